What follows belongs to an exercise in optimizing a design on an open flow for small area and a short achievable clock period; a production flow would make more cautious choices. At most, simulation tests tie the RTL to the original design; equivalence was not proved. The runs stand in the order in which they began. Some may have run side by side, so a run need not build on the results above it, and the first need not be the original design. Some runs may be left out. An edit can pass the tests and still lose a function that they never use. Function not checked in runs 2 to 6, 12, 13, 17, 19 to 21 and 24: the RTL went through the layout flow alone. Power is estimated from default activity; no workload was simulated.

==> flow/design.v <==
`default_nettype none
package BackEndPkg;
    localparam int DataMemWords = 64;
    localparam int DataMemAddrBits = $clog2(DataMemWords);
    localparam logic [31:0] LinkOffset = 32'd8;
    typedef enum logic [3:0] {
        AluAdd  = 4'd0,
        AluSub  = 4'd1,
        AluAnd  = 4'd2,
        AluOr   = 4'd3,
        AluXor  = 4'd4,
        AluNor  = 4'd5,
        AluSlt  = 4'd6,
        AluSltu = 4'd7,
        AluSll  = 4'd8,
        AluSrl  = 4'd9,
        AluSra  = 4'd10,
        AluLui  = 4'd11
    } AluOp;
    typedef enum logic [1:0] {
        SelWord = 2'd0,
        SelHalf = 2'd1,
        SelByte = 2'd2
    } ByteSel;
    typedef enum logic [1:0] {
        WbAlu  = 2'd0,
        WbMem  = 2'd1,
        WbLink = 2'd2
    } WbSrc;
    typedef struct packed {
        AluOp        Op;
        logic [31:0] OperandA;
        logic [31:0] OperandB;
        logic [31:0] StoreData;
        logic [31:0] Pc;
        logic [4:0]  RegDest;
        logic        RegWrite;
        logic        MemRead;
        logic        MemWrite;
        logic        SignedLoad;
        ByteSel      Width;
        WbSrc        Source;
    } IssueBundle;
    typedef struct packed {
        logic [31:0] AluResult;
        logic [31:0] StoreData;
        logic [31:0] Pc;
        logic [4:0]  RegDest;
        logic        RegWrite;
        logic        MemRead;
        logic        MemWrite;
        logic        SignedLoad;
        ByteSel      Width;
        WbSrc        Source;
    } ExMemBundle;
    typedef struct packed {
        logic [31:0] AluResult;
        logic [31:0] LoadData;
        logic [31:0] Pc;
        logic [4:0]  RegDest;
        logic        RegWrite;
        WbSrc        Source;
    } MemWbBundle;
    typedef struct packed {
        logic        Enable;
        logic [4:0]  Dest;
        logic [31:0] Data;
    } RegWritePort;
endpackage
`default_nettype wire
`default_nettype none
module ExecuteUnit (
    input  var BackEndPkg::IssueBundle Issue,
    input  wire logic                  IssueValid,
    output var BackEndPkg::ExMemBundle Result
);
    logic [4:0]  shiftAmount;
    logic [31:0] aluValue;
    logic        signedLess;
    logic        unsignedLess;
    assign shiftAmount  = Issue.OperandB[4:0];
    assign signedLess   = $signed(Issue.OperandA) < $signed(Issue.OperandB);
    assign unsignedLess = Issue.OperandA < Issue.OperandB;
    always_comb begin
        case (Issue.Op)
            BackEndPkg::AluAdd: begin
                aluValue = Issue.OperandA + Issue.OperandB;
            end
            BackEndPkg::AluSub: begin
                aluValue = Issue.OperandA - Issue.OperandB;
            end
            BackEndPkg::AluAnd: begin
                aluValue = Issue.OperandA & Issue.OperandB;
            end
            BackEndPkg::AluOr: begin
                aluValue = Issue.OperandA | Issue.OperandB;
            end
            BackEndPkg::AluXor: begin
                aluValue = Issue.OperandA ^ Issue.OperandB;
            end
            BackEndPkg::AluNor: begin
                aluValue = ~(Issue.OperandA | Issue.OperandB);
            end
            BackEndPkg::AluSlt: begin
                aluValue = {31'd0, signedLess};
            end
            BackEndPkg::AluSltu: begin
                aluValue = {31'd0, unsignedLess};
            end
            BackEndPkg::AluSll: begin
                aluValue = Issue.OperandA << shiftAmount;
            end
            BackEndPkg::AluSrl: begin
                aluValue = Issue.OperandA >> shiftAmount;
            end
            BackEndPkg::AluSra: begin
                aluValue = $unsigned($signed(Issue.OperandA) >>> shiftAmount);
            end
            BackEndPkg::AluLui: begin
                aluValue = Issue.OperandB << 16;
            end
            default: begin
                aluValue = 32'd0;
            end
        endcase
    end
    always_comb begin
        Result.AluResult  = aluValue;
        Result.StoreData  = Issue.StoreData;
        Result.Pc         = Issue.Pc;
        Result.RegDest    = Issue.RegDest;
        Result.SignedLoad = Issue.SignedLoad;
        Result.Width      = Issue.Width;
        Result.Source     = Issue.Source;
        Result.RegWrite   = Issue.RegWrite & IssueValid;
        Result.MemRead    = Issue.MemRead & IssueValid;
        Result.MemWrite   = Issue.MemWrite & IssueValid;
    end
endmodule
`default_nettype wire
`default_nettype none
module ExMemReg (
    input  wire logic                  Clock,
    input  wire logic                  rst,
    input  var BackEndPkg::ExMemBundle Incoming,
    output var BackEndPkg::ExMemBundle Outgoing
);
    always_ff @(posedge Clock) begin
        if (rst) begin
            Outgoing <= '0;
        end else begin
            Outgoing <= Incoming;
        end
    end
endmodule
`default_nettype wire
`default_nettype none
module DataMemoryStage (
    input  wire logic                  Clock,
    input  var BackEndPkg::ExMemBundle Access,
    output var BackEndPkg::MemWbBundle Completed
);
    logic [31:0] memArray [BackEndPkg::DataMemWords];
    logic [BackEndPkg::DataMemAddrBits-1:0] wordIndex;
    logic [1:0]  lane;
    logic [3:0]  laneEnable;
    logic [31:0] laneData;
    logic [31:0] readWord;
    logic [31:0] shiftedWord;
    logic [31:0] loadValue;
    assign wordIndex = Access.AluResult[BackEndPkg::DataMemAddrBits+1:2];
    assign lane      = Access.AluResult[1:0];
    always_comb begin
        case (Access.Width)
            BackEndPkg::SelHalf: begin
                laneEnable = lane[1] ? 4'b1100 : 4'b0011;
                laneData   = {2{Access.StoreData[15:0]}};
            end
            BackEndPkg::SelByte: begin
                laneEnable = 4'b0001 << lane;
                laneData   = {4{Access.StoreData[7:0]}};
            end
            default: begin
                laneEnable = 4'b1111;
                laneData   = Access.StoreData;
            end
        endcase
    end
    always_ff @(posedge Clock) begin
        if (Access.MemWrite) begin
            for (int i = 0; i < 4; i++) begin
                if (laneEnable[i]) begin
                    memArray[wordIndex][i*8 +: 8] <= laneData[i*8 +: 8];
                end
            end
        end
    end
    assign readWord = memArray[wordIndex];
    assign shiftedWord = readWord >> {lane, 3'b000};
    always_comb begin
        case (Access.Width)
            BackEndPkg::SelHalf: begin
                if (Access.SignedLoad) begin
                    loadValue = {{16{shiftedWord[15]}}, shiftedWord[15:0]};
                end else begin
                    loadValue = {16'd0, shiftedWord[15:0]};
                end
            end
            BackEndPkg::SelByte: begin
                if (Access.SignedLoad) begin
                    loadValue = {{24{shiftedWord[7]}}, shiftedWord[7:0]};
                end else begin
                    loadValue = {24'd0, shiftedWord[7:0]};
                end
            end
            default: begin
                loadValue = readWord;
            end
        endcase
    end
    always_comb begin
        Completed.AluResult = Access.AluResult;
        Completed.LoadData  = Access.MemRead ? loadValue : 32'd0;
        Completed.Pc        = Access.Pc;
        Completed.RegDest   = Access.RegDest;
        Completed.RegWrite  = Access.RegWrite;
        Completed.Source    = Access.Source;
    end
endmodule
`default_nettype wire
`default_nettype none
module WritebackStage (
    input  wire logic                   Clock,
    input  wire logic                   rst,
    input  var BackEndPkg::MemWbBundle  Completed,
    output var BackEndPkg::RegWritePort WriteBack
);
    BackEndPkg::MemWbBundle stage;
    logic [31:0]            writeData;
    always_ff @(posedge Clock) begin
        if (rst) begin
            stage <= '0;
        end else begin
            stage <= Completed;
        end
    end
    always_comb begin
        case (stage.Source)
            BackEndPkg::WbMem: begin
                writeData = stage.LoadData;
            end
            BackEndPkg::WbLink: begin
                writeData = stage.Pc + BackEndPkg::LinkOffset;
            end
            default: begin
                writeData = stage.AluResult;
            end
        endcase
    end
    assign WriteBack.Data   = writeData;
    assign WriteBack.Enable = stage.RegWrite && (stage.RegDest != 5'd0);
    assign WriteBack.Dest   = stage.RegDest;
endmodule
`default_nettype wire
`default_nettype none
module BackEnd (
    input  wire logic         Clock,
    input  wire logic         rst,
    input  wire logic [144:0] Issue,
    input  wire logic         IssueValid,
    output wire logic [37:0]  WriteBack
);
    BackEndPkg::IssueBundle  issueBundle;
    BackEndPkg::RegWritePort writeBackPort;
    BackEndPkg::ExMemBundle executed;
    BackEndPkg::ExMemBundle memAccess;
    BackEndPkg::MemWbBundle memDone;
    assign issueBundle = Issue;
    assign WriteBack   = writeBackPort;
    ExecuteUnit i_ExecuteUnit (
        .Issue      (issueBundle),
        .IssueValid (IssueValid),
        .Result     (executed)
    );
    ExMemReg i_ExMemReg (
        .Clock    (Clock),
        .rst      (rst),
        .Incoming (executed),
        .Outgoing (memAccess)
    );
    DataMemoryStage i_DataMemoryStage (
        .Clock     (Clock),
        .Access    (memAccess),
        .Completed (memDone)
    );
    WritebackStage i_WritebackStage (
        .Clock     (Clock),
        .rst       (rst),
        .Completed (memDone),
        .WriteBack (writeBackPort)
    );
endmodule
`default_nettype wire
==> flow/run.sh <==
#!/bin/bash
# synth_recipe.tcl (not shown) runs the flow's synth.tcl, then flattens the netlist and writes it again
# the make line also repeats each setting of config.mk as NAME=value (left out here)
make -C /OpenROAD-flow-scripts/flow DESIGN_CONFIG=/design/flow/config.mk WORK_HOME=/design/flow/orfs CLKGATE_MAP_FILE= SYNTH_SCRIPT=/design/flow/synth_recipe.tcl finish
==> flow/config.mk <==
export PLATFORM = sky130hd
export DESIGN_NAME = BackEnd
export DESIGN_NICKNAME = BackEnd
export VERILOG_FILES = /design/flow/design.v
export SDC_FILE = /design/flow/constraint.sdc
export NUM_CORES = 4
export LEC_CHECK = 0
export CAP_MARGIN = 20
export CORE_MARGIN = 2
export CORE_UTILIZATION = 22
export PLACE_DENSITY = 0.35
export SLEW_MARGIN = 20
export SYNTH_MEMORY_MAX_BITS = 16384
==> flow/constraint.sdc <==
create_clock -name core_clock -period 5.0 [get_ports {Clock}]
set_input_delay 1.0000 -clock core_clock [delete_from_list [all_inputs] [get_ports {Clock}]]
set_output_delay 1.0000 -clock core_clock [all_outputs]
set_load 0.01 [all_outputs]
==> flow_summary.yaml, run 1 <==
logic_synthesis:
  yosysWarnings: 4
  ys.flop_type: "edfxtp_1"
  ys_ff_latch: 2261
  yosys.area_share.adder: 0.01459
  synth_xor_area_frac: 0.003208
  synth_comb_area_leader: "compound AO/OA/AOI/OAI gates"
  syn_area_um2: 92820
  syn_area_per_cell_um2: 14.67
  async_reset_ff_frac: 0
  synth-edff-count: 2048
  ys_seq_area_frac: 0.7085
  synth-compound-area-share: 0.1405
  synthSimpleGateAreaFrac: 0.07051
  netlist_instances: 6325
  synth_fp_nets: 6580
  synth.mux.area_fraction: 0.03379
  synth.distinct_cells: 95
power_and_ir_drop:
  power_density_nw_per_um2: 399.3
  ir_drop_mv: 0.2482
  p_sw_frac: 0.2616
  p_leak_nw: 34.16
  internal_power_mw: 33.53
  switchingPower_mw: 11.88
  power_frac_comb: 0.115
  pwr-share-clk: 0.424
  seqPwrFrac: 0.461
finish:
  multi_input_area_um2: 24710
  fillCellCount: 42905
  regArea_um2: 65790
  fin_nets: 7194
  syn_to_final_growth_pct: 22.54
  drive_above_1_share: 0.1712
setup_path:
  rr_worst_depth: 13
  slowest_delay_ns: 0.69
  cp_cell_sequence: "buf_4, mux4_2, mux2i_1, buf_4, o22ai_1, or3_1, nor3_1, buf_4, mux4_2, nor2_1, o2111ai_4, buf_4, o21ai_1"
  critPathCaptureType: "flip-flop"
  worstPathMaxFanout: 22
  cp_num_cells: 13
  crit_type: "reg -> reg"
  path_delay_family: "buffers and inverters"
  cp_common_cell: "buf_4"
  required_ns: 5.72
  critical_path_arrival_ns: 5.57
  critical-path-slowest-cell: "dfxtp_4"
  cp-start-kind: "flip-flop"
  timing.critical_path.buf_inv: 4
placement:
  gp_congestion: 0.8519
  io_buffer_count: 185
  hpwl_mm: 267.8
routing:
  dr.pass1.iters: 7
  drc: 0
  wl_per_cell_um: 30.82
  vias: 61923
  drt_iter0_markers: 6160
  viasPerCell: 4.837
  ant_nets: 0
  routed_wl_mm: 394.6
outcome:
  status: "timing/DRC/antenna clean"
grt:
  track_usage: 0.1791
  antenna_found_initial: 41
  grt_overflow: 0
  grt_pass1_wl_mm: 535.8
  grt_pass1_vias: 61715
  grt_start_max_net_pins: 93
clock_network:
  clock_sinks: 2261
  htree_levels: 5
  clock_latency_ns: 0.90
  post_cts_buffers: 0
  tritoncts: "built"
  cts_buffers: 273
  root_buffer: "clkbuf_16"
  clk_path_buf_depth: 4
  clkSlewWorstSetupHoldPaths_ns: 0.05
floorplan:
  die_area_um2: 427100
  core_area_um2: 420200
  start_util: 0.2209
  die_y_um: 653.5
  die_w_um: 653.5
  placementRows: 238
  io_pins: 186
job:
  max-cap-violations: 0
timing:
  fin_crit_sh: 0.9703
  hold_viol: 0
  holdWs_ns: 0.4389
  period_needed_ns: 4.851
  worst_slew_pin_slew_ns: 1.143
  slew_headroom: 0.2365
  final.setup.tns_ns: 0
  slew_viol_final: 0
  fmax_mhz: 206.1
  setup_viol: 0
  clock_skew_ns: 0.03815
worst_hold_path:
  hold_path_class: "reg -> reg"
  holdPathStages: 1
## through the flow
step	cell area (um2)	utilization	total power, mW	setup slack, ns	cells
after floorplan	92820	-	23.83	0.3838	6325
after global placement	105100	0.2501	26.60	0.1232	12303
after detailed placement	105100	0.2501	26.60	0.08209	12303
after CTS	113700	0.2705	45.91	0.003991	12788
after global routing	113700	0.2706	46.87	-0.002469	12791
final	113700	0.2707	45.41	0.1485	12803
## logic make-up (layout without fill, tap and decap cells)
group,count (synthesis),count (layout)
and+or+nand+nor,1297,1297
adders and majority gates,107,107
buffers and inverters,600,1424
xor gates and xnor gates,34,34
muxes,225,225
DFF,2261,2261
other,0,14
AOI/OAI and AO/OA,1801,1801
## cell usage in the layout, fill, tap and decap left out, types with 24 or more instances in the layout
cell type,netlist,routed
a211oi_1,34,34
a21oi_1,205,205
a221oi_1,149,149
a222oi_1,42,42
a22o_1,187,171
a22oi_1,579,579
a31oi_1,154,152
and3_1,33,32
buf_12,0,45
buf_4,38,577
clkbuf_1,215,63
clkbuf_16,0,275
clkdlybuf4s50_1,0,179
clkinv_1,2,49
clkinv_2,0,43
dfxtp_1,213,202
edfxtp_1,2048,2048
ha_1,105,103
inv_1,127,127
mux2_2,47,47
mux2i_1,112,112
mux4_2,66,66
nand2_1,246,242
nand3_1,62,61
nand4_1,84,84
nand4b_1,28,28
nor2_1,456,450
nor2b_1,159,158
nor3_1,55,52
nor4_1,33,26
o21ai_0,172,159
o22ai_1,52,52
xnor2_1,24,24
## synth_stat cells (127+ instances only)
cell type     n  area share
o21ai_0     172      0.0093
edfxtp_1   2048        0.66
inv_1       127      0.0051
nand2_1     246      0.0099
nor2b_1     159       0.011
a22oi_1     579       0.047
a22o_1      187       0.018
a31oi_1     154       0.010
dfxtp_1     213       0.046
a21oi_1     205       0.011
clkbuf_1    215      0.0087
a221oi_1    149       0.014
nor2_1      456       0.018
buf_2       168      0.0091
## repair_timing
item                                    CTS  global route
resized for setup                         3             4
cloned                                    0             0
endpoints found under the setup margin    3             9
hold buffers                              0             0
## sequential cells by signal (all words and copies together), names as in the netlist
name	count
i_ExMemReg.Outgoing	109
i_DataMemoryStage.memArray	2048
i_WritebackStage.stage	104
## routing by layer
layer  up-vias  global-route usage  share of wire
met2      2057              0.2904           0.47
met4        12             0.04114          0.021
met3       373             0.02874          0.056
li1      26569                   -              -
met5         -                   0        0.00017
met1     32912              0.2497           0.46
## power by group through the flow
stage               Combinational, mW  Sequential, mW  Clock (mW)
floorplan                        2.52            21.3           0
global placement                 5.26            21.3           0
detailed placement               5.26            21.3           0
CTS                              5.27            20.9        19.7
global route                     5.52            20.9        20.4
finish                           5.22            20.9        19.2
## final timing paths
path / start / to / slack (ns)
worst max-delay path: i_ExMemReg.Outgoing[80]$_SDFF_PP0_ / i_WritebackStage.stage[67]$_SDFF_PP0_ / 0.15
worst min-delay path: i_ExMemReg.Outgoing[40]$_SDFF_PP0_ / i_WritebackStage.stage[35]$_SDFF_PP0_ / 0.44
worst max register to register: i_ExMemReg.Outgoing[80]$_SDFF_PP0_ / i_WritebackStage.stage[67]$_SDFF_PP0_ / 0.15
worst min register to register: i_ExMemReg.Outgoing[40]$_SDFF_PP0_ / i_WritebackStage.stage[35]$_SDFF_PP0_ / 0.44
## final cells by class
| type | instances | area share |
|---|---|---|
| diodes | 14 | 0.0003080 |
| clock buffers | 349 | 0.06386 |
| clock inverters | 136 | 0.01151 |
| inverters | 133 | 0.004389 |
| multi-input cells | 3464 | 0.2173 |
| flip-flops and latches | 2261 | 0.5784 |
| well taps | 5640 | 0.06204 |
| repair buffers | 806 | 0.06223 |
==> run 2: changes to the inputs <==
==> flow/design.v (replaced) <==
`default_nettype none
package BackEndPkg;
    localparam int DataMemWords = 64;
    localparam int DataMemAddrBits = $clog2(DataMemWords);
    localparam logic [31:0] LinkOffset = 32'd8;
    typedef enum logic [3:0] {
        AluAdd  = 4'd0,
        AluSub  = 4'd1,
        AluAnd  = 4'd2,
        AluOr   = 4'd3,
        AluXor  = 4'd4,
        AluNor  = 4'd5,
        AluSlt  = 4'd6,
        AluSltu = 4'd7,
        AluSll  = 4'd8,
        AluSrl  = 4'd9,
        AluSra  = 4'd10,
        AluLui  = 4'd11
    } AluOp;
    typedef enum logic [1:0] {
        SelWord = 2'd0,
        SelHalf = 2'd1,
        SelByte = 2'd2
    } ByteSel;
    typedef enum logic [1:0] {
        WbAlu  = 2'd0,
        WbMem  = 2'd1,
        WbLink = 2'd2
    } WbSrc;
    typedef struct packed {
        AluOp        Op;
        logic [31:0] OperandA;
        logic [31:0] OperandB;
        logic [31:0] StoreData;
        logic [31:0] Pc;
        logic [4:0]  RegDest;
        logic        RegWrite;
        logic        MemRead;
        logic        MemWrite;
        logic        SignedLoad;
        ByteSel      Width;
        WbSrc        Source;
    } IssueBundle;
    typedef struct packed {
        logic [31:0] AluResult;
        logic [31:0] StoreData;
        logic [31:0] Pc;
        logic [4:0]  RegDest;
        logic        RegWrite;
        logic        MemRead;
        logic        MemWrite;
        logic        SignedLoad;
        ByteSel      Width;
        WbSrc        Source;
    } ExMemBundle;
    typedef struct packed {
        logic [31:0] AluResult;
        logic [31:0] LoadData;
        logic [31:0] Pc;
        logic [4:0]  RegDest;
        logic        RegWrite;
        WbSrc        Source;
    } MemWbBundle;
    typedef struct packed {
        logic        Enable;
        logic [4:0]  Dest;
        logic [31:0] Data;
    } RegWritePort;
endpackage
`default_nettype wire
`default_nettype none
module BackEnd (
    input  wire logic         Clock,
    input  wire logic         rst,
    input  wire logic [144:0] Issue,
    input  wire logic         IssueValid,
    output wire logic [37:0]  WriteBack
);
    localparam int Words = BackEndPkg::DataMemWords;
    BackEndPkg::IssueBundle iss;
    assign iss = Issue;
    logic [31:0] opA, opB;
    assign opA = iss.OperandA;
    assign opB = iss.OperandB;
    logic [4:0]  shamt;
    logic [31:0] sum, diff, shl, shr;
    logic        signedLess, unsignedLess;
    logic [31:0] aluValue;
    assign shamt        = opB[4:0];
    assign sum          = opA + opB;
    assign diff         = opA - opB;
    assign signedLess   = $signed(opA) < $signed(opB);
    assign unsignedLess = opA < opB;
    assign shl          = opA << shamt;
    assign shr          = 32'($signed({iss.Op[1] & opA[31], opA}) >>> shamt);
    always_comb begin
        case (iss.Op)
            BackEndPkg::AluAdd:  aluValue = sum;
            BackEndPkg::AluSub:  aluValue = diff;
            BackEndPkg::AluAnd:  aluValue = opA & opB;
            BackEndPkg::AluOr:   aluValue = opA | opB;
            BackEndPkg::AluXor:  aluValue = opA ^ opB;
            BackEndPkg::AluNor:  aluValue = ~(opA | opB);
            BackEndPkg::AluSlt:  aluValue = {31'd0, signedLess};
            BackEndPkg::AluSltu: aluValue = {31'd0, unsignedLess};
            BackEndPkg::AluSll:  aluValue = shl;
            BackEndPkg::AluSrl:  aluValue = shr;
            BackEndPkg::AluSra:  aluValue = shr;
            BackEndPkg::AluLui:  aluValue = {opB[15:0], 16'd0};
            default:             aluValue = 32'd0;
        endcase
    end
    logic        accept;
    logic        isLoad, isStore, isWord, isHalf, isByte;
    logic [1:0]  lane;
    logic [31:0] storeLanes;
    logic [31:0] passValue;
    logic [3:0]  laneWrite;
    logic [Words-1:0] wordSel;
    assign accept  = IssueValid & ~rst;
    assign isLoad  = iss.MemRead;
    assign isStore = iss.MemWrite;
    assign isWord  = iss.Width == BackEndPkg::SelWord;
    assign isHalf  = iss.Width == BackEndPkg::SelHalf;
    assign isByte  = iss.Width == BackEndPkg::SelByte;
    assign lane    = aluValue[1:0];
    always_comb begin
        case (iss.Width)
            BackEndPkg::SelHalf: storeLanes = {2{iss.StoreData[15:0]}};
            BackEndPkg::SelByte: storeLanes = {4{iss.StoreData[7:0]}};
            default:             storeLanes = iss.StoreData;
        endcase
    end
    always_comb begin
        if (isStore)
            passValue = storeLanes;
        else if (iss.Source == BackEndPkg::WbLink)
            passValue = iss.Pc + BackEndPkg::LinkOffset;
        else
            passValue = aluValue;
    end
    always_comb begin
        if (isHalf)
            laneWrite = lane[1] ? 4'b1100 : 4'b0011;
        else if (isByte)
            laneWrite = 4'b0001 << lane;
        else
            laneWrite = 4'b1111;
    end
    always_comb begin
        for (int w = 0; w < Words; w++)
            wordSel[w] = aluValue[7:2] == 6'(w);
    end
    logic [3:0] sel0Lane;
    logic       sel1Lane1, sel1Lane3, sel1Fill;
    logic       selHiLane, selHiFill;
    logic [3:0] fillLane;
    always_comb begin
        sel0Lane  = isLoad ? (4'b0001 << lane) : 4'b0000;
        sel1Lane1 = isLoad & ~isByte & ~lane[1];
        sel1Lane3 = isLoad & ~isByte & lane[1];
        sel1Fill  = isLoad & isByte;
        selHiLane = isLoad & isWord;
        selHiFill = isLoad & ~isWord;
        fillLane  = 4'b0000;
        if (isLoad & iss.SignedLoad) begin
            if (isByte)
                fillLane = 4'b0001 << lane;
            else if (isHalf)
                fillLane = lane[1] ? 4'b1000 : 4'b0010;
        end
    end
    logic [31:0]      mPass;
    logic [Words-1:0] mWordSel;
    logic [3:0]       mLaneWrite;
    logic             mEnable;
    logic [4:0]       mDest;
    logic             mLoad;
    logic [3:0]       mSel0Lane;
    logic             mSel1Lane1, mSel1Lane3, mSel1Fill, mSelHiLane, mSelHiFill;
    logic [3:0]       mFillLane;
    always_ff @(posedge Clock) begin
        mLaneWrite <= (accept & isStore) ? laneWrite : 4'b0000;
        mEnable    <= accept & iss.RegWrite & (iss.RegDest != 5'd0);
        mPass      <= passValue;
        mWordSel   <= wordSel;
        mDest      <= iss.RegDest;
        mLoad      <= isLoad;
        mSel0Lane  <= sel0Lane;
        mSel1Lane1 <= sel1Lane1;
        mSel1Lane3 <= sel1Lane3;
        mSel1Fill  <= sel1Fill;
        mSelHiLane <= selHiLane;
        mSelHiFill <= selHiFill;
        mFillLane  <= fillLane;
    end
    logic [Words*32-1:0] memBits;
    always_ff @(posedge Clock) begin
        for (int w = 0; w < Words; w++) begin
            for (int l = 0; l < 4; l++) begin
                if (mWordSel[w] & mLaneWrite[l])
                    memBits[w*32 + l*8 +: 8] <= mPass[l*8 +: 8];
            end
        end
    end
    logic [31:0] readWord;
    always_comb begin
        readWord = 32'd0;
        for (int w = 0; w < Words; w++)
            readWord = readWord | ({32{mWordSel[w]}} & memBits[w*32 +: 32]);
    end
    logic [7:0] r0, r1, r2, r3;
    logic       fill;
    logic [31:0] wbData;
    assign {r3, r2, r1, r0} = readWord;
    assign fill = |(mFillLane & {r3[7], r2[7], r1[7], r0[7]});
    always_comb begin
        wbData[7:0]   = ({8{~mLoad}} & mPass[7:0])
                      | ({8{mSel0Lane[0]}} & r0) | ({8{mSel0Lane[1]}} & r1)
                      | ({8{mSel0Lane[2]}} & r2) | ({8{mSel0Lane[3]}} & r3);
        wbData[15:8]  = ({8{~mLoad}} & mPass[15:8])
                      | ({8{mSel1Lane1}} & r1) | ({8{mSel1Lane3}} & r3)
                      | ({8{mSel1Fill & fill}});
        wbData[23:16] = ({8{~mLoad}} & mPass[23:16])
                      | ({8{mSelHiLane}} & r2) | ({8{mSelHiFill & fill}});
        wbData[31:24] = ({8{~mLoad}} & mPass[31:24])
                      | ({8{mSelHiLane}} & r3) | ({8{mSelHiFill & fill}});
    end
    logic        wEnable;
    logic [4:0]  wDest;
    logic [31:0] wData;
    always_ff @(posedge Clock) begin
        wEnable <= mEnable & ~rst;
        wDest   <= mDest;
        wData   <= wbData;
    end
    BackEndPkg::RegWritePort writeBackPort;
    assign writeBackPort.Enable = wEnable;
    assign writeBackPort.Dest   = wDest;
    assign writeBackPort.Data   = wData;
    assign WriteBack = writeBackPort;
endmodule
`default_nettype wire
==> run 2 against run 1 <==
  * Still clean
  * Via count down 0.86%
  * Clock power is 8% lower
  * Sequential cell count fell by 55
  * Hold slack worse by 0.11 ns
  * Critical endpoint is now wData[23]$_DFF_P_
  * Largest power group unchanged
  * Highest routed layer is now met4
==> flow_summary.yaml, run 2 <==
clock_network:
  htree_levels: 4
  post_cts_buffers: 0
  clock_latency_ns: 1.00
  cts-resized-gates: 0
  clock_sinks: 2206
  root_buffer: "clkbuf_16"
  clkSlewWorstSetupHoldPaths_ns: 0.06
  clk_path_buf_depth: 4
  cts_buffers: 244
  cts_hold_buf: 0
  tritoncts: "built"
grt:
  track_usage: 0.2175
  grt_pass1_vias: 58987
  antenna_found_initial: 51
  grt_start_max_net_pins: 66
  grt_overflow: 0
  grt_pass1_wl_mm: 595.9
timing:
  holdWs_ns: 0.3244
  final.setup.tns_ns: 0
  fin_crit_sh: 0.8510
  worst_slack_ns: 0.7451
  slew_viol_final: 0
  period_needed_ns: 4.255
  rsz0062_at_grt: "false"
  worst_slew_pin_slew_ns: 1.158
  hold_viol: 0
  clock_skew_ns: 0.1640
  setup_viol: 0
  slew_headroom: 0.2282
  fmax_mhz: 235.0
setup_path:
  r2r_slack_ns: 0.75
  critical_path_arrival_ns: 4.95
  required_ns: 5.69
  crit_type: "reg -> reg"
  worstPathMaxFanout: 16
  cp-start-kind: "flip-flop"
  critPathCaptureType: "flip-flop"
logic_synthesis:
  ys_seq_area_frac: 0.7279
  synth_xor_area_frac: 0.002958
  ys_top_cells_by_area: "edfxtp_1, a221oi_1, a22o_1, dfxtp_1, and2_1"
  async_reset_ff_frac: 0
  synth_fp_nets: 5965
  yosysMostFrequentCell: "edfxtp_1"
  synthSimpleGateAreaFrac: 0.06086
  yosys.area.top_type: "edfxtp_1"
  synth_top_area_share: 0.6923
  synth.distinct_cells: 90
  synth-edff-count: 2048
  synth-compound-area-share: 0.1521
  yosysWarnings: 1
  netlist_instances: 5714
  synth.mux.area_fraction: 0.01684
  synth_commonest_cells: "edfxtp_1, a221oi_1, a22o_1, clkbuf_1"
  ys_ff_latch: 2206
  ys.flop_type: "edfxtp_1"
  yosys.area_share.adder: 0.01468
  syn_area_um2: 88840
  synth_comb_area_leader: "compound AO/OA/AOI/OAI gates"
  syn_area_per_cell_um2: 15.55
floorplan:
  core_area_um2: 402300
  placementRows: 233
  start_util: 0.2208
  io_pins: 186
  die_w_um: 639.5
  die_y_um: 639.5
  die_area_um2: 408900
finish:
  multi_input_area_um2: 22000
  drive_above_1_share: 0.1513
  fin_util: 0.2661
  regArea_um2: 64820
  layout_common_cells: "edfxtp_1, a221oi_1, a22o_1, buf_4, and2_1"
  fin_nets: 6405
  finalNonFillerCells: 11670
  final_design_area_no_fill_um2: 107100
  reg_top3: "memBits: 2048 flops, mWordSel: 64 flops"
  syn_to_final_growth_pct: 20.52
  largest_reg_flops: 2048
  fillCellCount: 41222
  largest_register: "memBits"
  mostFrequentLayoutCell: "edfxtp_1"
placement:
  place_ws_ns: 0.07613
  placed_area_um2: 99430
  io_buffer_count: 185
  gp_congestion: 0.9139
  place_inst: 11194
  hpwl_mm: 315.1
routing:
  dr.pass1.iters: 6
  ant_nets: 0
  viasPerCell: 5.260
  routed_wl_mm: 458.9
  vias: 61388
  wl_per_cell_um: 39.32
  drt_iter0_markers: 8169
  drc: 0
job:
  max-cap-violations: 0
power_and_ir_drop:
  ir_drop_mv: 0.3184
  power_density_nw_per_um2: 411.4
  p_leak_nw: 33.56
  finalPower_mw: 44.05
worst_hold_path:
  hold_path_class: "reg -> reg"
outcome:
  status: "timing/DRC/antenna clean"
[run 2: cell types whose count changed after synthesis, moves of 123 or more]
| cell | delta |
|---|---|
| a221oi_1 | +391 |
| a22o_1 | +330 |
| a22oi_1 | -548 |
| a31oi_1 | -140 |
| and2_1 | +252 |
| buf_2 | -152 |
| clkbuf_1 | +123 |
| nor2_1 | -190 |
| nor2b_1 | -144 |
[run 2: per-layer routing]
metal / vias to the layer above / global-route usage / wire, um
met5: - / 0 / 0
met4: 0 / 0.06411 / 14820
met3: 487 / 0.02437 / 29900
met2: 2974 / 0.3491 / 211500
met1: 33535 / 0.3074 / 202700
li1: 24392 / - / -
[run 2: final timing paths]
path / cells past startpoint / from / endpoint
hold / removal: 0 / mDest[3]$_DFF_P_ / wDest[3]$_DFF_P_
hold reg to reg: 0 / mDest[3]$_DFF_P_ / wDest[3]$_DFF_P_
setup / recovery: 9 / mWordSel[40]$_DFF_P_ / wData[23]$_DFF_P_
setup reg to reg: 9 / mWordSel[40]$_DFF_P_ / wData[23]$_DFF_P_
[run 2: final cells by class]
class                           count  area share
Sequential cell                  2206      0.6054
Multi-Input combinational cell   2969      0.2055
Tap cell                         5287     0.06179
Clock buffer                      302     0.05944
Timing Repair Buffer              623     0.05219
Clock inverter                    143     0.01106
Inverter                          110    0.003868
Antenna cell                       30   0.0007012
[run 2: logic make-up (layout without fill, tap and decap cells)]
family | count (synthesis) | in the layout
XOR/XNOR | 30 | 30
AND/OR/NAND/NOR | 1044 | 1044
multiplexers | 109 | 109
AO/OA/AOI/OAI | 1683 | 1683
other | 0 | 30
adder cells (fa/ha/maj) | 103 | 103
flip-flops | 2206 | 2206
buffers and inverters | 539 | 1178
[run 2: critical path, cell delays in order, from the launching register on]
cell and delay [ns]:
dfxtp_2 0.62, a22o_1 0.36, a221oi_1 0.59, nand4_1 0.24, or4_1 0.86, a22oi_1 0.25, nand2_1 0.10, and2_1 0.16
buf_4 0.23, a221o_1 0.50
[run 2: where the power goes]
part	switching [mW]	total, mW	internal (mW)
Combinational	3.56	4.99	1.44
Clock	7.87	17.6	9.72
Sequential	0.650	21.5	20.8
Total	12.1	44.0	32.0
==> run 3: changes to the inputs <==
--- a/flow/config.mk
+++ b/flow/config.mk
@@ -6,8 +6,10 @@
 export NUM_CORES = 4
 export LEC_CHECK = 0
+export ABC_CLOCK_PERIOD_IN_PS = 2500
 export CAP_MARGIN = 20
 export CORE_MARGIN = 2
-export CORE_UTILIZATION = 22
-export PLACE_DENSITY = 0.35
+export CORE_UTILIZATION = 40
+export PLACE_DENSITY = 0.6
+export SETUP_SLACK_MARGIN = 2.5
 export SLEW_MARGIN = 20
 export SYNTH_MEMORY_MAX_BITS = 16384
==> run 3 against run 2 <==
  * Utilization is 24 points higher
  * Maximum frequency grew 32%
  * Non-clock buffer count up 269
  * Sequential cell count unchanged
  * Synthesized cell count unchanged
  * Critical path depth shrank 1
  * Setup slack better by 1.0 ns
  * Sequential share of layout area down 2.3 points
  * Routed wire length shrank 12%
==> flow_summary.yaml, run 3 <==
timing:
  worst_slew_pin_slew_ns: 1.147
  hold_viol: 0
  slew_headroom: 0.2355
  fin_crit_sh: 0.6455
  rsz0062_at_grt: "true"
  fmax_mhz: 309.8
  slew_viol_final: 0
  clock_skew_ns: 0.1057
  setup_viol: 0
  holdWs_ns: 0.3261
  period_needed_ns: 3.228
clock_network:
  cts_hold_buf: 0
  clock_sinks: 2206
  clkSlewWorstSetupHoldPaths_ns: 0.06
  cts_buffers: 213
  clk_path_buf_depth: 3
  root_buffer: "clkbuf_16"
  clock_latency_ns: 0.94
  htree_levels: 4
  tritoncts: "built"
finish:
  reg_top3: "memBits: 2048 flops, mWordSel: 64 flops"
  finalNonFillerCells: 9535
  syn_to_final_growth_pct: 25.58
  fin_util: 0.5068
  mostFrequentLayoutCell: "edfxtp_1"
  fin_nets: 6648
  layout_common_cells: "edfxtp_1, a22o_1, buf_4, a221oi_1, and2_1"
  drive_above_1_share: 0.2925
  largest_reg_flops: 2048
  largest_register: "memBits"
floorplan:
  placementRows: 172
  die_w_um: 475.3
  die_area_um2: 225900
  die_y_um: 475.3
  core_area_um2: 220200
  io_pins: 186
  start_util: 0.4035
routing:
  routed_wl_mm: 403.3
  drc: 0
  drt_iter0_markers: 11743
  wl_per_cell_um: 42.29
  viasPerCell: 6.824
  vias: 65071
  ant_nets: 0
  dr.pass1.iters: 10
logic_synthesis:
  yosysMostFrequentCell: "edfxtp_1"
  synth-edff-count: 2048
  yosys.area.top_type: "edfxtp_1"
  yosysWarnings: 1
  netlist_instances: 5714
  async_reset_ff_frac: 0
  synth_fp_nets: 5965
  synth_top_area_share: 0.6923
  ys_ff_latch: 2206
  ys_top_cells_by_area: "edfxtp_1, a221oi_1, a22o_1, dfxtp_1, and2_1"
  ys_seq_area_frac: 0.7279
  syn_area_per_cell_um2: 15.55
  synth.distinct_cells: 90
  ys.flop_type: "edfxtp_1"
  syn_area_um2: 88840
  synth_commonest_cells: "edfxtp_1, a221oi_1, a22o_1, clkbuf_1"
setup_path:
  timing.critical_path.buf_inv: 0
  crit_type: "reg -> reg"
  required_ns: 5.66
  cp-start-kind: "flip-flop"
  worstPathMaxFanout: 11
  critical-path-slowest-cell: "or4_4"
  critPathCaptureType: "flip-flop"
  path_delay_family: "simple AND/OR/NAND/NOR gates"
  cp_cell_sequence: "a22o_1, a221oi_2, nand4_1, or4_4, a22oi_2, nand2_1, and2_4, a221o_2"
  critical_path_arrival_ns: 3.89
  slowest_delay_ns: 0.76
placement:
  io_buffer_count: 185
  hpwl_mm: 260.0
  place_inst: 8773
  gp_congestion: 0.9906
grt:
  grt_pass1_wl_mm: 530.7
  track_usage: 0.3467
  grt_pass1_vias: 60572
  grt_overflow: 0
  antenna_found_initial: 22
  grt_start_max_net_pins: 66
worst_hold_path:
  hold_path_class: "reg -> reg"
power_and_ir_drop:
  power_density_nw_per_um2: 385.9
  ir_drop_mv: 0.3334
  p_leak_nw: 36.15
  finalPower_mw: 43.05
outcome:
  status: "timing/DRC/antenna clean"
job:
  max-cap-violations: 0
run 3: changes by cell type in the layout (fill, tap and decap cells not counted), moves of 53 or more:
| cell | before | now |
|---|---|---|
| a221oi_1 | 540 | 345 |
| a221oi_2 | 0 | 164 |
| buf_6 | 0 | 119 |
| clkdlybuf4s50_1 | 180 | 81 |
| buf_4 | 401 | 494 |
| nor2_1 | 264 | 176 |
| ha_1 | 101 | 48 |
run 3: layout make-up:
type / count / area [um2]
Fill cell: 18120 / 108600
Timing Repair inverter: 5 / 42.54
Tap cell: 2958 / 3701
Clock buffer: 265 / 5618
Timing Repair Buffer: 892 / 9006
Antenna cell: 13 / 32.53
Clock inverter: 117 / 1111
Multi-Input combinational cell: 2969 / 26640
Sequential cell: 2206 / 64940
Inverter: 110 / 480.5
run 3: path summary, 6_finish.rpt:
check / startpoint / end / slack (ns) / depth (start not counted)
setup / recovery: memBits[767]$_DFFE_PP_ / wData[23]$_DFF_P_ / 1.77 / 8
hold reg to reg: mDest[2]$_DFF_P_ / wDest[2]$_DFF_P_ / 0.33 / 0
setup reg to reg: memBits[767]$_DFFE_PP_ / wData[23]$_DFF_P_ / 1.77 / 8
hold / removal: mDest[2]$_DFF_P_ / wDest[2]$_DFF_P_ / 0.33 / 0
run 3: what timing repair did:
action,CTS,global route
cloned,25,4
setup endpoints to repair,311,147
endpoints found under the hold margin,0,0
gates resized for setup,1202,334
setup buffers,246,92
pin swaps,266,190
run 3: cells by family after synthesis:
family | share of synthesized area
flip-flops | 0.7279
buffers and inverters | 0.02466
AND/OR/NAND/NOR | 0.06086
XOR/XNOR | 0.002958
multiplexers | 0.01684
adder cells (fa/ha/maj) | 0.01468
AO/OA/AOI/OAI | 0.1521
run 3: metrics by stage:
step | area [um2] | setup WS (ns) | TNS [ns]
final | 111600 | 1.772 | 0
after global routing | 111500 | 1.850 | 0
after CTS | 109200 | 1.951 | 0
after detailed placement | 95720 | -0.03052 | -0.03052
after global placement | 95720 | 0.07654 | 0
after floorplan | 89390 | 0.8202 | 0
run 3: routing by layer:
metal | up-vias | GRT usage | wire length, um
met5 | - | 0 | 123
met4 | 18 | 0.2129 | 31130
met3 | 1242 | 0.09788 | 55290
met2 | 5890 | 0.5152 | 174400
met1 | 33077 | 0.4499 | 142300
li1 | 24844 | - | -
run 3: where the power goes:
part | internal, mW | switching (mW)
Combinational | 2.10 | 4.11
Sequential | 20.8 | 0.274
Clock | 8.48 | 7.30
Total | 31.4 | 11.7
==> run 4: changes to the inputs <==
--- a/flow/config.mk
+++ b/flow/config.mk
@@ -11,5 +11,5 @@
 export CORE_UTILIZATION = 40
 export PLACE_DENSITY = 0.6
-export SETUP_SLACK_MARGIN = 2.5
+export SETUP_SLACK_MARGIN = 1.5
 export SLEW_MARGIN = 20
 export SYNTH_MEMORY_MAX_BITS = 16384
==> run 4 against run 3 <==
  * Still clean on timing, DRC and antenna
  * Cell count fell by 3.6%
  * Clock power barely moved
  * Area after synthesis did not move
  * Synthesized cell count did not move
  * Die area did not move
  * Sequential power barely moved
  * Critical path depth fell by 1
  * Routed wire length fell by 5.6%
  * Clock skew fell by 0.018 ns
  * Hold slack improved by 0.0042 ns
==> flow_summary.yaml, run 4 <==
logic_synthesis:
  async_reset_ff_frac: 0
  yosysMostFrequentCell: "edfxtp_1"
  synth-edff-count: 2048
  ys_seq_area_frac: 0.7279
  ys_ff_latch: 2206
  yosys.area.top_type: "edfxtp_1"
  netlist_instances: 5714
  syn_area_per_cell_um2: 15.55
  yosysWarnings: 1
  synth_fp_nets: 5965
  syn_area_um2: 88840
  ys_top_cells_by_area: "edfxtp_1, a221oi_1, a22o_1, dfxtp_1, and2_1"
  synth_top_area_share: 0.6923
  synth_commonest_cells: "edfxtp_1, a221oi_1, a22o_1, clkbuf_1"
  synth.distinct_cells: 90
  ys.flop_type: "edfxtp_1"
timing:
  setup_viol: 0
  period_needed_ns: 3.733
  slew_viol_final: 0
  worst_slack_ns: 1.267
  hold_viol: 0
  rsz0062_at_grt: "true"
  final.setup.tns_ns: 0
  fin_crit_sh: 0.7467
  slew_headroom: 0.2600
  clock_skew_ns: 0.08778
  worst_slew_pin_slew_ns: 1.110
  fmax_mhz: 267.9
finish:
  fin_nets: 6289
  drive_above_1_share: 0.1558
  mostFrequentLayoutCell: "edfxtp_1"
  syn_to_final_growth_pct: 16.18
  reg_top3: "memBits: 2048 flops, mWordSel: 64 flops"
  largest_reg_flops: 2048
  fillCellCount: 18925
  final_design_area_no_fill_um2: 103200
  layout_common_cells: "edfxtp_1, a22o_1, a221oi_1, buf_4, and2_1"
  largest_register: "memBits"
floorplan:
  die_y_um: 475.3
  die_area_um2: 225900
  core_area_um2: 220200
  placementRows: 172
  die_w_um: 475.3
  start_util: 0.4035
  io_pins: 186
clock_network:
  clock_latency_ns: 0.90
  clkSlewWorstSetupHoldPaths_ns: 0.06
  clk_path_buf_depth: 3
  clock_sinks: 2206
  cts_buffers: 212
  htree_levels: 4
  root_buffer: "clkbuf_16"
  cts_hold_buf: 0
  tritoncts: "built"
routing:
  drt_iter0_markers: 11915
  dr.pass1.iters: 9
  wl_per_cell_um: 41.42
  viasPerCell: 6.787
  drc: 0
  vias: 62389
  routed_wl_mm: 380.7
  ant_nets: 0
grt:
  track_usage: 0.3290
  grt_pass1_vias: 57527
  grt_start_max_net_pins: 66
  antenna_found_initial: 18
  grt_pass1_wl_mm: 504.0
  grt_overflow: 0
setup_path:
  r2r_end: "wData[13]$_DFF_P_"
  slowest_delay_ns: 0.75
  cp_cell_sequence: "buf_4, a22o_1, a221oi_1, nand4_1, or4_1, a222oi_1, nand2b_1"
  critical_path_arrival_ns: 4.48
  rr_worst_depth: 7
  critical-path-slowest-cell: "a222oi_1"
  required_ns: 5.75
  path_delay_family: "compound AO/OA/AOI/OAI gates"
  worstPathMaxFanout: 16
  cp-start-kind: "flip-flop"
  critPathCaptureType: "flip-flop"
  timing.critical_path.buf_inv: 1
  r2r_start: "mWordSel[1]$_DFF_P_"
  r2r_slack_ns: 1.27
  crit_type: "reg -> reg"
outcome:
  status: "timing/DRC/antenna clean"
placement:
  gp_congestion: 0.9873
  place_ws_ns: 0.1283
  placed_area_um2: 95680
  hpwl_mm: 255.8
  io_buffer_count: 185
worst_hold_path:
  hold_end: "wDest[4]$_DFF_P_"
  holdPathStages: 0
  hold_path_class: "reg -> reg"
  min_from: "mDest[4]$_DFF_P_"
job:
  max-cap-violations: 0
power_and_ir_drop:
  ir_drop_mv: 0.2610
  power_density_nw_per_um2: 405.7
  p_leak_nw: 32.89
-- run 4: cell counts after synthesis --
Identical to the previous run, type by type.
-- run 4: routing by layer --
metal	part of all wire	global-route usage	up-vias
li1	-	-	24080
met1	0.36	0.4411	31930
met2	0.44	0.4950	5401
met3	0.13	0.08048	968
met4	0.064	0.1741	10
met5	0.00019	0	-
-- run 4: kinds of logic (layout without fill, tap and decap cells) --
kind of cell,after synthesis,after routing,synth area share
DFF,2206,2206,0.7279
AOI/OAI and AO/OA,1683,1683,0.1521
and+or+nand+nor,1044,1044,0.06086
buffers and inverters,539,1044,0.02466
muxes,109,109,0.01684
adders and majority gates,103,103,0.01468
xor gates and xnor gates,30,30,0.002958
other,0,15,0
-- run 4: worst max path at each step --
stage                              startpoint           endpoint  slack (ns)  cells past startpoint
after CTS                          Issue[109]  mPass[24]$_DFF_P_        1.45                     13
final                     mWordSel[1]$_DFF_P_  wData[13]$_DFF_P_        1.27                      7
after global routing                Issue[92]  mPass[28]$_DFF_P_        1.39                     14
after global placement             Issue[109]  mPass[24]$_DFF_P_        0.14                     14
after detailed placement           Issue[109]  mPass[24]$_DFF_P_        0.13                     14
after floorplan                     Issue[78]  mPass[27]$_DFF_P_        0.82                     17
-- run 4: what timing repair did --
item / 4_1_cts / 5_1_grt
setup buffers: 7 / 6
gates resized for setup: 105 / 80
pin swaps: 16 / 18
cloned: 0 / 2
endpoints found under the setup margin: 107 / 110
-- run 4: cell type report --
cell class,instances,area [um2],share of cell area
Antenna cell,15,37.54,0.0003637
Multi-Input combinational cell,2969,22770,0.2206
Clock inverter,131,1174,0.01137
Tap cell,2958,3701,0.03586
Timing Repair inverter,1,8.758,0.00008486
Sequential cell,2206,64810,0.6279
Clock buffer,264,5552,0.05379
Timing Repair Buffer,538,4716,0.04569
Inverter,110,447.9,0.004340
-- run 4: report_power, final --
| part | switching (mW) | total, mW | leakage (nW) | internal (mW) |
|---|---|---|---|---|
| sequential | 0.383 | 21.2 | 18.6 | 20.8 |
| clock | 7.21 | 15.7 | 3.29 | 8.49 |
| combinational | 3.49 | 4.99 | 11.0 | 1.50 |
| total | 11.1 | 41.9 | 32.9 | 30.8 |
-- run 4: worst reg2reg max path, delay by kind of cell, from the launching register on --
| family | cells | cell delay (ns) |
|---|---|---|
| AO/OA/AOI/OAI | 3 | 1.61 |
| flip-flops | 1 | 0.51 |
| AND/OR/NAND/NOR | 3 | 1.10 |
| buffers and inverters | 1 | 0.37 |
-- run 4: through the flow --
stage	hold slack [ns]	utilization	cells	power, mW
2_1_floorplan	0.3096	-	5714	23.39
3_3_place_gp	0.3101	0.4346	8767	26.12
3_5_place_dp	0.3196	0.4346	8767	26.15
4_1_cts	0.3338	0.4670	9169	41.53
5_1_grt	0.3408	0.4687	9183	42.51
6_report	0.3303	0.4688	9192	41.88
==> run 5: changes to the inputs <==
==> flow/design.v (replaced) <==
`default_nettype none
package BackEndPkg;
    localparam int DataMemWords = 64;
    localparam int DataMemAddrBits = $clog2(DataMemWords);
    localparam logic [31:0] LinkOffset = 32'd8;
    typedef enum logic [3:0] {
        AluAdd  = 4'd0,
        AluSub  = 4'd1,
        AluAnd  = 4'd2,
        AluOr   = 4'd3,
        AluXor  = 4'd4,
        AluNor  = 4'd5,
        AluSlt  = 4'd6,
        AluSltu = 4'd7,
        AluSll  = 4'd8,
        AluSrl  = 4'd9,
        AluSra  = 4'd10,
        AluLui  = 4'd11
    } AluOp;
    typedef enum logic [1:0] {
        SelWord = 2'd0,
        SelHalf = 2'd1,
        SelByte = 2'd2
    } ByteSel;
    typedef enum logic [1:0] {
        WbAlu  = 2'd0,
        WbMem  = 2'd1,
        WbLink = 2'd2
    } WbSrc;
    typedef struct packed {
        AluOp        Op;
        logic [31:0] OperandA;
        logic [31:0] OperandB;
        logic [31:0] StoreData;
        logic [31:0] Pc;
        logic [4:0]  RegDest;
        logic        RegWrite;
        logic        MemRead;
        logic        MemWrite;
        logic        SignedLoad;
        ByteSel      Width;
        WbSrc        Source;
    } IssueBundle;
    typedef struct packed {
        logic [31:0] AluResult;
        logic [31:0] StoreData;
        logic [31:0] Pc;
        logic [4:0]  RegDest;
        logic        RegWrite;
        logic        MemRead;
        logic        MemWrite;
        logic        SignedLoad;
        ByteSel      Width;
        WbSrc        Source;
    } ExMemBundle;
    typedef struct packed {
        logic [31:0] AluResult;
        logic [31:0] LoadData;
        logic [31:0] Pc;
        logic [4:0]  RegDest;
        logic        RegWrite;
        WbSrc        Source;
    } MemWbBundle;
    typedef struct packed {
        logic        Enable;
        logic [4:0]  Dest;
        logic [31:0] Data;
    } RegWritePort;
endpackage
`default_nettype wire
`default_nettype none
module BackEnd (
    input  wire logic         Clock,
    input  wire logic         rst,
    input  wire logic [144:0] Issue,
    input  wire logic         IssueValid,
    output wire logic [37:0]  WriteBack
);
    localparam int Words = BackEndPkg::DataMemWords;
    BackEndPkg::IssueBundle iss;
    assign iss = Issue;
    logic [31:0] opA, opB;
    assign opA = iss.OperandA;
    assign opB = iss.OperandB;
    logic        subtract;
    logic [31:0] addB;
    logic [31:0] sum;
    logic        carryOut;
    logic        lessThan;
    assign subtract = iss.Op == BackEndPkg::AluSub || iss.Op == BackEndPkg::AluSlt
                   || iss.Op == BackEndPkg::AluSltu;
    assign addB     = opB ^ {32{subtract}};
    logic        carryIn;
    assign {carryOut, sum, carryIn} = {1'b0, opA, 1'b1} + {1'b0, addB, subtract};
    always_comb begin
        if (iss.Op == BackEndPkg::AluSltu)
            lessThan = ~carryOut;
        else if (opA[31] ^ opB[31])
            lessThan = opA[31];
        else
            lessThan = sum[31];
    end
    logic [4:0]  shamt;
    logic [31:0] shl, shr;
    logic [31:0] logicValue;
    assign shamt = opB[4:0];
    assign shl   = opA << shamt;
    assign shr   = 32'($signed({iss.Op[1] & opA[31], opA}) >>> shamt);
    always_comb begin
        case (iss.Op)
            BackEndPkg::AluOr:   logicValue = opA | opB;
            BackEndPkg::AluXor:  logicValue = opA ^ opB;
            BackEndPkg::AluNor:  logicValue = ~(opA | opB);
            BackEndPkg::AluSll:  logicValue = shl;
            BackEndPkg::AluSrl:  logicValue = shr;
            BackEndPkg::AluSra:  logicValue = shr;
            BackEndPkg::AluLui:  logicValue = {opB[15:0], 16'd0};
            default:             logicValue = opA & opB;
        endcase
    end
    logic useSum, useLess;
    assign useSum  = iss.Op == BackEndPkg::AluAdd || iss.Op == BackEndPkg::AluSub;
    assign useLess = iss.Op == BackEndPkg::AluSlt || iss.Op == BackEndPkg::AluSltu;
    logic [7:0] address;
    always_comb begin
        if (useSum)
            address = sum[7:0];
        else if (useLess)
            address = 8'd0;
        else
            address = logicValue[7:0];
    end
    logic        accept;
    logic        isLoad, isStore, isLink, isWord, isHalf, isByte;
    logic [1:0]  lane;
    logic [31:0] storeLanes;
    logic [31:0] otherValue;
    logic [Words-1:0] wordSel;
    assign accept  = IssueValid & ~rst;
    assign isLoad  = iss.MemRead;
    assign isStore = iss.MemWrite;
    assign isLink  = iss.Source == BackEndPkg::WbLink;
    assign isWord  = iss.Width == BackEndPkg::SelWord;
    assign isHalf  = iss.Width == BackEndPkg::SelHalf;
    assign isByte  = iss.Width == BackEndPkg::SelByte;
    assign lane    = address[1:0];
    always_comb begin
        case (iss.Width)
            BackEndPkg::SelHalf: storeLanes = {2{iss.StoreData[15:0]}};
            BackEndPkg::SelByte: storeLanes = {4{iss.StoreData[7:0]}};
            default:             storeLanes = iss.StoreData;
        endcase
    end
    always_comb begin
        if (isStore)
            otherValue = storeLanes;
        else if (isLink)
            otherValue = iss.Pc + BackEndPkg::LinkOffset;
        else
            otherValue = logicValue;
    end
    always_comb begin
        for (int w = 0; w < Words; w++)
            wordSel[w] = address[7:2] == 6'(w);
    end
    logic       selSum, selOther, selLess;
    logic       selHiLane;
    always_comb begin
        selSum    = ~isLoad & ~isLink & useSum;
        selLess   = ~isLoad & ~isLink & useLess;
        selOther  = ~isLoad & ~selSum & ~selLess;
        selHiLane = isLoad & isWord;
    end
    function automatic logic [17:0] decodeLane(input logic [1:0] ln, input logic load,
                                               input logic byteWide, input logic halfWide,
                                               input logic signedLoad);
        logic [3:0] laneWrite, sel0Lane, signLane, sign1Lane, signHiLane;
        logic       sel1Lane1, sel1Lane3;
        if (halfWide)
            laneWrite = ln[1] ? 4'b1100 : 4'b0011;
        else if (byteWide)
            laneWrite = 4'b0001 << ln;
        else
            laneWrite = 4'b1111;
        sel0Lane   = load ? (4'b0001 << ln) : 4'b0000;
        sel1Lane1  = load & ~byteWide & ~ln[1];
        sel1Lane3  = load & ~byteWide & ln[1];
        signLane   = byteWide ? (4'b0001 << ln) : (ln[1] ? 4'b1000 : 4'b0010);
        sign1Lane  = (load & signedLoad & byteWide) ? signLane : 4'b0000;
        signHiLane = (load & signedLoad & (byteWide | halfWide)) ? signLane : 4'b0000;
        decodeLane = {laneWrite, sel0Lane, sel1Lane1, sel1Lane3, sign1Lane, signHiLane};
    endfunction
    logic [17:0] laneDec, laneDecLess0, laneDecLess1, laneDecAddr;
    assign laneDecLess0 = decodeLane(2'd0, isLoad, isByte, isHalf, iss.SignedLoad);
    assign laneDecLess1 = decodeLane(2'd1, isLoad, isByte, isHalf, iss.SignedLoad);
    assign laneDecAddr  = decodeLane(lane, isLoad, isByte, isHalf, iss.SignedLoad);
    assign laneDec      = !useLess ? laneDecAddr : lessThan ? laneDecLess1 : laneDecLess0;
    logic [31:0]      mSum, mOther;
    logic             mLess;
    logic [Words-1:0] mWordSel;
    logic [3:0]       mLaneWrite;
    logic             mEnable;
    logic [4:0]       mDest;
    logic             mSelSum, mSelOther, mSelLess;
    logic             mSelHiLane;
    logic [3:0]       mSel0Lane;
    logic             mSel1Lane1, mSel1Lane3;
    logic [3:0]       mSign1Lane, mSignHiLane;
    always_ff @(posedge Clock) begin
        mLaneWrite  <= (accept & isStore) ? laneDec[17:14] : 4'b0000;
        mEnable     <= accept & iss.RegWrite & (iss.RegDest != 5'd0);
        mSum        <= sum;
        mOther      <= otherValue;
        mLess       <= lessThan;
        mWordSel    <= wordSel;
        mDest       <= iss.RegDest;
        mSelSum     <= selSum;
        mSelOther   <= selOther;
        mSelLess    <= selLess;
        mSelHiLane  <= selHiLane;
        {mSel0Lane, mSel1Lane1, mSel1Lane3, mSign1Lane, mSignHiLane} <= laneDec[13:0];
    end
    logic [Words*32-1:0] memBits;
    always_ff @(posedge Clock) begin
        for (int w = 0; w < Words; w++) begin
            for (int l = 0; l < 4; l++) begin
                if (mWordSel[w] & mLaneWrite[l])
                    memBits[w*32 + l*8 +: 8] <= mOther[l*8 +: 8];
            end
        end
    end
    logic [31:0] readWord;
    always_comb begin
        readWord = 32'd0;
        for (int w = 0; w < Words; w++)
            readWord = readWord | ({32{mWordSel[w]}} & memBits[w*32 +: 32]);
    end
    logic [7:0]  r0, r1, r2, r3;
    logic [3:0]  signBits;
    logic        sign1, signHi;
    logic [31:0] base, wbData;
    assign {r3, r2, r1, r0} = readWord;
    assign signBits = {r3[7], r2[7], r1[7], r0[7]};
    assign sign1    = |(mSign1Lane & signBits);
    assign signHi   = |(mSignHiLane & signBits);
    assign base     = ({32{mSelSum}} & mSum) | ({32{mSelOther}} & mOther)
                    | {31'd0, mSelLess & mLess};
    always_comb begin
        wbData[7:0]   = base[7:0]
                      | ({8{mSel0Lane[0]}} & r0) | ({8{mSel0Lane[1]}} & r1)
                      | ({8{mSel0Lane[2]}} & r2) | ({8{mSel0Lane[3]}} & r3);
        wbData[15:8]  = base[15:8]
                      | ({8{mSel1Lane1}} & r1) | ({8{mSel1Lane3}} & r3) | {8{sign1}};
        wbData[23:16] = base[23:16] | ({8{mSelHiLane}} & r2) | {8{signHi}};
        wbData[31:24] = base[31:24] | ({8{mSelHiLane}} & r3) | {8{signHi}};
    end
    logic        wEnable;
    logic [4:0]  wDest;
    logic [31:0] wData;
    always_ff @(posedge Clock) begin
        wEnable <= mEnable & ~rst;
        wDest   <= mDest;
        wData   <= wbData;
    end
    BackEndPkg::RegWritePort writeBackPort;
    assign writeBackPort.Enable = wEnable;
    assign writeBackPort.Dest   = wDest;
    assign writeBackPort.Data   = wData;
    assign WriteBack = writeBackPort;
endmodule
`default_nettype wire
--- a/flow/config.mk
+++ b/flow/config.mk
@@ -6,10 +6,10 @@
 export NUM_CORES = 4
 export LEC_CHECK = 0
-export ABC_CLOCK_PERIOD_IN_PS = 2500
+export ABC_AREA = 1
 export CAP_MARGIN = 20
 export CORE_MARGIN = 2
 export CORE_UTILIZATION = 40
 export PLACE_DENSITY = 0.6
-export SETUP_SLACK_MARGIN = 1.5
+export SETUP_SLACK_MARGIN = 2.5
 export SLEW_MARGIN = 20
 export SYNTH_MEMORY_MAX_BITS = 16384
==> run 5 against run 4 <==
  * Critical path depth rose by 5
  * Register-to-register slack better by 0.81 ns
  * Sequential share of layout area decreased by 5.4 points
  * Die area rose by 2.8%
  * Combinational power is 33% higher
  * Clock skew is 0.011 ns higher
  * Via count rose by 9.4%
  * Power grew 7.2%
  * Cell area rose by 11%
  * First-iteration DRC count shrank 11%
  * Utilization increased by 3.5 points
  * Critical path type unchanged
==> flow_summary.yaml, run 5 <==
finish:
  largest_register: "memBits"
  fin_util: 0.5043
  mostFrequentLayoutCell: "edfxtp_1"
  reg_top3: "memBits: 2048 flops, mWordSel: 64 flops"
  drive_above_1_share: 0.2212
  final_design_area_no_fill_um2: 114600
  layout_common_cells: "edfxtp_1, nand2_1, inv_1, buf_4, nand4_1"
  syn_to_final_growth_pct: 25.49
  fillCellCount: 19503
  fin_nets: 8459
  largest_reg_flops: 2048
routing:
  drc: 0
  dr.pass1.iters: 6
  ant_nets: 0
  routed_wl_mm: 388.3
  wl_per_cell_um: 34.04
  viasPerCell: 5.982
  vias: 68227
  drt_iter0_markers: 10619
timing:
  setup_viol: 0
  fin_crit_sh: 0.5846
  rsz0062_at_grt: "true"
  final.setup.tns_ns: 0
  fmax_mhz: 342.1
  worst_slew_pin_slew_ns: 1.092
  hold_viol: 0
  slew_headroom: 0.2723
  slew_viol_final: 0
  period_needed_ns: 2.923
  clock_skew_ns: 0.09898
floorplan:
  die_y_um: 481.8
  die_w_um: 481.8
  core_area_um2: 227300
  io_pins: 186
  die_area_um2: 232200
  start_util: 0.4018
  placementRows: 175
setup_path:
  r2r_slack_ns: 2.08
  worstPathMaxFanout: 6
  required_ns: 5.64
  r2r_end: "wData[8]$_DFF_P_"
  cp_num_cells: 12
  r2r_start: "mWordSel[49]$_DFF_P_"
  cp_common_cell: "nand2_2"
  cp-endpoint: "wData[8]$_DFF_P_"
  timing.critical_path.buf_inv: 2
  rr_worst_depth: 12
  crit_path_start: "mWordSel[49]$_DFF_P_"
  critPathCaptureType: "flip-flop"
  crit_type: "reg -> reg"
  slowest_delay_ns: 0.41
  path_delay_family: "simple AND/OR/NAND/NOR gates"
  critical_path_arrival_ns: 3.56
  cp_cell_sequence: "buf_16, buf_4, nand2_2, nand2_1, a221oi_2, nand4_1, nor2_2, nand2_4, o21ai_2, nand2_2, nor2_4, o211ai_1"
  critical-path-slowest-cell: "nand4_1"
  cp-start-kind: "flip-flop"
logic_synthesis:
  synth.distinct_cells: 59
  yosysMostFrequentCell: "nand2_1"
  ys_top_cells_by_area: "edfxtp_1, nand2_1, dfxtp_1, a22o_1, inv_1"
  async_reset_ff_frac: 0
  yosysWarnings: 1
  synth_top_area_share: 0.6734
  synth-edff-count: 2048
  ys_ff_latch: 2243
  syn_area_um2: 91330
  synth_fp_nets: 7767
  syn_area_per_cell_um2: 12.15
  synth_commonest_cells: "nand2_1, edfxtp_1, inv_1, nor2_1, nand4_1"
  netlist_instances: 7517
  ys.flop_type: "edfxtp_1"
  ys_seq_area_frac: 0.7161
  yosys.area.top_type: "edfxtp_1"
power_and_ir_drop:
  p_leak_nw: 41.54
  ir_drop_mv: 0.3943
  finalPower_mw: 44.90
  power_density_nw_per_um2: 391.7
clock_network:
  clkSlewWorstSetupHoldPaths_ns: 0.06
  tritoncts: "built"
  clk_path_buf_depth: 3
  cts_buffers: 219
  clock_sinks: 2243
  root_buffer: "clkbuf_16"
  clock_latency_ns: 0.93
  cts_hold_buf: 0
  htree_levels: 4
placement:
  placed_area_um2: 97750
  hpwl_mm: 252.5
  gp_congestion: 1.012
  io_buffer_count: 185
grt:
  grt_overflow: 0
  grt_pass1_vias: 64120
  track_usage: 0.3271
  grt_start_max_net_pins: 66
  antenna_found_initial: 19
  grt_pass1_wl_mm: 524.0
job:
  max-cap-violations: 0
outcome:
  status: "timing/DRC/antenna clean"
worst_hold_path:
  hold_path_class: "reg -> reg"
-- run 5: what timing repair did --
item | CTS | global route
endpoints found under the setup margin | 283 | 159
setup buffers | 310 | 95
gates cloned | 15 | 0
pin swaps | 262 | 240
resized for setup | 1102 | 405
-- run 5: area by class of cell --
type,instances,area [um2],area share
inverter,557,2192,0.01913
tap,3009,3765,0.03285
sequential,2243,65720,0.5734
timing repair inverter,1,7.507,0.00006550
timing repair buffer,857,8900,0.07765
multi-input combinational,4330,26780,0.2336
clock buffer,282,5913,0.05159
clock inverter,122,1320,0.01152
antenna,5,12.51,0.0001092
-- run 5: worst min path at each step --
stage	depth (start not counted)	start	endpoint
2_1_floorplan	0	mDest[0]$_DFF_P_	wDest[0]$_DFF_P_
3_3_place_gp	0	mDest[3]$_DFF_P_	wDest[3]$_DFF_P_
3_5_place_dp	0	mDest[2]$_DFF_P_	wDest[2]$_DFF_P_
4_1_cts	0	mDest[2]$_DFF_P_	wDest[2]$_DFF_P_
5_1_grt	0	mDest[1]$_DFF_P_	wDest[1]$_DFF_P_
6_report	0	mDest[2]$_DFF_P_	wDest[2]$_DFF_P_
-- run 5: power by group --
| group | switching [mW] | internal [mW] | leakage [nW] |
|---|---|---|---|
| logic | 4.43 | 2.19 | 18.7 |
| clock network | 7.57 | 9.20 | 3.52 |
| registers | 0.349 | 21.2 | 19.3 |
| total | 12.3 | 32.5 | 41.5 |
-- run 5: per-layer routing --
layer  vias up  track usage  routed length (um)
met5         -            0                 159
met4        12       0.1515               23020
met3       882      0.07992               48690
met2      4800       0.4952              170800
met1     34275       0.4441              145600
li1      28258            -                   -
-- run 5: cells by family after synthesis --
kind of cell,Yosys count,synth area share
multiplexers,6,0.0006576
buffers and inverters,950,0.04046
adder cells (fa/ha/maj),102,0.01397
AND/OR/NAND/NOR,3197,0.1478
AO/OA/AOI/OAI,951,0.07447
flip-flops,2243,0.7161
XOR/XNOR,68,0.006521
-- run 5: metrics by stage --
step           instances  setup WS (ns)  hold slack, ns
2_1_floorplan       7517          1.670          0.3096
3_3_place_gp       10577         0.4216          0.3107
3_5_place_dp       10577         0.4553          0.3136
4_1_cts            11306          2.207          0.3281
5_1_grt            11402          2.092          0.3336
6_report           11406          2.077          0.3294
==> run 6: changes to the inputs <==
--- a/flow/config.mk
+++ b/flow/config.mk
@@ -6,5 +6,5 @@
 export NUM_CORES = 4
 export LEC_CHECK = 0
-export ABC_AREA = 1
+export ABC_CLOCK_PERIOD_IN_PS = 2500
 export CAP_MARGIN = 20
 export CORE_MARGIN = 2
==> run 6 against run 5 <==
  * Sequential share of layout area up 1.3 points
  * Clock skew decreased by 0.0065 ns
  * Global-route usage grew 0.82 points
  * Utilization about the same
  * Setup slack worse by 0.84 ns
  * Cell area fell by 2.3%
  * Clock power rose by 2%
  * Critical path type is now in -> reg
==> flow_summary.yaml, run 6 <==
clock_network:
  root_buffer: "clkbuf_16"
  clk_path_buf_depth: 3
  htree_levels: 4
  cts_hold_buf: 0
  cts_buffers: 219
  clock_latency_ns: 0.92
  tritoncts: "built"
  clkSlewWorstSetupHoldPaths_ns: 0.06
  clock_sinks: 2243
timing:
  fmax_mhz: 265.6
  final.setup.tns_ns: 0
  rsz0062_at_grt: "true"
  worst_slew_pin_slew_ns: 1.109
  hold_viol: 0
  holdWs_ns: 0.3245
  clock_skew_ns: 0.09249
  fin_crit_sh: 0.7530
  slew_viol_final: 0
  period_needed_ns: 3.765
  slew_headroom: 0.2604
  setup_viol: 0
grt:
  grt_overflow: 0
  grt_pass1_vias: 59321
  grt_pass1_wl_mm: 521.6
  antenna_found_initial: 28
  track_usage: 0.3352
  grt_start_max_net_pins: 66
placement:
  place_inst: 8636
  placed_area_um2: 96220
  gp_congestion: 0.9801
  io_buffer_count: 185
  hpwl_mm: 248.8
finish:
  mostFrequentLayoutCell: "edfxtp_1"
  fillCellCount: 18174
  drive_above_1_share: 0.2845
  regArea_um2: 65700
  largest_register: "memBits"
  largest_reg_flops: 2048
  reg_top3: "memBits: 2048 flops, mWordSel: 64 flops"
  fin_nets: 6479
  finalNonFillerCells: 9402
  final_design_area_no_fill_um2: 111900
  syn_to_final_growth_pct: 25.51
  multi_input_area_um2: 25860
  layout_common_cells: "edfxtp_1, a22o_1, buf_4, a221oi_1, and2_1"
logic_synthesis:
  netlist_instances: 5547
  synth-edff-count: 2048
  yosysWarnings: 1
  synth.distinct_cells: 80
  synth_commonest_cells: "edfxtp_1, a221oi_1, a22o_1, clkbuf_1, and2_1"
  syn_area_per_cell_um2: 16.08
  async_reset_ff_frac: 0
  yosys.area.top_type: "edfxtp_1"
  synth_top_area_share: 0.6895
  ys_top_cells_by_area: "edfxtp_1, a221oi_1, a22o_1, dfxtp_1, and2_1"
  ys_ff_latch: 2243
  yosysMostFrequentCell: "edfxtp_1"
  syn_area_um2: 89190
  ys_seq_area_frac: 0.7333
  synth_fp_nets: 5797
  ys.flop_type: "edfxtp_1"
floorplan:
  die_y_um: 476.2
  die_w_um: 476.2
  core_area_um2: 221900
  io_pins: 186
  start_util: 0.4020
  placementRows: 173
  die_area_um2: 226800
routing:
  vias: 63639
  routed_wl_mm: 392.0
  drc: 0
  drt_iter0_markers: 12107
  dr.pass1.iters: 9
  viasPerCell: 6.769
  wl_per_cell_um: 41.69
  ant_nets: 0
worst_hold_path:
  holdPathStages: 0
  hold_path_class: "reg -> reg"
power_and_ir_drop:
  power_density_nw_per_um2: 401.9
  p_leak_nw: 36.93
  ir_drop_mv: 0.3950
setup_path:
  critPathCaptureType: "flip-flop"
  required_ns: 5.82
  cp-start-kind: "input port"
  rr_worst_depth: 9
  critical_path_arrival_ns: 4.58
  crit_type: "in -> reg"
  worstPathMaxFanout: 7
job:
  max-cap-violations: 0
outcome:
  status: "timing/DRC/antenna clean"
[run 6: critical path, cell delays in order]
cell       delay (ns)
buf_8            0.10
or3b_4           0.39
a21o_4           0.23
buf_12           0.15
buf_12           0.13
xnor2_4          0.12
ha_4             0.27
buf_6            0.09
buf_6            0.10
nand2_4          0.05
a2111oi_4        0.25
o211ai_1         0.13
buf_4            0.18
o31ai_4          0.26
buf_6            0.17
a31oi_4          0.11
a31oi_4          0.22
o311a_4          0.25
buf_4            0.12
inv_2            0.03
a311oi_1         0.19
[run 6: final timing paths]
kind                                           from                       end  slack [ns]
worst max register to register  mWordSel[5]$_DFF_P_         wData[18]$_DFF_P_        1.59
worst max-delay path                     Issue[143]  mLaneWrite[0]$_SDFF_PN0_        1.24
worst min register to register     mDest[3]$_DFF_P_          wDest[3]$_DFF_P_        0.32
worst min-delay path               mDest[3]$_DFF_P_          wDest[3]$_DFF_P_        0.32
[run 6: repair_timing]
| action | 4_1_cts | 5_1_grt |
|---|---|---|
| cloned | 11 | 1 |
| hold endpoints to repair | 0 | 0 |
| gates resized for setup | 822 | 420 |
| setup buffers | 247 | 88 |
| pin swaps | 215 | 182 |
| setup endpoints to repair | 323 | 263 |
[run 6: per-layer routing]
layer | wire length (um) | global-route usage | vias up
met5 | 711 | 0.007773 | -
met4 | 27010 | 0.1837 | 36
met3 | 57530 | 0.1173 | 1132
met2 | 168800 | 0.4943 | 5794
met1 | 138000 | 0.4317 | 32335
li1 | - | - | 24342
[run 6: area by class of cell]
cell class / count / area share
inverters: 92 / 0.003510
clock buffers: 258 / 0.05110
flip-flops and latches: 2243 / 0.5869
clock inverters: 153 / 0.01507
well taps: 2975 / 0.03325
repair buffers: 875 / 0.07906
multi-input cells: 2798 / 0.2310
diodes: 8 / 0.0001788
[run 6: stage by stage]
stage	util	power [mW]	setup WS, ns
after floorplan	-	23.88	0.8595
after global placement	0.4337	26.74	-0.09986
after detailed placement	0.4337	26.75	-0.1305
after CTS	0.4931	44.16	1.264
after global routing	0.5045	45.65	1.134
final	0.5045	44.99	1.235
[run 6: logic make-up (layout without fill, tap and decap cells)]
logic type / Yosys count / after routing / synth area share
AOI/OAI and AO/OA: 1524 / 1524 / 0.1391
adders and majority gates: 102 / 102 / 0.01431
DFF: 2243 / 2243 / 0.7333
and+or+nand+nor: 947 / 949 / 0.05704
other: 0 / 8 / 0
muxes: 137 / 137 / 0.02570
xor gates and xnor gates: 86 / 86 / 0.008445
buffers and inverters: 508 / 1378 / 0.02214
[run 6: power by group]
| group | internal, mW | switching [mW] |
|---|---|---|
| combinational | 2.17 | 4.22 |
| sequential | 21.2 | 0.286 |
| clock | 9.58 | 7.57 |
| total | 32.9 | 12.1 |
==> run 7: changes to the inputs <==
--- a/flow/design.v
+++ b/flow/design.v
@@ -122,8 +122,13 @@
     assign useSum  = iss.Op == BackEndPkg::AluAdd || iss.Op == BackEndPkg::AluSub;
     assign useLess = iss.Op == BackEndPkg::AluSlt || iss.Op == BackEndPkg::AluSltu;
+    logic [7:0] addressSum, addressDiff;
+    assign addressSum  = opA[7:0] + opB[7:0];
+    assign addressDiff = opA[7:0] - opB[7:0];
     logic [7:0] address;
     always_comb begin
-        if (useSum)
-            address = sum[7:0];
+        if (iss.Op == BackEndPkg::AluAdd)
+            address = addressSum;
+        else if (iss.Op == BackEndPkg::AluSub)
+            address = addressDiff;
         else if (useLess)
             address = 8'd0;
@@ -238,20 +243,21 @@
     logic [7:0]  r0, r1, r2, r3;
     logic [3:0]  signBits;
-    logic        sign1, signHi;
     logic [31:0] base, wbData;
     assign {r3, r2, r1, r0} = readWord;
     assign signBits = {r3[7], r2[7], r1[7], r0[7]};
-    assign sign1    = |(mSign1Lane & signBits);
-    assign signHi   = |(mSignHiLane & signBits);
     assign base     = ({32{mSelSum}} & mSum) | ({32{mSelOther}} & mOther)
                     | {31'd0, mSelLess & mLess};
     always_comb begin
-        wbData[7:0]   = base[7:0]
-                      | ({8{mSel0Lane[0]}} & r0) | ({8{mSel0Lane[1]}} & r1)
-                      | ({8{mSel0Lane[2]}} & r2) | ({8{mSel0Lane[3]}} & r3);
-        wbData[15:8]  = base[15:8]
-                      | ({8{mSel1Lane1}} & r1) | ({8{mSel1Lane3}} & r3) | {8{sign1}};
-        wbData[23:16] = base[23:16] | ({8{mSelHiLane}} & r2) | {8{signHi}};
-        wbData[31:24] = base[31:24] | ({8{mSelHiLane}} & r3) | {8{signHi}};
+        wbData[7:0] = base[7:0]
+                    | ({8{mSel0Lane[0]}} & r0) | ({8{mSel0Lane[1]}} & r1)
+                    | ({8{mSel0Lane[2]}} & r2) | ({8{mSel0Lane[3]}} & r3);
+        for (int i = 8; i < 16; i++)
+            wbData[i] = base[i] | (mSel1Lane1 & r1[i-8]) | (mSel1Lane3 & r3[i-8])
+                      | (mSign1Lane[0] & signBits[0]) | (mSign1Lane[1] & signBits[1])
+                      | (mSign1Lane[2] & signBits[2]) | (mSign1Lane[3] & signBits[3]);
+        for (int i = 16; i < 32; i++)
+            wbData[i] = base[i] | (mSelHiLane & readWord[i])
+                      | (mSignHiLane[0] & signBits[0]) | (mSignHiLane[1] & signBits[1])
+                      | (mSignHiLane[2] & signBits[2]) | (mSignHiLane[3] & signBits[3]);
     end
     logic        wEnable;
--- a/flow/config.mk
+++ b/flow/config.mk
@@ -6,8 +6,10 @@
 export NUM_CORES = 4
 export LEC_CHECK = 0
-export ABC_CLOCK_PERIOD_IN_PS = 2500
+export ABC_AREA = 1
 export CAP_MARGIN = 20
 export CORE_MARGIN = 2
 export CORE_UTILIZATION = 40
+export CTS_CLUSTER_DIAMETER = 50
+export CTS_CLUSTER_SIZE = 30
 export PLACE_DENSITY = 0.6
 export SETUP_SLACK_MARGIN = 2.5
==> run 7 against run 6 <==
  * Setup slack better by 0.91 ns
  * Combinational power down 2%
  * First-iteration DRC count up 1.3%
  * Non-clock buffer count down 33
  * Cell area up 1.8%
  * Largest cell class unchanged
  * Cell count up 21%
  * Register-to-register slack better by 0.65 ns
  * Sequential cell count unchanged
==> flow_summary.yaml, run 7 <==
outcome:
  status: "timing/DRC/antenna clean"
clock_network:
  root_buffer: "clkbuf_16"
  clk_path_buf_depth: 3
  clock_sinks: 2243
  tritoncts: "built"
  cts_hold_buf: 0
  clkSlewWorstSetupHoldPaths_ns: 0.07
  cts_buffers: 201
  clock_latency_ns: 0.94
  htree_levels: 4
floorplan:
  start_util: 0.4029
  core_area_um2: 227900
  io_pins: 186
  die_area_um2: 233500
  placementRows: 175
  die_w_um: 483.2
  die_y_um: 483.2
job:
  max-cap-violations: 0
timing:
  final.setup.tns_ns: 0
  setup_viol: 0
  slew_viol_final: 0
  hold_viol: 0
  holdWs_ns: 0.3260
  clock_skew_ns: 0.1592
  slew_headroom: 0.2562
  fin_crit_sh: 0.5704
  period_needed_ns: 2.852
  rsz0062_at_grt: "true"
  fmax_mhz: 350.6
  worst_slew_pin_slew_ns: 1.116
finish:
  reg_top3: "memBits: 2048 flops, mWordSel: 64 flops"
  largest_register: "memBits"
  syn_to_final_growth_pct: 24.06
  fin_nets: 8454
  mostFrequentLayoutCell: "edfxtp_1"
  final_design_area_no_fill_um2: 113900
  layout_common_cells: "edfxtp_1, nand2_1, inv_1, buf_4, a22o_1"
  largest_reg_flops: 2048
  fin_util: 0.4999
  drive_above_1_share: 0.2235
logic_synthesis:
  synth-edff-count: 2048
  synth.distinct_cells: 65
  ys_ff_latch: 2243
  async_reset_ff_frac: 0
  synth_top_area_share: 0.6696
  ys_top_cells_by_area: "edfxtp_1, nand2_1, dfxtp_1, a22o_1, inv_1"
  synth_fp_nets: 7793
  yosysMostFrequentCell: "edfxtp_1"
  netlist_instances: 7534
  ys.flop_type: "edfxtp_1"
  ys_seq_area_frac: 0.7121
  yosys.area.top_type: "edfxtp_1"
  syn_area_um2: 91840
  yosysWarnings: 1
  syn_area_per_cell_um2: 12.19
  synth_commonest_cells: "edfxtp_1, nand2_1, inv_1, nor2_1, a22o_1"
routing:
  met2WireLength_mm: 162.9
  drc: 0
  wl_met1_mm: 148.1
  ant_nets: 0
  viasPerCell: 6.043
  wl_met3_mm: 51.23
  routed_wl_mm: 380.1
  wl_per_cell_um: 33.38
  dr.max_layer_used: "met5"
  drt_iter0_markers: 12264
  vias: 68817
  dr.pass1.iters: 8
power_and_ir_drop:
  p_leak_nw: 41.33
  ir_drop_mv: 0.3809
  power_density_nw_per_um2: 390.3
placement:
  placed_area_um2: 98030
  hpwl_mm: 241.3
  io_buffer_count: 185
  gp_congestion: 0.9676
setup_path:
  cp_cell_sequence: "clkdlybuf4s50_1, inv_2, xor2_1, ha_1, a21oi_2, o21a_1, o221ai_1, a31oi_1, nand4_1, buf_4, nand2_4, nor2_4, nor2_1"
  crit_path_start: "Issue[94]"
  timing.critical_path.buf_inv: 3
  path_delay_family: "buffers and inverters"
  slowest_delay_ns: 0.57
  r2r_slack_ns: 2.24
  crit_type: "in -> reg"
  required_ns: 5.85
  critical-path-slowest-cell: "clkdlybuf4s50_1"
  r2r_start: "mWordSel[16]$_DFF_P_"
  worstPathMaxFanout: 5
  critical_path_arrival_ns: 3.70
  cp-start-kind: "input port"
  critPathCaptureType: "flip-flop"
worst_hold_path:
  min_from: "mDest[4]$_DFF_P_"
  hold_path_class: "reg -> reg"
grt:
  track_usage: 0.3141
  antenna_found_initial: 27
  grt_pass1_wl_mm: 513.6
  grt_start_max_net_pins: 66
  grt_overflow: 0
  grt_pass1_vias: 63446
[run 7: power by group]
group | total, mW | internal [mW] | switching [mW]
registers | 21.4 | 21.1 | 0.294
clock network | 16.8 | 8.57 | 8.22
logic | 6.26 | 2.00 | 4.25
total | 44.5 | 31.7 | 12.8
[run 7: worst paths after layout]
path | cells after the start | to
setup / recovery | 13 | mSel0Lane[1]$_DFF_P_
setup reg to reg | 11 | wData[14]$_DFF_P_
hold reg to reg | 0 | wDest[4]$_DFF_P_
hold / removal | 0 | wDest[4]$_DFF_P_
[run 7: cell type report]
class,instances,area (um2)
well taps,3009,3765
inverters,597,2430
clock buffers,209,5091
multi-input cells,4304,26050
repair buffers,842,8698
flip-flops and latches,2243,65710
diodes,7,17.52
repair inverters,6,61.31
clock inverters,170,2120
fillers,19611,114000
[run 7: repair_timing]
item                       in CTS  in global routing
setup endpoints to repair     215                160
pin swaps                     192                242
gates cloned                   14                  9
resized for setup             971                423
setup buffers                 340                 94
[run 7: logic make-up (layout without fill, tap and decap cells)]
kind of cell	after synthesis	after routing	share of synthesized area
and+or+nand+nor	3103	3106	0.1438
muxes	5	5	0.0005450
xor gates and xnor gates	69	69	0.006580
buffers and inverters	990	1824	0.04188
AOI/OAI and AO/OA	1013	1013	0.07983
other	0	7	0
DFF	2243	2243	0.7121
adders and majority gates	111	111	0.01529
[run 7: stage by stage]
step / power [mW] / setup slack (ns) / std cells
final: 44.47 / 2.148 / 11387
after CTS: 43.76 / 2.236 / 11277
after floorplan: 23.83 / 1.565 / 7534
after global routing: 45.29 / 2.063 / 11381
after global placement: 26.49 / 0.3547 / 10544
after detailed placement: 26.51 / 0.3418 / 10544
[run 7: per-layer routing]
layer	global-route usage	vias up
met5	0	-
met4	0.1184	18
met3	0.07604	776
met2	0.4627	5242
met1	0.4492	34431
li1	-	28350
==> run 8: changes to the inputs <==
--- a/flow/config.mk
+++ b/flow/config.mk
@@ -9,8 +9,8 @@
 export CAP_MARGIN = 20
 export CORE_MARGIN = 2
-export CORE_UTILIZATION = 40
-export CTS_CLUSTER_DIAMETER = 50
-export CTS_CLUSTER_SIZE = 30
-export PLACE_DENSITY = 0.6
+export CORE_UTILIZATION = 55
+export CTS_CLUSTER_DIAMETER = 70
+export CTS_CLUSTER_SIZE = 25
+export PLACE_DENSITY = 0.72
 export SETUP_SLACK_MARGIN = 2.5
 export SLEW_MARGIN = 20
==> run 8 against run 7 <==
  * Global-route usage grew 12 points
  * Largest cell class unchanged
  * Hold slack improved by 0.010 ns
  * Synthesized cell count is the same
  * Area after synthesis stayed put
==> flow_summary.yaml, run 8 <==
job:
  max-cap-violations: 0
finish:
  fin_nets: 8391
  layout_common_cells: "edfxtp_1, nand2_1, inv_1, buf_4, a22o_1"
  mostFrequentLayoutCell: "edfxtp_1"
  reg_top3: "memBits: 2048 flops, mWordSel: 64 flops"
  drive_above_1_share: 0.2127
  syn_to_final_growth_pct: 20.41
  fin_util: 0.6688
  largest_reg_flops: 2048
  largest_register: "memBits"
  final_design_area_no_fill_um2: 110600
logic_synthesis:
  ys_seq_area_frac: 0.7121
  ys_ff_latch: 2243
  synth_fp_nets: 7793
  yosysWarnings: 1
  synth_commonest_cells: "edfxtp_1, nand2_1, inv_1, nor2_1, a22o_1"
  async_reset_ff_frac: 0
  synth-edff-count: 2048
  syn_area_um2: 91840
  ys_top_cells_by_area: "edfxtp_1, nand2_1, dfxtp_1, a22o_1, inv_1"
  netlist_instances: 7534
  synth_top_area_share: 0.6696
  syn_area_per_cell_um2: 12.19
  yosysMostFrequentCell: "edfxtp_1"
  yosys.area.top_type: "edfxtp_1"
  ys.flop_type: "edfxtp_1"
  synth.distinct_cells: 65
placement:
  io_buffer_count: 185
  placed_area_um2: 97140
  hpwl_mm: 243.4
  gp_congestion: 1.043
floorplan:
  die_area_um2: 170300
  die_y_um: 412.6
  start_util: 0.5554
  io_pins: 186
  core_area_um2: 165400
  die_w_um: 412.6
  placementRows: 149
setup_path:
  worstPathMaxFanout: 6
  critical_path_arrival_ns: 3.75
  cp-start-kind: "input port"
  critPathCaptureType: "flip-flop"
  rr_worst_depth: 10
  crit_type: "in -> reg"
  required_ns: 5.71
clock_network:
  htree_levels: 3
  cts_hold_buf: 0
  clk_path_buf_depth: 3
  root_buffer: "clkbuf_16"
  clock_sinks: 2243
  clock_latency_ns: 0.83
  cts_buffers: 114
  tritoncts: "built"
  clkSlewWorstSetupHoldPaths_ns: 0.10
timing:
  fin_crit_sh: 0.6076
  rsz0062_at_grt: "true"
  period_needed_ns: 3.038
  setup_viol: 0
  hold_viol: 0
  clock_skew_ns: 0.07886
  slew_viol_final: 0
  final.setup.tns_ns: 0
  slew_headroom: 0.3264
  fmax_mhz: 329.2
  holdWs_ns: 0.3365
  worst_slew_pin_slew_ns: 1.010
power_and_ir_drop:
  ir_drop_mv: 0.3279
  power_density_nw_per_um2: 350.5
  finalPower_mw: 38.76
  p_leak_nw: 40.06
routing:
  wl_per_cell_um: 36.00
  ant_nets: 0
  routed_wl_mm: 374.4
  dr.pass1.iters: 8
  drt_iter0_markers: 12991
  viasPerCell: 6.676
  drc: 0
  vias: 69429
grt:
  grt_pass1_wl_mm: 504.7
  grt_start_max_net_pins: 66
  antenna_found_initial: 18
  track_usage: 0.4313
  grt_overflow: 0
  grt_pass1_vias: 64081
worst_hold_path:
  hold_path_class: "reg -> reg"
  holdPathStages: 0
outcome:
  status: "timing/DRC/antenna clean"
run 8: through the flow:
step / setup slack (ns) / instances
after floorplan: 1.565 / 7534
after global placement: 0.2280 / 9740
after detailed placement: 0.3254 / 9740
after CTS: 2.017 / 10273
after global routing: 1.894 / 10394
final: 1.962 / 10400
run 8: logic make-up (layout without fill, tap and decap cells):
| kind of cell | after synthesis | count (layout) | share of synthesized area |
|---|---|---|---|
| xor+xnor | 69 | 69 | 0.006580 |
| compound gates | 1013 | 1013 | 0.07983 |
| flops | 2243 | 2243 | 0.7121 |
| buf+inv | 990 | 1652 | 0.04188 |
| mux | 5 | 5 | 0.0005450 |
| simple gates | 3103 | 3108 | 0.1438 |
| fa+ha+maj | 111 | 111 | 0.01529 |
| other cells | 0 | 10 | 0 |
run 8: timing repair:
| item | CTS | global route |
|---|---|---|
| setup buffers | 331 | 107 |
| resized for setup | 1077 | 426 |
| gates cloned | 17 | 10 |
| pin swaps | 286 | 231 |
| endpoints found under the setup margin | 230 | 187 |
run 8: power breakdown:
part	internal, mW	leakage [nW]	switching (mW)
sequential	21.1	19.2	0.268
clock	4.58	1.77	6.34
combinational	2.09	19.0	4.36
total	27.8	40.1	11.0
run 8: critical path, stage by stage:
cell and delay [ns]:
buf_12 0.12, inv_16 0.06, nand2_8 0.05, nor2_4 0.13
nor2_4 0.05, buf_12 0.15, buf_8 0.14, buf_16 0.15
xor2_2 0.15, ha_1 0.31, a21o_1 0.22, a21oi_2 0.19
o21ai_2 0.10, buf_4 0.14, buf_6 0.11, buf_6 0.10
buf_6 0.10, buf_6 0.10, buf_6 0.11, a31oi_4 0.14
xnor2_1 0.13
run 8: worst paths after layout:
kind,end,slack [ns],startpoint
max,mSum[23]$_DFF_P_,1.96,Issue[144]
min,wDest[2]$_DFF_P_,0.34,mDest[2]$_DFF_P_
max reg2reg,wData[17]$_DFF_P_,2.12,mWordSel[27]$_DFF_P_
min reg2reg,wDest[2]$_DFF_P_,0.34,mDest[2]$_DFF_P_
run 8: cell type report:
| type | instances | area, um2 |
|---|---|---|
| repair inverters | 5 | 50.05 |
| well taps | 2189 | 2739 |
| fillers | 11681 | 54780 |
| multi-input cells | 4306 | 26940 |
| repair buffers | 865 | 9059 |
| clock inverters | 53 | 663.1 |
| clock buffers | 132 | 2995 |
| diodes | 10 | 25.02 |
| flip-flops and latches | 2243 | 65680 |
| inverters | 597 | 2435 |
run 8: metal layers:
layer / vias to the layer above / global-route usage / part of all wire
li1: 28058 / - / -
met1: 33739 / 0.5740 / 0.34
met4: 18 / 0.2622 / 0.077
met3: 1203 / 0.1438 / 0.16
met2: 6411 / 0.6152 / 0.42
met5: - / 0 / 0.00030
==> run 9: changes to the inputs <==
--- a/flow/config.mk
+++ b/flow/config.mk
@@ -9,9 +9,10 @@
 export CAP_MARGIN = 20
 export CORE_MARGIN = 2
-export CORE_UTILIZATION = 55
+export CORE_UTILIZATION = 40
 export CTS_CLUSTER_DIAMETER = 70
 export CTS_CLUSTER_SIZE = 25
-export PLACE_DENSITY = 0.72
+export PLACE_DENSITY = 0.6
 export SETUP_SLACK_MARGIN = 2.5
 export SLEW_MARGIN = 20
 export SYNTH_MEMORY_MAX_BITS = 16384
+export TNS_END_PERCENT = 10
==> run 9 against run 8 <==
  * Still clean
  * Clock skew is 0.011 ns higher
  * Register-to-register slack got worse by 0.18 ns
  * Critical path depth down 11
  * Synthesized cell count unchanged
  * Via count shrank 5.2%
  * Area after synthesis did not move
  * Critical endpoint is now wData[19]$_DFF_P_
  * Largest cell class unchanged
  * Largest power group unchanged
==> flow_summary.yaml, run 9 <==
floorplan:
  die_y_um: 483.2
  core_area_um2: 227900
  placementRows: 175
  die_area_um2: 233500
  io_pins: 186
  die_w_um: 483.2
  start_util: 0.4029
routing:
  vias: 65822
  drc: 0
  viasPerCell: 5.984
  drt_iter0_markers: 10921
  dr.pass1.iters: 6
  wl_per_cell_um: 32.82
  ant_nets: 0
  routed_wl_mm: 361.0
grt:
  grt_overflow: 0
  antenna_found_initial: 21
  grt_pass1_vias: 61125
  track_usage: 0.2999
  grt_pass1_wl_mm: 491.1
  grt_start_max_net_pins: 66
timing:
  fin_crit_sh: 0.6117
  period_needed_ns: 3.059
  hold_viol: 0
  slew_viol_final: 0
  slew_headroom: 0.3387
  final.setup.tns_ns: 0
  fmax_mhz: 326.9
  setup_viol: 0
  rsz0062_at_grt: "true"
  worst_slew_pin_slew_ns: 0.9909
  clock_skew_ns: 0.08996
setup_path:
  crit_path_start: "mWordSel[47]$_DFF_P_"
  required_ns: 5.58
  critPathCaptureType: "flip-flop"
  crit_type: "reg -> reg"
  r2r_start: "mWordSel[47]$_DFF_P_"
  cp-start-kind: "flip-flop"
  critical_path_arrival_ns: 3.64
  worstPathMaxFanout: 17
clock_network:
  tritoncts: "built"
  clk_path_buf_depth: 3
  cts_hold_buf: 0
  clock_sinks: 2243
  root_buffer: "clkbuf_16"
  clkSlewWorstSetupHoldPaths_ns: 0.10
  cts_buffers: 119
  htree_levels: 3
  clock_latency_ns: 0.86
power_and_ir_drop:
  ir_drop_mv: 0.3226
  p_leak_nw: 37.77
  finalPower_mw: 38.50
  power_density_nw_per_um2: 363.3
logic_synthesis:
  syn_area_um2: 91840
  yosys.area.top_type: "edfxtp_1"
  async_reset_ff_frac: 0
  ys_seq_area_frac: 0.7121
  ys_top_cells_by_area: "edfxtp_1, nand2_1, dfxtp_1, a22o_1, inv_1"
  synth_top_area_share: 0.6696
  synth_fp_nets: 7793
  synth-edff-count: 2048
  yosysWarnings: 1
  synth_commonest_cells: "edfxtp_1, nand2_1, inv_1, nor2_1, a22o_1"
  netlist_instances: 7534
  ys_ff_latch: 2243
  yosysMostFrequentCell: "edfxtp_1"
  syn_area_per_cell_um2: 12.19
  synth.distinct_cells: 65
  ys.flop_type: "edfxtp_1"
finish:
  fin_util: 0.4649
  largest_register: "memBits"
  reg_top3: "memBits: 2048 flops, mWordSel: 64 flops"
  layout_common_cells: "edfxtp_1, nand2_1, inv_1, buf_4, nor2_1"
  syn_to_final_growth_pct: 15.37
  largest_reg_flops: 2048
  fin_nets: 8155
  drive_above_1_share: 0.1309
  mostFrequentLayoutCell: "edfxtp_1"
job:
  max-cap-violations: 0
placement:
  hpwl_mm: 238.2
  gp_congestion: 0.9644
  io_buffer_count: 185
worst_hold_path:
  min_from: "mDest[1]$_DFF_P_"
  hold_path_class: "reg -> reg"
outcome:
  status: "timing/DRC/antenna clean"
-- run 9: cell types whose count changed in the layout (fill, tap and decap cells not counted), sizes merged, moves of 3 or more --
cell           delta
inv              +17
clkbuf            -6
buf             -247
nand2             -3
diode             -5
clkdlybuf4s15    -14
bufinv            +6
bufbuf            -4
clkdlybuf4s50    +59
dlymetal6s2s      -4
dlygate4sd2      -11
clkinvlp          -5
-- run 9: what timing repair did --
| action | CTS | global route |
|---|---|---|
| setup buffers | 207 | 9 |
| endpoints found under the setup margin | 216 | 255 |
| resized for setup | 463 | 41 |
| gates cloned | 4 | 1 |
| pin swaps | 115 | 12 |
-- run 9: per-layer routing --
metal | wire, um | vias to the layer above | GRT usage
li1 | - | 27591 | -
met1 | 143700 | 32959 | 0.4257
met2 | 155200 | 4569 | 0.4441
met3 | 44520 | 691 | 0.06833
met4 | 17480 | 12 | 0.1233
met5 | 77 | - | 0
-- run 9: where the power goes --
group          internal [mW]  switching, mW  total (mW)
sequential              21.1          0.257        21.4
combinational           1.56           3.88        5.43
clock                   5.09           6.61        11.7
-- run 9: cell families after synthesis --
kind of cell	Yosys count	synth area share
AO/OA/AOI/OAI	1013	0.07983
XOR/XNOR	69	0.006580
adder cells (fa/ha/maj)	111	0.01529
buffers and inverters	990	0.04188
flip-flops	2243	0.7121
multiplexers	5	0.0005450
AND/OR/NAND/NOR	3103	0.1438
-- run 9: path summary, 6_finish.rpt --
check	to	cells after the start	slack (ns)
hold reg to reg	wDest[1]$_DFF_P_	0	0.33
setup / recovery	wData[19]$_DFF_P_	10	1.94
setup reg to reg	wData[19]$_DFF_P_	10	1.94
hold / removal	wDest[1]$_DFF_P_	0	0.33
-- run 9: area by class of cell --
type	instances	area [um2]
diodes	5	12.51
multi-input cells	4302	23950
repair buffers	632	6162
well taps	3009	3765
clock buffers	137	3098
clock inverters	74	1002
inverters	597	2281
repair inverters	1	5.005
flip-flops and latches	2243	65680
fillers	20158	122000
-- run 9: stage by stage --
step / hold slack (ns) / setup WS, ns / cell area [um2] / cells
after floorplan: 0.3096 / 1.565 / 92010 / 7534
after global placement: 0.3110 / 0.3294 / 97950 / 10563
final: 0.3306 / 1.941 / 106000 / 11000
after global routing: 0.3395 / 1.828 / 106000 / 10996
after CTS: 0.3335 / 2.089 / 105700 / 10985
after detailed placement: 0.3150 / 0.3276 / 97950 / 10563
-- run 9: critical path: stages, from the launching register on --
cell and delay [ns]:
dfxtp_4 0.46, buf_6 0.26, a221oi_1 0.32, nand4_1 0.25, nor2_1 0.16, nand4_1 0.13
buf_6 0.19, o21ai_4 0.23, clkinvlp_2 0.33, nor2_1 0.17, o211ai_1 0.29
==> run 10: changes to the inputs <==
==> flow/flow/run.sh (new file) <==
#!/bin/bash
# Own layout flow: the standard synthesis unchanged, then the standard
# ORFS steps with a few resizer and clock-tree settings changed:
#  - the resizer may swap a cell for any cell of the same function, not only
#    one with the same footprint (so port buffers and delay cells can become
#    plain buffers of the right size);
#  - ports are buffered with buf_4 instead of the default choice;
#  - clock-tree sink clusters of up to 25 sinks within 70 um, no dummy loads.
# Each step's full output goes to a log file in this folder.
set -euo pipefail
bash standard.sh synth > synth.log 2>&1
bash standard.sh \
  MATCH_CELL_FOOTPRINT=0 \
  "BUFFER_PORTS_ARGS=-buffer_cell sky130_fd_sc_hd__buf_4" \
  "CTS_ARGS=-sink_clustering_enable -repair_clock_nets -sink_clustering_size 25 -sink_clustering_max_diameter 70 -dont_use_dummy_load" \
  finish > layout.log 2>&1
==> flow/standard.sh (new file) <==
#!/bin/bash
# synth_recipe.tcl (not shown) runs the flow's synth.tcl, then flattens the netlist and writes it again
# the make line also repeats each setting of config.mk as NAME=value (left out here)
make -C /OpenROAD-flow-scripts/flow DESIGN_CONFIG=/design/flow/config.mk WORK_HOME=/design/flow/orfs CLKGATE_MAP_FILE= SYNTH_SCRIPT=/design/flow/synth_recipe.tcl "${@:-finish}"
--- a/flow/config.mk
+++ b/flow/config.mk
@@ -16,3 +16,2 @@
 export SLEW_MARGIN = 20
 export SYNTH_MEMORY_MAX_BITS = 16384
-export TNS_END_PERCENT = 10
removed: flow/run.sh
==> run 10 against run 9 <==
  * Still clean
  * Cell area is 3.7% higher
  * Power is 1.4% lower
  * Via count is 1.7% higher
  * Clock-buffer cell count is 17 lower
  * Maximum frequency is 2.6% higher
  * Combinational power is 18% higher
  * Clock skew is 0.095 ns higher
  * Die area stayed put
  * Routed wire length is 3.9% higher
==> flow_summary.yaml, run 10 <==
finish:
  largest_reg_flops: 2048
  mostFrequentLayoutCell: "edfxtp_1"
  fin_nets: 8348
  reg_top3: "memBits: 2048 flops, mWordSel: 64 flops"
  largest_register: "memBits"
  layout_common_cells: "edfxtp_1, nand2_1, buf_4, inv_1, a22o_1"
  drive_above_1_share: 0.2152
  syn_to_final_growth_pct: 19.63
power_and_ir_drop:
  finalPower_mw: 37.96
  power_density_nw_per_um2: 345.5
  p_leak_nw: 39.29
  seqPwrFrac: 0.564
  ir_drop_mv: 0.3355
  internal_power_mw: 27.46
  p_sw_frac: 0.2766
  power_frac_comb: 0.169
  switchingPower_mw: 10.50
  pwr-share-clk: 0.266
logic_synthesis:
  async_reset_ff_frac: 0
  netlist_instances: 7534
  syn_area_um2: 91840
  ys_top_cells_by_area: "edfxtp_1, nand2_1, dfxtp_1, a22o_1, inv_1"
  synth_fp_nets: 7793
  synth_commonest_cells: "edfxtp_1, nand2_1, inv_1, nor2_1, a22o_1"
  synth_top_area_share: 0.6696
  synth-edff-count: 2048
  syn_area_per_cell_um2: 12.19
  ys_ff_latch: 2243
  yosysWarnings: 1
  ys_seq_area_frac: 0.7121
  ys.flop_type: "edfxtp_1"
  synth.distinct_cells: 65
  yosys.area.top_type: "edfxtp_1"
  yosysMostFrequentCell: "edfxtp_1"
clock_network:
  root_buffer: "clkbuf_16"
  htree_levels: 3
  clock_sinks: 2243
  cts_buffers: 120
  clkSlewWorstSetupHoldPaths_ns: 0.07
  tritoncts: "built"
  clk_path_buf_depth: 3
  cts_hold_buf: 0
  clock_latency_ns: 0.87
timing:
  final.setup.tns_ns: 0
  slew_headroom: 0.3097
  slew_viol_final: 0
  rsz0062_at_grt: "true"
  hold_viol: 0
  setup_viol: 0
  fmax_mhz: 335.3
  period_needed_ns: 2.982
  worst_slew_pin_slew_ns: 1.029
  fin_crit_sh: 0.5965
  clock_skew_ns: 0.1848
routing:
  routed_wl_mm: 375.0
  ant_nets: 0
  vias: 66913
  viasPerCell: 6.027
  drt_iter0_markers: 11176
  drc: 0
  wl_per_cell_um: 33.77
  dr.pass1.iters: 6
grt:
  antenna_found_initial: 21
  grt_pass1_wl_mm: 497.3
  grt_overflow: 0
  grt_start_max_net_pins: 66
  grt_pass1_vias: 61181
  track_usage: 0.3039
floorplan:
  die_y_um: 483.2
  die_w_um: 483.2
  io_pins: 186
  die_area_um2: 233500
  placementRows: 175
  core_area_um2: 227900
  start_util: 0.4029
setup_path:
  r2r_start: "mWordSel[50]$_DFF_P_"
  cp-start-kind: "input port"
  critPathCaptureType: "flip-flop"
  worstPathMaxFanout: 6
  r2r_slack_ns: 2.37
  required_ns: 5.62
  critical_path_arrival_ns: 3.60
  crit_type: "in -> reg"
  crit_path_start: "Issue[144]"
outcome:
  status: "timing/DRC/antenna clean"
worst_hold_path:
  min_from: "rst"
  hold_path_class: "in -> reg"
placement:
  hpwl_mm: 242.4
  gp_congestion: 0.9615
  io_buffer_count: 185
job:
  max-cap-violations: 0
==> run 10: cell count changes in the layout (fill, tap and decap cells not counted), sizes merged, moves of 3 or more <==
cell / before / now
nand2: 2070 / 2073
bufinv: 8 / 0
clkdlybuf4s15: 4 / 0
buf: 453 / 796
inv: 619 / 582
clkinv: 35 / 14
dlygate4sd2: 25 / 0
clkinvlp: 10 / 7
bufbuf: 3 / 0
clkdlybuf4s50: 142 / 0
==> run 10: cell type report <==
cell class,count,area [um2]
Fill cell,19750,118100
Sequential cell,2243,65680
Multi-Input combinational cell,4306,26710
Timing Repair Buffer,815,8212
Tap cell,3009,3765
Clock buffer,120,3003
Inverter,597,2422
Timing Repair inverter,6,60.06
Antenna cell,6,15.01
==> run 10: metal layers <==
metal | GRT usage | vias to the layer above | wire, um
li1 | - | 27911 | -
met1 | 0.4218 | 33364 | 142300
met2 | 0.4592 | 4893 | 164000
met3 | 0.07377 | 733 | 50450
met4 | 0.1205 | 12 | 18200
met5 | 0 | - | 77
==> run 10: critical path, stage by stage <==
cell and delay (ns):
buf_12 0.12, clkinv_16 0.05, nand2_8 0.05, nor2_4 0.18, nor2_4 0.05, buf_12 0.15
clkbuf_16 0.17, xor2_1 0.14, ha_1 0.38, nand2_2 0.09, buf_4 0.14, o21a_1 0.19
o221ai_2 0.19, o21bai_4 0.18, nand2_1 0.07, nand4_1 0.10, buf_6 0.14, nand2_4 0.07
nor2_4 0.08, nor2_1 0.05
==> run 10: final timing paths <==
kind,cells past startpoint,to
hold / removal,2,wEnable$_DFF_P_
setup reg to reg,12,wData[13]$_DFF_P_
setup / recovery,20,mSign1Lane[1]$_DFF_P_
hold reg to reg,0,wDest[1]$_DFF_P_
==> run 10: kinds of logic (layout without fill, tap and decap cells) <==
logic type,after synthesis,in the layout,synth area share
mux,5,5,0.0005450
xor+xnor,69,69,0.006580
flops,2243,2243,0.7121
buf+inv,990,1538,0.04188
simple gates,3103,3108,0.1438
compound gates,1013,1013,0.07983
other cells,0,6,0
fa+ha+maj,111,111,0.01529
==> run 10: repair_timing <==
action                                  CTS  global route
gates cloned                             17            14
pin swaps                               176           240
setup buffers                           230           179
resized for setup                       573           576
endpoints found under the setup margin  462           167
==> run 10: metrics by stage <==
step	utilization	worst slack, ns	cell area, um2	hold slack, ns	instances
detailed placement	0.4279	0.8175	97540	0.3128	10536
floorplan	-	1.551	92310	0.3096	7534
global placement	0.4279	0.6510	97540	0.3099	10536
CTS	0.4626	2.090	105400	0.2605	10903
global route	0.4820	1.882	109900	0.3238	11097
finish	0.4820	2.018	109900	0.3118	11102
==> run 10: power groups by stage <==
stage | Sequential [mW] | Combinational (mW) | Clock [mW]
after global placement | 21.9 | 4.53 | 0
final | 21.4 | 6.43 | 10.1
after global routing | 21.4 | 6.58 | 10.7
after floorplan | 22.0 | 1.87 | 0
after detailed placement | 21.9 | 4.53 | 0
after CTS | 21.4 | 5.55 | 10.1
==> run 11: changes to the inputs <==
==> flow/run.sh (new file) <==
#!/bin/bash
# synth_recipe.tcl (not shown) runs the flow's synth.tcl, then flattens the netlist and writes it again
# the make line also repeats each setting of config.mk as NAME=value (left out here)
make -C /OpenROAD-flow-scripts/flow DESIGN_CONFIG=/design/flow/config.mk WORK_HOME=/design/flow/orfs CLKGATE_MAP_FILE= SYNTH_SCRIPT=/design/flow/synth_recipe.tcl finish
removed: flow/flow/run.sh
removed: flow/standard.sh
==> run 11 against run 10 <==
  * Critical path depth is 11 lower
  * Power is 4.4% higher
  * Sequential share of layout area is 1.1 points lower
==> flow_summary.yaml, run 11 <==
setup_path:
  critPathCaptureType: "flip-flop"
  critical_path_arrival_ns: 3.37
  rr_worst_depth: 9
  worstPathMaxFanout: 18
  crit_type: "reg -> reg"
  cp-start-kind: "flip-flop"
  required_ns: 5.49
clock_network:
  cts_buffers: 121
  root_buffer: "clkbuf_16"
  clock_latency_ns: 0.90
  htree_levels: 3
  clkSlewWorstSetupHoldPaths_ns: 0.08
  clk_path_buf_depth: 3
  clock_sinks: 2243
  tritoncts: "built"
finish:
  fillCellCount: 19766
  reg_top3: "memBits: 2048 flops, mWordSel: 64 flops"
  largest_reg_flops: 2048
  drive_above_1_share: 0.2167
  syn_to_final_growth_pct: 21.89
  layout_common_cells: "edfxtp_1, nand2_1, inv_1, buf_4, a22o_1"
  largest_register: "memBits"
  mostFrequentLayoutCell: "edfxtp_1"
  fin_nets: 8442
floorplan:
  core_area_um2: 227900
  die_w_um: 483.2
  placementRows: 175
  start_util: 0.4029
  die_area_um2: 233500
  io_pins: 186
  die_y_um: 483.2
logic_synthesis:
  synth.distinct_cells: 65
  ys_seq_area_frac: 0.7121
  yosysWarnings: 1
  async_reset_ff_frac: 0
  syn_area_per_cell_um2: 12.19
  synth-edff-count: 2048
  synth_commonest_cells: "edfxtp_1, nand2_1, inv_1, nor2_1, a22o_1"
  ys_top_cells_by_area: "edfxtp_1, nand2_1, dfxtp_1, a22o_1, inv_1"
  netlist_instances: 7534
  synth_top_area_share: 0.6696
  ys.flop_type: "edfxtp_1"
  synth_fp_nets: 7793
  yosysMostFrequentCell: "edfxtp_1"
  yosys.area.top_type: "edfxtp_1"
  ys_ff_latch: 2243
  syn_area_um2: 91840
placement:
  io_buffer_count: 185
  hpwl_mm: 241.3
  gp_congestion: 0.9676
routing:
  vias: 67756
  drt_iter0_markers: 11479
  wl_per_cell_um: 33.68
  drc: 0
  routed_wl_mm: 379.9
  dr.pass1.iters: 7
  viasPerCell: 6.007
  ant_nets: 0
timing:
  period_needed_ns: 2.884
  fin_crit_sh: 0.5767
  fmax_mhz: 346.8
  holdWs_ns: 0.3282
  slew_viol_final: 0
  setup_viol: 0
  hold_viol: 0
  clock_skew_ns: 0.1089
  worst_slew_pin_slew_ns: 1.070
  rsz0062_at_grt: "true"
  final.setup.tns_ns: 0
  slew_headroom: 0.2866
power_and_ir_drop:
  ir_drop_mv: 0.3533
  p_leak_nw: 40.34
  power_density_nw_per_um2: 354.0
job:
  max-cap-violations: 0
grt:
  track_usage: 0.3135
  grt_overflow: 0
  grt_pass1_vias: 63013
  grt_start_max_net_pins: 66
  grt_pass1_wl_mm: 512.6
  antenna_found_initial: 21
worst_hold_path:
  hold_path_class: "reg -> reg"
  holdPathStages: 0
outcome:
  status: "timing/DRC/antenna clean"
==> run 11: changes by cell type in the layout (fill, tap and decap cells not counted), sizes merged, moves of 16 or more <==
cell           change
clkbuf            +16
clkdlybuf4s50     +84
clkinv            +19
clkdlybuf4s15     +24
inv               +45
buf               -47
dlygate4sd2       +22
==> run 11: kinds of logic after synthesis <==
logic type	after synthesis	share of synthesized area
compound gates	1013	0.07983
xor+xnor	69	0.006580
fa+ha+maj	111	0.01529
buf+inv	990	0.04188
flops	2243	0.7121
mux	5	0.0005450
simple gates	3103	0.1438
==> run 11: critical path: stages, from the launching register on <==
cell and delay, ns:
dfxtp_4 0.43, buf_12 0.21, a221oi_2 0.30, nand4_1 0.28, nor2_2 0.20, nand4_1 0.10, buf_4 0.18, o21ai_2 0.13
and3_4 0.25, o211ai_1 0.42
==> run 11: stage by stage <==
step | util | instance area (um2) | setup WS, ns | total power, mW | std cells
6_report | 0.4911 | 111900 | 2.116 | 39.63 | 11280
4_1_cts | 0.4791 | 109200 | 2.217 | 38.81 | 11149
2_1_floorplan | - | 92280 | 1.565 | 23.83 | 7534
5_1_grt | 0.4911 | 111900 | 2.001 | 40.36 | 11277
3_5_place_dp | 0.4301 | 98030 | 0.3418 | 26.51 | 10544
3_3_place_gp | 0.4301 | 98030 | 0.3547 | 26.49 | 10544
==> run 11: final timing paths <==
check	startpoint	to	slack, ns
max reg2reg	mWordSel[32]$_DFF_P_	wData[18]$_DFF_P_	2.12
min reg2reg	mDest[4]$_DFF_P_	wDest[4]$_DFF_P_	0.33
max	mWordSel[32]$_DFF_P_	wData[18]$_DFF_P_	2.12
min	mDest[4]$_DFF_P_	wDest[4]$_DFF_P_	0.33
==> run 11: power breakdown <==
| group | internal, mW | switching (mW) |
|---|---|---|
| Combinational | 2.13 | 4.34 |
| Clock | 5.02 | 6.74 |
| Sequential | 21.1 | 0.276 |
| Total | 28.3 | 11.4 |
==> run 11: area by class of cell <==
type                       count  area (um2)  area share
antenna                        5       12.51   0.0001118
clock buffer                 133        3093     0.02763
clock inverter                73       949.7    0.008483
inverter                     597        2416     0.02158
multi-input combinational   4305       26330      0.2352
sequential                  2243       65700      0.5869
tap                         3009        3765     0.03363
timing repair buffer         909        9608     0.08583
timing repair inverter         6       70.07   0.0006259
==> run 11: repair_timing <==
item                                     CTS  global route
endpoints found under the setup margin   215           163
pin swaps                                267           259
hold buffers                               0             0
gates cloned                              11            10
resized for setup                       1044           429
setup buffers                            388           116
==> run 11: per-layer routing <==
metal  GRT usage  wire length (um)  vias to the layer above
met4      0.1259             17980                       14
met5           0                96                        -
li1            -                 -                    28199
met3     0.07585             51730                      719
met1      0.4463            147300                    33892
met2      0.4605            162700                     4932
==> run 12: changes to the inputs <==
--- a/flow/design.v
+++ b/flow/design.v
@@ -86,19 +86,12 @@
     logic [31:0] addB;
     logic [31:0] sum;
-    logic        carryOut;
-    logic        lessThan;
-    assign subtract = iss.Op == BackEndPkg::AluSub || iss.Op == BackEndPkg::AluSlt
-                   || iss.Op == BackEndPkg::AluSltu;
+    logic        carryIn;
+    assign subtract = iss.Op == BackEndPkg::AluSub;
     assign addB     = opB ^ {32{subtract}};
-    logic        carryIn;
-    assign {carryOut, sum, carryIn} = {1'b0, opA, 1'b1} + {1'b0, addB, subtract};
-    always_comb begin
-        if (iss.Op == BackEndPkg::AluSltu)
-            lessThan = ~carryOut;
-        else if (opA[31] ^ opB[31])
-            lessThan = opA[31];
-        else
-            lessThan = sum[31];
-    end
+    assign {sum, carryIn} = {opA, 1'b1} + {addB, subtract};
+    logic signedCompare;
+    logic lessThan;
+    assign signedCompare = iss.Op == BackEndPkg::AluSlt;
+    assign lessThan = {opA[31] ^ signedCompare, opA[30:0]} < {opB[31] ^ signedCompare, opB[30:0]};
     logic [4:0]  shamt;
     logic [31:0] shl, shr;
==> flow/flow/run.sh (new file) <==
#!/bin/bash
# Own layout flow: the standard synthesis unchanged, then the standard
# ORFS steps with a few resizer and clock-tree settings changed:
#  - the resizer may swap a cell for any cell of the same function, not only
#    one with the same footprint (so port buffers and delay cells can become
#    plain buffers of the right size);
#  - ports are buffered with buf_4 instead of the default choice;
#  - clock-tree sink clusters of up to 25 sinks within 70 um, no dummy loads.
# Each step's full output goes to a log file in this folder.
set -euo pipefail
bash standard.sh synth > synth.log 2>&1
bash standard.sh \
  MATCH_CELL_FOOTPRINT=0 \
  "BUFFER_PORTS_ARGS=-buffer_cell sky130_fd_sc_hd__buf_4" \
  "CTS_ARGS=-sink_clustering_enable -repair_clock_nets -sink_clustering_size 25 -sink_clustering_max_diameter 70 -dont_use_dummy_load" \
  finish > layout.log 2>&1
==> flow/standard.sh (new file) <==
#!/bin/bash
# synth_recipe.tcl (not shown) runs the flow's synth.tcl, then flattens the netlist and writes it again
# the make line also repeats each setting of config.mk as NAME=value (left out here)
make -C /OpenROAD-flow-scripts/flow DESIGN_CONFIG=/design/flow/config.mk WORK_HOME=/design/flow/orfs CLKGATE_MAP_FILE= SYNTH_SCRIPT=/design/flow/synth_recipe.tcl "${@:-finish}"
removed: flow/run.sh
==> run 12 against run 11 <==
  * Utilization is 0.86 points lower
  * Largest cell class unchanged
  * Cell count is 0.48% lower
  * Register-to-register slack better by 0.05 ns
  * Critical endpoint is now wData[4]$_DFF_P_
  * Largest power group unchanged
  * Synthesized cell count is 0.78% higher
==> flow_summary.yaml, run 12 <==
floorplan:
  die_area_um2: 234000
  placementRows: 176
  io_pins: 186
  start_util: 0.4012
  die_y_um: 483.8
  core_area_um2: 229500
  die_w_um: 483.8
logic_synthesis:
  ys_ff_latch: 2243
  synthSimpleGateAreaFrac: 0.1439
  synth-compound-area-share: 0.08003
  ys_seq_area_frac: 0.7104
  yosys.area.top_type: "edfxtp_1"
  yosys.area_share.adder: 0.01837
  syn_area_um2: 92070
  syn_area_per_cell_um2: 12.13
  synth.mux.area_fraction: 0.0005436
  synth_comb_area_leader: "simple AND/OR/NAND/NOR gates"
  synth_fp_nets: 7875
  synth_xor_area_frac: 0.006849
  synth-edff-count: 2048
  synth_commonest_cells: "nand2_1, edfxtp_1, inv_1, nor2_1, nand3_1"
  synth_top_area_share: 0.6680
  ys.flop_type: "edfxtp_1"
  synth.distinct_cells: 63
  yosysWarnings: 1
  yosysMostFrequentCell: "nand2_1"
  netlist_instances: 7593
  async_reset_ff_frac: 0
  ys_top_cells_by_area: "edfxtp_1, nand2_1, dfxtp_1, a22o_1, inv_1"
finish:
  syn_to_final_growth_pct: 20.27
  regArea_um2: 65680
  mostFrequentLayoutCell: "edfxtp_1"
  drive_above_1_share: 0.2211
  largest_reg_flops: 2048
  fin_util: 0.4826
  largest_register: "memBits"
  fin_nets: 8471
  fillCellCount: 20236
  multi_input_area_um2: 27200
  reg_top3: "memBits: 2048 flops, mWordSel: 64 flops"
  layout_common_cells: "edfxtp_1, nand2_1, buf_4, inv_1, a22o_1"
placement:
  io_buffer_count: 185
  place_ws_ns: 0.9486
  gp_congestion: 0.9889
  hpwl_mm: 241.6
grt:
  track_usage: 0.3024
  grt_pass1_vias: 62154
  grt_start_max_net_pins: 66
  grt_overflow: 0
  grt_pass1_wl_mm: 496.6
  antenna_found_initial: 22
worst_hold_path:
  hold_path_class: "reg -> reg"
  hold_end: "wDest[3]$_DFF_P_"
  min_from: "mDest[3]$_DFF_P_"
  holdPathStages: 0
timing:
  rsz0062_at_grt: "true"
  worst_slew_pin_slew_ns: 1.248
  clock_skew_ns: 0.1615
  slew_viol_final: 0
  setup_viol: 0
  period_needed_ns: 2.831
  slew_headroom: 0.1650
  fmax_mhz: 353.2
  worst_slack_ns: 2.169
  final.setup.tns_ns: 0
  fin_crit_sh: 0.5662
  hold_viol: 0
clock_network:
  clock_latency_ns: 0.88
  cts_buffers: 130
  cts_hold_buf: 0
  htree_levels: 4
  root_buffer: "clkbuf_16"
  clkSlewWorstSetupHoldPaths_ns: 0.09
  clk_path_buf_depth: 3
  tritoncts: "built"
  clock_sinks: 2243
routing:
  routed_wl_mm: 369.9
  vias: 67811
  wl_per_cell_um: 32.95
  ant_nets: 0
  viasPerCell: 6.041
  drc: 0
  drt_iter0_markers: 11259
  dr.pass1.iters: 7
setup_path:
  cp-start-kind: "flip-flop"
  critPathCaptureType: "flip-flop"
  critical_path_arrival_ns: 3.44
  worstPathMaxFanout: 3
  required_ns: 5.61
  r2r_start: "mWordSel[49]$_DFF_P_"
  crit_type: "reg -> reg"
  rr_worst_depth: 9
  r2r_slack_ns: 2.17
  r2r_end: "wData[4]$_DFF_P_"
job:
  max-cap-violations: 0
power_and_ir_drop:
  power_density_nw_per_um2: 345.0
  ir_drop_mv: 0.3306
  p_leak_nw: 39.97
outcome:
  status: "timing/DRC/antenna clean"
run 12: final cells by class:
type | instances | share of cell area
antenna | 13 | 0.0002938
clock buffer | 130 | 0.02938
inverter | 559 | 0.02023
multi-input combinational | 4404 | 0.2457
sequential | 2243 | 0.5931
tap | 3026 | 0.03419
timing repair buffer | 843 | 0.07626
timing repair inverter | 8 | 0.0008701
run 12: layer usage:
metal	vias to the layer above	part of all wire	global-route usage
li1	28213	-	-
met1	33953	0.38	0.4191
met2	4840	0.43	0.4490
met3	797	0.13	0.07640
met4	8	0.052	0.1343
met5	-	0.00015	0
run 12: kinds of logic (layout without fill, tap and decap cells):
logic type,Yosys count,count (layout)
simple gates,3166,3172
flops,2243,2243
compound gates,1021,1021
buf+inv,952,1540
fa+ha+maj,134,134
xor+xnor,72,72
mux,5,5
other cells,0,13
run 12: through the flow:
step                hold slack [ns]  power [mW]  cell area, um2  std cells
global placement             0.3097       26.34           97990      10625
detailed placement           0.3175       26.36           98000      10625
CTS                          0.2847       37.30          106600      11033
global route                 0.3069       38.93          110700      11214
finish                       0.3248       38.20          110700      11226
floorplan                    0.3096       23.73           92570       7593
run 12: worst max-delay path, stage by stage (launching register included):
cell and delay [ns]:
dfxtp_4 0.38, buf_12 0.13, a221o_1 0.38, nor3_4 0.42, nand4_1 0.51, nor2_4 0.22
buf_6 0.17, nor2_1 0.05, nor2_1 0.16, nand3_2 0.19
run 12: worst max path at each step:
stage / depth (start not counted) / startpoint / to / slack (ns)
final: 9 / mWordSel[49]$_DFF_P_ / wData[4]$_DFF_P_ / 2.17
after global routing: 13 / mWordSel[41]$_DFF_P_ / wData[4]$_DFF_P_ / 2.09
after CTS: 13 / mWordSel[41]$_DFF_P_ / wData[4]$_DFF_P_ / 2.25
after global placement: 20 / Issue[141] / mSum[22]$_DFF_P_ / 0.93
after detailed placement: 16 / Issue[77] / mWordSel[56]$_DFF_P_ / 0.95
after floorplan: 18 / Issue[78] / mSum[22]$_DFF_P_ / 1.71
run 12: power breakdown:
part	internal, mW	total [mW]	leakage (nW)	switching (mW)
clock	4.63	10.5	1.60	5.88
combinational	2.05	6.35	19.2	4.29
sequential	21.1	21.3	19.2	0.254
total	27.8	38.2	40.0	10.4
run 12: what timing repair did:
item	4_1_cts	5_1_grt
gates cloned	13	16
gates resized for setup	600	594
setup endpoints to repair	168	149
endpoints found under the hold margin	0	0
pin swaps	191	283
setup buffers	265	164
==> run 13: changes to the inputs <==
--- a/flow/design.v
+++ b/flow/design.v
@@ -83,11 +83,8 @@
     assign opA = iss.OperandA;
     assign opB = iss.OperandB;
-    logic        subtract;
-    logic [31:0] addB;
-    logic [31:0] sum;
-    logic        carryIn;
-    assign subtract = iss.Op == BackEndPkg::AluSub;
-    assign addB     = opB ^ {32{subtract}};
-    assign {sum, carryIn} = {opA, 1'b1} + {addB, subtract};
+    logic [31:0] sumAdd, sumSub, sum;
+    assign sumAdd = opA + opB;
+    assign sumSub = opA - opB;
+    assign sum    = iss.Op == BackEndPkg::AluSub ? sumSub : sumAdd;
     logic signedCompare;
     logic lessThan;
@@ -170,9 +167,9 @@
         selHiLane = isLoad & isWord;
     end
-    function automatic logic [17:0] decodeLane(input logic [1:0] ln, input logic load,
+    function automatic logic [15:0] decodeLane(input logic [1:0] ln, input logic load,
                                                input logic byteWide, input logic halfWide,
                                                input logic signedLoad);
-        logic [3:0] laneWrite, sel0Lane, signLane, sign1Lane, signHiLane;
-        logic       sel1Lane1, sel1Lane3;
+        logic [3:0] laneWrite, sel0Lane, signLane;
+        logic       sel1Lane1, sel1Lane3, fill1, fillHi;
         if (halfWide)
             laneWrite = ln[1] ? 4'b1100 : 4'b0011;
@@ -184,10 +181,15 @@
         sel1Lane1  = load & ~byteWide & ~ln[1];
         sel1Lane3  = load & ~byteWide & ln[1];
-        signLane   = byteWide ? (4'b0001 << ln) : (ln[1] ? 4'b1000 : 4'b0010);
-        sign1Lane  = (load & signedLoad & byteWide) ? signLane : 4'b0000;
-        signHiLane = (load & signedLoad & (byteWide | halfWide)) ? signLane : 4'b0000;
-        decodeLane = {laneWrite, sel0Lane, sel1Lane1, sel1Lane3, sign1Lane, signHiLane};
+        if (load & signedLoad & byteWide)
+            signLane = 4'b0001 << ln;
+        else if (load & signedLoad & halfWide)
+            signLane = ln[1] ? 4'b1000 : 4'b0010;
+        else
+            signLane = 4'b0000;
+        fill1      = load & byteWide;
+        fillHi     = load & (byteWide | halfWide);
+        decodeLane = {laneWrite, sel0Lane, sel1Lane1, sel1Lane3, signLane, fill1, fillHi};
     endfunction
-    logic [17:0] laneDec, laneDecLess0, laneDecLess1, laneDecAddr;
+    logic [15:0] laneDec, laneDecLess0, laneDecLess1, laneDecAddr;
     assign laneDecLess0 = decodeLane(2'd0, isLoad, isByte, isHalf, iss.SignedLoad);
     assign laneDecLess1 = decodeLane(2'd1, isLoad, isByte, isHalf, iss.SignedLoad);
@@ -204,7 +206,8 @@
     logic [3:0]       mSel0Lane;
     logic             mSel1Lane1, mSel1Lane3;
-    logic [3:0]       mSign1Lane, mSignHiLane;
+    logic [3:0]       mSignLane;
+    logic             mFill1, mFillHi;
     always_ff @(posedge Clock) begin
-        mLaneWrite  <= (accept & isStore) ? laneDec[17:14] : 4'b0000;
+        mLaneWrite  <= (accept & isStore) ? laneDec[15:12] : 4'b0000;
         mEnable     <= accept & iss.RegWrite & (iss.RegDest != 5'd0);
         mSum        <= sum;
@@ -217,5 +220,5 @@
         mSelLess    <= selLess;
         mSelHiLane  <= selHiLane;
-        {mSel0Lane, mSel1Lane1, mSel1Lane3, mSign1Lane, mSignHiLane} <= laneDec[13:0];
+        {mSel0Lane, mSel1Lane1, mSel1Lane3, mSignLane, mFill1, mFillHi} <= laneDec[11:0];
     end
     logic [Words*32-1:0] memBits;
@@ -234,23 +237,25 @@
             readWord = readWord | ({32{mWordSel[w]}} & memBits[w*32 +: 32]);
     end
+    logic [Words-1:0] wordSign;
+    logic             sign;
+    always_comb begin
+        for (int w = 0; w < Words; w++)
+            wordSign[w] = |(mSignLane & {memBits[w*32 + 31], memBits[w*32 + 23],
+                                         memBits[w*32 + 15], memBits[w*32 + 7]});
+    end
+    assign sign = |(mWordSel & wordSign);
     logic [7:0]  r0, r1, r2, r3;
-    logic [3:0]  signBits;
     logic [31:0] base, wbData;
     assign {r3, r2, r1, r0} = readWord;
-    assign signBits = {r3[7], r2[7], r1[7], r0[7]};
-    assign base     = ({32{mSelSum}} & mSum) | ({32{mSelOther}} & mOther)
-                    | {31'd0, mSelLess & mLess};
-    always_comb begin
-        wbData[7:0] = base[7:0]
-                    | ({8{mSel0Lane[0]}} & r0) | ({8{mSel0Lane[1]}} & r1)
-                    | ({8{mSel0Lane[2]}} & r2) | ({8{mSel0Lane[3]}} & r3);
-        for (int i = 8; i < 16; i++)
-            wbData[i] = base[i] | (mSel1Lane1 & r1[i-8]) | (mSel1Lane3 & r3[i-8])
-                      | (mSign1Lane[0] & signBits[0]) | (mSign1Lane[1] & signBits[1])
-                      | (mSign1Lane[2] & signBits[2]) | (mSign1Lane[3] & signBits[3]);
-        for (int i = 16; i < 32; i++)
-            wbData[i] = base[i] | (mSelHiLane & readWord[i])
-                      | (mSignHiLane[0] & signBits[0]) | (mSignHiLane[1] & signBits[1])
-                      | (mSignHiLane[2] & signBits[2]) | (mSignHiLane[3] & signBits[3]);
+    assign base = ({32{mSelSum}} & mSum) | ({32{mSelOther}} & mOther)
+                | {31'd0, mSelLess & mLess};
+    always_comb begin
+        wbData[7:0]   = base[7:0]
+                      | ({8{mSel0Lane[0]}} & r0) | ({8{mSel0Lane[1]}} & r1)
+                      | ({8{mSel0Lane[2]}} & r2) | ({8{mSel0Lane[3]}} & r3);
+        wbData[15:8]  = base[15:8]
+                      | ({8{mSel1Lane1}} & r1) | ({8{mSel1Lane3}} & r3) | {8{mFill1 & sign}};
+        wbData[23:16] = base[23:16] | ({8{mSelHiLane}} & r2) | {8{mFillHi & sign}};
+        wbData[31:24] = base[31:24] | ({8{mSelHiLane}} & r3) | {8{mFillHi & sign}};
     end
     logic        wEnable;
==> run 13 against run 12 <==
  * Die area is 2.8% higher
  * Register-to-register slack worse by 0.18 ns
  * Setup slack got worse by 0.57 ns
  * Maximum frequency fell by 17%
  * Cell count is 6.4% higher
  * Utilization decreased by 0.15 points
  * Critical endpoint is now mSum[31]$_DFF_P_
  * Largest cell class unchanged
==> flow_summary.yaml, run 13 <==
outcome:
  status: "timing/DRC/antenna clean"
logic_synthesis:
  synth.distinct_cells: 63
  synth_commonest_cells: "nand2_1, edfxtp_1, inv_1, nor2_1, nand4_1"
  ys_top_cells_by_area: "edfxtp_1, nand2_1, dfxtp_1, inv_1, a22o_1"
  syn_area_um2: 94670
  synth-edff-count: 2048
  ys_seq_area_frac: 0.6904
  yosysWarnings: 1
  yosys.area.top_type: "edfxtp_1"
  syn_area_per_cell_um2: 11.53
  ys_ff_latch: 2241
  async_reset_ff_frac: 0
  yosysMostFrequentCell: "nand2_1"
  netlist_instances: 8214
  ys.flop_type: "edfxtp_1"
  synth_top_area_share: 0.6496
  synth_fp_nets: 8497
clock_network:
  clkSlewWorstSetupHoldPaths_ns: 0.08
  clk_path_buf_depth: 3
  cts_buffers: 139
  cts_hold_buf: 0
  tritoncts: "built"
  root_buffer: "clkbuf_16"
  clock_latency_ns: 0.88
  htree_levels: 4
  clock_sinks: 2241
floorplan:
  start_util: 0.4025
  core_area_um2: 235200
  die_w_um: 490.5
  placementRows: 178
  die_area_um2: 240600
  io_pins: 186
  die_y_um: 490.5
power_and_ir_drop:
  p_leak_nw: 41.29
  power_density_nw_per_um2: 342.8
  ir_drop_mv: 0.3773
finish:
  fillCellCount: 21176
  drive_above_1_share: 0.2001
  fin_util: 0.4811
  syn_to_final_growth_pct: 19.51
  fin_nets: 9065
  reg_top3: "memBits: 2048 flops, mWordSel: 64 flops"
  final_design_area_no_fill_um2: 113100
  largest_register: "memBits"
  finalNonFillerCells: 11940
  layout_common_cells: "nand2_1, edfxtp_1, inv_1, buf_4, nor2_1"
  mostFrequentLayoutCell: "nand2_1"
  largest_reg_flops: 2048
routing:
  drc: 0
  vias: 74493
  wl_per_cell_um: 38.87
  ant_nets: 0
  dr.pass1.iters: 9
  viasPerCell: 6.239
  drt_iter0_markers: 14010
  routed_wl_mm: 464.1
timing:
  slew_viol_final: 0
  fmax_mhz: 294.3
  period_needed_ns: 3.398
  clock_skew_ns: 0.1706
  setup_viol: 0
  hold_viol: 0
  fin_crit_sh: 0.6796
  worst_slew_pin_slew_ns: 1.184
  holdWs_ns: 0.3149
  final.setup.tns_ns: 0
  slew_headroom: 0.2094
  rsz0062_at_grt: "true"
grt:
  grt_pass1_vias: 68442
  track_usage: 0.3713
  grt_start_max_net_pins: 66
  grt_overflow: 0
  grt_pass1_wl_mm: 605.8
  antenna_found_initial: 23
worst_hold_path:
  hold_path_class: "in -> reg"
placement:
  place_inst: 11416
  hpwl_mm: 305.6
  placed_area_um2: 101200
  io_buffer_count: 185
  gp_congestion: 1.042
setup_path:
  critPathCaptureType: "flip-flop"
  critical_path_arrival_ns: 4.14
  cp-start-kind: "input port"
  r2r_slack_ns: 1.99
  required_ns: 5.74
  crit_type: "in -> reg"
  worstPathMaxFanout: 4
job:
  max-cap-violations: 0
==> run 13: cell count changes in the layout (fill, tap and decap cells not counted), sizes merged, moves of 43 or more <==
cell    previous run  this run
nand2           2098      2350
nand4            238       281
a221oi           184       236
nor2             350       440
nand3            343       235
o21ai            198       258
inv              546       774
==> run 13: cells by family (layout without fill, tap and decap cells) <==
kind of cell,Yosys count,in the layout,share of synthesized area
other,0,10,0
AO/OA/AOI/OAI,1146,1146,0.08652
flip-flops,2241,2241,0.6904
buffers and inverters,1205,1769,0.04877
adder cells (fa/ha/maj),135,135,0.01808
AND/OR/NAND/NOR,3411,3413,0.1491
XOR/XNOR,71,71,0.006569
multiplexers,5,5,0.0005287
==> run 13: worst max-delay path, cell delays in order <==
cell and delay (ns):
buf_12 0.11, buf_12 0.12, nor2_8 0.14, nand2_4 0.08
nor3_4 0.17, nand2_1 0.09, nor2_2 0.17, nand3_2 0.15
nand2_2 0.13, o21ai_4 0.07, a21oi_4 0.16, buf_4 0.14
o21ai_2 0.08, xor2_2 0.17, ha_4 0.33, nand2_4 0.07
nor3_2 0.19, nand2_1 0.09, o211ai_1 0.17, buf_4 0.16
a21oi_2 0.05, or2_1 0.23, nand2_1 0.07
==> run 13: where the power goes <==
| group | total (mW) | switching (mW) | internal, mW |
|---|---|---|---|
| logic | 6.35 | 4.43 | 1.91 |
| registers | 21.4 | 0.334 | 21.1 |
| clock network | 11.0 | 6.11 | 4.93 |
| total | 38.8 | 10.9 | 27.9 |
==> run 13: metrics by stage <==
step | total power [mW] | worst slack (ns)
floorplan | 23.75 | 1.115
global placement | 26.61 | 0.4494
detailed placement | 26.61 | 0.4912
CTS | 37.89 | 1.550
global route | 39.43 | 1.495
finish | 38.79 | 1.602
==> run 13: path summary, 6_finish.rpt <==
kind                            start  cells after the start                to
setup / recovery            Issue[79]                     23  mSum[31]$_DFF_P_
setup reg to reg  mWordSel[6]$_DFF_P_                      8  wData[5]$_DFF_P_
hold / removal              Issue[11]                      1  mDest[3]$_DFF_P_
hold reg to reg      mDest[1]$_DFF_P_                      0  wDest[1]$_DFF_P_
==> run 13: layout make-up <==
class                           count  area, um2  share of cell area
Sequential cell                  2241      65660              0.5803
Multi-Input combinational cell   4770      28640              0.2531
Timing Repair Buffer              836       8298             0.07334
Tap cell                         3150       3941             0.03484
Clock buffer                      139       3478             0.03074
Inverter                          793       3093             0.02734
Antenna cell                       10      25.02           0.0002212
Timing Repair inverter              1      11.26          0.00009953
==> run 13: what timing repair did <==
item                       4_1_cts  5_1_grt
pin swaps                      205      302
resized for setup              607      549
cloned                           6       12
setup endpoints to repair      419      181
setup buffers                  211      146
==> run 13: layer usage <==
metal,GRT usage,vias to the layer above,share of wire
met5,0.008532,-,0.00090
met4,0.1965,20,0.070
met3,0.1147,1181,0.15
met2,0.5370,6074,0.42
met1,0.4993,37273,0.37
li1,-,29945,-
==> run 14: changes to the inputs <==
--- a/flow/design.v
+++ b/flow/design.v
@@ -83,8 +83,11 @@
     assign opA = iss.OperandA;
     assign opB = iss.OperandB;
-    logic [31:0] sumAdd, sumSub, sum;
-    assign sumAdd = opA + opB;
-    assign sumSub = opA - opB;
-    assign sum    = iss.Op == BackEndPkg::AluSub ? sumSub : sumAdd;
+    logic        subtract;
+    logic [31:0] addB;
+    logic [31:0] sum;
+    logic        carryIn;
+    assign subtract = iss.Op == BackEndPkg::AluSub;
+    assign addB     = opB ^ {32{subtract}};
+    assign {sum, carryIn} = {opA, 1'b1} + {addB, subtract};
     logic signedCompare;
     logic lessThan;
--- a/flow/config.mk
+++ b/flow/config.mk
@@ -12,5 +12,5 @@
 export CTS_CLUSTER_DIAMETER = 70
 export CTS_CLUSTER_SIZE = 25
-export PLACE_DENSITY = 0.6
+export PLACE_DENSITY = 0.75
 export SETUP_SLACK_MARGIN = 2.5
 export SLEW_MARGIN = 20
==> run 14 against run 13 <==
  * Still clean on timing, DRC and antenna
  * Die area decreased by 2.6%
  * Non-clock buffer count is 40 lower
  * Sequential cell count unchanged
  * First-iteration DRC count decreased by 11%
  * Area after synthesis is 2.7% lower
  * Utilization fell by 0.35 points
  * Via count fell by 7.4%
  * Sequential power about the same
  * Critical path depth fell by 15
  * Global-route usage down 8.6 points
  * Clock-buffer cell count shrank 27
  * Synthesized cell count shrank 5.9%
==> flow_summary.yaml, run 14 <==
outcome:
  status: "timing/DRC/antenna clean"
finish:
  multi_input_area_um2: 26810
  syn_to_final_growth_pct: 18.93
  largest_reg_flops: 2048
  fin_nets: 8542
  finalNonFillerCells: 11294
  mostFrequentLayoutCell: "nand2_1"
  fillCellCount: 19320
  reg_top3: "memBits: 2048 flops, mWordSel: 64 flops"
  drive_above_1_share: 0.2025
  largest_register: "memBits"
  regArea_um2: 65650
  layout_common_cells: "nand2_1, edfxtp_1, buf_4, inv_1, nand4_1"
  final_design_area_no_fill_um2: 109600
power_and_ir_drop:
  p_leak_nw: 39.61
  power_density_nw_per_um2: 337.0
  internal_power_mw: 26.91
  power_frac_comb: 0.162
  pwr-share-clk: 0.261
  ir_drop_mv: 0.2884
  switchingPower_mw: 10.02
  seqPwrFrac: 0.577
  p_sw_frac: 0.2714
setup_path:
  cp_cell_sequence: "clkbuf_4, buf_4, a221oi_1, nand4_1, nor4_2, and2_4, or2_2, nand4_1"
  critPathCaptureType: "flip-flop"
  crit_type: "reg -> reg"
  cp_common_cell: "nand4_1"
  required_ns: 5.56
  path_delay_family: "simple AND/OR/NAND/NOR gates"
  slowest_delay_ns: 0.48
  worstPathMaxFanout: 6
  critical_path_arrival_ns: 3.59
  cp-start-kind: "flip-flop"
  timing.critical_path.buf_inv: 2
  critical-path-slowest-cell: "a221oi_1"
logic_synthesis:
  async_reset_ff_frac: 0
  ys_seq_area_frac: 0.7093
  yosys.area_share.adder: 0.01836
  syn_area_per_cell_um2: 11.93
  synth_fp_nets: 8008
  yosys.area.top_type: "edfxtp_1"
  synth.distinct_cells: 62
  syn_area_um2: 92150
  synth_top_area_share: 0.6674
  synth_comb_area_leader: "simple AND/OR/NAND/NOR gates"
  yosysMostFrequentCell: "nand2_1"
  synthSimpleGateAreaFrac: 0.1535
  synth-edff-count: 2048
  synth-compound-area-share: 0.06930
  synth_commonest_cells: "nand2_1, edfxtp_1, inv_1, nand4_1, nor2_1"
  yosysWarnings: 1
  ys_top_cells_by_area: "edfxtp_1, nand2_1, dfxtp_1, inv_1, nand4_1"
  ys.flop_type: "edfxtp_1"
  ys_ff_latch: 2241
  netlist_instances: 7726
  synth_xor_area_frac: 0.007033
  synth.mux.area_fraction: 0.0003259
floorplan:
  die_w_um: 484.0
  io_pins: 186
  die_area_um2: 234200
  die_y_um: 484.0
  start_util: 0.4016
  placementRows: 176
  core_area_um2: 229500
routing:
  dr.pass1.iters: 9
  vias: 69014
  drt_iter0_markers: 12533
  wl_per_cell_um: 31.59
  drc: 0
  ant_nets: 0
  viasPerCell: 6.111
  routed_wl_mm: 356.8
clock_network:
  clk_path_buf_depth: 3
  tritoncts: "built"
  clkSlewWorstSetupHoldPaths_ns: 0.12
  clock_latency_ns: 0.86
  cts_buffers: 112
  clock_sinks: 2241
  htree_levels: 3
  root_buffer: "clkbuf_16"
grt:
  grt_pass1_wl_mm: 476.8
  grt_overflow: 0
  grt_start_max_net_pins: 70
  track_usage: 0.2856
  grt_pass1_vias: 63509
  antenna_found_initial: 19
timing:
  fmax_mhz: 330.7
  final.setup.tns_ns: 0
  slew_headroom: 0.3470
  rsz0062_at_grt: "true"
  clock_skew_ns: 0.1262
  fin_crit_sh: 0.6048
  setup_viol: 0
  slew_viol_final: 0
  period_needed_ns: 3.024
  hold_viol: 0
  worst_slew_pin_slew_ns: 0.9795
placement:
  io_buffer_count: 185
  placed_area_um2: 97780
  hpwl_mm: 226.6
  gp_congestion: 1.041
  place_inst: 10743
job:
  max-cap-violations: 0
worst_hold_path:
  hold_path_class: "reg -> reg"
run 14: changes by cell type after synthesis, sizes merged, moves of 24 or more:
cell / previous run / this run
nand4: 281 / 325
a41oi: 24 / 0
a221oi: 236 / 173
a22o: 264 / 201
nand2: 2348 / 2311
nor4: 33 / 60
o21ai: 258 / 202
buf: 149 / 106
nor2: 440 / 308
inv: 791 / 612
run 14: routing by layer:
layer	GRT usage	up-vias	routed length [um]
li1	-	28288	-
met1	0.3700	33044	121600
met2	0.4252	6291	151400
met3	0.09051	1370	56750
met4	0.1585	21	26800
met5	0	-	208
run 14: kinds of logic (layout without fill, tap and decap cells):
family,count (synthesis),count (layout)
AO/OA/AOI/OAI,916,916
XOR/XNOR,74,74
adder cells (fa/ha/maj),134,134
buffers and inverters,1006,1532
flip-flops,2241,2241
multiplexers,3,3
other,0,10
AND/OR/NAND/NOR,3352,3358
run 14: worst paths after layout:
path | endpoint | slack (ns) | cells past startpoint | startpoint
worst max register to register | wData[16]$_DFF_P_ | 1.98 | 8 | mWordSel[25]$_DFF_P_
worst min-delay path | wDest[1]$_DFF_P_ | 0.32 | 0 | mDest[1]$_DFF_P_
worst min register to register | wDest[1]$_DFF_P_ | 0.32 | 0 | mDest[1]$_DFF_P_
worst max-delay path | wData[16]$_DFF_P_ | 1.98 | 8 | mWordSel[25]$_DFF_P_
run 14: area by class of cell:
cell class / count / area share
sequential: 2241 / 0.5990
multi-input combinational: 4485 / 0.2446
timing repair buffer: 796 / 0.07232
tap: 3026 / 0.03455
clock buffer: 112 / 0.02557
inverter: 617 / 0.02307
timing repair inverter: 7 / 0.0006394
antenna: 10 / 0.0002283
run 14: power by group through the flow:
stage                     logic, mW  clock network (mW)  registers (mW)
after floorplan                1.76                   0            21.9
after global placement         4.19                   0            21.8
after detailed placement       4.22                   0            21.8
after CTS                      4.98                9.49            21.3
after global routing           6.07                10.1            21.3
final                          5.98                9.65            21.3
run 14: per-stage QoR:
step / setup WS (ns) / hold slack, ns / util / total power [mW]
floorplan: 1.774 / 0.3096 / - / 23.66
global placement: 0.9363 / 0.3157 / 0.4261 / 25.99
detailed placement: 0.9690 / 0.3150 / 0.4261 / 26.02
CTS: 2.245 / 0.2831 / 0.4588 / 35.76
global route: 2.107 / 0.3202 / 0.4775 / 37.46
finish: 1.976 / 0.3233 / 0.4776 / 36.93
run 14: what timing repair did:
action	4_1_cts	5_1_grt
hold buffers	0	0
pin swaps	171	285
setup buffers	231	173
resized for setup	539	551
cloned	7	18
setup endpoints to repair	167	152
==> run 15: changes to the inputs <==
--- a/flow/config.mk
+++ b/flow/config.mk
@@ -12,5 +12,5 @@
 export CTS_CLUSTER_DIAMETER = 70
 export CTS_CLUSTER_SIZE = 25
-export PLACE_DENSITY = 0.75
+export PLACE_DENSITY = 0.6
 export SETUP_SLACK_MARGIN = 2.5
 export SLEW_MARGIN = 20
==> run 15 against run 14 <==
  * Still clean on timing, DRC and antenna
  * Area after synthesis stayed put
  * Setup slack better by 0.22 ns
  * Hold slack hardly changed
  * Critical endpoint is now wData[6]$_DFF_P_
  * Largest cell class unchanged
==> flow_summary.yaml, run 15 <==
timing:
  fmax_mhz: 357.1
  clock_skew_ns: 0.1720
  slew_viol_final: 0
  period_needed_ns: 2.800
  fin_crit_sh: 0.5601
  holdWs_ns: 0.3235
  setup_viol: 0
  rsz0062_at_grt: "true"
  final.setup.tns_ns: 0
  hold_viol: 0
  slew_headroom: 0.1829
  worst_slack_ns: 2.200
  worst_slew_pin_slew_ns: 1.226
floorplan:
  die_area_um2: 234200
  placementRows: 176
  start_util: 0.4016
  core_area_um2: 229500
  io_pins: 186
  die_y_um: 484.0
  die_w_um: 484.0
logic_synthesis:
  synth.distinct_cells: 62
  ys.flop_type: "edfxtp_1"
  netlist_instances: 7726
  synth_fp_nets: 8008
  yosys.area.top_type: "edfxtp_1"
  ys_top_cells_by_area: "edfxtp_1, nand2_1, dfxtp_1, inv_1, nand4_1"
  ys_ff_latch: 2241
  yosysWarnings: 1
  async_reset_ff_frac: 0
  ys_seq_area_frac: 0.7093
  synth_commonest_cells: "nand2_1, edfxtp_1, inv_1, nand4_1, nor2_1"
  synth-edff-count: 2048
  synth_top_area_share: 0.6674
  syn_area_per_cell_um2: 11.93
  yosysMostFrequentCell: "nand2_1"
  syn_area_um2: 92150
setup_path:
  cp-start-kind: "flip-flop"
  rr_worst_depth: 9
  worstPathMaxFanout: 8
  cp-endpoint: "wData[6]$_DFF_P_"
  r2r_slack_ns: 2.20
  crit_type: "reg -> reg"
  required_ns: 5.69
  r2r_start: "mWordSel[13]$_DFF_P_"
  critPathCaptureType: "flip-flop"
  r2r_end: "wData[6]$_DFF_P_"
  critical_path_arrival_ns: 3.49
  crit_path_start: "mWordSel[13]$_DFF_P_"
placement:
  io_buffer_count: 185
  place_ws_ns: 0.9538
  hpwl_mm: 246.9
  gp_congestion: 0.9767
clock_network:
  cts_buffers: 121
  clock_sinks: 2241
  root_buffer: "clkbuf_16"
  htree_levels: 3
  clkSlewWorstSetupHoldPaths_ns: 0.10
  clock_latency_ns: 0.87
  clk_path_buf_depth: 3
  tritoncts: "built"
routing:
  wl_per_cell_um: 33.26
  dr.pass1.iters: 6
  drc: 0
  vias: 67931
  drt_iter0_markers: 11656
  routed_wl_mm: 375.9
  viasPerCell: 6.011
  ant_nets: 0
job:
  max-cap-violations: 0
finish:
  fillCellCount: 20414
  reg_top3: "memBits: 2048 flops, mWordSel: 64 flops"
  drive_above_1_share: 0.1993
  largest_register: "memBits"
  largest_reg_flops: 2048
  fin_nets: 8553
  mostFrequentLayoutCell: "nand2_1"
  layout_common_cells: "nand2_1, edfxtp_1, buf_4, inv_1, nand4_1"
  regArea_um2: 65650
  multi_input_area_um2: 26410
  syn_to_final_growth_pct: 18.61
power_and_ir_drop:
  power_density_nw_per_um2: 342.9
  power_frac_comb: 0.160
  p_leak_nw: 39.61
  pwr-share-clk: 0.270
  ir_drop_mv: 0.3480
  switchingPower_mw: 10.26
  internal_power_mw: 27.22
  seqPwrFrac: 0.570
  p_sw_frac: 0.2738
worst_hold_path:
  hold_path_class: "reg -> reg"
grt:
  track_usage: 0.3088
  grt_pass1_vias: 62740
  grt_overflow: 0
  grt_pass1_wl_mm: 506.4
  antenna_found_initial: 22
  grt_start_max_net_pins: 66
outcome:
  status: "timing/DRC/antenna clean"
[run 15: per-stage QoR]
step | std cells | area (um2) | utilization | total power, mW
after CTS | 11139 | 106000 | 0.4619 | 36.72
after global placement | 10781 | 98140 | 0.4277 | 26.23
final | 11302 | 109300 | 0.4763 | 37.48
after floorplan | 7726 | 92670 | - | 23.66
after detailed placement | 10781 | 98140 | 0.4277 | 26.25
after global routing | 11299 | 109300 | 0.4763 | 38.19
[run 15: worst min path at each step]
stage	start	to	cells after the start
floorplan	mDest[0]$_DFF_P_	wDest[0]$_DFF_P_	0
global placement	mDest[1]$_DFF_P_	wDest[1]$_DFF_P_	0
detailed placement	mDest[3]$_DFF_P_	wDest[3]$_DFF_P_	0
CTS	mDest[3]$_DFF_P_	wDest[3]$_DFF_P_	0
global route	mDest[3]$_DFF_P_	wDest[3]$_DFF_P_	0
finish	mDest[0]$_DFF_P_	wDest[0]$_DFF_P_	0
[run 15: critical path, cell delays in order, from the launching register on]
cell and delay [ns]:
dfxtp_4 0.44, buf_4 0.21, buf_4 0.18, a22o_1 0.24
inv_1 0.13, nand4_1 0.28, nor2_1 0.19, nand4_1 0.55
nand2_2 0.26, nand3b_1 0.20
[run 15: routing by layer]
| layer | vias to the layer above | global-route usage | wire length, um |
|---|---|---|---|
| li1 | 28304 | - | - |
| met1 | 34006 | 0.4292 | 143400 |
| met2 | 4823 | 0.4591 | 162600 |
| met3 | 786 | 0.07693 | 50250 |
| met4 | 12 | 0.1348 | 19570 |
| met5 | - | 0 | 69 |
[run 15: cells by family (layout without fill, tap and decap cells)]
kind of cell | Yosys count | count (layout) | share of synthesized area
other cells | 0 | 7 | 0
buf+inv | 1006 | 1543 | 0.04220
compound gates | 916 | 916 | 0.06930
xor+xnor | 74 | 74 | 0.007033
simple gates | 3352 | 3358 | 0.1535
mux | 3 | 3 | 0.0003259
flops | 2241 | 2241 | 0.7093
fa+ha+maj | 134 | 134 | 0.01836
[run 15: area by class of cell]
type,count,area share
clock buffers,121,0.02770
diodes,7,0.0001603
well taps,3026,0.03464
repair inverters,4,0.0003320
inverters,617,0.02304
flip-flops and latches,2241,0.6007
repair buffers,801,0.07179
multi-input cells,4485,0.2416
[run 15: repair_timing]
item | CTS | global route
cloned | 19 | 13
resized for setup | 547 | 460
pin swaps | 166 | 239
setup endpoints to repair | 364 | 148
hold buffers | 0 | 0
setup buffers | 218 | 143
[run 15: power groups by stage]
stage	Sequential, mW	Combinational [mW]	Clock [mW]
2_1_floorplan	21.9	1.76	0
3_3_place_gp	21.8	4.41	0
3_5_place_dp	21.8	4.42	0
4_1_cts	21.3	5.29	10.1
5_1_grt	21.4	6.15	10.7
6_report	21.3	6.01	10.1
==> run 16: changes to the inputs <==
--- a/flow/config.mk
+++ b/flow/config.mk
@@ -13,5 +13,5 @@
 export CTS_CLUSTER_SIZE = 25
 export PLACE_DENSITY = 0.6
-export SETUP_SLACK_MARGIN = 2.5
+export SETUP_SLACK_MARGIN = 2.2
 export SLEW_MARGIN = 20
 export SYNTH_MEMORY_MAX_BITS = 16384
==> run 16 against run 15 <==
  * Global-route usage shrank 1.1 points
  * Cell area shrank 4.4%
  * Critical path depth shrank 1
  * Via count shrank 2.4%
  * Largest power group unchanged
  * Highest routed layer unchanged
==> flow_summary.yaml, run 16 <==
timing:
  setup_viol: 0
  fin_crit_sh: 0.5881
  slew_headroom: 0.2692
  rsz0062_at_grt: "true"
  period_needed_ns: 2.941
  clock_skew_ns: 0.1761
  worst_slew_pin_slew_ns: 1.095
  fmax_mhz: 340.1
  final.setup.tns_ns: 0
  slew_viol_final: 0
  hold_viol: 0
finish:
  fin_nets: 8288
  fillCellCount: 20749
  reg_top3: "memBits: 2048 flops, mWordSel: 64 flops"
  drive_above_1_share: 0.1388
  syn_to_final_growth_pct: 13.39
  final_design_area_no_fill_um2: 104500
  layout_common_cells: "nand2_1, edfxtp_1, inv_1, buf_4, nand4_1"
  multi_input_area_um2: 24760
  largest_reg_flops: 2048
  mostFrequentLayoutCell: "nand2_1"
  regArea_um2: 65630
  largest_register: "memBits"
logic_synthesis:
  synth-edff-count: 2048
  yosysMostFrequentCell: "nand2_1"
  synth.distinct_cells: 62
  ys_top_cells_by_area: "edfxtp_1, nand2_1, dfxtp_1, inv_1, nand4_1"
  yosysWarnings: 1
  synth_top_area_share: 0.6674
  netlist_instances: 7726
  ys.flop_type: "edfxtp_1"
  ys_seq_area_frac: 0.7093
  syn_area_um2: 92150
  yosys.area.top_type: "edfxtp_1"
  async_reset_ff_frac: 0
  synth_commonest_cells: "nand2_1, edfxtp_1, inv_1, nand4_1, nor2_1"
  syn_area_per_cell_um2: 11.93
  synth_fp_nets: 8008
  ys_ff_latch: 2241
routing:
  viasPerCell: 6.004
  vias: 66282
  drt_iter0_markers: 11722
  wl_per_cell_um: 32.91
  dr.pass1.iters: 6
  ant_nets: 0
  routed_wl_mm: 363.3
  drc: 0
floorplan:
  placementRows: 176
  core_area_um2: 229500
  die_y_um: 484.0
  die_w_um: 484.0
  start_util: 0.4016
  die_area_um2: 234200
  io_pins: 186
setup_path:
  critPathCaptureType: "flip-flop"
  cp_cell_sequence: "buf_4, a22o_1, inv_1, nand4_1, nor4_1, nand4_1, nand2_2, nand3_2"
  crit_type: "reg -> reg"
  slowest_delay_ns: 0.67
  timing.critical_path.buf_inv: 2
  cp_common_cell: "nand4_1"
  worstPathMaxFanout: 22
  required_ns: 5.72
  cp-start-kind: "flip-flop"
  critical_path_arrival_ns: 3.66
  critical-path-slowest-cell: "nand4_1"
  path_delay_family: "simple AND/OR/NAND/NOR gates"
placement:
  placed_area_um2: 97900
  io_buffer_count: 185
  hpwl_mm: 242.5
  gp_congestion: 1.018
grt:
  grt_start_max_net_pins: 68
  grt_pass1_wl_mm: 489.9
  antenna_found_initial: 21
  track_usage: 0.2977
  grt_pass1_vias: 60931
  grt_overflow: 0
clock_network:
  htree_levels: 3
  root_buffer: "clkbuf_16"
  clkSlewWorstSetupHoldPaths_ns: 0.09
  clock_latency_ns: 0.88
  tritoncts: "built"
  cts_hold_buf: 0
  cts_buffers: 116
  clock_sinks: 2241
  clk_path_buf_depth: 3
outcome:
  status: "timing/DRC/antenna clean"
power_and_ir_drop:
  ir_drop_mv: 0.3429
  p_leak_nw: 37.52
  power_density_nw_per_um2: 348.8
job:
  max-cap-violations: 0
worst_hold_path:
  hold_path_class: "reg -> reg"
[run 16: cell counts after synthesis]
Identical to the previous run, type by type.
[run 16: through the flow]
step | cells | hold WS [ns] | utilization | power, mW | setup slack (ns)
2_1_floorplan | 7726 | 0.3096 | - | 23.65 | 1.774
3_3_place_gp | 10762 | 0.3097 | 0.4267 | 26.21 | 0.5872
3_5_place_dp | 10762 | 0.3135 | 0.4267 | 26.21 | 0.7301
4_1_cts | 10940 | 0.3258 | 0.4462 | 35.89 | 2.123
5_1_grt | 11032 | 0.3290 | 0.4553 | 37.18 | 2.094
6_report | 11040 | 0.3248 | 0.4554 | 36.45 | 2.059
[run 16: timing repair]
action	4_1_cts	5_1_grt
pin swaps	43	137
gates resized for setup	238	266
endpoints found under the setup margin	147	125
gates cloned	0	11
setup buffers	62	79
[run 16: report_power, final]
group          total [mW]  switching, mW  leakage (nW)  internal [mW]
clock network        9.85           5.76          1.43           4.10
registers            21.4          0.293          19.3           21.1
logic                5.23           3.79          16.8           1.44
total                36.4           9.84          37.5           26.6
[run 16: routing by layer]
metal | vias to the layer above | track usage | routed length (um)
met2 | 4835 | 0.4403 | 157300
met3 | 739 | 0.07126 | 47330
met4 | 12 | 0.1330 | 18710
met1 | 32956 | 0.4164 | 139900
li1 | 27740 | - | -
met5 | - | 0 | 76
[run 16: cells by family after synthesis]
kind of cell / Yosys count / share of synthesized area
flops: 2241 / 0.7093
compound gates: 916 / 0.06930
mux: 3 / 0.0003259
simple gates: 3352 / 0.1535
buf+inv: 1006 / 0.04220
xor+xnor: 74 / 0.007033
fa+ha+maj: 134 / 0.01836
[run 16: path summary, 6_finish.rpt]
path	from	endpoint	slack (ns)	cells after the start
worst max-delay path	mWordSel[7]$_DFF_P_	wData[2]$_DFF_P_	2.06	8
worst max register to register	mWordSel[7]$_DFF_P_	wData[2]$_DFF_P_	2.06	8
worst min register to register	mDest[3]$_DFF_P_	wDest[3]$_DFF_P_	0.32	0
worst min-delay path	mDest[3]$_DFF_P_	wDest[3]$_DFF_P_	0.32	0
[run 16: worst register-to-register path, cell delays in order, from the launching register on]
cell and delay [ns]:
dfxtp_4 0.46, buf_4 0.33, a22o_1 0.37, inv_1 0.10, nand4_1 0.12, nor4_1 0.31, nand4_1 0.67, nand2_2 0.35
nand3_2 0.19
[run 16: area by class of cell]
cell class,count,area share
antenna,10,0.0002395
inverter,617,0.02352
timing repair inverter,2,0.0002155
multi-input combinational,4482,0.2370
timing repair buffer,546,0.04694
clock buffer,116,0.02778
tap,3026,0.03623
sequential,2241,0.6281
==> run 17: changes to the inputs <==
--- a/flow/design.v
+++ b/flow/design.v
@@ -201,5 +201,5 @@
     logic [31:0]      mSum, mOther;
     logic             mLess;
-    logic [Words-1:0] mWordSel;
+    logic [Words-1:0] mWordSelLo, mWordSelHi;
     logic [3:0]       mLaneWrite;
     logic             mEnable;
@@ -217,5 +217,6 @@
         mOther      <= otherValue;
         mLess       <= lessThan;
-        mWordSel    <= wordSel;
+        mWordSelLo  <= wordSel & {Words{isLoad}};
+        mWordSelHi  <= wordSel & {Words{isLoad | isStore}};
         mDest       <= iss.RegDest;
         mSelSum     <= selSum;
@@ -229,5 +230,5 @@
         for (int w = 0; w < Words; w++) begin
             for (int l = 0; l < 4; l++) begin
-                if (mWordSel[w] & mLaneWrite[l])
+                if (mWordSelHi[w] & mLaneWrite[l])
                     memBits[w*32 + l*8 +: 8] <= mOther[l*8 +: 8];
             end
@@ -238,5 +239,5 @@
         readWord = 32'd0;
         for (int w = 0; w < Words; w++)
-            readWord = readWord | ({32{mWordSel[w]}} & memBits[w*32 +: 32]);
+            readWord = readWord | ({{16{mWordSelHi[w]}}, {16{mWordSelLo[w]}}} & memBits[w*32 +: 32]);
     end
     logic [Words-1:0] wordSign;
@@ -247,5 +248,5 @@
                                          memBits[w*32 + 15], memBits[w*32 + 7]});
     end
-    assign sign = |(mWordSel & wordSign);
+    assign sign = |(mWordSelLo & wordSign);
     logic [7:0]  r0, r1, r2, r3;
     logic [31:0] base, wbData;
--- a/flow/config.mk
+++ b/flow/config.mk
@@ -13,5 +13,5 @@
 export CTS_CLUSTER_SIZE = 25
 export PLACE_DENSITY = 0.6
-export SETUP_SLACK_MARGIN = 2.2
+export SETUP_SLACK_MARGIN = 2.5
 export SLEW_MARGIN = 20
 export SYNTH_MEMORY_MAX_BITS = 16384
==> run 17 against run 16 <==
  * Setup slack gained 0.072 ns
  * Via count grew 11%
  * Utilization grew 2.3 points
  * Hold slack lost 0.032 ns
  * Non-clock buffer count grew 227
  * Clock-buffer cell count grew 18
  * Power grew 5.4%
  * Routed wire length grew 20%
  * Combinational power grew 7.3%
  * Die area grew 4.2%
  * Clock skew shrank 0.091 ns
  * Highest routed layer unchanged
  * First-iteration DRC count grew 7.4%
  * Still clean
==> flow_summary.yaml, run 17 <==
power_and_ir_drop:
  pwr-share-clk: 0.284
  internal_power_mw: 28.08
  switchingPower_mw: 10.35
  power_frac_comb: 0.146
  ir_drop_mv: 0.2942
  seqPwrFrac: 0.570
  power_density_nw_per_um2: 337.2
  p_sw_frac: 0.2693
  p_leak_nw: 41.51
timing:
  final.setup.tns_ns: 0
  worst_slew_pin_slew_ns: 1.204
  clock_skew_ns: 0.08524
  setup_viol: 0
  hold_viol: 0
  fin_crit_sh: 0.5738
  worst_slack_ns: 2.131
  rsz0062_at_grt: "true"
  holdWs_ns: 0.2927
  fmax_mhz: 348.6
  slew_headroom: 0.1956
  slew_viol_final: 0
  period_needed_ns: 2.869
setup_path:
  timing.critical_path.buf_inv: 2
  cp-start-kind: "flip-flop"
  slowest_delay_ns: 0.66
  r2r_start: "mWordSelLo[36]$_DFF_P_"
  critical-path-slowest-cell: "nor4_4"
  required_ns: 5.65
  cp_cell_sequence: "buf_6, a22o_1, inv_1, nand4_1, nor4_4, nand4_1, o21ai_2, nand3_2"
  critical_path_arrival_ns: 3.52
  crit_type: "reg -> reg"
  worstPathMaxFanout: 14
  cp_common_cell: "nand4_1"
  crit_path_start: "mWordSelLo[36]$_DFF_P_"
  path_delay_family: "simple AND/OR/NAND/NOR gates"
  critPathCaptureType: "flip-flop"
placement:
  gp_congestion: 1.046
  place_ws_ns: 0.9460
  place_inst: 11476
  io_buffer_count: 185
  hpwl_mm: 296.9
logic_synthesis:
  yosysWarnings: 1
  ys_top_cells_by_area: "edfxtp_1, nand2_1, dfxtp_1, inv_1, a22o_1"
  yosysMostFrequentCell: "nand2_1"
  synth_top_area_share: 0.6405
  ys_seq_area_frac: 0.6941
  async_reset_ff_frac: 0
  ys_ff_latch: 2305
  synth_commonest_cells: "nand2_1, edfxtp_1, inv_1, nor2_1, nand3_1"
  syn_area_per_cell_um2: 11.62
  syn_area_um2: 96020
  netlist_instances: 8263
  synth.distinct_cells: 67
  ys.flop_type: "edfxtp_1"
  synth-edff-count: 2048
  yosys.area.top_type: "edfxtp_1"
  synth_fp_nets: 8545
finish:
  multi_input_area_um2: 29450
  fin_nets: 9029
  regArea_um2: 67030
  fillCellCount: 21360
  largest_register: "memBits"
  finalNonFillerCells: 11919
  reg_top3: "memBits: 2048 flops, mWordSelHi: 64 flops, mWordSelLo: 64 flops"
  layout_common_cells: "nand2_1, edfxtp_1, inv_1, buf_4, nor2_1"
  drive_above_1_share: 0.2069
  syn_to_final_growth_pct: 18.70
  mostFrequentLayoutCell: "nand2_1"
  fin_util: 0.4783
  largest_reg_flops: 2048
clock_network:
  tritoncts: "built"
  htree_levels: 4
  root_buffer: "clkbuf_16"
  clock_latency_ns: 0.85
  cts_hold_buf: 0
  cts_buffers: 134
  clkSlewWorstSetupHoldPaths_ns: 0.06
  clk_path_buf_depth: 3
  clock_sinks: 2305
job:
  max-cap-violations: 0
floorplan:
  io_pins: 186
  die_area_um2: 244000
  die_y_um: 493.9
  die_w_um: 493.9
  placementRows: 179
  core_area_um2: 238300
  start_util: 0.4029
worst_hold_path:
  min_from: "Issue[11]"
  hold_path_class: "in -> reg"
grt:
  grt_pass1_wl_mm: 571.0
  grt_start_max_net_pins: 66
  grt_overflow: 0
  track_usage: 0.3428
  antenna_found_initial: 27
  grt_pass1_vias: 67124
routing:
  ant_nets: 0
  routed_wl_mm: 435.0
  drt_iter0_markers: 12591
  dr.pass1.iters: 9
  viasPerCell: 6.196
  vias: 73845
  wl_per_cell_um: 36.50
  drc: 0
outcome:
  status: "timing/DRC/antenna clean"
## run 17: cell count changes after synthesis, sizes merged, moves of 14 or more
cell,before,now
a221oi,173,216
nand3,254,353
or2,25,8
clkbuf,283,325
inv,612,636
nor4,60,46
nand2,2311,2401
nor3b,1,16
nor2,308,440
nand4,325,278
dfxtp,193,257
a22o,201,252
o221ai,8,26
## run 17: power groups by stage
| stage | registers [mW] | clock network (mW) | logic [mW] |
|---|---|---|---|
| after floorplan | 22.4 | 0 | 1.66 |
| after detailed placement | 22.3 | 0 | 4.13 |
| final | 21.9 | 10.9 | 5.61 |
| after CTS | 21.9 | 10.9 | 4.79 |
| after global routing | 21.9 | 11.4 | 5.72 |
| after global placement | 22.3 | 0 | 4.11 |
## run 17: path summary, 6_finish.rpt
check,end,slack (ns),cells after the start
setup / recovery,wData[0]$_DFF_P_,2.13,8
hold / removal,mDest[3]$_DFF_P_,0.29,1
setup reg to reg,wData[0]$_DFF_P_,2.13,8
hold reg to reg,wDest[4]$_DFF_P_,0.31,0
## run 17: kinds of logic (layout without fill, tap and decap cells)
group / Yosys count / in the layout / share of synthesized area
flops: 2305 / 2305 / 0.6941
compound gates: 1043 / 1043 / 0.07842
fa+ha+maj: 134 / 134 / 0.01762
xor+xnor: 78 / 78 / 0.007115
mux: 7 / 7 / 0.0007298
buf+inv: 1071 / 1549 / 0.04330
simple gates: 3625 / 3629 / 0.1587
other cells: 0 / 7 / 0
## run 17: worst reg2reg max path, cell delays in order, from the launching register on
cell     delay (ns)
dfxtp_2        0.42
buf_6          0.26
a22o_1         0.25
inv_1          0.06
nand4_1        0.17
nor4_4         0.66
nand4_1        0.37
o21ai_2        0.31
nand3_2        0.19
## run 17: routing by layer
metal / GRT usage / routed length, um / vias up
li1: - / - / 30060
met4: 0.2132 / 35010 / 28
met1: 0.4472 / 157500 / 36692
met2: 0.5033 / 184400 / 5783
met5: 0 / 227 / -
met3: 0.09860 / 57850 / 1282
## run 17: area by class of cell
class	instances	area share
flip-flops and latches	2305	0.5882
repair inverters	4	0.0004282
clock buffers	134	0.02942
multi-input cells	4891	0.2584
repair buffers	773	0.06637
well taps	3167	0.03477
diodes	7	0.0001537
inverters	638	0.02223
## run 17: metrics by stage
step	power, mW	cell area, um2
floorplan	24.05	96470
global placement	26.45	102300
detailed placement	26.47	102300
CTS	37.55	110100
global route	39.05	114000
finish	38.43	114000
## run 17: repair_timing
item / in CTS / in global routing
cloned: 15 / 10
endpoints found under the setup margin: 266 / 233
pin swaps: 192 / 276
resized for setup: 756 / 604
setup buffers: 137 / 140
==> run 18: changes to the inputs <==
--- a/flow/design.v
+++ b/flow/design.v
@@ -201,5 +201,5 @@
     logic [31:0]      mSum, mOther;
     logic             mLess;
-    logic [Words-1:0] mWordSelLo, mWordSelHi;
+    logic [Words-1:0] mWordSel;
     logic [3:0]       mLaneWrite;
     logic             mEnable;
@@ -217,6 +217,5 @@
         mOther      <= otherValue;
         mLess       <= lessThan;
-        mWordSelLo  <= wordSel & {Words{isLoad}};
-        mWordSelHi  <= wordSel & {Words{isLoad | isStore}};
+        mWordSel    <= wordSel;
         mDest       <= iss.RegDest;
         mSelSum     <= selSum;
@@ -230,5 +229,5 @@
         for (int w = 0; w < Words; w++) begin
             for (int l = 0; l < 4; l++) begin
-                if (mWordSelHi[w] & mLaneWrite[l])
+                if (mWordSel[w] & mLaneWrite[l])
                     memBits[w*32 + l*8 +: 8] <= mOther[l*8 +: 8];
             end
@@ -239,5 +238,5 @@
         readWord = 32'd0;
         for (int w = 0; w < Words; w++)
-            readWord = readWord | ({{16{mWordSelHi[w]}}, {16{mWordSelLo[w]}}} & memBits[w*32 +: 32]);
+            readWord = readWord | ({32{mWordSel[w]}} & memBits[w*32 +: 32]);
     end
     logic [Words-1:0] wordSign;
@@ -248,5 +247,5 @@
                                          memBits[w*32 + 15], memBits[w*32 + 7]});
     end
-    assign sign = |(mWordSelLo & wordSign);
+    assign sign = |(mWordSel & wordSign);
     logic [7:0]  r0, r1, r2, r3;
     logic [31:0] base, wbData;
==> flow/flow/run.sh (replaced) <==
#!/bin/bash
# Own layout flow: the standard synthesis unchanged, then the standard
# ORFS steps with a few resizer and clock-tree settings changed:
#  - the resizer may swap a cell for any cell of the same function, not only
#    one with the same footprint (so port buffers and delay cells can become
#    plain buffers of the right size);
#  - ports are buffered with buf_2 instead of the default choice;
#  - clock-tree sink clusters of up to 20 sinks within 50 um, each driven
#    by a clkbuf_8, no dummy loads.
# Each step's full output goes to a log file in this folder.
set -euo pipefail
bash standard.sh synth > synth.log 2>&1
bash standard.sh \
  MATCH_CELL_FOOTPRINT=0 \
  "BUFFER_PORTS_ARGS=-buffer_cell sky130_fd_sc_hd__buf_2" \
  "CTS_ARGS=-sink_clustering_enable -repair_clock_nets -sink_clustering_size 20 -sink_clustering_max_diameter 50 -sink_clustering_buffer sky130_fd_sc_hd__clkbuf_8 -dont_use_dummy_load" \
  finish > layout.log 2>&1
==> run 18 against run 17 <==
  * Utilization is 0.33 points lower
  * Maximum frequency grew 2.1%
  * Sequential cell count is 64 lower
  * Sequential power down 3%
  * Hold slack improved by 0.034 ns
  * Via count shrank 7.8%
  * Clock skew up 0.052 ns
  * Routed wire length fell by 14%
  * Largest cell class unchanged
==> flow_summary.yaml, run 18 <==
outcome:
  status: "timing/DRC/antenna clean"
routing:
  ant_nets: 0
  drt_iter0_markers: 11328
  wl_per_cell_um: 32.95
  dr.pass1.iters: 8
  drc: 0
  viasPerCell: 5.981
  routed_wl_mm: 374.9
  vias: 68053
floorplan:
  core_area_um2: 229500
  die_w_um: 484.0
  die_area_um2: 234200
  io_pins: 186
  start_util: 0.4016
  die_y_um: 484.0
  placementRows: 176
clock_network:
  clock_latency_ns: 0.86
  clkSlewWorstSetupHoldPaths_ns: 0.10
  root_buffer: "clkbuf_16"
  clock_sinks: 2241
  clk_path_buf_depth: 3
  tritoncts: "built"
  cts_buffers: 198
  htree_levels: 4
finish:
  largest_reg_flops: 2048
  drive_above_1_share: 0.2094
  largest_register: "memBits"
  finalNonFillerCells: 11378
  syn_to_final_growth_pct: 18.28
  fin_util: 0.4750
  final_design_area_no_fill_um2: 109000
  layout_common_cells: "nand2_1, edfxtp_1, inv_1, buf_4, nand4_1"
  mostFrequentLayoutCell: "nand2_1"
  fin_nets: 8626
  reg_top3: "memBits: 2048 flops, mWordSel: 64 flops"
placement:
  place_inst: 10773
  placed_area_um2: 97610
  hpwl_mm: 245.7
  place_ws_ns: 0.9410
  io_buffer_count: 185
  gp_congestion: 0.9950
logic_synthesis:
  ys.flop_type: "edfxtp_1"
  ys_ff_latch: 2241
  yosys.area.top_type: "edfxtp_1"
  synth-edff-count: 2048
  ys_seq_area_frac: 0.7093
  syn_area_um2: 92150
  synth_commonest_cells: "nand2_1, edfxtp_1, inv_1, nand4_1, nor2_1"
  yosysWarnings: 1
  async_reset_ff_frac: 0
  syn_area_per_cell_um2: 11.93
  synth_top_area_share: 0.6674
  synth_fp_nets: 8008
  yosysMostFrequentCell: "nand2_1"
  netlist_instances: 7726
  synth.distinct_cells: 62
  ys_top_cells_by_area: "edfxtp_1, nand2_1, dfxtp_1, inv_1, nand4_1"
power_and_ir_drop:
  pwr-share-clk: 0.263
  power_frac_comb: 0.161
  power_density_nw_per_um2: 340.1
  switchingPower_mw: 10.33
  internal_power_mw: 26.74
  finalPower_mw: 37.07
  p_sw_frac: 0.2786
  ir_drop_mv: 0.3846
  seqPwrFrac: 0.575
  p_leak_nw: 39.56
grt:
  grt_pass1_vias: 62877
  grt_pass1_wl_mm: 504.8
  track_usage: 0.3082
  antenna_found_initial: 25
  grt_overflow: 0
  grt_start_max_net_pins: 66
setup_path:
  slowest_delay_ns: 0.47
  required_ns: 5.73
  critical-path-slowest-cell: "nand4_1"
  cp-start-kind: "flip-flop"
  worstPathMaxFanout: 3
  critical_path_arrival_ns: 3.54
  critPathCaptureType: "flip-flop"
  cp_common_cell: "nand4_1"
  cp_cell_sequence: "buf_12, nand2_1, nand4_1, a21oi_1, nand4_1, nor4_4, nand4_1, o21ai_2, buf_6, nand3_4"
  crit_type: "reg -> reg"
timing:
  clock_skew_ns: 0.1374
  hold_viol: 0
  period_needed_ns: 2.810
  slew_headroom: 0.08324
  worst_slack_ns: 2.190
  slew_viol_final: 0
  fin_crit_sh: 0.5619
  rsz0062_at_grt: "true"
  fmax_mhz: 355.9
  holdWs_ns: 0.3268
  final.setup.tns_ns: 0
  setup_viol: 0
  worst_slew_pin_slew_ns: 1.373
job:
  max-cap-violations: 0
worst_hold_path:
  hold_path_class: "reg -> reg"
## run 18: changes by cell type after synthesis, sizes merged, moves of 12 or more
cell	previous run	this run
inv	636	612
nand2	2401	2311
o221ai	26	8
a221oi	216	173
nand4	278	325
o21ai	190	202
or2	8	25
nor3b	16	1
dfxtp	257	193
a22o	252	201
clkbuf	325	283
nand3	353	254
nor2	440	308
nor4	46	60
## run 18: final cells by class
type,instances,area (um2)
well taps,3026,3786
clock buffers,198,2917
repair buffers,795,7406
flip-flops and latches,2241,65650
multi-input cells,4485,26670
inverters,617,2481
fillers,20496,120500
diodes,10,25.02
repair inverters,6,60.06
## run 18: cell families after synthesis
group	synth area share
AND/OR/NAND/NOR	0.1535
flip-flops	0.7093
buffers and inverters	0.04220
AO/OA/AOI/OAI	0.06930
adder cells (fa/ha/maj)	0.01836
XOR/XNOR	0.007033
multiplexers	0.0003259
## run 18: path summary, 6_finish.rpt
path	start	to	slack [ns]	cells after the start
setup / recovery	mWordSel[15]$_DFF_P_	wData[0]$_DFF_P_	2.19	10
hold / removal	mDest[3]$_DFF_P_	wDest[3]$_DFF_P_	0.33	0
setup reg to reg	mWordSel[15]$_DFF_P_	wData[0]$_DFF_P_	2.19	10
hold reg to reg	mDest[3]$_DFF_P_	wDest[3]$_DFF_P_	0.33	0
## run 18: critical path, delay by kind of cell, from the launching register on
family,cells,cell delay (ns)
buffers and inverters,2,0.37
flip-flops,1,0.42
AO/OA/AOI/OAI,2,0.53
AND/OR/NAND/NOR,6,1.43
## run 18: repair_timing
action                     4_1_cts  5_1_grt
setup buffers                  219      151
resized for setup              554      531
hold buffers                     0        0
cloned                          15       12
pin swaps                      195      255
setup endpoints to repair      187      154
## run 18: power by group through the flow
stage               Sequential [mW]  Combinational, mW  Clock [mW]
global route                   21.3               6.12        10.4
CTS                            21.3               5.11        9.76
finish                         21.3               5.99        9.76
detailed placement             21.8               4.34           0
floorplan                      21.9               1.76           0
global placement               21.8               4.33           0
## run 18: layer usage
| layer | GRT usage | routed length [um] |
|---|---|---|
| met1 | 0.4321 | 144300 |
| met2 | 0.4521 | 160200 |
| met3 | 0.08089 | 51370 |
| met4 | 0.1323 | 18970 |
| met5 | 0 | 152 |
==> run 19: changes to the inputs <==
--- a/flow/design.v
+++ b/flow/design.v
@@ -249,24 +249,37 @@
     assign sign = |(mWordSel & wordSign);
     logic [7:0]  r0, r1, r2, r3;
-    logic [31:0] base, wbData;
+    logic [31:0] base;
     assign {r3, r2, r1, r0} = readWord;
     assign base = ({32{mSelSum}} & mSum) | ({32{mSelOther}} & mOther)
                 | {31'd0, mSelLess & mLess};
-    always_comb begin
-        wbData[7:0]   = base[7:0]
-                      | ({8{mSel0Lane[0]}} & r0) | ({8{mSel0Lane[1]}} & r1)
-                      | ({8{mSel0Lane[2]}} & r2) | ({8{mSel0Lane[3]}} & r3);
-        wbData[15:8]  = base[15:8]
-                      | ({8{mSel1Lane1}} & r1) | ({8{mSel1Lane3}} & r3) | {8{mFill1 & sign}};
-        wbData[23:16] = base[23:16] | ({8{mSelHiLane}} & r2) | {8{mFillHi & sign}};
-        wbData[31:24] = base[31:24] | ({8{mSelHiLane}} & r3) | {8{mFillHi & sign}};
-    end
     logic        wEnable;
     logic [4:0]  wDest;
+    logic [31:0] wBase, wRead;
+    logic [3:0]  wSel0Lane;
+    logic        wSel1Lane1, wSel1Lane3, wSelHiLane;
+    logic        wFill1, wFill2, wFill3;
+    always_ff @(posedge Clock) begin
+        wEnable    <= mEnable & ~rst;
+        wDest      <= mDest;
+        wBase      <= base;
+        wRead      <= readWord;
+        wSel0Lane  <= mSel0Lane;
+        wSel1Lane1 <= mSel1Lane1;
+        wSel1Lane3 <= mSel1Lane3;
+        wSelHiLane <= mSelHiLane;
+        wFill1     <= mFill1 & sign;
+        wFill2     <= mFillHi & sign;
+        wFill3     <= mFillHi & sign;
+    end
+    logic [7:0]  q0, q1, q2, q3;
     logic [31:0] wData;
-    always_ff @(posedge Clock) begin
-        wEnable <= mEnable & ~rst;
-        wDest   <= mDest;
-        wData   <= wbData;
+    assign {q3, q2, q1, q0} = wRead;
+    always_comb begin
+        wData[7:0]   = wBase[7:0]
+                     | ({8{wSel0Lane[0]}} & q0) | ({8{wSel0Lane[1]}} & q1)
+                     | ({8{wSel0Lane[2]}} & q2) | ({8{wSel0Lane[3]}} & q3);
+        wData[15:8]  = wBase[15:8] | ({8{wSel1Lane1}} & q1) | ({8{wSel1Lane3}} & q3) | {8{wFill1}};
+        wData[23:16] = wBase[23:16] | ({8{wSelHiLane}} & q2) | {8{wFill2}};
+        wData[31:24] = wBase[31:24] | ({8{wSelHiLane}} & q3) | {8{wFill3}};
     end
     BackEndPkg::RegWritePort writeBackPort;
==> flow/flow/run.sh (replaced) <==
#!/bin/bash
# Own layout flow: the standard synthesis unchanged, then the standard
# ORFS steps with a few resizer and clock-tree settings changed:
#  - the resizer may swap a cell for any cell of the same function, not only
#    one with the same footprint (so port buffers and delay cells can become
#    plain buffers of the right size);
#  - ports are buffered with buf_4 instead of the default choice;
#  - clock-tree sink clusters of up to 25 sinks within 70 um, no dummy loads.
# Each step's full output goes to a log file in this folder.
set -euo pipefail
bash standard.sh synth > synth.log 2>&1
bash standard.sh \
  MATCH_CELL_FOOTPRINT=0 \
  "BUFFER_PORTS_ARGS=-buffer_cell sky130_fd_sc_hd__buf_4" \
  "CTS_ARGS=-sink_clustering_enable -repair_clock_nets -sink_clustering_size 25 -sink_clustering_max_diameter 70 -dont_use_dummy_load" \
  finish > layout.log 2>&1
==> run 19 against run 18 <==
  * Still clean
  * Synthesized cell count grew 0.88%
  * Maximum frequency shrank 4.4%
  * Sequential power up 4%
  * Clock skew about the same
  * First-iteration DRC count decreased by 3.6%
  * Cell count shrank 1.9%
  * Clock power is essentially flat
  * Sequential share of layout area up 1.9 points
  * Setup slack worse by 0.13 ns
  * Hold slack gained 0.0012 ns
  * Critical path type is now reg -> out
  * Critical endpoint is now WriteBack[3]
  * Largest cell class unchanged
==> flow_summary.yaml, run 19 <==
finish:
  largest_register: "memBits"
  layout_common_cells: "nand2_1, edfxtp_1, buf_4, inv_1, nand4_1"
  syn_to_final_growth_pct: 15.53
  reg_top3: "memBits: 2048 flops, mWordSel: 64 flops"
  mostFrequentLayoutCell: "nand2_1"
  drive_above_1_share: 0.1699
  fin_nets: 8405
  finalNonFillerCells: 11158
  largest_reg_flops: 2048
routing:
  drt_iter0_markers: 10918
  routed_wl_mm: 368.8
  dr.pass1.iters: 6
  ant_nets: 0
  drc: 0
  wl_per_cell_um: 33.05
  viasPerCell: 5.977
  vias: 66690
logic_synthesis:
  synth_top_area_share: 0.6642
  synth_commonest_cells: "nand2_1, edfxtp_1, inv_1, nand4_1, nand3_1"
  ys.flop_type: "edfxtp_1"
  yosysWarnings: 1
  syn_area_per_cell_um2: 11.88
  ys_ff_latch: 2282
  async_reset_ff_frac: 0
  synth-edff-count: 2048
  yosys.area.top_type: "edfxtp_1"
  ys_top_cells_by_area: "edfxtp_1, nand2_1, dfxtp_1, nand4_1, inv_1"
  netlist_instances: 7794
  yosysMostFrequentCell: "nand2_1"
  synth_fp_nets: 8076
  syn_area_um2: 92590
  synth.distinct_cells: 59
  ys_seq_area_frac: 0.7148
grt:
  grt_pass1_wl_mm: 498.5
  track_usage: 0.3030
  grt_overflow: 0
  antenna_found_initial: 23
  grt_pass1_vias: 62023
  grt_start_max_net_pins: 66
timing:
  worst_slew_pin_slew_ns: 1.169
  clock_skew_ns: 0.1371
  rsz0062_at_grt: "true"
  slew_headroom: 0.2136
  slew_viol_final: 0
  hold_viol: 0
  fmax_mhz: 340.1
  final.setup.tns_ns: 0
  setup_viol: 0
  period_needed_ns: 2.940
  fin_crit_sh: 0.5880
clock_network:
  clock_latency_ns: 0.83
  root_buffer: "clkbuf_16"
  clkSlewWorstSetupHoldPaths_ns: 0.10
  cts_buffers: 118
  tritoncts: "built"
  clk_path_buf_depth: 3
  htree_levels: 3
  clock_sinks: 2282
outcome:
  status: "timing/DRC/antenna clean"
placement:
  io_buffer_count: 185
  place_inst: 10808
  gp_congestion: 0.9973
  hpwl_mm: 251.9
setup_path:
  crit_type: "reg -> out"
  critPathCaptureType: "output port"
  worstPathMaxFanout: 2
  cp-start-kind: "flip-flop"
  critical_path_arrival_ns: 1.94
  required_ns: 4.00
power_and_ir_drop:
  ir_drop_mv: 0.2851
  power_density_nw_per_um2: 350.1
  p_leak_nw: 37.75
floorplan:
  io_pins: 186
  die_area_um2: 235300
  die_y_um: 485.1
  start_util: 0.4023
  core_area_um2: 230100
  placementRows: 176
  die_w_um: 485.1
job:
  max-cap-violations: 0
worst_hold_path:
  hold_path_class: "reg -> reg"
==> run 19: changes by cell type after synthesis, sizes merged, moves of 19 or more <==
cell	delta
a21oi	+36
o211ai	-19
a22o	-47
nand2	+202
nand3	+55
nor4	+22
a2111oi	+21
nand4	+86
inv	-125
nor2	-76
dfxtp	+41
a221oi	-130
==> run 19: final cells by class <==
| type | count | area, um2 |
|---|---|---|
| repair inverters | 5 | 52.55 |
| multi-input cells | 4626 | 26030 |
| fillers | 20709 | 123200 |
| diodes | 11 | 27.53 |
| repair buffers | 599 | 5663 |
| flip-flops and latches | 2282 | 66440 |
| well taps | 3026 | 3786 |
| inverters | 491 | 2014 |
| clock buffers | 118 | 2953 |
==> run 19: worst paths after layout <==
| check | from | end | slack (ns) | cells past startpoint |
|---|---|---|---|---|
| setup / recovery | wRead[27]$_DFF_P_ | WriteBack[3] | 2.06 | 3 |
| hold / removal | mSelHiLane$_DFF_P_ | wSelHiLane$_DFF_P_ | 0.33 | 0 |
| setup reg to reg | mWordSel[40]$_DFF_P_ | wRead[10]$_DFF_P_ | 2.36 | 5 |
| hold reg to reg | mSelHiLane$_DFF_P_ | wSelHiLane$_DFF_P_ | 0.33 | 0 |
==> run 19: logic make-up (layout without fill, tap and decap cells) <==
logic type / count (synthesis) / after routing / share of synthesized area
AND/OR/NAND/NOR: 3641 / 3646 / 0.1678
flip-flops: 2282 / 2282 / 0.7148
buffers and inverters: 891 / 1213 / 0.03727
AO/OA/AOI/OAI: 765 / 765 / 0.05408
adder cells (fa/ha/maj): 134 / 134 / 0.01827
XOR/XNOR: 76 / 76 / 0.007189
multiplexers: 5 / 5 / 0.0005406
other: 0 / 11 / 0
==> run 19: per-stage QoR <==
| step | worst slack, ns | util | hold WS, ns | instance area (um2) | power (mW) |
|---|---|---|---|---|---|
| finish | 2.060 | 0.4648 | 0.3279 | 107000 | 37.45 |
| CTS | 2.034 | 0.4528 | 0.3234 | 104200 | 36.80 |
| global placement | 0.9965 | 0.4275 | 0.3123 | 98380 | 26.62 |
| floorplan | 1.712 | - | 0.3096 | 93220 | 24.08 |
| detailed placement | 0.9514 | 0.4276 | 0.3128 | 98400 | 26.63 |
| global route | 2.039 | 0.4648 | 0.3319 | 107000 | 38.15 |
==> run 19: critical path: stages (launching register included) <==
cell      delay [ns]
dfxtp_4         0.42
a221oi_4        0.31
nand3_2         0.20
buf_6           0.18
==> run 19: power breakdown <==
group | switching, mW | internal (mW)
sequential | 0.651 | 21.5
clock | 5.85 | 4.17
combinational | 3.67 | 1.58
==> run 19: what timing repair did <==
item                                    4_1_cts  5_1_grt
setup buffers                                85      112
hold buffers                                  0        0
cloned                                       17        7
resized for setup                           411      407
pin swaps                                    98      159
endpoints found under the setup margin      185      191
==> run 19: metal layers <==
metal  routed length [um]  vias to the layer above  share of wire  GRT usage
met4                19200                       14          0.052     0.1275
met2               164600                     4399           0.45     0.4675
li1                     -                    28037              -          -
met1               141500                    33472           0.38     0.4131
met5                   92                        -        0.00025          0
met3                43490                      768           0.12    0.06797
==> run 20: changes to the inputs <==
--- a/flow/design.v
+++ b/flow/design.v
@@ -85,9 +85,6 @@
     logic        subtract;
     logic [31:0] addB;
-    logic [31:0] sum;
-    logic        carryIn;
     assign subtract = iss.Op == BackEndPkg::AluSub;
     assign addB     = opB ^ {32{subtract}};
-    assign {sum, carryIn} = {opA, 1'b1} + {addB, subtract};
     logic signedCompare;
     logic lessThan;
@@ -155,4 +152,6 @@
         else if (isLink)
             otherValue = iss.Pc + BackEndPkg::LinkOffset;
+        else if (useSum)
+            otherValue = addB;
         else
             otherValue = logicValue;
@@ -199,5 +198,6 @@
     assign laneDecAddr  = decodeLane(lane, isLoad, isByte, isHalf, iss.SignedLoad);
     assign laneDec      = !useLess ? laneDecAddr : lessThan ? laneDecLess1 : laneDecLess0;
-    logic [31:0]      mSum, mOther;
+    logic [31:0]      mAddA, mOther;
+    logic             mSubtract;
     logic             mLess;
     logic [Words-1:0] mWordSel;
@@ -214,5 +214,6 @@
         mLaneWrite  <= (accept & isStore) ? laneDec[15:12] : 4'b0000;
         mEnable     <= accept & iss.RegWrite & (iss.RegDest != 5'd0);
-        mSum        <= sum;
+        mAddA       <= opA;
+        mSubtract   <= subtract;
         mOther      <= otherValue;
         mLess       <= lessThan;
@@ -251,5 +252,8 @@
     logic [31:0] base;
     assign {r3, r2, r1, r0} = readWord;
-    assign base = ({32{mSelSum}} & mSum) | ({32{mSelOther}} & mOther)
+    logic [31:0] sum;
+    logic        carryIn;
+    assign {sum, carryIn} = {mAddA, 1'b1} + {mOther, mSubtract};
+    assign base = ({32{mSelSum}} & sum) | ({32{mSelOther}} & mOther)
                 | {31'd0, mSelLess & mLess};
     logic        wEnable;
==> run 20 against run 19 <==
  * Cell count increased by 0.64%
  * Largest power group unchanged
  * Non-clock buffer count decreased by 111
  * First-iteration DRC count decreased by 9.6%
  * Die area increased by 0.42%
  * Clock skew increased by 0.0022 ns
  * Still clean
  * Sequential share of layout area increased by 0.77 points
==> flow_summary.yaml, run 20 <==
outcome:
  status: "timing/DRC/antenna clean"
job:
  max-cap-violations: 0
routing:
  viasPerCell: 5.878
  wl_per_cell_um: 32.26
  drc: 0
  ant_nets: 0
  dr.pass1.iters: 6
  vias: 66002
  routed_wl_mm: 362.3
  drt_iter0_markers: 9868
finish:
  regArea_um2: 66480
  drive_above_1_share: 0.1348
  fin_nets: 8480
  fillCellCount: 20768
  fin_util: 0.4586
  mostFrequentLayoutCell: "nand2_1"
  layout_common_cells: "nand2_1, edfxtp_1, inv_1, nand4_1, buf_4"
  multi_input_area_um2: 25250
  final_design_area_no_fill_um2: 105700
  reg_top3: "memBits: 2048 flops, mWordSel: 64 flops"
  largest_reg_flops: 2048
  finalNonFillerCells: 11229
  syn_to_final_growth_pct: 13.70
  largest_register: "memBits"
logic_synthesis:
  syn_area_per_cell_um2: 11.67
  synth.distinct_cells: 64
  yosysMostFrequentCell: "nand2_1"
  netlist_instances: 7971
  yosysWarnings: 1
  async_reset_ff_frac: 0
  synth_commonest_cells: "nand2_1, edfxtp_1, inv_1, nand4_1, clkbuf_1"
  synth_fp_nets: 8254
  syn_area_um2: 92980
  synth_top_area_share: 0.6614
  ys_top_cells_by_area: "edfxtp_1, nand2_1, dfxtp_1, nand4_1, inv_1"
  ys.flop_type: "edfxtp_1"
  ys_seq_area_frac: 0.7120
  yosys.area.top_type: "edfxtp_1"
  synth-edff-count: 2048
  ys_ff_latch: 2283
floorplan:
  die_w_um: 486.1
  core_area_um2: 230600
  io_pins: 186
  placementRows: 176
  start_util: 0.4033
  die_y_um: 486.1
  die_area_um2: 236300
setup_path:
  critPathCaptureType: "output port"
  worstPathMaxFanout: 8
  critical_path_arrival_ns: 2.00
  required_ns: 4.00
  crit_type: "reg -> out"
  cp-start-kind: "flip-flop"
timing:
  fmax_mhz: 333.1
  final.setup.tns_ns: 0
  holdWs_ns: 0.2451
  hold_viol: 0
  slew_headroom: 0.3552
  clock_skew_ns: 0.1393
  rsz0062_at_grt: "true"
  setup_viol: 0
  period_needed_ns: 3.002
  slew_viol_final: 0
  worst_slew_pin_slew_ns: 0.9672
  worst_slack_ns: 1.998
  fin_crit_sh: 0.6004
clock_network:
  root_buffer: "clkbuf_16"
  clock_sinks: 2283
  clk_path_buf_depth: 3
  tritoncts: "built"
  htree_levels: 4
  cts_buffers: 133
  cts_hold_buf: 0
  clkSlewWorstSetupHoldPaths_ns: 0.08
  clock_latency_ns: 0.90
grt:
  grt_pass1_wl_mm: 490.1
  grt_overflow: 0
  grt_start_max_net_pins: 73
  antenna_found_initial: 12
  track_usage: 0.2960
  grt_pass1_vias: 61972
power_and_ir_drop:
  finalPower_mw: 37.90
  p_leak_nw: 37.55
  power_density_nw_per_um2: 358.5
  ir_drop_mv: 0.3450
placement:
  gp_congestion: 1.003
  placed_area_um2: 98600
  place_ws_ns: 0.9454
  place_inst: 10963
  hpwl_mm: 242.3
  io_buffer_count: 185
worst_hold_path:
  hold_path_class: "reg -> reg"
run 20: cell count changes in the layout (fill, tap and decap cells not counted), moves of 30 or more:
cell,before,now
a22o_1,153,100
buf_4,470,365
nand2_1,2416,2584
nand3_2,47,17
nor2_1,151,238
o21ai_0,118,156
xor2_1,53,22
run 20: worst paths after layout:
check,to,from,depth (start not counted),slack [ns]
setup / recovery,WriteBack[4],wSel0Lane[3]$_DFF_P_,3,2.00
setup reg to reg,wFill3$_DFF_P_,mWordSel[31]$_DFF_P_,9,2.47
hold reg to reg,wSelHiLane$_DFF_P_,mSelHiLane$_DFF_P_,0,0.25
hold / removal,wSelHiLane$_DFF_P_,mSelHiLane$_DFF_P_,0,0.25
run 20: layer usage:
metal	up-vias	global-route usage	share of wire
met2	4149	0.4585	0.45
met3	679	0.06215	0.11
met4	12	0.1234	0.049
met5	-	0	0.00021
li1	28331	-	-
met1	32831	0.4051	0.39
run 20: report_power, final:
| group | internal (mW) | leakage [nW] | switching [mW] | total (mW) |
|---|---|---|---|---|
| combinational | 1.44 | 16.1 | 3.56 | 5.00 |
| clock | 4.73 | 1.64 | 6.01 | 10.7 |
| sequential | 21.5 | 19.8 | 0.645 | 22.2 |
| total | 27.7 | 37.5 | 10.2 | 37.9 |
run 20: kinds of logic after synthesis:
| kind of cell | after synthesis | synth area share |
|---|---|---|
| buffers and inverters | 913 | 0.03809 |
| adder cells (fa/ha/maj) | 135 | 0.01841 |
| AO/OA/AOI/OAI | 767 | 0.05225 |
| AND/OR/NAND/NOR | 3832 | 0.1753 |
| multiplexers | 6 | 0.0006459 |
| flip-flops | 2283 | 0.7120 |
| XOR/XNOR | 35 | 0.003297 |
run 20: worst max-delay path, stage by stage, from the launching register on:
cell and delay, ns:
dfxtp_4 0.42, a221oi_2 0.30, nand3_2 0.22, buf_6 0.18
run 20: layout make-up:
class,instances,share of cell area
Sequential cell,2283,0.6288
Tap cell,3026,0.03581
Multi-Input combinational cell,4778,0.2388
Timing Repair inverter,6,0.0006036
Inverter,507,0.01955
Timing Repair Buffer,488,0.04477
Clock buffer,133,0.03148
Antenna cell,8,0.0001894
run 20: repair_timing:
item	CTS	global route
setup buffers	47	55
resized for setup	330	285
pin swaps	49	98
setup endpoints to repair	212	155
cloned	3	20
==> run 21: changes to the inputs <==
--- a/flow/design.v
+++ b/flow/design.v
@@ -85,6 +85,9 @@
     logic        subtract;
     logic [31:0] addB;
-    assign subtract = iss.Op == BackEndPkg::AluSub;
+    logic [31:0] sum;
+    logic        carryIn;
+    assign subtract = iss.Op[0];
     assign addB     = opB ^ {32{subtract}};
+    assign {sum, carryIn} = {opA, 1'b1} + {addB, subtract};
     logic signedCompare;
     logic lessThan;
@@ -152,6 +155,4 @@
         else if (isLink)
             otherValue = iss.Pc + BackEndPkg::LinkOffset;
-        else if (useSum)
-            otherValue = addB;
         else
             otherValue = logicValue;
@@ -198,6 +199,5 @@
     assign laneDecAddr  = decodeLane(lane, isLoad, isByte, isHalf, iss.SignedLoad);
     assign laneDec      = !useLess ? laneDecAddr : lessThan ? laneDecLess1 : laneDecLess0;
-    logic [31:0]      mAddA, mOther;
-    logic             mSubtract;
+    logic [31:0]      mSum, mOther;
     logic             mLess;
     logic [Words-1:0] mWordSel;
@@ -214,6 +214,5 @@
         mLaneWrite  <= (accept & isStore) ? laneDec[15:12] : 4'b0000;
         mEnable     <= accept & iss.RegWrite & (iss.RegDest != 5'd0);
-        mAddA       <= opA;
-        mSubtract   <= subtract;
+        mSum        <= sum;
         mOther      <= otherValue;
         mLess       <= lessThan;
@@ -252,39 +251,32 @@
     logic [31:0] base;
     assign {r3, r2, r1, r0} = readWord;
-    logic [31:0] sum;
-    logic        carryIn;
-    assign {sum, carryIn} = {mAddA, 1'b1} + {mOther, mSubtract};
-    assign base = ({32{mSelSum}} & sum) | ({32{mSelOther}} & mOther)
+    assign base = ({32{mSelSum}} & mSum) | ({32{mSelOther}} & mOther)
                 | {31'd0, mSelLess & mLess};
+    logic [31:0] partA;
+    logic [15:0] partB;
+    logic        partFill;
+    always_comb begin
+        partA[7:0]   = base[7:0] | ({8{mSel0Lane[0]}} & r0) | ({8{mSel0Lane[1]}} & r1);
+        partB[7:0]   = ({8{mSel0Lane[2]}} & r2) | ({8{mSel0Lane[3]}} & r3);
+        partA[15:8]  = base[15:8] | ({8{mSel1Lane1}} & r1);
+        partB[15:8]  = ({8{mSel1Lane3}} & r3) | {8{mFill1 & sign}};
+        partA[23:16] = base[23:16] | ({8{mSelHiLane}} & r2);
+        partA[31:24] = base[31:24] | ({8{mSelHiLane}} & r3);
+        partFill     = mFillHi & sign;
+    end
     logic        wEnable;
     logic [4:0]  wDest;
-    logic [31:0] wBase, wRead;
-    logic [3:0]  wSel0Lane;
-    logic        wSel1Lane1, wSel1Lane3, wSelHiLane;
-    logic        wFill1, wFill2, wFill3;
+    logic [31:0] wPartA;
+    logic [15:0] wPartB;
+    logic        wPartFill;
+    logic [31:0] wData;
     always_ff @(posedge Clock) begin
-        wEnable    <= mEnable & ~rst;
-        wDest      <= mDest;
-        wBase      <= base;
-        wRead      <= readWord;
-        wSel0Lane  <= mSel0Lane;
-        wSel1Lane1 <= mSel1Lane1;
-        wSel1Lane3 <= mSel1Lane3;
-        wSelHiLane <= mSelHiLane;
-        wFill1     <= mFill1 & sign;
-        wFill2     <= mFillHi & sign;
-        wFill3     <= mFillHi & sign;
-    end
-    logic [7:0]  q0, q1, q2, q3;
-    logic [31:0] wData;
-    assign {q3, q2, q1, q0} = wRead;
-    always_comb begin
-        wData[7:0]   = wBase[7:0]
-                     | ({8{wSel0Lane[0]}} & q0) | ({8{wSel0Lane[1]}} & q1)
-                     | ({8{wSel0Lane[2]}} & q2) | ({8{wSel0Lane[3]}} & q3);
-        wData[15:8]  = wBase[15:8] | ({8{wSel1Lane1}} & q1) | ({8{wSel1Lane3}} & q3) | {8{wFill1}};
-        wData[23:16] = wBase[23:16] | ({8{wSelHiLane}} & q2) | {8{wFill2}};
-        wData[31:24] = wBase[31:24] | ({8{wSelHiLane}} & q3) | {8{wFill3}};
-    end
+        wEnable   <= mEnable & ~rst;
+        wDest     <= mDest;
+        wPartA    <= partA;
+        wPartB    <= partB;
+        wPartFill <= partFill;
+    end
+    assign wData = wPartA | {{16{wPartFill}}, wPartB};
     BackEndPkg::RegWritePort writeBackPort;
     assign writeBackPort.Enable = wEnable;
==> run 21 against run 20 <==
  * Register-to-register slack got worse by 0.32 ns
  * Largest cell class unchanged
  * Largest power group unchanged
  * Utilization increased by 1.2 points
  * First-iteration DRC count increased by 31%
  * Cell area increased by 3.8%
==> flow_summary.yaml, run 21 <==
power_and_ir_drop:
  finalPower_mw: 38.10
  p_leak_nw: 39.19
  power_density_nw_per_um2: 347.3
  ir_drop_mv: 0.2636
clock_network:
  clkSlewWorstSetupHoldPaths_ns: 0.10
  tritoncts: "built"
  clock_latency_ns: 0.86
  clock_sinks: 2258
  clk_path_buf_depth: 3
  root_buffer: "clkbuf_16"
  cts_buffers: 132
  htree_levels: 4
  cts_hold_buf: 0
outcome:
  status: "timing/DRC/antenna clean"
finish:
  mostFrequentLayoutCell: "edfxtp_1"
  syn_to_final_growth_pct: 16.92
  layout_common_cells: "edfxtp_1, nand2_1, inv_1, buf_4, a22o_1"
  reg_top3: "memBits: 2048 flops, mWordSel: 64 flops"
  finalNonFillerCells: 11255
  largest_register: "memBits"
  drive_above_1_share: 0.1818
  largest_reg_flops: 2048
  fin_util: 0.4709
  fin_nets: 8387
logic_synthesis:
  syn_area_um2: 93830
  yosysWarnings: 1
  ys_seq_area_frac: 0.7003
  ys_ff_latch: 2258
  async_reset_ff_frac: 0
  ys_top_cells_by_area: "edfxtp_1, nand2_1, dfxtp_1, a22o_1, inv_1"
  netlist_instances: 7673
  yosys.area.top_type: "edfxtp_1"
  synth-edff-count: 2048
  synth_commonest_cells: "edfxtp_1, nand2_1, inv_1, a22o_1, clkbuf_1"
  syn_area_per_cell_um2: 12.23
  ys.flop_type: "edfxtp_1"
  synth.distinct_cells: 60
  synth_top_area_share: 0.6555
  synth_fp_nets: 7955
  yosysMostFrequentCell: "edfxtp_1"
worst_hold_path:
  hold_path_class: "reg -> reg"
  holdPathStages: 0
  min_from: "mDest[1]$_DFF_P_"
  hold_end: "wDest[1]$_DFF_P_"
setup_path:
  worstPathMaxFanout: 13
  cp-start-kind: "flip-flop"
  r2r_start: "mWordSel[55]$_DFF_P_"
  r2r_end: "wPartA[4]$_DFF_P_"
  cp_common_cell: "nand4_1"
  rr_worst_depth: 7
  slowest_delay_ns: 0.69
  critPathCaptureType: "flip-flop"
  required_ns: 5.70
  critical-path-slowest-cell: "nand4_1"
  crit_type: "reg -> reg"
  critical_path_arrival_ns: 3.56
  cp_cell_sequence: "a22o_1, inv_1, nand4_1, nor4_4, nand4_1, nand2_1, nand4_1"
  r2r_slack_ns: 2.15
routing:
  ant_nets: 0
  dr.pass1.iters: 6
  drt_iter0_markers: 12897
  vias: 71696
  drc: 0
  viasPerCell: 6.370
  routed_wl_mm: 442.9
  wl_per_cell_um: 39.35
grt:
  antenna_found_initial: 31
  grt_pass1_wl_mm: 574.2
  track_usage: 0.3586
  grt_overflow: 0
  grt_pass1_vias: 65707
  grt_start_max_net_pins: 66
timing:
  fin_crit_sh: 0.5703
  clock_skew_ns: 0.08698
  worst_slew_pin_slew_ns: 1.098
  slew_viol_final: 0
  period_needed_ns: 2.852
  slew_headroom: 0.2668
  rsz0062_at_grt: "true"
  fmax_mhz: 350.7
  hold_viol: 0
  setup_viol: 0
  final.setup.tns_ns: 0
floorplan:
  die_area_um2: 238500
  core_area_um2: 233000
  io_pins: 186
  placementRows: 177
  die_w_um: 488.3
  die_y_um: 488.3
  start_util: 0.4027
placement:
  hpwl_mm: 288.6
  io_buffer_count: 185
  place_inst: 10795
  gp_congestion: 1.061
job:
  max-cap-violations: 0
[run 21: cell types whose count changed after synthesis, sizes merged, moves of 29 or more]
| cell | previous run | this run |
|---|---|---|
| a22o | 100 | 402 |
| clkbuf | 309 | 279 |
| nand4 | 438 | 270 |
| a21oi | 214 | 162 |
| a221o | 1 | 30 |
| nor4 | 86 | 51 |
| inv | 503 | 674 |
| nand2 | 2661 | 1782 |
| o21ai | 224 | 297 |
| buf | 97 | 140 |
| o22ai | 29 | 64 |
| a221oi | 36 | 185 |
| xor2 | 23 | 59 |
[run 21: worst max-delay path: cells and delay by family (launching register included)]
family | cells | cell delay (ns)
buf+inv | 1 | 0.08
simple gates | 5 | 1.85
compound gates | 1 | 0.25
flops | 1 | 0.47
[run 21: repair_timing]
action                                  CTS  global route
pin swaps                               112           176
setup buffers                           172           116
cloned                                   10            10
endpoints found under the setup margin  262           181
resized for setup                       457           381
[run 21: per-layer routing]
metal,vias to the layer above,routed length (um),track usage
met5,-,128,0
met2,6067,187400,0.5258
met1,35834,161900,0.4781
met3,1225,59750,0.09307
met4,20,33730,0.2155
li1,28550,-,-
[run 21: metrics by stage]
stage	hold WS [ns]	setup WS, ns	instance area [um2]
5_1_grt	0.2453	2.197	109700
6_report	0.2756	2.148	109700
2_1_floorplan	0.3096	1.587	94410
3_5_place_dp	0.3138	1.005	99860
3_3_place_gp	0.3109	0.6807	99840
4_1_cts	0.2365	2.138	106800
[run 21: final cells by class]
class,count,area (um2)
diodes,20,50.05
fillers,21024,123300
flip-flops and latches,2258,66030
multi-input cells,4321,26680
repair inverters,4,48.80
inverters,679,2675
repair buffers,709,7000
well taps,3132,3919
clock buffers,132,3303
[run 21: report_power, final]
group	internal [mW]	switching, mW
Clock	4.70	6.06
Sequential	21.2	0.362
Combinational	1.72	4.03
[run 21: worst max-delay path by stage]
stage | startpoint | end | slack, ns | depth (start not counted)
global placement | Issue[123] | mLaneWrite[1]$_SDFF_PN0_ | 0.68 | 14
global route | mWordSel[28]$_DFF_P_ | wPartA[4]$_DFF_P_ | 2.20 | 9
detailed placement | Issue[77] | mWordSel[39]$_DFF_P_ | 1.00 | 15
CTS | mWordSel[46]$_DFF_P_ | wPartA[4]$_DFF_P_ | 2.14 | 7
floorplan | Issue[78] | mSum[20]$_DFF_P_ | 1.59 | 17
finish | mWordSel[55]$_DFF_P_ | wPartA[4]$_DFF_P_ | 2.15 | 7
[run 21: logic make-up (layout without fill, tap and decap cells)]
logic type	count (synthesis)	after routing	share of synthesized area
adders and majority gates	134	134	0.01803
and+or+nand+nor	2772	2776	0.1262
buffers and inverters	1098	1524	0.04523
DFF	2258	2258	0.7003
xor gates and xnor gates	76	76	0.007094
muxes	5	5	0.0005334
other	0	20	0
AOI/OAI and AO/OA	1330	1330	0.1026
==> run 22: changes to the inputs <==
--- a/flow/design.v
+++ b/flow/design.v
@@ -249,34 +249,25 @@
     assign sign = |(mWordSel & wordSign);
     logic [7:0]  r0, r1, r2, r3;
-    logic [31:0] base;
+    logic [31:0] base, wbData;
     assign {r3, r2, r1, r0} = readWord;
     assign base = ({32{mSelSum}} & mSum) | ({32{mSelOther}} & mOther)
                 | {31'd0, mSelLess & mLess};
-    logic [31:0] partA;
-    logic [15:0] partB;
-    logic        partFill;
-    always_comb begin
-        partA[7:0]   = base[7:0] | ({8{mSel0Lane[0]}} & r0) | ({8{mSel0Lane[1]}} & r1);
-        partB[7:0]   = ({8{mSel0Lane[2]}} & r2) | ({8{mSel0Lane[3]}} & r3);
-        partA[15:8]  = base[15:8] | ({8{mSel1Lane1}} & r1);
-        partB[15:8]  = ({8{mSel1Lane3}} & r3) | {8{mFill1 & sign}};
-        partA[23:16] = base[23:16] | ({8{mSelHiLane}} & r2);
-        partA[31:24] = base[31:24] | ({8{mSelHiLane}} & r3);
-        partFill     = mFillHi & sign;
+    always_comb begin
+        wbData[7:0]   = base[7:0]
+                      | ({8{mSel0Lane[0]}} & r0) | ({8{mSel0Lane[1]}} & r1)
+                      | ({8{mSel0Lane[2]}} & r2) | ({8{mSel0Lane[3]}} & r3);
+        wbData[15:8]  = base[15:8]
+                      | ({8{mSel1Lane1}} & r1) | ({8{mSel1Lane3}} & r3) | {8{mFill1 & sign}};
+        wbData[23:16] = base[23:16] | ({8{mSelHiLane}} & r2) | {8{mFillHi & sign}};
+        wbData[31:24] = base[31:24] | ({8{mSelHiLane}} & r3) | {8{mFillHi & sign}};
     end
     logic        wEnable;
     logic [4:0]  wDest;
-    logic [31:0] wPartA;
-    logic [15:0] wPartB;
-    logic        wPartFill;
     logic [31:0] wData;
     always_ff @(posedge Clock) begin
-        wEnable   <= mEnable & ~rst;
-        wDest     <= mDest;
-        wPartA    <= partA;
-        wPartB    <= partB;
-        wPartFill <= partFill;
-    end
-    assign wData = wPartA | {{16{wPartFill}}, wPartB};
+        wEnable <= mEnable & ~rst;
+        wDest   <= mDest;
+        wData   <= wbData;
+    end
     BackEndPkg::RegWritePort writeBackPort;
     assign writeBackPort.Enable = wEnable;
==> run 22 against run 21 <==
  * Still clean on timing, DRC and antenna
  * Power rose by 0.50%
  * Cell count is 4.3% higher
  * Die area rose by 0.25%
  * Largest cell class unchanged
  * Largest power group unchanged
==> flow_summary.yaml, run 22 <==
setup_path:
  rr_worst_depth: 10
  r2r_start: "mWordSel[2]$_DFF_P_"
  critPathCaptureType: "flip-flop"
  cp_cell_sequence: "buf_12, buf_12, a221oi_4, nand4_1, nor2_2, nand4_1, nor2_4, o211ai_1, nor2_1, nand2_2"
  required_ns: 5.62
  slowest_delay_ns: 0.46
  critical-path-slowest-cell: "dfxtp_4"
  crit_type: "reg -> reg"
  cp-start-kind: "flip-flop"
  critical_path_arrival_ns: 3.35
  r2r_slack_ns: 2.27
  r2r_end: "wData[8]$_DFF_P_"
  worstPathMaxFanout: 9
timing:
  final.setup.tns_ns: 0
  worst_slew_pin_slew_ns: 1.018
  period_needed_ns: 2.726
  worst_slack_ns: 2.274
  slew_headroom: 0.3211
  clock_skew_ns: 0.1335
  hold_viol: 0
  setup_viol: 0
  fin_crit_sh: 0.5453
  fmax_mhz: 366.8
  slew_viol_final: 0
  rsz0062_at_grt: "true"
logic_synthesis:
  synth.distinct_cells: 65
  ys_ff_latch: 2241
  synth-edff-count: 2048
  netlist_instances: 8094
  ys.flop_type: "edfxtp_1"
  syn_area_um2: 94070
  yosysMostFrequentCell: "nand2_1"
  async_reset_ff_frac: 0
  synth_commonest_cells: "nand2_1, edfxtp_1, inv_1, nor2_1, nand3_1"
  ys_seq_area_frac: 0.6948
  yosys.area.top_type: "edfxtp_1"
  synth_top_area_share: 0.6538
  yosysWarnings: 1
  synth_fp_nets: 8376
  syn_area_per_cell_um2: 11.62
  ys_top_cells_by_area: "edfxtp_1, nand2_1, dfxtp_1, inv_1, a22o_1"
floorplan:
  core_area_um2: 234500
  io_pins: 186
  die_w_um: 488.9
  die_area_um2: 239100
  die_y_um: 488.9
  start_util: 0.4011
  placementRows: 178
grt:
  grt_pass1_wl_mm: 548.0
  grt_start_max_net_pins: 66
  track_usage: 0.3361
  grt_pass1_vias: 64272
  antenna_found_initial: 28
  grt_overflow: 0
finish:
  finalNonFillerCells: 11738
  syn_to_final_growth_pct: 18.36
  largest_reg_flops: 2048
  drive_above_1_share: 0.1852
  largest_register: "memBits"
  mostFrequentLayoutCell: "nand2_1"
  fin_nets: 8853
  fillCellCount: 20834
  reg_top3: "memBits: 2048 flops, mWordSel: 64 flops"
  layout_common_cells: "nand2_1, edfxtp_1, inv_1, buf_4, nand4_1"
placement:
  hpwl_mm: 272.7
  place_ws_ns: 1.068
  place_inst: 11221
  io_buffer_count: 185
  gp_congestion: 1.047
worst_hold_path:
  hold_path_class: "in -> reg"
  min_from: "Issue[10]"
  holdPathStages: 1
  hold_end: "mDest[2]$_DFF_P_"
power_and_ir_drop:
  power_density_nw_per_um2: 343.9
  ir_drop_mv: 0.3083
  finalPower_mw: 38.29
  p_leak_nw: 40.12
clock_network:
  clk_path_buf_depth: 3
  cts_buffers: 132
  clock_sinks: 2241
  clock_latency_ns: 0.86
  htree_levels: 4
  clkSlewWorstSetupHoldPaths_ns: 0.09
  root_buffer: "clkbuf_16"
  tritoncts: "built"
routing:
  ant_nets: 0
  routed_wl_mm: 419.8
  drc: 0
  dr.pass1.iters: 9
  wl_per_cell_um: 35.76
  viasPerCell: 6.143
  vias: 72108
  drt_iter0_markers: 12999
job:
  max-cap-violations: 0
outcome:
  status: "timing/DRC/antenna clean"
[run 22: cell count changes after synthesis, sizes merged, moves of 17 or more]
| cell | previous run | this run |
|---|---|---|
| nand2 | 1782 | 2400 |
| a22o | 402 | 206 |
| nor2 | 279 | 369 |
| o21ai | 297 | 215 |
| a21oi | 162 | 216 |
| nand3 | 272 | 312 |
| inv | 674 | 637 |
| or2 | 39 | 9 |
| a221o | 30 | 1 |
| o22ai | 64 | 41 |
| dfxtp | 210 | 193 |
[run 22: area by class of cell]
class	count	area, um2	share of cell area
antenna	19	47.55	0.0004270
clock buffer	132	3303	0.02967
inverter	641	2509	0.02253
multi-input combinational	4796	27860	0.2502
sequential	2241	65670	0.5898
tap	3150	3941	0.03540
timing repair buffer	753	7930	0.07122
timing repair inverter	6	78.83	0.0007080
[run 22: routing by layer]
layer	up-vias	wire (um)	GRT usage
met3	934	61680	0.09967
met2	5808	174000	0.4785
met5	-	69	0
li1	29469	-	-
met4	10	23620	0.1477
met1	35887	160400	0.4740
[run 22: worst max path at each step]
stage,from,slack [ns],end,depth (start not counted)
after floorplan,Issue[78],1.61,mSum[20]$_DFF_P_,17
after global placement,Issue[77],1.06,mWordSel[8]$_DFF_P_,18
after detailed placement,Issue[77],1.07,mWordSel[2]$_DFF_P_,18
after CTS,mWordSel[42]$_DFF_P_,2.34,wData[8]$_DFF_P_,10
after global routing,mWordSel[8]$_DFF_P_,2.26,wData[2]$_DFF_P_,11
final,mWordSel[2]$_DFF_P_,2.27,wData[8]$_DFF_P_,10
[run 22: kinds of logic (layout without fill, tap and decap cells)]
| group | count (synthesis) | count (layout) | share of synthesized area |
|---|---|---|---|
| other | 0 | 19 | 0 |
| DFF | 2241 | 2241 | 0.6948 |
| muxes | 4 | 4 | 0.0004257 |
| and+or+nand+nor | 3515 | 3519 | 0.1569 |
| buffers and inverters | 1061 | 1532 | 0.04391 |
| xor gates and xnor gates | 76 | 76 | 0.007076 |
| adders and majority gates | 134 | 134 | 0.01798 |
| AOI/OAI and AO/OA | 1063 | 1063 | 0.07882 |
[run 22: critical path, delay by kind of cell, from the launching register on]
family | cells | cell delay (ns)
simple gates | 6 | 1.32
flops | 1 | 0.46
buf+inv | 2 | 0.32
compound gates | 2 | 0.43
[run 22: stage by stage]
stage	instance area (um2)	util	hold slack, ns
floorplan	94560	-	0.3096
global placement	100000	0.4264	0.3102
detailed placement	100000	0.4264	0.3121
CTS	107000	0.4562	0.2738
global route	111300	0.4746	0.3018
finish	111300	0.4748	0.3092
[run 22: what timing repair did]
action	CTS	global route
resized for setup	442	509
pin swaps	108	238
setup buffers	170	160
hold buffers	0	0
setup endpoints to repair	242	137
gates cloned	15	21
[run 22: where the power goes]
group / internal, mW / switching, mW
clock network: 4.70 / 5.97
logic: 1.95 / 4.29
registers: 21.1 / 0.307
==> run 23: changes to the inputs <==
--- a/flow/config.mk
+++ b/flow/config.mk
@@ -9,8 +9,8 @@
 export CAP_MARGIN = 20
 export CORE_MARGIN = 2
-export CORE_UTILIZATION = 40
+export CORE_UTILIZATION = 45
 export CTS_CLUSTER_DIAMETER = 70
 export CTS_CLUSTER_SIZE = 25
-export PLACE_DENSITY = 0.6
+export PLACE_DENSITY = 0.65
 export SETUP_SLACK_MARGIN = 2.5
 export SLEW_MARGIN = 20
==> run 23 against run 22 <==
  * Critical path depth up 1
  * Clock-buffer cell count unchanged
  * Die area down 11%
  * Sequential power about the same
  * Still clean on timing, DRC and antenna
  * Largest cell class unchanged
  * First-iteration DRC count down 7.1%
  * Routed wire length down 0.73%
  * Clock power about the same
  * Cell area down 1.5%
  * Largest power group unchanged
  * Combinational power down 3%
  * Hold slack worse by 0.0045 ns
==> flow_summary.yaml, run 23 <==
floorplan:
  die_area_um2: 212700
  core_area_um2: 207500
  io_pins: 186
  die_w_um: 461.2
  start_util: 0.4534
  die_y_um: 461.2
  placementRows: 167
routing:
  vias: 71359
  routed_wl_mm: 416.7
  wl_per_cell_um: 36.83
  dr.pass1.iters: 6
  drt_iter0_markers: 12080
  ant_nets: 0
  viasPerCell: 6.308
  drc: 0
finish:
  fillCellCount: 17639
  fin_nets: 8798
  final_design_area_no_fill_um2: 109600
  largest_reg_flops: 2048
  fin_util: 0.5283
  mostFrequentLayoutCell: "nand2_1"
  largest_register: "memBits"
  reg_top3: "memBits: 2048 flops, mWordSel: 64 flops"
  finalNonFillerCells: 11313
  drive_above_1_share: 0.1744
  syn_to_final_growth_pct: 16.54
  layout_common_cells: "nand2_1, edfxtp_1, inv_1, buf_4, nand4_1"
  regArea_um2: 65660
  multi_input_area_um2: 27420
logic_synthesis:
  yosys.area.top_type: "edfxtp_1"
  ys_top_cells_by_area: "edfxtp_1, nand2_1, dfxtp_1, inv_1, a22o_1"
  synth_top_area_share: 0.6538
  ys_ff_latch: 2241
  syn_area_um2: 94070
  synth_fp_nets: 8376
  yosysMostFrequentCell: "nand2_1"
  synth.distinct_cells: 65
  ys_seq_area_frac: 0.6948
  ys.flop_type: "edfxtp_1"
  syn_area_per_cell_um2: 11.62
  netlist_instances: 8094
  yosysWarnings: 1
  synth_commonest_cells: "nand2_1, edfxtp_1, inv_1, nor2_1, nand3_1"
  async_reset_ff_frac: 0
  synth-edff-count: 2048
power_and_ir_drop:
  p_leak_nw: 39.68
  power_density_nw_per_um2: 347.6
  ir_drop_mv: 0.3523
  finalPower_mw: 38.10
placement:
  gp_congestion: 1.015
  placed_area_um2: 99520
  place_inst: 10860
  hpwl_mm: 277.7
  place_ws_ns: 1.107
  io_buffer_count: 185
setup_path:
  worstPathMaxFanout: 15
  crit_type: "reg -> reg"
  critPathCaptureType: "flip-flop"
  cp-start-kind: "flip-flop"
  critical_path_arrival_ns: 3.38
  required_ns: 5.70
grt:
  grt_pass1_wl_mm: 549.1
  grt_start_max_net_pins: 66
  track_usage: 0.3808
  antenna_found_initial: 26
  grt_overflow: 0
  grt_pass1_vias: 65154
clock_network:
  htree_levels: 4
  clk_path_buf_depth: 3
  cts_hold_buf: 0
  clock_latency_ns: 0.87
  cts_buffers: 132
  root_buffer: "clkbuf_16"
  tritoncts: "built"
  clock_sinks: 2241
  clkSlewWorstSetupHoldPaths_ns: 0.09
worst_hold_path:
  hold_path_class: "in -> reg"
timing:
  slew_headroom: 0.3162
  rsz0062_at_grt: "true"
  final.setup.tns_ns: 0
  period_needed_ns: 2.681
  fin_crit_sh: 0.5363
  worst_slack_ns: 2.319
  fmax_mhz: 372.9
  clock_skew_ns: 0.1143
  setup_viol: 0
  holdWs_ns: 0.3047
  worst_slew_pin_slew_ns: 1.026
  hold_viol: 0
  slew_viol_final: 0
job:
  max-cap-violations: 0
outcome:
  status: "timing/DRC/antenna clean"
-- run 23: cell types whose count changed in the layout (fill, tap and decap cells not counted), sizes merged --
cell / previous run / this run
inv: 629 / 624
clkbuf: 159 / 149
buf: 726 / 685
clkinvlp: 11 / 15
clkinv: 7 / 4
diode: 19 / 11
-- run 23: report_power, final --
group,switching (mW),total (mW),internal [mW]
combinational,4.23,6.08,1.85
sequential,0.324,21.4,21.1
clock,5.92,10.6,4.70
total,10.5,38.1,27.6
-- run 23: layout make-up --
type | count | share of cell area
inverter | 641 | 0.02316
tap | 2788 | 0.03182
timing repair inverter | 2 | 0.0001940
antenna | 11 | 0.0002511
sequential | 2241 | 0.5990
clock buffer | 132 | 0.03013
multi-input combinational | 4796 | 0.2502
timing repair buffer | 702 | 0.06529
-- run 23: path summary, 6_finish.rpt --
check / cells past startpoint / startpoint / end / slack, ns
max: 11 / mWordSel[31]$_DFF_P_ / wData[0]$_DFF_P_ / 2.32
min: 1 / Issue[11] / mDest[3]$_DFF_P_ / 0.30
max reg2reg: 11 / mWordSel[31]$_DFF_P_ / wData[0]$_DFF_P_ / 2.32
min reg2reg: 0 / mDest[0]$_DFF_P_ / wDest[0]$_DFF_P_ / 0.33
-- run 23: critical path, stage by stage (launching register included) --
cell and delay, ns:
dfxtp_4 0.40, buf_8 0.20, buf_4 0.20, nand2_1 0.06
nand4_1 0.15, a211oi_2 0.43, nand3_2 0.22, nor4_4 0.33
buf_6 0.21, nor2_1 0.09, nor2_4 0.14, nand3_2 0.14
-- run 23: repair_timing --
action                                  CTS  global route
hold endpoints to repair                  0             0
setup buffers                           173           114
endpoints found under the setup margin  158           133
pin swaps                                81           207
cloned                                   17             6
gates resized for setup                 422           393
-- run 23: routing by layer --
layer	share of wire	GRT usage
met2	0.42	0.5567
met5	0.00041	0.002755
met4	0.069	0.2047
met3	0.13	0.1028
met1	0.37	0.5173
-- run 23: kinds of logic after synthesis --
group / synth area share
AO/OA/AOI/OAI: 0.07882
multiplexers: 0.0004257
XOR/XNOR: 0.007076
adder cells (fa/ha/maj): 0.01798
flip-flops: 0.6948
buffers and inverters: 0.04391
AND/OR/NAND/NOR: 0.1569
==> run 24: changes to the inputs <==
--- a/flow/design.v
+++ b/flow/design.v
@@ -249,25 +249,34 @@
     assign sign = |(mWordSel & wordSign);
     logic [7:0]  r0, r1, r2, r3;
-    logic [31:0] base, wbData;
+    logic [31:0] base;
     assign {r3, r2, r1, r0} = readWord;
     assign base = ({32{mSelSum}} & mSum) | ({32{mSelOther}} & mOther)
                 | {31'd0, mSelLess & mLess};
-    always_comb begin
-        wbData[7:0]   = base[7:0]
-                      | ({8{mSel0Lane[0]}} & r0) | ({8{mSel0Lane[1]}} & r1)
-                      | ({8{mSel0Lane[2]}} & r2) | ({8{mSel0Lane[3]}} & r3);
-        wbData[15:8]  = base[15:8]
-                      | ({8{mSel1Lane1}} & r1) | ({8{mSel1Lane3}} & r3) | {8{mFill1 & sign}};
-        wbData[23:16] = base[23:16] | ({8{mSelHiLane}} & r2) | {8{mFillHi & sign}};
-        wbData[31:24] = base[31:24] | ({8{mSelHiLane}} & r3) | {8{mFillHi & sign}};
+    logic [31:0] partA;
+    logic [15:0] partB;
+    logic        partFill;
+    always_comb begin
+        partA[7:0]   = base[7:0] | ({8{mSel0Lane[0]}} & r0) | ({8{mSel0Lane[1]}} & r1);
+        partB[7:0]   = ({8{mSel0Lane[2]}} & r2) | ({8{mSel0Lane[3]}} & r3);
+        partA[15:8]  = base[15:8] | ({8{mSel1Lane1}} & r1);
+        partB[15:8]  = ({8{mSel1Lane3}} & r3) | {8{mFill1 & sign}};
+        partA[23:16] = base[23:16] | ({8{mSelHiLane}} & r2);
+        partA[31:24] = base[31:24] | ({8{mSelHiLane}} & r3);
+        partFill     = mFillHi & sign;
     end
     logic        wEnable;
     logic [4:0]  wDest;
+    logic [31:0] wPartA;
+    logic [15:0] wPartB;
+    logic        wPartFill;
     logic [31:0] wData;
     always_ff @(posedge Clock) begin
-        wEnable <= mEnable & ~rst;
-        wDest   <= mDest;
-        wData   <= wbData;
-    end
+        wEnable   <= mEnable & ~rst;
+        wDest     <= mDest;
+        wPartA    <= partA;
+        wPartB    <= partB;
+        wPartFill <= partFill;
+    end
+    assign wData = wPartA | {{16{wPartFill}}, wPartB};
     BackEndPkg::RegWritePort writeBackPort;
     assign writeBackPort.Enable = wEnable;
==> run 24 against run 23 <==
  * Power rose by 1.4%
  * Global-route usage rose by 3.8 points
  * Still clean on timing, DRC and antenna
  * Critical path depth down 4
  * Sequential share of layout area down 0.65 points
  * Highest routed layer unchanged
  * Synthesized cell count down 5.2%
  * Critical endpoint is now wPartA[4]$_DFF_P_
  * Die area down 0.26%
==> flow_summary.yaml, run 24 <==
logic_synthesis:
  async_reset_ff_frac: 0
  synth_comb_area_leader: "simple AND/OR/NAND/NOR gates"
  synth_commonest_cells: "edfxtp_1, nand2_1, inv_1, a22o_1, clkbuf_1"
  yosys.area.top_type: "edfxtp_1"
  ys.flop_type: "edfxtp_1"
  synth_fp_nets: 7955
  synth_top_area_share: 0.6555
  synth.mux.area_fraction: 0.0005334
  synth-compound-area-share: 0.1026
  ys_seq_area_frac: 0.7003
  yosysMostFrequentCell: "edfxtp_1"
  yosysWarnings: 1
  syn_area_um2: 93830
  synth_xor_area_frac: 0.007094
  synth-edff-count: 2048
  synth.distinct_cells: 60
  ys_top_cells_by_area: "edfxtp_1, nand2_1, dfxtp_1, a22o_1, inv_1"
  synthSimpleGateAreaFrac: 0.1262
  yosys.area_share.adder: 0.01803
  syn_area_per_cell_um2: 12.23
  netlist_instances: 7673
  ys_ff_latch: 2258
floorplan:
  core_area_um2: 207300
  start_util: 0.4527
  io_pins: 186
  die_y_um: 460.6
  placementRows: 167
  die_area_um2: 212200
  die_w_um: 460.6
grt:
  grt_pass1_vias: 66398
  grt_pass1_wl_mm: 592.7
  grt_overflow: 0
  grt_start_max_net_pins: 66
  track_usage: 0.4188
  antenna_found_initial: 51
routing:
  drc: 0
  vias: 73279
  wl_per_cell_um: 41.86
  drt_iter0_markers: 14468
  viasPerCell: 6.644
  routed_wl_mm: 461.8
  ant_nets: 0
  dr.pass1.iters: 9
setup_path:
  required_ns: 5.63
  worstPathMaxFanout: 20
  critPathCaptureType: "flip-flop"
  crit_type: "reg -> reg"
  cp-start-kind: "flip-flop"
  critical_path_arrival_ns: 3.50
finish:
  mostFrequentLayoutCell: "edfxtp_1"
  largest_register: "memBits"
  fillCellCount: 17433
  layout_common_cells: "edfxtp_1, nand2_1, inv_1, buf_4, a22o_1"
  multi_input_area_um2: 27540
  largest_reg_flops: 2048
  fin_nets: 8493
  regArea_um2: 66010
  syn_to_final_growth_pct: 18.74
  drive_above_1_share: 0.2047
  reg_top3: "memBits: 2048 flops, mWordSel: 64 flops"
placement:
  gp_congestion: 1.052
  hpwl_mm: 303.7
  io_buffer_count: 185
job:
  max-cap-violations: 0
timing:
  holdWs_ns: 0.3107
  slew_headroom: 0.1906
  period_needed_ns: 2.871
  fmax_mhz: 348.3
  clock_skew_ns: 0.1176
  fin_crit_sh: 0.5742
  setup_viol: 0
  hold_viol: 0
  final.setup.tns_ns: 0
  worst_slew_pin_slew_ns: 1.214
  rsz0062_at_grt: "true"
  slew_viol_final: 0
clock_network:
  htree_levels: 4
  clock_sinks: 2258
  clock_latency_ns: 0.88
  clk_path_buf_depth: 3
  tritoncts: "built"
  root_buffer: "clkbuf_16"
  clkSlewWorstSetupHoldPaths_ns: 0.10
  cts_buffers: 130
power_and_ir_drop:
  ir_drop_mv: 0.3247
  p_leak_nw: 40.07
  power_density_nw_per_um2: 346.8
worst_hold_path:
  hold_path_class: "reg -> reg"
outcome:
  status: "timing/DRC/antenna clean"
run 24: cell types whose count changed after synthesis, moves of 15 or more:
cell,previous run,this run
a22o_1,206,402
dfxtp_1,193,210
a211oi_1,42,27
o2111ai_1,9,24
or2_2,8,39
nand3_1,310,268
nand2_1,2379,1775
o21ai_0,198,278
inv_1,628,667
nor2_1,360,272
a221o_1,1,30
a21oi_1,215,159
o22ai_1,41,64
run 24: cells by family after synthesis:
| kind of cell | Yosys count |
|---|---|
| xor+xnor | 76 |
| simple gates | 2772 |
| fa+ha+maj | 134 |
| mux | 5 |
| flops | 2258 |
| buf+inv | 1098 |
| compound gates | 1330 |
run 24: final timing paths:
kind                                      startpoint                end  slack, ns  cells past startpoint
worst max-delay path            mWordSel[25]$_DFF_P_  wPartA[4]$_DFF_P_       2.13                      7
worst min-delay path                mDest[1]$_DFF_P_   wDest[1]$_DFF_P_       0.31                      0
worst min register to register      mDest[1]$_DFF_P_   wDest[1]$_DFF_P_       0.31                      0
worst max register to register  mWordSel[25]$_DFF_P_  wPartA[4]$_DFF_P_       2.13                      7
run 24: through the flow:
step / cell area, um2 / utilization / cells / setup WS [ns] / power [mW]
global route: 111400 / 0.5372 / 11007 / 2.190 / 39.12
global placement: 99500 / 0.4800 / 10458 / 0.9587 / 26.60
CTS: 107000 / 0.5161 / 10806 / 2.124 / 37.55
finish: 111400 / 0.5375 / 11030 / 2.129 / 38.64
detailed placement: 99510 / 0.4801 / 10459 / 0.9915 / 26.62
floorplan: 94410 / - / 7673 / 1.587 / 23.94
run 24: worst max-delay path, stage by stage (launching register included):
cell	delay [ns]
dfxtp_4	0.55
buf_4	0.31
nand2_1	0.08
nand4_1	0.15
nor4_1	0.53
nand4_1	0.35
nand2_1	0.35
nand4_1	0.31
run 24: final cells by class:
class                      count  share of cell area
antenna                       33           0.0007412
clock buffer                 130             0.02920
inverter                     679             0.02398
multi-input combinational   4321              0.2472
sequential                  2258              0.5925
tap                         2788             0.03131
timing repair buffer         817             0.07463
timing repair inverter         4           0.0004492
run 24: timing repair:
item | in CTS | in global routing
resized for setup | 536 | 572
pin swaps | 134 | 243
cloned | 12 | 14
setup buffers | 205 | 177
endpoints found under the setup margin | 245 | 178
hold buffers | 0 | 0
run 24: where the power goes:
group / total [mW] / leakage, nW / internal [mW] / switching (mW)
Clock: 10.7 / 1.60 / 4.63 / 6.06
Combinational: 6.32 / 19.0 / 2.00 / 4.32
Sequential: 21.6 / 19.5 / 21.2 / 0.395
Total: 38.6 / 40.1 / 27.9 / 10.8
run 24: metal layers:
metal	vias to the layer above	global-route usage	share of wire
li1	28788	-	-
met1	36157	0.5377	0.34
met2	6838	0.6179	0.43
met3	1476	0.1141	0.14
met4	20	0.2887	0.089
met5	-	0	0.00091
==> run 25: changes to the inputs <==
--- a/flow/design.v
+++ b/flow/design.v
@@ -249,34 +249,25 @@
     assign sign = |(mWordSel & wordSign);
     logic [7:0]  r0, r1, r2, r3;
-    logic [31:0] base;
+    logic [31:0] base, wbData;
     assign {r3, r2, r1, r0} = readWord;
     assign base = ({32{mSelSum}} & mSum) | ({32{mSelOther}} & mOther)
                 | {31'd0, mSelLess & mLess};
-    logic [31:0] partA;
-    logic [15:0] partB;
-    logic        partFill;
-    always_comb begin
-        partA[7:0]   = base[7:0] | ({8{mSel0Lane[0]}} & r0) | ({8{mSel0Lane[1]}} & r1);
-        partB[7:0]   = ({8{mSel0Lane[2]}} & r2) | ({8{mSel0Lane[3]}} & r3);
-        partA[15:8]  = base[15:8] | ({8{mSel1Lane1}} & r1);
-        partB[15:8]  = ({8{mSel1Lane3}} & r3) | {8{mFill1 & sign}};
-        partA[23:16] = base[23:16] | ({8{mSelHiLane}} & r2);
-        partA[31:24] = base[31:24] | ({8{mSelHiLane}} & r3);
-        partFill     = mFillHi & sign;
+    always_comb begin
+        wbData[7:0]   = base[7:0]
+                      | ({8{mSel0Lane[0]}} & r0) | ({8{mSel0Lane[1]}} & r1)
+                      | ({8{mSel0Lane[2]}} & r2) | ({8{mSel0Lane[3]}} & r3);
+        wbData[15:8]  = base[15:8]
+                      | ({8{mSel1Lane1}} & r1) | ({8{mSel1Lane3}} & r3) | {8{mFill1 & sign}};
+        wbData[23:16] = base[23:16] | ({8{mSelHiLane}} & r2) | {8{mFillHi & sign}};
+        wbData[31:24] = base[31:24] | ({8{mSelHiLane}} & r3) | {8{mFillHi & sign}};
     end
     logic        wEnable;
     logic [4:0]  wDest;
-    logic [31:0] wPartA;
-    logic [15:0] wPartB;
-    logic        wPartFill;
     logic [31:0] wData;
     always_ff @(posedge Clock) begin
-        wEnable   <= mEnable & ~rst;
-        wDest     <= mDest;
-        wPartA    <= partA;
-        wPartB    <= partB;
-        wPartFill <= partFill;
-    end
-    assign wData = wPartA | {{16{wPartFill}}, wPartB};
+        wEnable <= mEnable & ~rst;
+        wDest   <= mDest;
+        wData   <= wbData;
+    end
     BackEndPkg::RegWritePort writeBackPort;
     assign writeBackPort.Enable = wEnable;
--- a/flow/config.mk
+++ b/flow/config.mk
@@ -9,8 +9,8 @@
 export CAP_MARGIN = 20
 export CORE_MARGIN = 2
-export CORE_UTILIZATION = 45
+export CORE_UTILIZATION = 50
 export CTS_CLUSTER_DIAMETER = 70
 export CTS_CLUSTER_SIZE = 25
-export PLACE_DENSITY = 0.65
+export PLACE_DENSITY = 0.7
 export SETUP_SLACK_MARGIN = 2.5
 export SLEW_MARGIN = 20
==> run 25 against run 24 <==
  * Still clean
  * Cell count is 0.49% lower
  * Power down 4.5%
  * Sequential share of layout area increased by 1.6 points
  * Sequential power barely moved
  * Via count shrank 2.0%
  * Clock power decreased by 7%
  * Global-route usage down 2.4 points
  * Utilization rose by 3.9 points
  * Area after synthesis is 0.26% higher
  * Largest power group unchanged
  * Highest routed layer unchanged
==> flow_summary.yaml, run 25 <==
outcome:
  status: "timing/DRC/antenna clean"
placement:
  place_ws_ns: 1.074
  gp_congestion: 1.092
  hpwl_mm: 259.4
  placed_area_um2: 99090
  io_buffer_count: 185
  place_inst: 10569
setup_path:
  critPathCaptureType: "flip-flop"
  critical_path_arrival_ns: 3.45
  cp-start-kind: "flip-flop"
  r2r_start: "mWordSel[45]$_DFF_P_"
  r2r_slack_ns: 2.20
  crit_type: "reg -> reg"
  required_ns: 5.65
  rr_worst_depth: 10
  crit_path_start: "mWordSel[45]$_DFF_P_"
  r2r_end: "wData[5]$_DFF_P_"
  worstPathMaxFanout: 5
  cp-endpoint: "wData[5]$_DFF_P_"
finish:
  reg_top3: "memBits: 2048 flops, mWordSel: 64 flops"
  syn_to_final_growth_pct: 14.75
  fillCellCount: 15277
  largest_reg_flops: 2048
  drive_above_1_share: 0.1614
  fin_nets: 8748
  largest_register: "memBits"
  finalNonFillerCells: 10976
  regArea_um2: 65660
  mostFrequentLayoutCell: "nand2_1"
  final_design_area_no_fill_um2: 107900
  layout_common_cells: "nand2_1, edfxtp_1, inv_1, buf_4, nor2_1"
  multi_input_area_um2: 27050
  fin_util: 0.5760
power_and_ir_drop:
  switchingPower_mw: 9.974
  seqPwrFrac: 0.580
  ir_drop_mv: 0.3231
  power_frac_comb: 0.152
  power_density_nw_per_um2: 341.7
  finalPower_mw: 36.89
  pwr-share-clk: 0.268
  p_sw_frac: 0.2704
  internal_power_mw: 26.91
  p_leak_nw: 39.16
logic_synthesis:
  ys_ff_latch: 2241
  synth-edff-count: 2048
  synth.distinct_cells: 65
  yosys.area.top_type: "edfxtp_1"
  syn_area_per_cell_um2: 11.62
  async_reset_ff_frac: 0
  synth_commonest_cells: "nand2_1, edfxtp_1, inv_1, nor2_1, nand3_1"
  yosysWarnings: 1
  synth_fp_nets: 8376
  netlist_instances: 8094
  synth_top_area_share: 0.6538
  ys_seq_area_frac: 0.6948
  ys_top_cells_by_area: "edfxtp_1, nand2_1, dfxtp_1, inv_1, a22o_1"
  ys.flop_type: "edfxtp_1"
  yosysMostFrequentCell: "nand2_1"
  syn_area_um2: 94070
routing:
  dr.pass1.iters: 14
  routed_wl_mm: 389.3
  ant_nets: 0
  drc: 0
  viasPerCell: 6.546
  wl_per_cell_um: 35.47
  vias: 71846
  drt_iter0_markers: 13765
timing:
  period_needed_ns: 2.799
  worst_slack_ns: 2.201
  holdWs_ns: 0.3238
  final.setup.tns_ns: 0
  fin_crit_sh: 0.5598
  hold_viol: 0
  fmax_mhz: 357.3
  slew_headroom: 0.1857
  setup_viol: 0
  clock_skew_ns: 0.1723
  slew_viol_final: 0
  worst_slew_pin_slew_ns: 1.220
  rsz0062_at_grt: "true"
clock_network:
  cts_hold_buf: 0
  clock_latency_ns: 0.88
  root_buffer: "clkbuf_16"
  htree_levels: 3
  clkSlewWorstSetupHoldPaths_ns: 0.08
  tritoncts: "built"
  clk_path_buf_depth: 3
  clock_sinks: 2241
  cts_buffers: 117
floorplan:
  io_pins: 186
  core_area_um2: 187400
  die_w_um: 437.7
  die_area_um2: 191600
  placementRows: 159
  die_y_um: 437.7
  start_util: 0.5020
grt:
  grt_pass1_vias: 66248
  grt_pass1_wl_mm: 522.7
  grt_start_max_net_pins: 66
  grt_overflow: 0
  antenna_found_initial: 29
  track_usage: 0.3945
worst_hold_path:
  hold_path_class: "reg -> reg"
job:
  max-cap-violations: 0
[run 25: area by class of cell]
class	instances	area share
sequential	2241	0.6083
multi-input combinational	4796	0.2506
timing repair buffer	668	0.06136
tap	2495	0.02892
clock buffer	117	0.02712
inverter	641	0.02320
antenna	17	0.0003941
timing repair inverter	1	0.0001043
[run 25: per-layer routing]
metal	vias to the layer above	track usage	wire, um
li1	29259	-	-
met1	34761	0.5013	132700
met2	6251	0.5832	165500
met3	1539	0.1416	59720
met4	36	0.2311	30770
met5	-	0.007444	668
[run 25: power by group through the flow]
| stage | combinational (mW) | sequential (mW) | clock [mW] |
|---|---|---|---|
| 5_1_grt | 5.69 | 21.4 | 10.4 |
| 3_5_place_dp | 4.34 | 21.9 | 0 |
| 6_report | 5.59 | 21.4 | 9.90 |
| 2_1_floorplan | 1.91 | 21.9 | 0 |
| 4_1_cts | 4.92 | 21.4 | 9.76 |
| 3_3_place_gp | 4.32 | 21.9 | 0 |
[run 25: logic make-up after synthesis]
| kind of cell | share of synthesized area |
|---|---|
| simple gates | 0.1569 |
| flops | 0.6948 |
| compound gates | 0.07882 |
| buf+inv | 0.04391 |
| fa+ha+maj | 0.01798 |
| xor+xnor | 0.007076 |
| mux | 0.0004257 |
[run 25: worst min path at each step]
| stage | slack [ns] | depth (start not counted) | endpoint | start |
|---|---|---|---|---|
| 2_1_floorplan | 0.31 | 0 | wDest[0]$_DFF_P_ | mDest[0]$_DFF_P_ |
| 3_3_place_gp | 0.31 | 0 | wDest[3]$_DFF_P_ | mDest[3]$_DFF_P_ |
| 3_5_place_dp | 0.31 | 0 | wDest[2]$_DFF_P_ | mDest[2]$_DFF_P_ |
| 4_1_cts | 0.29 | 1 | mDest[4]$_DFF_P_ | Issue[12] |
| 5_1_grt | 0.33 | 1 | mDest[4]$_DFF_P_ | Issue[12] |
| 6_report | 0.32 | 0 | wDest[1]$_DFF_P_ | mDest[1]$_DFF_P_ |
[run 25: timing repair]
item / CTS / global route
gates resized for setup: 399 / 302
setup buffers: 149 / 109
setup endpoints to repair: 170 / 132
pin swaps: 68 / 164
gates cloned: 5 / 10
[run 25: critical path, stage by stage (launching register included)]
cell      delay, ns
dfxtp_4        0.41
nand2_1        0.10
nand2_2        0.06
a221oi_2       0.18
nand4_1        0.39
nor2_1         0.24
nand4_1        0.38
nor2_4         0.33
o22ai_2        0.10
nand3b_1       0.21
buf_6          0.17
==> run 26: changes to the inputs <==
--- a/flow/config.mk
+++ b/flow/config.mk
@@ -9,8 +9,8 @@
 export CAP_MARGIN = 20
 export CORE_MARGIN = 2
-export CORE_UTILIZATION = 50
+export CORE_UTILIZATION = 45
 export CTS_CLUSTER_DIAMETER = 70
 export CTS_CLUSTER_SIZE = 25
-export PLACE_DENSITY = 0.7
+export PLACE_DENSITY = 0.6
 export SETUP_SLACK_MARGIN = 2.5
 export SLEW_MARGIN = 20
==> run 26 against run 25 <==
  * Largest cell class unchanged
  * Critical endpoint is now wData[3]$_DFF_P_
  * Clock power is 6% higher
  * Sequential power hardly changed
  * Utilization is 4.3 points lower
  * Sequential cell count stayed put
  * Combinational power is 7.2% higher
  * Power is 2.9% higher
  * Synthesized cell count stayed put
  * Area after synthesis stayed put
  * Still clean
  * Clock-buffer cell count is 13 higher
  * Non-clock buffer count is 82 higher
  * Maximum frequency is 1.7% higher
==> flow_summary.yaml, run 26 <==
outcome:
  status: "timing/DRC/antenna clean"
finish:
  drive_above_1_share: 0.1821
  fin_nets: 8846
  layout_common_cells: "nand2_1, edfxtp_1, inv_1, buf_4, nand4_1"
  reg_top3: "memBits: 2048 flops, mWordSel: 64 flops"
  final_design_area_no_fill_um2: 110600
  largest_register: "memBits"
  largest_reg_flops: 2048
  mostFrequentLayoutCell: "nand2_1"
  finalNonFillerCells: 11362
  syn_to_final_growth_pct: 17.60
timing:
  worst_slack_ns: 2.249
  fmax_mhz: 363.5
  clock_skew_ns: 0.1303
  worst_slew_pin_slew_ns: 1.039
  slew_headroom: 0.3073
  fin_crit_sh: 0.5502
  setup_viol: 0
  final.setup.tns_ns: 0
  slew_viol_final: 0
  holdWs_ns: 0.3192
  hold_viol: 0
  period_needed_ns: 2.751
  rsz0062_at_grt: "true"
power_and_ir_drop:
  pwr-share-clk: 0.277
  power_frac_comb: 0.158
  p_sw_frac: 0.2743
  internal_power_mw: 27.55
  seqPwrFrac: 0.565
  power_density_nw_per_um2: 343.2
  ir_drop_mv: 0.3448
  switchingPower_mw: 10.41
  p_leak_nw: 40.05
setup_path:
  r2r_start: "mWordSel[29]$_DFF_P_"
  slowest_delay_ns: 0.55
  cp_cell_sequence: "buf_4, nand2_1, nand4_1, nor4_2, nand4_1, nand2_1, o21a_1, nand3_2"
  crit_path_start: "mWordSel[29]$_DFF_P_"
  r2r_end: "wData[3]$_DFF_P_"
  required_ns: 5.63
  cp_num_cells: 8
  cp-start-kind: "flip-flop"
  rr_worst_depth: 8
  worstPathMaxFanout: 6
  path_delay_family: "simple AND/OR/NAND/NOR gates"
  cp-endpoint: "wData[3]$_DFF_P_"
  critPathCaptureType: "flip-flop"
  critical-path-slowest-cell: "nand4_1"
  critical_path_arrival_ns: 3.38
  crit_type: "reg -> reg"
  r2r_slack_ns: 2.25
  timing.critical_path.buf_inv: 1
clock_network:
  clock_sinks: 2241
  clock_latency_ns: 0.85
  clk_path_buf_depth: 3
  root_buffer: "clkbuf_16"
  cts_hold_buf: 0
  clkSlewWorstSetupHoldPaths_ns: 0.10
  htree_levels: 4
  tritoncts: "built"
  cts_buffers: 130
logic_synthesis:
  ys_seq_area_frac: 0.6948
  netlist_instances: 8094
  async_reset_ff_frac: 0
  yosysMostFrequentCell: "nand2_1"
  yosysWarnings: 1
  syn_area_um2: 94070
  synth.distinct_cells: 65
  synth_fp_nets: 8376
  synth-edff-count: 2048
  ys_ff_latch: 2241
  syn_area_per_cell_um2: 11.62
  ys_top_cells_by_area: "edfxtp_1, nand2_1, dfxtp_1, inv_1, a22o_1"
  synth_top_area_share: 0.6538
  ys.flop_type: "edfxtp_1"
  yosys.area.top_type: "edfxtp_1"
  synth_commonest_cells: "nand2_1, edfxtp_1, inv_1, nor2_1, nand3_1"
floorplan:
  die_y_um: 461.2
  die_w_um: 461.2
  core_area_um2: 207500
  die_area_um2: 212700
  io_pins: 186
  placementRows: 167
  start_util: 0.4534
placement:
  io_buffer_count: 185
  placed_area_um2: 99530
  hpwl_mm: 280.2
  place_inst: 10862
  gp_congestion: 0.9960
  place_ws_ns: 0.7365
grt:
  antenna_found_initial: 20
  track_usage: 0.3837
  grt_pass1_wl_mm: 552.3
  grt_overflow: 0
  grt_pass1_vias: 64163
  grt_start_max_net_pins: 66
routing:
  ant_nets: 0
  wl_per_cell_um: 36.93
  drt_iter0_markers: 12404
  vias: 71229
  dr.pass1.iters: 8
  routed_wl_mm: 419.6
  viasPerCell: 6.269
  drc: 0
worst_hold_path:
  hold_path_class: "reg -> reg"
job:
  max-cap-violations: 0
[run 26: cell counts after synthesis]
Identical to the previous run, type by type.
[run 26: per-stage QoR]
| step | utilization | power, mW |
|---|---|---|
| finish | 0.5331 | 37.96 |
| global route | 0.5330 | 38.67 |
| CTS | 0.5160 | 37.21 |
| detailed placement | 0.4797 | 26.56 |
| global placement | 0.4797 | 26.57 |
| floorplan | - | 23.83 |
[run 26: how the worst min path moves through the flow]
stage	from	endpoint	slack, ns	cells past startpoint
floorplan	mDest[0]$_DFF_P_	wDest[0]$_DFF_P_	0.31	0
finish	mDest[1]$_DFF_P_	wDest[1]$_DFF_P_	0.32	0
global placement	mDest[3]$_DFF_P_	wDest[3]$_DFF_P_	0.31	0
CTS	Issue[10]	mDest[2]$_DFF_P_	0.28	1
global route	Issue[12]	mDest[4]$_DFF_P_	0.31	1
detailed placement	mDest[0]$_DFF_P_	wDest[0]$_DFF_P_	0.31	0
[run 26: metal layers]
layer,wire [um],vias to the layer above,global-route usage
met3,52240,864,0.08618
li1,-,29458,-
met2,178600,5097,0.5607
met1,163400,35806,0.5440
met5,26,-,0
met4,25380,4,0.1801
[run 26: area by class of cell]
type                    instances  area, um2
repair buffers                750       7913
flip-flops and latches       2241      65680
inverters                     641       2560
diodes                         12      30.03
fillers                     17741      96870
clock buffers                 130       3253
repair inverters                3      46.29
well taps                    2788       3488
multi-input cells            4797      27650
[run 26: power groups by stage]
stage / Combinational, mW / Clock (mW) / Sequential, mW
after floorplan: 1.91 / 0 / 21.9
after CTS: 5.28 / 10.5 / 21.4
after global routing: 6.14 / 11.1 / 21.4
after detailed placement: 4.62 / 0 / 21.9
after global placement: 4.62 / 0 / 21.9
final: 5.99 / 10.5 / 21.4
[run 26: cell families after synthesis]
group                      count (synthesis)  share of synthesized area
DFF                                     2241                     0.6948
adders and majority gates                134                    0.01798
AOI/OAI and AO/OA                       1063                    0.07882
xor gates and xnor gates                  76                   0.007076
buffers and inverters                   1061                    0.04391
and+or+nand+nor                         3515                     0.1569
muxes                                      4                  0.0004257
[run 26: what timing repair did]
action	4_1_cts	5_1_grt
endpoints found under the setup margin	180	163
cloned	9	21
gates resized for setup	505	428
setup buffers	197	131
pin swaps	84	218

static timing again, ports no longer ideal:
No port has a modelled driver above. Below, the same layouts with a new extraction and two added sets of constraints. Step 1 assumes that a clkbuf_16 drives the clock port and a buf_2 every other input. Step 2 also shifts input and output timing later by t, the mid clock arrival at the registers, as if the neighbouring blocks saw the same clock. a / b / c = ideal / step 1 / step 2; a / b = the first two.
run	t (ns)	setup WS [ns]	worst setup path at the end	worst register clock-pin slew, ns
run 1	0.982	0.149 / 0.140 / -0.072	input to register	0.07 / 0.07
run 2	1.018	0.745 / 0.745 / -0.014	input to register	0.07 / 0.07
run 3	0.989	1.772 / 1.772 / 0.981	input to register	0.08 / 0.08
run 4	0.968	1.267 / 1.267 / 0.518	input to register	0.07 / 0.07
run 5	0.972	2.077 / 2.077 / 1.269	input to register	0.07 / 0.07
run 6	0.963	1.235 / 1.279 / 0.317	input to register	0.07 / 0.07
run 7	0.952	2.148 / 2.215 / 1.264	input to register	0.09 / 0.09
run 8	0.885	1.962 / 2.003 / 1.118	input to register	0.10 / 0.10
run 9	0.916	1.941 / 1.941 / 1.105	input to register	0.10 / 0.10
run 10	0.883	2.018 / 2.064 / 1.181	input to register	0.11 / 0.11
run 11	0.939	2.116 / 2.116 / 1.236	input to register	0.11 / 0.11
run 12	0.899	2.169 / 2.169 / 1.370	input to register	0.10 / 0.10
run 13	0.885	1.602 / 1.641 / 0.757	input to register	0.10 / 0.10
run 14	0.889	1.976 / 1.976 / 1.209	input to register	0.12 / 0.12
run 15	0.897	2.200 / 2.200 / 1.423	input to register	0.10 / 0.10
run 16	0.874	2.059 / 2.059 / 1.295	input to register	0.10 / 0.10
run 17	0.922	2.131 / 2.131 / 1.369	input to register	0.10 / 0.10
run 18	0.903	2.190 / 2.190 / 1.371	input to register	0.12 / 0.12
run 19	0.859	2.060 / 1.964 / 1.366	input to register	0.10 / 0.10
run 20	0.913	1.998 / 1.913 / 1.524	input to register	0.10 / 0.10
run 21	0.933	2.148 / 2.111 / 1.268	input to register	0.10 / 0.10
run 22	0.903	2.274 / 2.274 / 1.376	input to register	0.10 / 0.10
run 23	0.920	2.319 / 2.265 / 1.345	input to register	0.10 / 0.10
run 24	0.919	2.129 / 2.084 / 1.260	input to register	0.10 / 0.10
run 25	0.901	2.201 / 2.201 / 1.522	input to register	0.10 / 0.10
run 26	0.892	2.249 / 2.165 / 1.273	input to register	0.10 / 0.10
With both steps, setup timing fails in run 1 and run 2, where it was met with ideal ports. For run 26, which loses most, drivers alone change the setup slack by -0.084 ns; drivers and shift together by -0.976 ns.
